Source: an optimization exercise on an open RTL-to-GDS flow (aim: small area and a short achievable clock period). Production flows keep margins and buffers that such runs may drop.
Function was checked by simulation only, so behaviour that the tests miss may differ from the original.
Order is by start time. A run may have started before the one above it ended, and the first run may already hold edits.
The series may have gaps, and a smaller design here may also do less where the tests do not look.
No activity file was given, so power comes from the tool's default toggle rates.

[flow/run.sh]
#!/bin/bash
# synth_recipe.tcl (not shown) runs the flow's synth.tcl, then flattens the netlist and writes it again
# the make line also repeats each setting of config.mk as NAME=value (left out here)
make -C /OpenROAD-flow-scripts/flow DESIGN_CONFIG=/design/flow/config.mk WORK_HOME=/design/flow/orfs CLKGATE_MAP_FILE= SYNTH_SCRIPT=/design/flow/synth_recipe.tcl finish
[flow/design.v]
package dctPkg;
  typedef struct packed {
    logic                        valid;
    logic signed [8-1:0] data;
  } samplePort_t;
  typedef struct packed {
    logic                       valid;
    logic signed [12-1:0] data;
  } stagePort_t;
  typedef struct packed {
    logic                     valid;
    logic signed [14-1:0] data;
  } coefPort_t;
  typedef enum logic [1:0] {
    PASS_IDLE = 2'd0,
    PASS_EMIT = 2'd1
  } passState_t;
  typedef enum logic [1:0] {
    BANK_FREE     = 2'd0,
    BANK_FILLING  = 2'd1,
    BANK_DRAINING = 2'd2
  } bankState_t;
endpackage
`timescale 1ns/10ps
module coefRom (
  input  logic                                 clk,
  input  logic [2:0]                           idx,
  output logic [8/2*10-1:0]        coefs
);
  logic [8/2*10-1:0] row;
  always_comb begin
    case (idx)
      3'd0:    row = {10'sd181,  10'sd181,  10'sd181,  10'sd181};
      3'd1:    row = {10'sd50,   10'sd142,  10'sd213,  10'sd251};
      3'd2:    row = {-10'sd237, -10'sd98,  10'sd98,   10'sd237};
      3'd3:    row = {-10'sd142, -10'sd251, -10'sd50,  10'sd213};
      3'd4:    row = {10'sd181,  -10'sd181, -10'sd181, 10'sd181};
      3'd5:    row = {10'sd213,  10'sd50,   -10'sd251, 10'sd142};
      3'd6:    row = {-10'sd98,  10'sd237,  -10'sd237, 10'sd98};
      default: row = {-10'sd251, 10'sd213,  -10'sd142, 10'sd50};
    endcase
  end
  always_ff @(posedge clk) begin
    coefs <= row;
  end
endmodule
`timescale 1ns/10ps
module dctPass #(
  parameter int IN_W      = 8,
  parameter int OUT_WIDTH = 12
) (
  input  logic                        clk,
  input  logic                        rst_n,
  input  logic signed [IN_W-1:0]      inData,
  input  logic                        inValid,
  output logic signed [OUT_WIDTH-1:0] outData,
  output logic                        outValid
);
  localparam int HALF   = 8 / 2;
  localparam int SUM_W  = IN_W + 1;
  localparam int PROD_W = 10 + SUM_W;
  localparam int RND_W  = PROD_W - 9;
  localparam int ACC_W  = RND_W + 2;
  localparam logic signed [PROD_W-1:0] ROUND_BIAS = PROD_W'(1 << (9 - 1));
  logic signed [IN_W-1:0]    lineBuf [8-1];
  logic signed [IN_W-1:0]    group [8];
  logic [2:0]                inCnt;
  logic                      groupDone;
  logic signed [SUM_W-1:0]   holdSum [HALF];
  logic signed [SUM_W-1:0]   holdDiff [HALF];
  dctPkg::passState_t                state;
  logic [2:0]                kCnt;
  logic [HALF*10-1:0]   coefBus;
  logic signed [10-1:0] coefs [HALF];
  logic signed [SUM_W-1:0]   opReg [HALF];
  logic                      opValid;
  logic signed [PROD_W-1:0]  rawProd [HALF];
  logic signed [RND_W-1:0]   rndProd [HALF];
  logic signed [RND_W-1:0]   prodReg [HALF];
  logic                      prodValid;
  logic signed [ACC_W-1:0]   accSum;
  assign groupDone = inValid && (inCnt == 3'(8 - 1));
  always_ff @(posedge clk or negedge rst_n) begin
    if (!rst_n) begin
      inCnt <= '0;
    end else if (inValid) begin
      inCnt <= inCnt + 3'd1;
    end
  end
  always_ff @(posedge clk) begin
    if (inValid) begin
      lineBuf[0] <= inData;
      for (int i = 1; i < 8 - 1; i++) begin
        lineBuf[i] <= lineBuf[i-1];
      end
    end
  end
  always_comb begin
    for (int n = 0; n < 8 - 1; n++) begin
      group[n] = lineBuf[8-2-n];
    end
    group[8-1] = inData;
  end
  always_ff @(posedge clk) begin
    if (groupDone) begin
      for (int n = 0; n < HALF; n++) begin
        holdSum[n]  <= SUM_W'(group[n]) + SUM_W'(group[8-1-n]);
        holdDiff[n] <= SUM_W'(group[n]) - SUM_W'(group[8-1-n]);
      end
    end
  end
  always_ff @(posedge clk or negedge rst_n) begin
    if (!rst_n) begin
      state <= dctPkg::PASS_IDLE;
      kCnt  <= '0;
    end else if (groupDone) begin
      state <= dctPkg::PASS_EMIT;
      kCnt  <= '0;
    end else if (state == dctPkg::PASS_EMIT) begin
      kCnt <= kCnt + 3'd1;
      if (kCnt == 3'(8 - 1)) begin
        state <= dctPkg::PASS_IDLE;
      end
    end
  end
  coefRom rom (
    .clk   (clk),
    .idx   (kCnt),
    .coefs (coefBus)
  );
  always_comb begin
    for (int n = 0; n < HALF; n++) begin
      coefs[n] = $signed(coefBus[n*10 +: 10]);
    end
  end
  always_ff @(posedge clk) begin
    for (int n = 0; n < HALF; n++) begin
      opReg[n] <= kCnt[0] ? holdDiff[n] : holdSum[n];
    end
  end
  always_comb begin
    for (int n = 0; n < HALF; n++) begin
      rawProd[n] = PROD_W'(coefs[n]) * PROD_W'(opReg[n]) + ROUND_BIAS;
      rndProd[n] = rawProd[n][PROD_W-1:9];
    end
  end
  always_ff @(posedge clk) begin
    for (int n = 0; n < HALF; n++) begin
      prodReg[n] <= rndProd[n];
    end
  end
  always_comb begin
    accSum = '0;
    for (int n = 0; n < HALF; n++) begin
      accSum = accSum + ACC_W'(prodReg[n]);
    end
  end
  always_ff @(posedge clk) begin
    if (prodValid) begin
      outData <= accSum[OUT_WIDTH-1:0];
    end
  end
  always_ff @(posedge clk or negedge rst_n) begin
    if (!rst_n) begin
      opValid   <= 1'b0;
      prodValid <= 1'b0;
      outValid  <= 1'b0;
    end else begin
      opValid   <= (state == dctPkg::PASS_EMIT);
      prodValid <= opValid;
      outValid  <= prodValid;
    end
  end
endmodule
`timescale 1ns/10ps
module transposeBuffer (
  input  logic                clk,
  input  logic                rst_n,
  input  dctPkg::stagePort_t  z,
  output dctPkg::stagePort_t  t
);
  logic signed [12-1:0] bankMem [2*64];
  dctPkg::bankState_t                 bankState0;
  dctPkg::bankState_t                 bankState1;
  dctPkg::bankState_t                 wrState;
  dctPkg::bankState_t                 rdState;
  logic                       wrBank;
  logic                       rdBank;
  logic [5:0]                 wrPtr;
  logic [5:0]                 rdPtr;
  logic [5:0]                 rdAddr;
  logic                       wrEn;
  logic                       wrLast;
  logic                       rdEn;
  logic                       rdLast;
  logic                       tValid;
  logic signed [12-1:0] tData;
  assign wrState = wrBank ? bankState1 : bankState0;
  assign rdState = rdBank ? bankState1 : bankState0;
  assign wrEn   = z.valid && (wrState != dctPkg::BANK_DRAINING);
  assign wrLast = wrEn && (wrPtr == 6'(64 - 1));
  assign rdEn   = (rdState == dctPkg::BANK_DRAINING);
  assign rdLast = rdEn && (rdPtr == 6'(64 - 1));
  assign rdAddr = {rdPtr[2:0], rdPtr[5:3]};
  always_ff @(posedge clk or negedge rst_n) begin
    if (!rst_n) begin
      wrBank     <= 1'b0;
      rdBank     <= 1'b0;
      wrPtr      <= '0;
      rdPtr      <= '0;
      bankState0 <= dctPkg::BANK_FREE;
      bankState1 <= dctPkg::BANK_FREE;
      tValid     <= 1'b0;
    end else begin
      if (wrEn) begin
        wrPtr <= wrPtr + 6'd1;
        if (wrLast) begin
          if (wrBank) bankState1 <= dctPkg::BANK_DRAINING;
          else        bankState0 <= dctPkg::BANK_DRAINING;
          wrBank <= ~wrBank;
        end else begin
          if (wrBank) bankState1 <= dctPkg::BANK_FILLING;
          else        bankState0 <= dctPkg::BANK_FILLING;
        end
      end
      if (rdEn) begin
        rdPtr <= rdPtr + 6'd1;
        if (rdLast) begin
          if (rdBank) bankState1 <= dctPkg::BANK_FREE;
          else        bankState0 <= dctPkg::BANK_FREE;
          rdBank <= ~rdBank;
        end
      end
      tValid <= rdEn;
    end
  end
  always_ff @(posedge clk) begin
    if (wrEn) begin
      bankMem[{wrBank, wrPtr}] <= z.data;
    end
  end
  always_ff @(posedge clk) begin
    if (rdEn) begin
      tData <= bankMem[{rdBank, rdAddr}];
    end
  end
  assign t.valid = tValid;
  assign t.data  = tData;
endmodule
`timescale 1ns/10ps
module dct2d (
  input  logic                        clk,
  input  logic                        rst_n,
  input  logic                        x_valid,
  input  logic signed [8-1:0] x_data,
  output logic                        y_valid,
  output logic signed [14-1:0]    y_data
);
  dctPkg::stagePort_t              z;
  dctPkg::stagePort_t              t;
  logic signed [14-1:0] colData;
  logic                    colValid;
  dctPass #(
    .IN_W      (8),
    .OUT_WIDTH (12)
  ) rowPass (
    .clk      (clk),
    .rst_n    (rst_n),
    .inData   (x_data),
    .inValid  (x_valid),
    .outData  (z.data),
    .outValid (z.valid)
  );
  transposeBuffer tBuf (
    .clk   (clk),
    .rst_n (rst_n),
    .z     (z),
    .t     (t)
  );
  dctPass #(
    .IN_W      (12),
    .OUT_WIDTH (14)
  ) colPass (
    .clk      (clk),
    .rst_n    (rst_n),
    .inData   (t.data),
    .inValid  (t.valid),
    .outData  (colData),
    .outValid (colValid)
  );
  assign y_valid = colValid;
  assign y_data  = colData;
endmodule
[flow/constraint.sdc]
create_clock -name core_clock -period 7.0 [get_ports {clk}]
set_input_delay 1.4000 -clock core_clock [delete_from_list [all_inputs] [get_ports {clk}]]
set_output_delay 1.4000 -clock core_clock [all_outputs]
set_load 0.01 [all_outputs]
[flow/config.mk]
export PLATFORM = sky130hd
export DESIGN_NAME = dct2d
export DESIGN_NICKNAME = dct2d
export VERILOG_FILES = /design/flow/design.v
export SDC_FILE = /design/flow/constraint.sdc
export NUM_CORES = 4
export LEC_CHECK = 0
export CAP_MARGIN = 20
export CORE_MARGIN = 2
export CORE_UTILIZATION = 45
export SLEW_MARGIN = 20
==> flow_summary.yaml, run 1 <==
run_status:
  status: "finished clean"
sta:
  worst_pin_slew_ps: 1120
  setup_viol: 0
  maxSlewHeadroom: 0.252
  hold_viol: 0
  min_period_ps: 6160
  min_period_over_period: 0.880
  rsz0062_at_grt: "no"
  setup_tns_ps: 0
  maxSlewViolCount: 0
  skew_ps: 81.6
  clock.fmax_ghz: 0.162
routing:
  wl_per_cell_microns: 21.8
  vias_per_cell: 5.30
  drcViolationCount: 0
  vias: 61857
  drtIter0Drc: 4728
  finalWirelength_mm: 255
  drt-pass1-iter-count: 5
  ant_nets: 0
global_route:
  grt_pass1_vias: 64717
  antenna_found_initial: 3
  grt_max_degree: 96
  grt_first_pass_wirelength_mm: 393
  overflow: 0
  grt_use_total: 0.199
critical_path:
  arrival_ps: 6940
  cp_data_required_time_ps: 7780
  timing.rr.start: "colPass.rom.coefs[31]"
  crit_fanout: 14
  crit_path_start_kind: "flop"
  r2r_setup_slack_ps: 840
  r2r_end: "colPass.prodReg[0][13]"
  crit_start: "colPass.rom.coefs[31]"
  end_kind: "flop"
  r2r_cells: 17
  endpoint: "colPass.prodReg[0][13]"
  timing_worst_setup_path_type: "flop to flop"
final_layout:
  nNetsFinal: 9450
  final_cell_mix: "1882 x edfxtp_1, 1128 x inv_1, 756 x fa_1, 576 x ha_1, 569 x nand2_1"
  drive_gt1_frac: 0.124
  area_delta_synth_final_pct: 10.4
  final_common_cell: "edfxtp_1"
placed_design:
  dpl.hpwl_mm: 173
  numPortBuffers: 25
  gp_congestion: 0.845
clocking:
  cts_root_buf: "clkbuf_16"
  clkLatencyLatePin_ps: 870
  clkTransAtPathRegs_ps: 60
  cts_tree: "built"
  cts_resized: 0
  cts_buffers: 223
  cts_hold_buf: 0
  cts_setup_buffers: 0
  clockBufferDepth: 3
  cts_htree_levels: 4
  clock-sinks: 2173
yosys:
  synth.distinct_cells: 70
  yosysWarningCount: 22
  synth-seq-cells: 2173
  async_flop_share: 0.0179
  syn_avg_cell_area_sq_um: 14.4
  yosysSeqAreaShare: 0.543
  synth_ff_type: "edfxtp_1"
  synth-edff-count: 1882
  syn-cell-area_sq_mm: 0.115
  syn_inst: 8015
die:
  rows: 185
  die_w_microns: 510
  fp.dieH_microns: 510
  die-area_sq_mm: 0.260
  start_util: 0.453
  pin_count: 26
  core_sq_mm: 0.254
job:
  drv_cap: 0
worst_hold_path:
  hold-path-cell-count: 0
  hold_class: "flop to flop"
-- state kept, by name, summed over array words and instances, names as in the netlist, 40 cells and up --
name / flops
rowPass.prodReg: 40
tBuf.bankMem: 1536
colPass.holdDiff: 52
colPass.prodReg: 56
colPass.opReg: 52
colPass.holdSum: 48
rowPass.lineBuf: 56
colPass.lineBuf: 84
-- synthesized netlist by cell type, types with 4 or more instances --
cell	number	area [sq um]
edfxtp_1	1882	56500
inv_1	1128	4230
fa_1	756	15100
ha_1	576	7210
nand2_1	575	2160
mux4_2	386	8690
nor2_1	329	1230
and2_1	283	1770
dfxtp_1	252	5040
clkbuf_1	230	863
a21oi_1	221	1110
xnor2_1	190	1660
mux2i_1	151	1510
nor2b_1	127	795
o21ai_0	94	470
mux2_2	91	1020
a211oi_1	79	593
nand2b_1	63	394
nor3_1	63	315
xor2_1	62	543
buf_2	55	275
o22ai_1	50	313
o21bai_1	45	338
dfrtp_1	39	976
a21o_1	33	248
and3_1	27	169
o21a_1	24	180
nand3_1	22	110
buf_1	19	71.3
or3_1	16	100
a31oi_1	15	93.8
nand4_1	14	87.6
a21boi_0	13	97.6
a31o_2	11	96.3
or2_2	8	50.1
a221oi_1	7	61.3
nor4_1	6	37.5
a41o_1	4	40.0
nand4b_1	4	35.0
o2111ai_1	4	35.0
o211a_1	4	40.0
o21ai_1	4	20.0
o31a_1	4	35.0
o41a_1	4	45.0
o41ai_1	4	35.0
-- cells by family (layout without fill, tap and decap cells) --
logic type                 count (synthesis)  count (layout)  synth area share
adders and majority gates               1332            1332             0.194
DFF                                     2173            2173             0.543
muxes                                    628             628            0.0975
xor gates and xnor gates                 252             252            0.0192
AOI/OAI and AO/OA                        645             645            0.0353
buffers and inverters                   1435            1723            0.0474
and+or+nand+nor                         1550            1550            0.0639
other                                      0               2                 0
-- worst min-delay path by stage --
stage | from | end
finish | colPass.holdDiff[1][0] | colPass.opReg[1][0]
global route | colPass.holdDiff[1][0] | colPass.opReg[1][0]
CTS | colPass.holdDiff[1][0] | colPass.opReg[1][0]
detailed placement | colPass.holdDiff[0][0] | colPass.opReg[0][0]
global placement | colPass.holdDiff[1][0] | colPass.opReg[1][0]
floorplan | colPass.holdDiff[0][0] | colPass.opReg[0][0]
-- cell type report --
| class | instances | area (sq um) |
|---|---|---|
| diodes | 2 | 5.00 |
| clock buffers | 281 | 5940 |
| clock inverters | 140 | 1430 |
| fillers | 21386 | 127000 |
| inverters | 1130 | 4240 |
| multi-input cells | 4407 | 47300 |
| flip-flops and latches | 2173 | 62600 |
| well taps | 3366 | 4210 |
| repair buffers | 172 | 1500 |
-- metrics by stage --
| step | cell area, sq um | hold WS (ps) | utilization | cells | setup slack [ps] |
|---|---|---|---|---|---|
| floorplan | 115000 | 323 | - | 8015 | 1310 |
| global placement | 120000 | 325 | 0.471 | 11246 | 1020 |
| detailed placement | 120000 | 327 | 0.471 | 11248 | 967 |
| CTS | 127000 | 329 | 0.500 | 11669 | 921 |
| global route | 127000 | 343 | 0.500 | 11670 | 648 |
| finish | 127000 | 324 | 0.500 | 11671 | 838 |
-- critical path, cell delays in order (launching register included) --
cell     delay, ps
dfxtp_1        850
buf_4          340
nand2_1         90
fa_1           400
fa_1           470
fa_1           570
inv_1           50
fa_1           490
fa_1           420
ha_1           330
a21o_1         170
a21oi_1        190
nor3b_1        290
a21oi_1        200
o31a_1         390
a41o_1         330
o41ai_1        330
xnor2_1        170
-- layer usage --
metal / GRT usage / part of all wire / vias to the layer above
met3: 0.0254 / 0.045 / 292
met1: 0.275 / 0.44 / 32166
met5: 0 / 0 / -
met2: 0.335 / 0.50 / 1350
li1: - / - / 28049
met4: 0.0459 / 0.021 / 0
Power of run 1 is not shown: the default activity estimate is doubtful for this run.
==> run 2, diff against run 1 <==
==> flow/design.v (replaced) <==
package dctPkg;
  localparam int SAMPLE_W = 8;
  localparam int STAGE_W  = 10;
  localparam int COL_W    = 12;
  localparam int OUT_W    = 14;
endpackage
module coefRom (
  input  logic [2:0]        k,
  input  logic [1:0]        n,
  output logic signed [8:0] c
);
  always_comb begin
    case ({k, n})
      5'o00: c =  9'sd181;  5'o01: c =  9'sd181;  5'o02: c =  9'sd181;  5'o03: c =  9'sd181;
      5'o04: c =  9'sd251;  5'o05: c =  9'sd213;  5'o06: c =  9'sd142;  5'o07: c =  9'sd50;
      5'o10: c =  9'sd237;  5'o11: c =  9'sd98;   5'o12: c = -9'sd98;   5'o13: c = -9'sd237;
      5'o14: c =  9'sd213;  5'o15: c = -9'sd50;   5'o16: c = -9'sd251;  5'o17: c = -9'sd142;
      5'o20: c =  9'sd181;  5'o21: c = -9'sd181;  5'o22: c = -9'sd181;  5'o23: c =  9'sd181;
      5'o24: c =  9'sd142;  5'o25: c = -9'sd251;  5'o26: c =  9'sd50;   5'o27: c =  9'sd213;
      5'o30: c =  9'sd98;   5'o31: c = -9'sd237;  5'o32: c =  9'sd237;  5'o33: c = -9'sd98;
      5'o34: c =  9'sd50;   5'o35: c = -9'sd142;  5'o36: c =  9'sd213;  5'o37: c = -9'sd251;
      default: c = '0;
    endcase
  end
endmodule
module dctPass #(
  parameter int IN_W  = 8,
  parameter int OUT_W = 10,
  parameter bit GAPS  = 1
) (
  input  logic                    clk,
  input  logic                    rst_n,
  input  logic signed [IN_W-1:0]  inData,
  input  logic                    inValid,
  output logic signed [OUT_W-1:0] outData,
  output logic                    outValid
);
  localparam int E_W    = IN_W + 1;
  localparam int PROD_W = E_W + 9;
  localparam int RND_W  = PROD_W - 9;
  logic signed [IN_W-1:0]   lineBuf [7];
  logic signed [IN_W-1:0]   hold    [8];
  logic [2:0]               inCnt;
  logic                     groupDone;
  logic                     emit;
  logic [2:0]               kCnt;
  logic [2:0]               k1;
  logic                     v1, v2;
  logic signed [E_W-1:0]    opReg   [4];
  logic signed [8:0]        coef    [4];
  logic signed [PROD_W-1:0] rawProd [4];
  logic signed [RND_W-1:0]  prodReg [4];
  logic signed [OUT_W-1:0]  accSum;
  assign groupDone = inValid && (inCnt == 3'd7);
  always_ff @(posedge clk or negedge rst_n) begin
    if (!rst_n) begin
      inCnt <= '0;
    end else if (inValid) begin
      inCnt <= inCnt + 3'd1;
    end
  end
  always_ff @(posedge clk) begin
    if (inValid || !GAPS) begin
      lineBuf[0] <= inData;
      for (int i = 1; i < 7; i++) lineBuf[i] <= lineBuf[i-1];
    end
  end
  always_ff @(posedge clk) begin
    if (groupDone) begin
      for (int n = 0; n < 7; n++) hold[n] <= lineBuf[6-n];
      hold[7] <= inData;
    end
  end
  always_ff @(posedge clk or negedge rst_n) begin
    if (!rst_n) begin
      emit <= 1'b0;
      kCnt <= '0;
      v1   <= 1'b0;
      v2   <= 1'b0;
      outValid <= 1'b0;
    end else begin
      if (groupDone) begin
        emit <= 1'b1;
        kCnt <= '0;
      end else if (emit) begin
        kCnt <= kCnt + 3'd1;
        if (kCnt == 3'd7) emit <= 1'b0;
      end
      v1       <= emit;
      v2       <= v1;
      outValid <= v2;
    end
  end
  always_ff @(posedge clk) begin
    k1 <= kCnt;
    for (int n = 0; n < 4; n++) begin
      opReg[n] <= kCnt[0] ? E_W'(hold[n]) - E_W'(hold[7-n])
                          : E_W'(hold[n]) + E_W'(hold[7-n]);
    end
  end
  for (genvar n = 0; n < 4; n++) begin : g_lane
    coefRom rom (.k(k1), .n(2'(n)), .c(coef[n]));
    assign rawProd[n] = PROD_W'(coef[n]) * PROD_W'(opReg[n]) + PROD_W'(256);
  end
  always_ff @(posedge clk) begin
    for (int n = 0; n < 4; n++) prodReg[n] <= rawProd[n][PROD_W-1:9];
  end
  always_comb begin
    accSum = '0;
    for (int n = 0; n < 4; n++) accSum = accSum + OUT_W'(prodReg[n]);
  end
  always_ff @(posedge clk) begin
    outData <= accSum;
  end
endmodule
module transposeBuffer #(
  parameter int W = 10
) (
  input  logic                clk,
  input  logic                rst_n,
  input  logic signed [W-1:0] wrData,
  input  logic                wrValid,
  output logic signed [W-1:0] rdData,
  output logic                rdValid
);
  logic signed [W-1:0] mem [64];
  logic [5:0]          wrPtr;
  logic                wrPar;
  logic [5:0]          rdPtr;
  logic                rdPar;
  logic                rdActive;
  logic [5:0]          wrAddr;
  logic [5:0]          rdAddr;
  logic                wrLast;
  assign wrLast = wrValid && (wrPtr == 6'd63);
  assign wrAddr = wrPar ? {wrPtr[2:0], wrPtr[5:3]} : wrPtr;
  assign rdAddr = rdPar ? rdPtr : {rdPtr[2:0], rdPtr[5:3]};
  always_ff @(posedge clk or negedge rst_n) begin
    if (!rst_n) begin
      wrPtr    <= '0;
      wrPar    <= 1'b0;
      rdPtr    <= '0;
      rdPar    <= 1'b0;
      rdActive <= 1'b0;
      rdValid  <= 1'b0;
    end else begin
      if (wrValid) begin
        wrPtr <= wrPtr + 6'd1;
        if (wrLast) wrPar <= ~wrPar;
      end
      if (wrLast) begin
        rdActive <= 1'b1;
        rdPtr    <= '0;
        rdPar    <= wrPar;
      end else if (rdActive) begin
        rdPtr <= rdPtr + 6'd1;
        if (rdPtr == 6'd63) rdActive <= 1'b0;
      end
      rdValid <= rdActive;
    end
  end
  always_ff @(posedge clk) begin
    if (wrValid) mem[wrAddr] <= wrData;
  end
  logic [63:0] rdSel;
  logic [W-1:0] rdOr;
  always_comb begin
    rdSel = '0;
    rdSel[rdAddr] = 1'b1;
    rdOr = '0;
    for (int i = 0; i < 64; i++) rdOr = rdOr | ({W{rdSel[i]}} & mem[i]);
  end
  always_ff @(posedge clk) begin
    rdData <= rdOr;
  end
endmodule
module dct2d (
  input  logic              clk,
  input  logic              rst_n,
  input  logic              x_valid,
  input  logic signed [7:0] x_data,
  output logic              y_valid,
  output logic signed [13:0] y_data
);
  logic                                xValid;
  logic signed [dctPkg::SAMPLE_W-1:0]  xData;
  logic signed [dctPkg::STAGE_W-1:0]   rowData;
  logic                                rowValid;
  logic signed [dctPkg::STAGE_W-1:0]   colIn;
  logic                                colInValid;
  logic signed [dctPkg::COL_W-1:0]     colData;
  always_ff @(posedge clk or negedge rst_n) begin
    if (!rst_n) xValid <= 1'b0;
    else        xValid <= x_valid;
  end
  always_ff @(posedge clk) begin
    xData <= x_data;
  end
  dctPass #(
    .IN_W  (dctPkg::SAMPLE_W),
    .OUT_W (dctPkg::STAGE_W),
    .GAPS  (1'b1)
  ) rowPass (
    .clk      (clk),
    .rst_n    (rst_n),
    .inData   (xData),
    .inValid  (xValid),
    .outData  (rowData),
    .outValid (rowValid)
  );
  transposeBuffer #(
    .W (dctPkg::STAGE_W)
  ) tBuf (
    .clk     (clk),
    .rst_n   (rst_n),
    .wrData  (rowData),
    .wrValid (rowValid),
    .rdData  (colIn),
    .rdValid (colInValid)
  );
  dctPass #(
    .IN_W  (dctPkg::STAGE_W),
    .OUT_W (dctPkg::COL_W),
    .GAPS  (1'b0)
  ) colPass (
    .clk      (clk),
    .rst_n    (rst_n),
    .inData   (colIn),
    .inValid  (colInValid),
    .outData  (colData),
    .outValid (y_valid)
  );
  assign y_data = dctPkg::OUT_W'(colData);
endmodule
==> run 2 against run 1 <==
Compared with the run above: count of clock-buffer cells in the layout down 101; highest routed layer is now met5; core utilization up 0.58 points; sequential share of layout area down 6.4 points; cell count down 32%; register-to-register slack better by 230 ps; maximum frequency up 3.9%; non-clock buffer count down 19; via count down 30%; global-route usage up 3.7 points; synthesized cell count down 30%; largest cell class unchanged; critical endpoint is now colPass.prodReg[3][10]; setup slack better by 230 ps; hold slack better by 20 ps.
==> flow_summary.yaml, run 2 <==
yosys:
  syn-cell-area_sq_mm: 0.0692
  syn_inst: 5650
  synth-seq-cells: 1215
  synth-edff-count: 840
  synth_common_cells: "840 x edfxtp_1, 754 x inv_1, 618 x fa_1, 486 x nand2_1, 437 x ha_1"
  ys_top_cells_by_area: "edfxtp_1 36%, fa_1 18%, dfxtp_1 9.8%"
  async_flop_share: 0.0305
  yosysSeqAreaShare: 0.476
  synth_most_common_cell: "edfxtp_1"
  syn_avg_cell_area_sq_um: 12.2
  synth.distinct_cells: 95
  synth_area_leader_cell: "edfxtp_1"
  synth.top_cell.area_share: 0.365
  yosysWarningCount: 27
  synth_ff_type: "edfxtp_1"
sta:
  min_period_ps: 5930
  skew_ps: 59.2
  setup_viol: 0
  setup_tns_ps: 0
  clock.fmax_ghz: 0.169
  min_period_over_period: 0.848
  hold_viol: 0
  worst_pin_slew_ps: 1190
  rsz0062_at_grt: "no"
  maxSlewHeadroom: 0.205
  fin_ws_ps: 1070
  maxSlewViolCount: 0
die:
  rows: 143
  pin_count: 26
  start_util: 0.454
  die_w_microns: 396
  fp.dieH_microns: 396
  die-area_sq_mm: 0.157
  core_sq_mm: 0.152
critical_path:
  cp_data_required_time_ps: 7630
  r2r_cells: 20
  crit_path_start_kind: "flop"
  end_kind: "flop"
  timing.rr.start: "colPass.coef[3][1]"
  crit_start: "colPass.coef[3][1]"
  timing_worst_setup_path_type: "flop to flop"
  r2r_setup_slack_ps: 1070
  r2r_end: "colPass.prodReg[3][10]"
  endpoint: "colPass.prodReg[3][10]"
  arrival_ps: 6570
  crit_fanout: 14
final_layout:
  drive_gt1_frac: 0.0734
  num-fill-cells: 13151
  largest-register: "tBuf.mem"
  final_cell_mix: "840 x edfxtp_1, 754 x inv_1, 618 x fa_1, 486 x nand2_1, 437 x ha_1"
  top_regs: "tBuf.mem (640), colPass.hold (80), colPass.lineBuf (70)"
  area_delta_synth_final_pct: 11.3
  largest_reg_flops: 640
  final_common_cell: "edfxtp_1"
  nNetsFinal: 6830
clocking:
  cts_buffers: 132
  cts_root_buf: "clkbuf_16"
  clockBufferDepth: 3
  cts_htree_levels: 4
  clkLatencyLatePin_ps: 760
  cts_hold_buf: 0
  clock-sinks: 1215
  cts_tree: "built"
  cts_resized: 0
  cts_setup_buffers: 0
  clkTransAtPathRegs_ps: 60
placed_design:
  dpl.hpwl_mm: 134
  dp_slack_ps: 1040
  numPortBuffers: 25
  gp_congestion: 0.987
routing:
  vias_per_cell: 5.49
  wl_per_cell_microns: 23.1
  vias: 43410
  drcViolationCount: 0
  drtIter0Drc: 4264
  ant_nets: 0
  finalWirelength_mm: 183
  drt-pass1-iter-count: 6
global_route:
  use_met1: 0.321
  overflow: 0
  groute.layer.met2.usage: 0.369
  grt_first_pass_wirelength_mm: 277
  grt_use_total: 0.235
  grt_max_degree: 69
  antenna_found_initial: 7
  grtUsageMet3: 0.0501
  grt_pass1_vias: 44136
  grt-busiest-layer: "met2"
job:
  drv_cap: 0
worst_hold_path:
  hold_class: "flop to flop"
run_status:
  status: "finished clean"
[run 2: cell types whose count changed after synthesis, moves of 113 or more]
cell      delta
a22oi_1    +125
mux4_2     -386
inv_1      -374
ha_1       -139
edfxtp_1  -1042
mux2i_1    -113
fa_1       -138
[run 2: through the flow]
| stage | instance area [sq um] | hold WS [ps] | utilization | instances |
|---|---|---|---|---|
| 6_report | 77000 | 344 | 0.506 | 7906 |
| 5_1_grt | 77000 | 348 | 0.506 | 7903 |
| 4_1_cts | 77000 | 337 | 0.506 | 7900 |
| 3_5_place_dp | 72400 | 335 | 0.476 | 7657 |
| 3_3_place_gp | 72400 | 335 | 0.476 | 7657 |
| 2_1_floorplan | 69200 | 327 | - | 5650 |
[run 2: worst min-delay path by stage]
stage          slack [ps]                     to  cells after the start             startpoint
3_5_place_dp          330             colPass.v2                      0             colPass.v1
4_1_cts               340  colPass.lineBuf[6][6]                      0  colPass.lineBuf[5][6]
2_1_floorplan         330  colPass.lineBuf[0][0]                      0         tBuf.rdData[0]
6_report              340             colPass.v2                      0             colPass.v1
5_1_grt               350  colPass.lineBuf[6][6]                      0  colPass.lineBuf[5][6]
3_3_place_gp          330  colPass.lineBuf[5][8]                      0  colPass.lineBuf[4][8]
[run 2: cell type report]
| cell class | instances | area (sq um) | area share |
|---|---|---|---|
| Sequential cell | 1215 | 32900 | 0.428 |
| Multi-Input combinational cell | 3506 | 32900 | 0.428 |
| Clock buffer | 180 | 3710 | 0.0482 |
| Inverter | 756 | 2840 | 0.0368 |
| Tap cell | 2030 | 2540 | 0.0330 |
| Timing Repair Buffer | 153 | 1220 | 0.0159 |
| Clock inverter | 63 | 846 | 0.0110 |
| Antenna cell | 3 | 7.51 | 0.0000975 |
[run 2: cell families (layout without fill, tap and decap cells)]
| family | after synthesis | in the layout | share of synthesized area |
|---|---|---|---|
| simple gates | 1478 | 1478 | 0.107 |
| flops | 1215 | 1215 | 0.476 |
| fa+ha+maj | 1055 | 1055 | 0.258 |
| buf+inv | 929 | 1152 | 0.0513 |
| compound gates | 661 | 661 | 0.0676 |
| xor+xnor | 263 | 263 | 0.0335 |
| mux | 49 | 49 | 0.00738 |
| other cells | 0 | 3 | 0 |
[run 2: layer usage]
layer	part of all wire	wire length (microns)
met1	0.41	75200
met2	0.45	83000
met3	0.091	16600
met4	0.043	7850
met5	0.00014	26
[run 2: critical path: stages (launching register included)]
cell      delay (ps)
dfxtp_1          510
buf_4            270
nand2_1           90
fa_1             510
inv_1             50
fa_1             490
inv_1             50
fa_1             530
inv_1             50
fa_1             480
inv_1             50
fa_1             470
inv_1             40
ha_1             290
a21boi_0         160
o41ai_1          600
nand4b_1         220
a31oi_1          140
or4_1            450
a31oi_1          230
xnor2_1          130
Power of run 2 is not shown: default switching activity piles up to over one toggle a cycle in this logic, so the estimate is an artifact.
==> run 3, diff against run 2 <==
--- a/flow/design.v
+++ b/flow/design.v
@@ -4,22 +4,71 @@
   localparam int COL_W    = 12;
   localparam int OUT_W    = 14;
 endpackage
-module coefRom (
-  input  logic [2:0]        k,
-  input  logic [1:0]        n,
-  output logic signed [8:0] c
+module coefRom #(
+  parameter int N = 0
+) (
+  input  logic [2:0] k,
+  output logic [7:0] mag,
+  output logic       neg
 );
   always_comb begin
-    case ({k, n})
-      5'o00: c =  9'sd181;  5'o01: c =  9'sd181;  5'o02: c =  9'sd181;  5'o03: c =  9'sd181;
-      5'o04: c =  9'sd251;  5'o05: c =  9'sd213;  5'o06: c =  9'sd142;  5'o07: c =  9'sd50;
-      5'o10: c =  9'sd237;  5'o11: c =  9'sd98;   5'o12: c = -9'sd98;   5'o13: c = -9'sd237;
-      5'o14: c =  9'sd213;  5'o15: c = -9'sd50;   5'o16: c = -9'sd251;  5'o17: c = -9'sd142;
-      5'o20: c =  9'sd181;  5'o21: c = -9'sd181;  5'o22: c = -9'sd181;  5'o23: c =  9'sd181;
-      5'o24: c =  9'sd142;  5'o25: c = -9'sd251;  5'o26: c =  9'sd50;   5'o27: c =  9'sd213;
-      5'o30: c =  9'sd98;   5'o31: c = -9'sd237;  5'o32: c =  9'sd237;  5'o33: c = -9'sd98;
-      5'o34: c =  9'sd50;   5'o35: c = -9'sd142;  5'o36: c =  9'sd213;  5'o37: c = -9'sd251;
-      default: c = '0;
+    case (N)
+      0: begin
+        case (k)
+          3'd0: begin mag = 8'd181; neg = 1'b0; end
+          3'd1: begin mag = 8'd251; neg = 1'b0; end
+          3'd2: begin mag = 8'd237; neg = 1'b0; end
+          3'd3: begin mag = 8'd213; neg = 1'b0; end
+          3'd4: begin mag = 8'd181; neg = 1'b0; end
+          3'd5: begin mag = 8'd142; neg = 1'b0; end
+          3'd6: begin mag = 8'd98; neg = 1'b0; end
+          3'd7: begin mag = 8'd50; neg = 1'b0; end
+          default: begin mag = 8'd0; neg = 1'b0; end
+        endcase
+      end
+      1: begin
+        case (k)
+          3'd0: begin mag = 8'd181; neg = 1'b0; end
+          3'd1: begin mag = 8'd213; neg = 1'b0; end
+          3'd2: begin mag = 8'd98; neg = 1'b0; end
+          3'd3: begin mag = 8'd50; neg = 1'b1; end
+          3'd4: begin mag = 8'd181; neg = 1'b1; end
+          3'd5: begin mag = 8'd251; neg = 1'b1; end
+          3'd6: begin mag = 8'd237; neg = 1'b1; end
+          3'd7: begin mag = 8'd142; neg = 1'b1; end
+          default: begin mag = 8'd0; neg = 1'b0; end
+        endcase
+      end
+      2: begin
+        case (k)
+          3'd0: begin mag = 8'd181; neg = 1'b0; end
+          3'd1: begin mag = 8'd142; neg = 1'b0; end
+          3'd2: begin mag = 8'd98; neg = 1'b1; end
+          3'd3: begin mag = 8'd251; neg = 1'b1; end
+          3'd4: begin mag = 8'd181; neg = 1'b1; end
+          3'd5: begin mag = 8'd50; neg = 1'b0; end
+          3'd6: begin mag = 8'd237; neg = 1'b0; end
+          3'd7: begin mag = 8'd213; neg = 1'b0; end
+          default: begin mag = 8'd0; neg = 1'b0; end
+        endcase
+      end
+      3: begin
+        case (k)
+          3'd0: begin mag = 8'd181; neg = 1'b0; end
+          3'd1: begin mag = 8'd50; neg = 1'b0; end
+          3'd2: begin mag = 8'd237; neg = 1'b1; end
+          3'd3: begin mag = 8'd142; neg = 1'b1; end
+          3'd4: begin mag = 8'd181; neg = 1'b0; end
+          3'd5: begin mag = 8'd213; neg = 1'b0; end
+          3'd6: begin mag = 8'd98; neg = 1'b1; end
+          3'd7: begin mag = 8'd251; neg = 1'b1; end
+          default: begin mag = 8'd0; neg = 1'b0; end
+        endcase
+      end
+      default: begin
+        mag = 8'd0;
+        neg = 1'b0;
+      end
     endcase
   end
 endmodule
@@ -35,21 +84,17 @@
   output logic signed [OUT_W-1:0] outData,
   output logic                    outValid
 );
-  localparam int E_W    = IN_W + 1;
-  localparam int PROD_W = E_W + 9;
-  localparam int RND_W  = PROD_W - 9;
+  localparam int E_W   = IN_W + 1;    
+  localparam int W     = E_W + 8;     
+  localparam int RND_W = W - 9;       
   logic signed [IN_W-1:0]   lineBuf [7];
   logic signed [IN_W-1:0]   hold    [8];
   logic [2:0]               inCnt;
   logic                     groupDone;
   logic                     emit;
   logic [2:0]               kCnt;
-  logic [2:0]               k1;
-  logic                     v1, v2;
-  logic signed [E_W-1:0]    opReg   [4];
-  logic signed [8:0]        coef    [4];
-  logic signed [PROD_W-1:0] rawProd [4];
-  logic signed [RND_W-1:0]  prodReg [4];
+  logic                     v1, v2, v3;
+  logic signed [RND_W-1:0]  prod [4];
   logic signed [OUT_W-1:0]  accSum;
   assign groupDone = inValid && (inCnt == 3'd7);
   always_ff @(posedge clk or negedge rst_n) begin
@@ -73,10 +118,11 @@
   end
   always_ff @(posedge clk or negedge rst_n) begin
     if (!rst_n) begin
-      emit <= 1'b0;
-      kCnt <= '0;
-      v1   <= 1'b0;
-      v2   <= 1'b0;
+      emit     <= 1'b0;
+      kCnt     <= '0;
+      v1       <= 1'b0;
+      v2       <= 1'b0;
+      v3       <= 1'b0;
       outValid <= 1'b0;
     end else begin
       if (groupDone) begin
@@ -88,26 +134,71 @@
       end
       v1       <= emit;
       v2       <= v1;
-      outValid <= v2;
-    end
-  end
-  always_ff @(posedge clk) begin
-    k1 <= kCnt;
-    for (int n = 0; n < 4; n++) begin
-      opReg[n] <= kCnt[0] ? E_W'(hold[n]) - E_W'(hold[7-n])
-                          : E_W'(hold[n]) + E_W'(hold[7-n]);
+      v3       <= v2;
+      outValid <= v3;
     end
   end
   for (genvar n = 0; n < 4; n++) begin : g_lane
-    coefRom rom (.k(k1), .n(2'(n)), .c(coef[n]));
-    assign rawProd[n] = PROD_W'(coef[n]) * PROD_W'(opReg[n]) + PROD_W'(256);
-  end
-  always_ff @(posedge clk) begin
-    for (int n = 0; n < 4; n++) prodReg[n] <= rawProd[n][PROD_W-1:9];
+    logic [7:0]            mag;
+    logic                  neg;
+    logic signed [E_W-1:0] opReg;
+    logic [3:0]            one, two, ng;
+    logic                  top;
+    logic [W-1:0]          kRow;
+    logic [E_W:0]          m [4];
+    logic [E_W:0]          u [4];
+    logic [E_W-1:0]        u4;
+    logic [W-1:0]          r [5];
+    logic [W-1:0]          s1, c1, s2, c2, s3, c3, sRow, cRow;
+    logic [W-1:0]          csS, csC;
+    logic [W-1:0]          full;
+    coefRom #(.N(n)) rom (.k(kCnt), .mag(mag), .neg(neg));
+    always_ff @(posedge clk) begin
+      opReg <= (kCnt[0] ? E_W'(hold[n]) - E_W'(hold[7-n])
+                        : E_W'(hold[n]) + E_W'(hold[7-n])) ^ {E_W{neg}};
+      for (int i = 0; i < 4; i++) begin
+        one[i] <= mag[2*i] ^ (i == 0 ? 1'b0 : mag[2*i-1]);
+        two[i] <= (mag[2*i+1] & ~mag[2*i] & (i == 0 ? 1'b1 : ~mag[2*i-1])) |
+                  (~mag[2*i+1] & mag[2*i] & (i == 0 ? 1'b0 : mag[2*i-1]));
+        ng[i]  <= mag[2*i+1] & ~(mag[2*i] & (i == 0 ? 1'b0 : mag[2*i-1]));
+      end
+      top  <= mag[7];
+      kRow <= W'(256) - W'(1 << E_W) - W'(1 << (E_W + 2)) - W'(1 << (E_W + 4))
+              - W'(1 << (E_W + 6)) - W'(1 << (E_W + 7)) + (neg ? W'(mag) : W'(0));
+    end
+    always_comb begin
+      for (int i = 0; i < 4; i++) begin
+        m[i] = ((one[i] ? (E_W+1)'(opReg) : '0) | (two[i] ? {opReg, 1'b0} : '0))
+               ^ {(E_W+1){ng[i]}};
+        u[i] = {~m[i][E_W], m[i][E_W-1:0]};
+      end
+      u4 = top ? {~opReg[E_W-1], opReg[E_W-2:0]} : {1'b1, {(E_W-1){1'b0}}};
+      r[0] = W'(u[0]);
+      r[1] = (W'(u[1]) << 2) | W'(ng[0]);
+      r[2] = (W'(u[2]) << 4) | (W'(ng[1]) << 2);
+      r[3] = (W'(u[3]) << 6) | (W'(ng[2]) << 4);
+      r[4] = (W'(u4)   << 8) | (W'(ng[3]) << 6);
+      s1   = r[0] ^ r[1] ^ r[2];
+      c1   = ((r[0] & r[1]) | (r[0] & r[2]) | (r[1] & r[2])) << 1;
+      s2   = r[3] ^ r[4] ^ kRow;
+      c2   = ((r[3] & r[4]) | (r[3] & kRow) | (r[4] & kRow)) << 1;
+      s3   = s1 ^ c1 ^ s2;
+      c3   = ((s1 & c1) | (s1 & s2) | (c1 & s2)) << 1;
+      sRow = s3 ^ c3 ^ c2;
+      cRow = ((s3 & c3) | (s3 & c2) | (c3 & c2)) << 1;
+    end
+    always_ff @(posedge clk) begin
+      csS <= sRow;
+      csC <= cRow;
+    end
+    assign full = csS + csC;
+    always_ff @(posedge clk) begin
+      prod[n] <= full[W-1:9];
+    end
   end
   always_comb begin
     accSum = '0;
-    for (int n = 0; n < 4; n++) accSum = accSum + OUT_W'(prodReg[n]);
+    for (int n = 0; n < 4; n++) accSum = accSum + OUT_W'(prod[n]);
   end
   always_ff @(posedge clk) begin
     outData <= accSum;
==> run 3 against run 2 <==
Compared with the run above: first-iteration DRC count increased by 13%; global-route usage increased by 1.9 points; non-clock buffer count decreased by 32; cell area increased by 3.6%; highest routed layer unchanged.
==> flow_summary.yaml, run 3 <==
power_and_ir_drop:
  ir_drop_mv: 0.301
  clkPwrFrac: 0.254
  comb_power_share: 0.362
  power.density_mw_per_mm2: 444
  p_int_w: 0.0225
  switching_share: 0.364
  p_switching_w: 0.0129
  p_seq_frac: 0.384
  p_leak_nw: 30.6
sta:
  whs_ps: 334
  maxSlewHeadroom: 0.190
  worst_pin_slew_ps: 1210
  fin_ws_ps: 1110
  skew_ps: 65.0
  maxSlewViolCount: 0
  setup_tns_ps: 0
  hold_viol: 0
  clock.fmax_ghz: 0.170
  rsz0062_at_grt: "no"
  min_period_over_period: 0.842
  setup_viol: 0
  min_period_ps: 5890
yosys:
  yosys.area_share.adder: 0.147
  syn_inst: 5717
  ys_top_cells_by_area: "edfxtp_1 35%, dfxtp_1 19%, fa_1 7.5%"
  synth_area_leader_cell: "edfxtp_1"
  syn_avg_cell_area_sq_um: 12.5
  muxShareOfSynthArea: 0.00825
  synth.top_cell.area_share: 0.353
  yosysWarningCount: 38
  synth_most_common_cell: "edfxtp_1"
  async_flop_share: 0.0253
  synth-seq-cells: 1543
  synth_common_cells: "840 x edfxtp_1, 664 x dfxtp_1, 422 x inv_1, 411 x ha_1, 385 x xnor2_1"
  synth.distinct_cells: 92
  synth_compound_area_frac: 0.109
  syn-cell-area_sq_mm: 0.0714
  yosysSeqAreaShare: 0.553
  synth_ff_type: "edfxtp_1"
  synth_comb_area_leader: "adder cells"
  synth_xor_area_frac: 0.0752
  synth_simple_gate_area_frac: 0.0697
  synth-edff-count: 840
placed_design:
  gp_congestion: 0.963
  placed_area_sq_mm: 0.0741
  dp_slack_ps: 1320
  dpl.hpwl_mm: 148
  dp.cells: 7616
  numPortBuffers: 25
routing:
  finalWirelength_mm: 207
  met2_wirelength_mm: 94.1
  vias: 44999
  drcViolationCount: 0
  vias_per_cell: 5.68
  wl_met1_mm: 88.8
  ant_nets: 0
  top_layer: "met5"
  wl_met3_mm: 15.6
  drtIter0Drc: 4802
  drt-pass1-iter-count: 6
  wl_per_cell_microns: 26.1
final_layout:
  drive_gt1_frac: 0.0817
  final_area_sq_mm: 0.0798
  top_regs: "tBuf.mem (640), colPass.hold (80), colPass.lineBuf (70)"
  nNetsFinal: 6403
  largest-register: "tBuf.mem"
  final_common_cell: "edfxtp_1"
  final_cell_mix: "840 x edfxtp_1, 654 x dfxtp_1, 422 x inv_1, 411 x ha_1, 385 x xnor2_1"
  largest_reg_flops: 640
  layout.cells.non_filler: 7926
  area_delta_synth_final_pct: 11.7
clocking:
  clkTransAtPathRegs_ps: 70
  clock-sinks: 1543
  cts_buffers: 163
  cts_setup_buffers: 0
  clockBufferDepth: 3
  cts_hold_buf: 0
  clkLatencyLatePin_ps: 830
  cts_root_buf: "clkbuf_16"
  cts_tree: "built"
  cts_htree_levels: 4
  cts_resized: 0
critical_path:
  crit_path_start_kind: "flop"
  end_kind: "flop"
  crit_chain: "mux2i_1 -> buf_4 -> ha_1 -> nor4b_4 -> o22ai_1 -> buf_4 -> nand3_1 -> nor2_1 -> a222oi_1 -> nand4_1 -> a2111oi_0 -> buf_4 -> nand4_1"
  cp_data_required_time_ps: 7680
  cpMostUsedCell: "buf_4"
  arrival_ps: 6570
  cpPeakStageDelay_ps: 1010
  timing_worst_setup_path_type: "flop to flop"
  crit_fanout: 20
  crit_slowest_cell: "a222oi_1"
die:
  fp.dieH_microns: 402
  pin_count: 26
  die_w_microns: 402
  rows: 146
  start_util: 0.452
  die-area_sq_mm: 0.162
  core_sq_mm: 0.158
global_route:
  antenna_found_initial: 7
  overflow: 0
  grt_first_pass_wirelength_mm: 302
  grt_pass1_vias: 44255
  grt_max_degree: 85
  grt_use_total: 0.255
job:
  drv_cap: 0
worst_hold_path:
  hold_class: "flop to flop"
run_status:
  status: "finished clean"
==> run 3: metrics by stage <==
step | total power [W] | util
finish | 0.0354 | 0.505
floorplan | 0.0224 | -
global placement | 0.0263 | 0.469
global route | 0.0383 | 0.505
CTS | 0.0358 | 0.504
detailed placement | 0.0267 | 0.469
==> run 3: area by class of cell <==
cell class,count,area (sq um)
clock buffer,205,4420
multi-input combinational,3459,29400
inverter,425,1600
clock inverter,99,1190
fill,13667,78200
timing repair buffer,121,1000
sequential,1543,39500
tap,2072,2590
antenna,2,5.00
==> run 3: logic make-up after synthesis <==
logic type / after synthesis
DFF: 1543
and+or+nand+nor: 1037
xor gates and xnor gates: 613
adders and majority gates: 679
muxes: 55
AOI/OAI and AO/OA: 1075
buffers and inverters: 715
==> run 3: critical path, delay by kind of cell (launching register included) <==
family	cells	cell delay, ps
AOI/OAI and AO/OA	3	2080
and+or+nand+nor	5	1630
DFF	1	820
buffers and inverters	3	690
adders and majority gates	1	310
muxes	1	260
==> run 3: final timing paths <==
check	slack, ps	cells past startpoint	endpoint	start
max	1110	13	tBuf.rdData[6]	tBuf.rdPar
min	330	0	colPass.lineBuf[3][1]	colPass.lineBuf[2][1]
max reg2reg	1110	13	tBuf.rdData[6]	tBuf.rdPar
min reg2reg	330	0	colPass.lineBuf[3][1]	colPass.lineBuf[2][1]
max in group asynchronous	5780	2	colPass.kCnt[0]	rst_n
min in group asynchronous	690	2	rowPass.inCnt[0]	rst_n
==> run 3: metal layers <==
layer | vias up | GRT usage
met1 | 22420 | 0.348
met3 | 384 | 0.0509
li1 | 20453 | -
met2 | 1736 | 0.398
met5 | - | 0
met4 | 6 | 0.102
==> run 3: power by group through the flow <==
stage	logic (W)	registers [W]	clock network, W
after CTS	0.0131	0.0136	0.00915
after global placement	0.0125	0.0138	0
final	0.0128	0.0136	0.00899
after detailed placement	0.0129	0.0138	0
after floorplan	0.00990	0.0125	0
after global routing	0.0150	0.0138	0.00950
==> run 4, diff against run 3 <==
--- a/flow/design.v
+++ b/flow/design.v
@@ -82,7 +82,8 @@
   input  logic signed [IN_W-1:0]  inData,
   input  logic                    inValid,
   output logic signed [OUT_W-1:0] outData,
-  output logic                    outValid
+  output logic                    outValid,
+  output logic                    outSoon
 );
   localparam int E_W   = IN_W + 1;    
   localparam int W     = E_W + 8;     
@@ -203,63 +204,97 @@
   always_ff @(posedge clk) begin
     outData <= accSum;
   end
+  assign outSoon = v3;
 endmodule
 module transposeBuffer #(
   parameter int W = 10
 ) (
   input  logic                clk,
   input  logic                rst_n,
+  input  logic                wrSoon,
   input  logic signed [W-1:0] wrData,
-  input  logic                wrValid,
   output logic signed [W-1:0] rdData,
   output logic                rdValid
 );
   logic signed [W-1:0] mem [64];
   logic [5:0]          wrPtr;
   logic                wrPar;
+  logic [5:0]          wrAddr;
+  logic                wrEn;
+  logic                wrLast;
+  logic [7:0]          wrHi, wrLo;
   logic [5:0]          rdPtr;
   logic                rdPar;
   logic                rdActive;
-  logic [5:0]          wrAddr;
   logic [5:0]          rdAddr;
-  logic                wrLast;
-  assign wrLast = wrValid && (wrPtr == 6'd63);
+  logic                rdEn;
+  logic [7:0]          rdHi, rdLo;
+  logic [W-1:0]        rdOr;
   assign wrAddr = wrPar ? {wrPtr[2:0], wrPtr[5:3]} : wrPtr;
-  assign rdAddr = rdPar ? rdPtr : {rdPtr[2:0], rdPtr[5:3]};
+  always_comb begin
+    logic [5:0] step;
+    logic       par;
+    if (wrLast) begin
+      step = '0;
+      par  = ~wrPar;
+    end else begin
+      step = rdPtr;
+      par  = rdPar;
+    end
+    rdAddr = par ? step : {step[2:0], step[5:3]};
+  end
   always_ff @(posedge clk or negedge rst_n) begin
     if (!rst_n) begin
       wrPtr    <= '0;
       wrPar    <= 1'b0;
+      wrEn     <= 1'b0;
+      wrLast   <= 1'b0;
       rdPtr    <= '0;
       rdPar    <= 1'b0;
       rdActive <= 1'b0;
+      rdEn     <= 1'b0;
       rdValid  <= 1'b0;
     end else begin
-      if (wrValid) begin
+      wrEn   <= wrSoon;
+      wrLast <= wrSoon && (wrPtr == 6'd63);
+      if (wrSoon) begin
         wrPtr <= wrPtr + 6'd1;
-        if (wrLast) wrPar <= ~wrPar;
+        if (wrPtr == 6'd63) wrPar <= ~wrPar;
       end
       if (wrLast) begin
         rdActive <= 1'b1;
-        rdPtr    <= '0;
-        rdPar    <= wrPar;
+        rdPtr    <= 6'd1;
+        rdPar    <= ~wrPar;
       end else if (rdActive) begin
         rdPtr <= rdPtr + 6'd1;
-        if (rdPtr == 6'd63) rdActive <= 1'b0;
+        if (rdPtr == 6'd0) rdActive <= 1'b0;
       end
-      rdValid <= rdActive;
+      rdEn    <= wrLast || (rdActive && rdPtr != 6'd0);
+      rdValid <= rdEn;
     end
   end
   always_ff @(posedge clk) begin
-    if (wrValid) mem[wrAddr] <= wrData;
+    if (wrSoon) begin
+      wrHi <= 8'b1 << wrAddr[5:3];
+      wrLo <= 8'b1 << wrAddr[2:0];
+    end
+    rdHi <= 8'b1 << rdAddr[5:3];
+    rdLo <= 8'b1 << rdAddr[2:0];
+  end
+  always_ff @(posedge clk) begin
+    for (int a = 0; a < 8; a++) begin
+      for (int b = 0; b < 8; b++) begin
+        if (wrEn && wrHi[a] && wrLo[b]) mem[8*a+b] <= wrData;
+      end
+    end
   end
-  logic [63:0] rdSel;
-  logic [W-1:0] rdOr;
   always_comb begin
-    rdSel = '0;
-    rdSel[rdAddr] = 1'b1;
     rdOr = '0;
-    for (int i = 0; i < 64; i++) rdOr = rdOr | ({W{rdSel[i]}} & mem[i]);
+    for (int a = 0; a < 8; a++) begin
+      for (int b = 0; b < 8; b++) begin
+        rdOr = rdOr | ({W{rdHi[a] & rdLo[b]}} & mem[8*a+b]);
+      end
+    end
   end
   always_ff @(posedge clk) begin
     rdData <= rdOr;
@@ -276,7 +311,7 @@
   logic                                xValid;
   logic signed [dctPkg::SAMPLE_W-1:0]  xData;
   logic signed [dctPkg::STAGE_W-1:0]   rowData;
-  logic                                rowValid;
+  logic                                rowSoon;
   logic signed [dctPkg::STAGE_W-1:0]   colIn;
   logic                                colInValid;
   logic signed [dctPkg::COL_W-1:0]     colData;
@@ -297,15 +332,16 @@
     .inData   (xData),
     .inValid  (xValid),
     .outData  (rowData),
-    .outValid (rowValid)
+    .outValid (),
+    .outSoon  (rowSoon)
   );
   transposeBuffer #(
     .W (dctPkg::STAGE_W)
   ) tBuf (
     .clk     (clk),
     .rst_n   (rst_n),
+    .wrSoon  (rowSoon),
     .wrData  (rowData),
-    .wrValid (rowValid),
     .rdData  (colIn),
     .rdValid (colInValid)
   );
@@ -319,7 +355,8 @@
     .inData   (colIn),
     .inValid  (colInValid),
     .outData  (colData),
-    .outValid (y_valid)
+    .outValid (y_valid),
+    .outSoon  ()
   );
   assign y_data = dctPkg::OUT_W'(colData);
 endmodule
==> run 4 against run 3 <==
Compared with the run above: still clean; sequential power up 6%; maximum frequency up 70%; first-iteration DRC count up 2.7%; core utilization down 0.37 points; via count down 2.4%; routed wire length down 12%; global-route usage down 3.2 points; cell area down 0.39%; clock skew down 15 ps; cell count down 1.0%; critical endpoint is now colPass.g_lane[3].opReg[9]; largest cell class unchanged.
==> flow_summary.yaml, run 4 <==
final_layout:
  largest-register: "tBuf.mem"
  area_delta_synth_final_pct: 10.5
  fin_util: 0.501
  drive_gt1_frac: 0.0670
  largest_reg_flops: 640
  top_regs: "tBuf.mem (640), colPass.hold (80), colPass.lineBuf (70)"
  final_common_cell: "edfxtp_1"
  nNetsFinal: 6322
  num-fill-cells: 13661
  final_cell_mix: "856 x edfxtp_1, 656 x dfxtp_1, 441 x inv_1, 411 x ha_1, 401 x a22oi_1"
yosys:
  synth-seq-cells: 1576
  synth_simple_gate_area_frac: 0.0638
  syn_inst: 5737
  syn_avg_cell_area_sq_um: 12.5
  yosysWarningCount: 39
  ys_top_cells_by_area: "edfxtp_1 36%, dfxtp_1 19%, fa_1 7.5%"
  synth-edff-count: 856
  synth.distinct_cells: 73
  synth_area_leader_cell: "edfxtp_1"
  async_flop_share: 0.0254
  muxShareOfSynthArea: 0.00484
  synth_xor_area_frac: 0.0742
  yosysSeqAreaShare: 0.561
  yosys.area_share.adder: 0.146
  synth.top_cell.area_share: 0.357
  synth_compound_area_frac: 0.109
  synth_most_common_cell: "edfxtp_1"
  synth_common_cells: "856 x edfxtp_1, 680 x dfxtp_1, 441 x inv_1, 411 x ha_1, 401 x a22oi_1"
  synth_ff_type: "edfxtp_1"
  syn-cell-area_sq_mm: 0.0719
  synth_comb_area_leader: "adder cells"
placed_design:
  gp_congestion: 0.902
  numPortBuffers: 25
  dpl.hpwl_mm: 123
global_route:
  grt_first_pass_wirelength_mm: 273
  grt_use_total: 0.222
  grt_max_degree: 69
  antenna_found_initial: 7
  overflow: 0
  grt_pass1_vias: 43629
clocking:
  cts_hold_buf: 0
  cts_resized: 0
  cts_buffers: 167
  cts_root_buf: "clkbuf_16"
  cts_tree: "built"
  cts_htree_levels: 4
  clkTransAtPathRegs_ps: 60
  cts_setup_buffers: 0
  clock-sinks: 1576
  clockBufferDepth: 3
  clkLatencyLatePin_ps: 830
routing:
  ant_nets: 0
  drcViolationCount: 0
  finalWirelength_mm: 182
  vias: 43923
  wl_per_cell_microns: 23.2
  vias_per_cell: 5.60
  drt-pass1-iter-count: 6
  drtIter0Drc: 4933
sta:
  setup_viol: 0
  maxSlewViolCount: 0
  rsz0062_at_grt: "no"
  clock.fmax_ghz: 0.289
  maxSlewHeadroom: 0.177
  worst_pin_slew_ps: 1230
  setup_tns_ps: 0
  min_period_over_period: 0.494
  min_period_ps: 3460
  skew_ps: 49.7
  hold_viol: 0
critical_path:
  r2r_setup_slack_ps: 3540
  crit_path_start_kind: "flop"
  arrival_ps: 4150
  timing_worst_setup_path_type: "flop to flop"
  crit_fanout: 32
  end_kind: "flop"
  cp_data_required_time_ps: 7690
die:
  die_w_microns: 404
  core_sq_mm: 0.159
  pin_count: 26
  fp.dieH_microns: 404
  start_util: 0.453
  rows: 146
  die-area_sq_mm: 0.163
power_and_ir_drop:
  ir_drop_mv: 0.356
  power.density_mw_per_mm2: 458
  p_leak_nw: 31.0
job:
  drv_cap: 0
worst_hold_path:
  hold_class: "flop to flop"
run_status:
  status: "finished clean"
## run 4: changes by cell type after synthesis, sizes merged, moves of 17 or more
cell,previous run,this run
a31oi,14,33
nand2,254,189
clkbuf,242,286
a32o,22,5
a22oi,379,401
a22o,36,86
and3,24,80
nor3,113,78
a21boi,27,10
nor2,319,272
nand3,83,126
inv,422,441
## run 4: critical path, stage by stage, from the launching register on
cell       delay (ps)
dfrtp_2           740
buf_4             380
mux2_2            400
inv_1              70
ha_1              210
nor2b_1           130
o21ai_0           150
nand2b_1          110
a21o_1            180
a21o_1            200
a31o_2            270
a2111oi_0         410
nor3_1             90
## run 4: final cells by class
| type | instances | area [sq um] | area share |
|---|---|---|---|
| clock buffers | 228 | 4770 | 0.0600 |
| well taps | 2072 | 2590 | 0.0326 |
| inverters | 446 | 1670 | 0.0211 |
| clock inverters | 81 | 813 | 0.0102 |
| repair buffers | 74 | 658 | 0.00828 |
| flip-flops and latches | 1576 | 40400 | 0.508 |
| multi-input cells | 3367 | 28600 | 0.360 |
| diodes | 2 | 5.00 | 0.0000630 |
## run 4: where the power goes
| group | switching (W) | internal (W) | leakage [nW] |
|---|---|---|---|
| sequential | 0.00165 | 0.0127 | 14.0 |
| combinational | 0.00779 | 0.00538 | 14.2 |
| clock | 0.00377 | 0.00505 | 2.73 |
| total | 0.0132 | 0.0232 | 31.0 |
## run 4: per-stage QoR
| stage | instance area (sq um) | hold WS [ps] | cells | power, W | setup WS (ps) |
|---|---|---|---|---|---|
| final | 79500 | 340 | 7846 | 0.0364 | 3540 |
| after global routing | 79500 | 349 | 7845 | 0.0393 | 3310 |
| after CTS | 79500 | 341 | 7844 | 0.0369 | 3540 |
| after detailed placement | 73900 | 334 | 7535 | 0.0280 | 3560 |
| after global placement | 73900 | 328 | 7534 | 0.0277 | 3470 |
| after floorplan | 71900 | 327 | 5737 | 0.0236 | 2920 |
## run 4: cell families after synthesis
kind of cell | after synthesis
xor+xnor | 609
flops | 1576
buf+inv | 794
simple gates | 951
mux | 33
compound gates | 1095
fa+ha+maj | 679
## run 4: worst paths after layout
kind,start,endpoint,cells after the start
setup / recovery,colPass.kCnt[0],colPass.g_lane[3].opReg[9],12
hold / removal,colPass.lineBuf[3][6],colPass.lineBuf[4][6],0
setup reg to reg,colPass.kCnt[0],colPass.g_lane[3].opReg[9],12
hold reg to reg,colPass.lineBuf[3][6],colPass.lineBuf[4][6],0
max in group asynchronous,rst_n,rowPass.kCnt[0],2
min in group asynchronous,rst_n,tBuf.wrEn,2
## run 4: metal layers
| layer | up-vias | track usage | wire length [microns] |
|---|---|---|---|
| li1 | 20187 | - | - |
| met1 | 21495 | 0.285 | 72800 |
| met2 | 1848 | 0.356 | 84500 |
| met3 | 387 | 0.0617 | 17200 |
| met4 | 6 | 0.0892 | 7130 |
| met5 | - | 0 | 45 |
==> run 5, diff against run 4 <==
--- a/flow/config.mk
+++ b/flow/config.mk
@@ -5,7 +5,9 @@
 export SDC_FILE = /design/flow/constraint.sdc
 export NUM_CORES = 4
 export LEC_CHECK = 0
+export ABC_CLOCK_PERIOD_IN_PS = 2800
 export CAP_MARGIN = 20
 export CORE_MARGIN = 2
 export CORE_UTILIZATION = 45
+export SETUP_SLACK_MARGIN = 4.2
 export SLEW_MARGIN = 20
==> run 5 against run 4 <==
Compared with the run above: still clean; synthesized cell count is the same; count of clock-buffer cells in the layout decreased by 3; cell count is 0.46% higher; die area is the same; non-clock buffer count is 30 higher; core utilization is 0.56 points higher; critical path depth is the same; synthesized area is the same; sequential power about the same; critical endpoint is now colPass.outData[11]; largest cell class unchanged.
==> flow_summary.yaml, run 5 <==
routing:
  ant_nets: 0
  drcViolationCount: 0
  drt-pass1-iter-count: 9
  finalWirelength_mm: 184
  vias_per_cell: 5.62
  vias: 44267
  wl_per_cell_microns: 23.4
  drtIter0Drc: 5089
critical_path:
  cp_data_required_time_ps: 7690
  end_kind: "flop"
  crit_slowest_cell: "fa_1"
  crit_path_start_kind: "flop"
  arrival_ps: 3570
  timing_worst_setup_path_type: "flop to flop"
  cpPeakStageDelay_ps: 500
  crit_fanout: 2
  crit_chain: "fa_1 -> fa_1 -> ha_2 -> inv_2 -> fa_2 -> nor2b_2 -> o21ai_2 -> a21boi_2 -> o21ai_2 -> a21oi_2 -> o21ai_1 -> a211oi_1"
clocking:
  cts_root_buf: "clkbuf_16"
  clkTransAtPathRegs_ps: 60
  clkLatencyLatePin_ps: 820
  cts_htree_levels: 4
  cts_buffers: 167
  cts_hold_buf: 0
  clockBufferDepth: 3
  cts_tree: "built"
  clock-sinks: 1576
final_layout:
  drive_gt1_frac: 0.0843
  layout.cells.non_filler: 7882
  largest-register: "tBuf.mem"
  largest_reg_flops: 640
  final_common_cell: "edfxtp_1"
  top_regs: "tBuf.mem (640), colPass.hold (80), colPass.lineBuf (70)"
  nNetsFinal: 6352
  area_delta_synth_final_pct: 11.8
  final_cell_mix: "856 x edfxtp_1, 643 x dfxtp_1, 437 x inv_1, 402 x ha_1, 401 x a22oi_1"
die:
  fp.dieH_microns: 404
  start_util: 0.453
  die_w_microns: 404
  die-area_sq_mm: 0.163
  rows: 146
  core_sq_mm: 0.159
  pin_count: 26
power_and_ir_drop:
  switching_share: 0.360
  p_int_w: 0.0238
  clkPwrFrac: 0.250
  comb_power_share: 0.362
  power.density_mw_per_mm2: 463
  p_leak_nw: 31.3
  p_switching_w: 0.0134
  p_seq_frac: 0.388
  ir_drop_mv: 0.406
global_route:
  grt_max_degree: 69
  grt_first_pass_wirelength_mm: 276
  grt_use_total: 0.224
  overflow: 0
  antenna_found_initial: 5
  grt_pass1_vias: 43775
worst_hold_path:
  hold_class: "flop to flop"
sta:
  setup_tns_ps: 0
  clock.fmax_ghz: 0.348
  maxSlewHeadroom: 0.153
  rsz0062_at_grt: "yes"
  worst_pin_slew_ps: 1270
  hold_viol: 0
  setup_viol: 0
  maxSlewViolCount: 0
  skew_ps: 45.1
  min_period_ps: 2880
  min_period_over_period: 0.411
yosys:
  yosysSeqAreaShare: 0.561
  synth-edff-count: 856
  synth_most_common_cell: "edfxtp_1"
  synth-seq-cells: 1576
  synth_common_cells: "856 x edfxtp_1, 680 x dfxtp_1, 441 x inv_1, 411 x ha_1, 401 x a22oi_1"
  syn-cell-area_sq_mm: 0.0719
  ys_top_cells_by_area: "edfxtp_1 36%, dfxtp_1 19%, fa_1 7.5%"
  synth.top_cell.area_share: 0.357
  async_flop_share: 0.0254
  syn_avg_cell_area_sq_um: 12.5
  yosysWarningCount: 39
  syn_inst: 5737
  synth_ff_type: "edfxtp_1"
  synth_area_leader_cell: "edfxtp_1"
  synth.distinct_cells: 73
placed_design:
  dpl.hpwl_mm: 123
  numPortBuffers: 25
  gp_congestion: 0.898
  dp.cells: 7533
run_status:
  status: "finished clean"
job:
  drv_cap: 0
-- run 5: path summary, 6_finish.rpt --
path	start	end	slack (ps)	cells past startpoint
max	colPass.prod[3][1]	colPass.outData[11]	4120	12
min	colPass.lineBuf[3][2]	colPass.lineBuf[4][2]	340	0
max reg2reg	colPass.prod[3][1]	colPass.outData[11]	4120	12
min reg2reg	colPass.lineBuf[3][2]	colPass.lineBuf[4][2]	340	0
max in group asynchronous	rst_n	rowPass.kCnt[1]	5590	2
min in group asynchronous	rst_n	tBuf.wrPtr[4]	410	1
-- run 5: logic make-up (layout without fill, tap and decap cells) --
kind of cell               after synthesis  after routing  share of synthesized area
DFF                                   1576           1576                      0.561
AOI/OAI and AO/OA                     1095           1095                      0.109
and+or+nand+nor                        951            951                     0.0638
buffers and inverters                  794            859                     0.0416
adders and majority gates              679            679                      0.146
xor gates and xnor gates               609            609                     0.0742
muxes                                   33             33                    0.00484
other                                    0              8                          0
-- run 5: power groups by stage --
| stage | Combinational [W] | Sequential, W | Clock [W] |
|---|---|---|---|
| floorplan | 0.00996 | 0.0136 | 0 |
| global placement | 0.0131 | 0.0146 | 0 |
| detailed placement | 0.0134 | 0.0146 | 0 |
| CTS | 0.0136 | 0.0144 | 0.00945 |
| global route | 0.0157 | 0.0146 | 0.00983 |
| finish | 0.0135 | 0.0144 | 0.00929 |
-- run 5: metrics by stage --
stage	total power [W]	hold WS (ps)	cell area [sq um]	utilization	setup slack [ps]
6_report	0.0372	343	80400	0.507	4120
4_1_cts	0.0375	343	79900	0.504	3990
5_1_grt	0.0401	350	80300	0.507	3930
3_5_place_dp	0.0280	334	73900	0.466	3700
3_3_place_gp	0.0277	330	73900	0.466	3670
2_1_floorplan	0.0236	327	72000	-	4210
-- run 5: critical path, delay by kind of cell (launching register included) --
| kind | cells | cell delay (ps) |
|---|---|---|
| compound gates | 6 | 790 |
| fa+ha+maj | 4 | 1510 |
| buf+inv | 1 | 40 |
| flops | 1 | 320 |
| simple gates | 1 | 130 |
-- run 5: per-layer routing --
layer  vias up  share of wire  global-route usage
met2      1885           0.47               0.363
met3       428          0.087              0.0503
met5         -       0.000071                   0
met1     21713           0.40               0.294
li1      20239              -                   -
met4         2          0.042              0.0867
-- run 5: area by class of cell --
type | instances | area, sq um
antenna | 8 | 20.0
clock buffer | 225 | 4710
clock inverter | 84 | 1150
fill | 13649 | 78200
inverter | 446 | 1680
multi-input combinational | 3367 | 28900
sequential | 1576 | 40400
tap | 2072 | 2590
timing repair buffer | 104 | 948
-- run 5: repair_timing --
item | in CTS | in global routing
pin swaps | 21 | 29
setup buffers | 13 | 17
resized for setup | 61 | 73
endpoints found under the setup margin | 93 | 55
gates cloned | 1 | 1
==> run 6, diff against run 5 <==
--- a/flow/design.v
+++ b/flow/design.v
@@ -7,68 +7,64 @@
 module coefRom #(
   parameter int N = 0
 ) (
-  input  logic [2:0] k,
-  output logic [7:0] mag,
-  output logic       neg
+  input  logic [2:0]        k,
+  output logic signed [9:0] coef
 );
   always_comb begin
     case (N)
       0: begin
         case (k)
-          3'd0: begin mag = 8'd181; neg = 1'b0; end
-          3'd1: begin mag = 8'd251; neg = 1'b0; end
-          3'd2: begin mag = 8'd237; neg = 1'b0; end
-          3'd3: begin mag = 8'd213; neg = 1'b0; end
-          3'd4: begin mag = 8'd181; neg = 1'b0; end
-          3'd5: begin mag = 8'd142; neg = 1'b0; end
-          3'd6: begin mag = 8'd98; neg = 1'b0; end
-          3'd7: begin mag = 8'd50; neg = 1'b0; end
-          default: begin mag = 8'd0; neg = 1'b0; end
+          3'd0: coef =  10'sd181;
+          3'd1: coef =  10'sd251;
+          3'd2: coef =  10'sd237;
+          3'd3: coef =  10'sd213;
+          3'd4: coef =  10'sd181;
+          3'd5: coef =  10'sd142;
+          3'd6: coef =  10'sd98;
+          3'd7: coef =  10'sd50;
+          default: coef = '0;
         endcase
       end
       1: begin
         case (k)
-          3'd0: begin mag = 8'd181; neg = 1'b0; end
-          3'd1: begin mag = 8'd213; neg = 1'b0; end
-          3'd2: begin mag = 8'd98; neg = 1'b0; end
-          3'd3: begin mag = 8'd50; neg = 1'b1; end
-          3'd4: begin mag = 8'd181; neg = 1'b1; end
-          3'd5: begin mag = 8'd251; neg = 1'b1; end
-          3'd6: begin mag = 8'd237; neg = 1'b1; end
-          3'd7: begin mag = 8'd142; neg = 1'b1; end
-          default: begin mag = 8'd0; neg = 1'b0; end
+          3'd0: coef =  10'sd181;
+          3'd1: coef =  10'sd213;
+          3'd2: coef =  10'sd98;
+          3'd3: coef = -10'sd50;
+          3'd4: coef = -10'sd181;
+          3'd5: coef = -10'sd251;
+          3'd6: coef = -10'sd237;
+          3'd7: coef = -10'sd142;
+          default: coef = '0;
         endcase
       end
       2: begin
         case (k)
-          3'd0: begin mag = 8'd181; neg = 1'b0; end
-          3'd1: begin mag = 8'd142; neg = 1'b0; end
-          3'd2: begin mag = 8'd98; neg = 1'b1; end
-          3'd3: begin mag = 8'd251; neg = 1'b1; end
-          3'd4: begin mag = 8'd181; neg = 1'b1; end
-          3'd5: begin mag = 8'd50; neg = 1'b0; end
-          3'd6: begin mag = 8'd237; neg = 1'b0; end
-          3'd7: begin mag = 8'd213; neg = 1'b0; end
-          default: begin mag = 8'd0; neg = 1'b0; end
+          3'd0: coef =  10'sd181;
+          3'd1: coef =  10'sd142;
+          3'd2: coef = -10'sd98;
+          3'd3: coef = -10'sd251;
+          3'd4: coef = -10'sd181;
+          3'd5: coef =  10'sd50;
+          3'd6: coef =  10'sd237;
+          3'd7: coef =  10'sd213;
+          default: coef = '0;
         endcase
       end
       3: begin
         case (k)
-          3'd0: begin mag = 8'd181; neg = 1'b0; end
-          3'd1: begin mag = 8'd50; neg = 1'b0; end
-          3'd2: begin mag = 8'd237; neg = 1'b1; end
-          3'd3: begin mag = 8'd142; neg = 1'b1; end
-          3'd4: begin mag = 8'd181; neg = 1'b0; end
-          3'd5: begin mag = 8'd213; neg = 1'b0; end
-          3'd6: begin mag = 8'd98; neg = 1'b1; end
-          3'd7: begin mag = 8'd251; neg = 1'b1; end
-          default: begin mag = 8'd0; neg = 1'b0; end
+          3'd0: coef =  10'sd181;
+          3'd1: coef =  10'sd50;
+          3'd2: coef = -10'sd237;
+          3'd3: coef = -10'sd142;
+          3'd4: coef =  10'sd181;
+          3'd5: coef =  10'sd213;
+          3'd6: coef = -10'sd98;
+          3'd7: coef = -10'sd251;
+          default: coef = '0;
         endcase
       end
-      default: begin
-        mag = 8'd0;
-        neg = 1'b0;
-      end
+      default: coef = '0;
     endcase
   end
 endmodule
@@ -86,8 +82,7 @@
   output logic                    outSoon
 );
   localparam int E_W   = IN_W + 1;    
-  localparam int W     = E_W + 8;     
-  localparam int RND_W = W - 9;       
+  localparam int W     = OUT_W + 9;
   logic signed [IN_W-1:0]   lineBuf [7];
   logic signed [IN_W-1:0]   hold    [8];
   logic [2:0]               inCnt;
@@ -95,8 +90,11 @@
   logic                     emit;
   logic [2:0]               kCnt;
   logic                     v1, v2, v3;
-  logic signed [RND_W-1:0]  prod [4];
-  logic signed [OUT_W-1:0]  accSum;
+  logic [OUT_W-1:0]         hiS [4];
+  logic [OUT_W-1:0]         hiC [4];
+  logic [3:0]               cy;
+  logic [OUT_W-1:0]         a1, b1, a2, b2, a3, b3, a4, b4, a5, b5, a6, b6;
+  logic [OUT_W-1:0]         sumS, sumC;
   assign groupDone = inValid && (inCnt == 3'd7);
   always_ff @(posedge clk or negedge rst_n) begin
     if (!rst_n) begin
@@ -140,32 +138,33 @@
     end
   end
   for (genvar n = 0; n < 4; n++) begin : g_lane
-    logic [7:0]            mag;
-    logic                  neg;
+    logic signed [9:0]     coef;
     logic signed [E_W-1:0] opReg;
-    logic [3:0]            one, two, ng;
-    logic                  top;
+    logic [4:0]            one, ng;
+    logic [3:0]            two;
     logic [W-1:0]          kRow;
     logic [E_W:0]          m [4];
     logic [E_W:0]          u [4];
-    logic [E_W-1:0]        u4;
+    logic [E_W-1:0]        m4, u4;
     logic [W-1:0]          r [5];
     logic [W-1:0]          s1, c1, s2, c2, s3, c3, sRow, cRow;
     logic [W-1:0]          csS, csC;
-    logic [W-1:0]          full;
-    coefRom #(.N(n)) rom (.k(kCnt), .mag(mag), .neg(neg));
+    logic [9:0]            low;
+    coefRom #(.N(n)) rom (.k(kCnt), .coef(coef));
     always_ff @(posedge clk) begin
-      opReg <= (kCnt[0] ? E_W'(hold[n]) - E_W'(hold[7-n])
-                        : E_W'(hold[n]) + E_W'(hold[7-n])) ^ {E_W{neg}};
+      opReg <= kCnt[0] ? E_W'(hold[n]) - E_W'(hold[7-n])
+                       : E_W'(hold[n]) + E_W'(hold[7-n]);
+      for (int i = 0; i < 5; i++) begin
+        one[i] <= coef[2*i] ^ (i == 0 ? 1'b0 : coef[2*i-1]);
+        ng[i]  <= coef[2*i+1] & ~(coef[2*i] & (i == 0 ? 1'b0 : coef[2*i-1]));
+      end
       for (int i = 0; i < 4; i++) begin
-        one[i] <= mag[2*i] ^ (i == 0 ? 1'b0 : mag[2*i-1]);
-        two[i] <= (mag[2*i+1] & ~mag[2*i] & (i == 0 ? 1'b1 : ~mag[2*i-1])) |
-                  (~mag[2*i+1] & mag[2*i] & (i == 0 ? 1'b0 : mag[2*i-1]));
-        ng[i]  <= mag[2*i+1] & ~(mag[2*i] & (i == 0 ? 1'b0 : mag[2*i-1]));
+        two[i] <= (coef[2*i+1] & ~coef[2*i] & (i == 0 ? 1'b1 : ~coef[2*i-1])) |
+                  (~coef[2*i+1] & coef[2*i] & (i == 0 ? 1'b0 : coef[2*i-1]));
       end
-      top  <= mag[7];
       kRow <= W'(256) - W'(1 << E_W) - W'(1 << (E_W + 2)) - W'(1 << (E_W + 4))
-              - W'(1 << (E_W + 6)) - W'(1 << (E_W + 7)) + (neg ? W'(mag) : W'(0));
+              - W'(1 << (E_W + 6)) - W'(1 << (E_W + 7))
+              + W'(coef[9] & ~coef[7]) * W'(256);
     end
     always_comb begin
       for (int i = 0; i < 4; i++) begin
@@ -173,7 +172,8 @@
                ^ {(E_W+1){ng[i]}};
         u[i] = {~m[i][E_W], m[i][E_W-1:0]};
       end
-      u4 = top ? {~opReg[E_W-1], opReg[E_W-2:0]} : {1'b1, {(E_W-1){1'b0}}};
+      m4 = (one[4] ? opReg : '0) ^ {E_W{ng[4]}};
+      u4 = {~m4[E_W-1], m4[E_W-2:0]};
       r[0] = W'(u[0]);
       r[1] = (W'(u[1]) << 2) | W'(ng[0]);
       r[2] = (W'(u[2]) << 4) | (W'(ng[1]) << 2);
@@ -192,17 +192,31 @@
       csS <= sRow;
       csC <= cRow;
     end
-    assign full = csS + csC;
-    always_ff @(posedge clk) begin
-      prod[n] <= full[W-1:9];
-    end
+    assign low    = {1'b0, csS[8:0]} + {1'b0, csC[8:0]};
+    assign cy[n]  = low[9];
+    assign hiS[n] = csS[W-1:9];
+    assign hiC[n] = csC[W-1:9];
   end
   always_comb begin
-    accSum = '0;
-    for (int n = 0; n < 4; n++) accSum = accSum + OUT_W'(prod[n]);
+    a1 = hiS[0] ^ hiC[0] ^ hiS[1];
+    b1 = (((hiS[0] & hiC[0]) | (hiS[0] & hiS[1]) | (hiC[0] & hiS[1])) << 1) | OUT_W'(cy[0]);
+    a2 = hiC[1] ^ hiS[2] ^ hiC[2];
+    b2 = (((hiC[1] & hiS[2]) | (hiC[1] & hiC[2]) | (hiS[2] & hiC[2])) << 1) | OUT_W'(cy[1]);
+    a3 = a1 ^ b1 ^ a2;
+    b3 = (((a1 & b1) | (a1 & a2) | (b1 & a2)) << 1) | OUT_W'(cy[2]);
+    a4 = b2 ^ hiS[3] ^ hiC[3];
+    b4 = (((b2 & hiS[3]) | (b2 & hiC[3]) | (hiS[3] & hiC[3])) << 1) | OUT_W'(cy[3]);
+    a5 = a3 ^ b3 ^ a4;
+    b5 = ((a3 & b3) | (a3 & a4) | (b3 & a4)) << 1;
+    a6 = a5 ^ b5 ^ b4;
+    b6 = ((a5 & b5) | (a5 & b4) | (b5 & b4)) << 1;
+  end
+  always_ff @(posedge clk) begin
+    sumS <= a6;
+    sumC <= b6;
   end
   always_ff @(posedge clk) begin
-    outData <= accSum;
+    outData <= sumS + sumC;
   end
   assign outSoon = v3;
 endmodule
==> run 6 against run 5 <==
Compared with the run above: non-clock buffer count is 16 lower; synthesized cell count is 4.7% lower; cell area is 4.8% lower; cell count is 4.2% lower; sequential power is 4% lower; first-iteration DRC count is 3.4% lower; count of clock-buffer cells in the layout is 12 lower; critical path type unchanged; largest cell class unchanged; highest routed layer is now met4.
==> flow_summary.yaml, run 6 <==
run_status:
  status: "finished clean"
clocking:
  cts_root_buf: "clkbuf_16"
  cts_htree_levels: 4
  clockBufferDepth: 3
  clkTransAtPathRegs_ps: 60
  clkLatencyLatePin_ps: 810
  clock-sinks: 1497
  cts_tree: "built"
  cts_buffers: 160
critical_path:
  r2r_cells: 6
  timing.critical_path.depth: 6
  cpPeakStageDelay_ps: 550
  r2r_setup_slack_ps: 4150
  timing.rr.start: "tBuf.rdLo[6]"
  cp_data_required_time_ps: 7580
  arrival_ps: 3430
  timing_worst_setup_path_type: "flop to flop"
  critical-path-top-delay-family: "simple AND/OR/NAND/NOR gates"
  crit_slowest_cell: "a222oi_1"
  r2r_end: "tBuf.rdData[8]"
  crit_fanout: 30
  crit_chain: "buf_4 -> a222oi_1 -> nor2b_1 -> or4_1 -> nor4_1 -> nand4_1"
  cp_num_buf_inv: 1
  end_kind: "flop"
  crit_path_start_kind: "flop"
final_layout:
  fin_util: 0.503
  multiInputGateArea_sq_mm: 0.0270
  top_regs: "tBuf.mem (640), colPass.hold (80), colPass.lineBuf (70)"
  seqCellArea_sq_mm: 0.0388
  nNetsFinal: 6068
  largest_reg_flops: 640
  drive_gt1_frac: 0.0750
  largest-register: "tBuf.mem"
  area_delta_synth_final_pct: 10.8
  final_common_cell: "edfxtp_1"
  num-fill-cells: 13143
  final_cell_mix: "856 x edfxtp_1, 554 x dfxtp_1, 544 x inv_1, 446 x a22oi_1, 339 x ha_1"
power_and_ir_drop:
  power.density_mw_per_mm2: 459
  ir_drop_mv: 0.385
  p_leak_nw: 29.9
sta:
  hold_viol: 0
  min_period_over_period: 0.408
  maxSlewViolCount: 0
  setup_tns_ps: 0
  skew_ps: 35.8
  clock.fmax_ghz: 0.350
  worst_pin_slew_ps: 1220
  maxSlewHeadroom: 0.189
  min_period_ps: 2850
  setup_viol: 0
  rsz0062_at_grt: "yes"
yosys:
  synth_ff_type: "edfxtp_1"
  syn_inst: 5467
  synth-edff-count: 856
  synth.top_cell.area_share: 0.372
  yosysWarningCount: 41
  synth_most_common_cell: "edfxtp_1"
  async_flop_share: 0.0267
  synth-seq-cells: 1497
  yosysSeqAreaShare: 0.561
  synth.distinct_cells: 63
  ys_top_cells_by_area: "edfxtp_1 37%, dfxtp_1 17%, fa_1 9.6%"
  synth_area_leader_cell: "edfxtp_1"
  synth_common_cells: "856 x edfxtp_1, 601 x dfxtp_1, 551 x inv_1, 446 x a22oi_1, 341 x ha_1"
  syn-cell-area_sq_mm: 0.0691
  syn_avg_cell_area_sq_um: 12.6
routing:
  finalWirelength_mm: 177
  drtIter0Drc: 4916
  vias: 42111
  vias_per_cell: 5.58
  drt-pass1-iter-count: 8
  wl_per_cell_microns: 23.5
  drcViolationCount: 0
  ant_nets: 0
worst_hold_path:
  hp-start: "rowPass.sumS[0]"
  hold-path-cell-count: 0
  hold_class: "flop to flop"
  hold_end: "rowPass.outData[0]"
global_route:
  grt_pass1_vias: 42400
  antenna_found_initial: 2
  grt_first_pass_wirelength_mm: 268
  overflow: 0
  grt_use_total: 0.227
  grt_max_degree: 69
die:
  rows: 143
  die-area_sq_mm: 0.157
  core_sq_mm: 0.152
  pin_count: 26
  fp.dieH_microns: 396
  start_util: 0.454
  die_w_microns: 396
placed_design:
  numPortBuffers: 25
  gp_congestion: 0.905
  dpl.hpwl_mm: 118
job:
  drv_cap: 0
-- run 6: cell types whose count changed in the layout (fill, tap and decap cells not counted), sizes merged, moves of 23 or more --
cell / delta
a21o: -43
a22o: -31
a22oi: +45
a32oi: -40
and2: -37
dfxtp: -79
fa: +64
ha: -70
inv: +115
nand2: +23
nor2: -52
xnor2: -77
-- run 6: power breakdown --
part           switching (W)  total, W  internal, W  leakage, nW
combinational        0.00766    0.0129      0.00520         14.0
sequential           0.00161    0.0138       0.0122         13.4
clock                0.00358   0.00844      0.00485         2.57
total                 0.0129    0.0351       0.0222         29.9
-- run 6: final cells by class --
class | instances | area share
repair buffers | 88 | 0.0101
diodes | 3 | 0.0000981
multi-input cells | 3080 | 0.353
flip-flops and latches | 1497 | 0.507
inverters | 557 | 0.0275
clock inverters | 82 | 0.0110
clock buffers | 213 | 0.0577
well taps | 2030 | 0.0332
-- run 6: layer usage --
| metal | vias up | share of wire | global-route usage |
|---|---|---|---|
| li1 | 19004 | - | - |
| met1 | 20931 | 0.42 | 0.312 |
| met2 | 1856 | 0.45 | 0.352 |
| met3 | 320 | 0.096 | 0.0553 |
| met4 | 0 | 0.033 | 0.0756 |
| met5 | - | 0 | 0 |
-- run 6: timing repair --
| item | in CTS | in global routing |
|---|---|---|
| endpoints found under the setup margin | 69 | 41 |
| hold buffers | 0 | 0 |
| endpoints found under the hold margin | 0 | 0 |
| setup buffers | 6 | 8 |
| pin swaps | 8 | 29 |
| gates cloned | 0 | 0 |
| resized for setup | 53 | 45 |
-- run 6: cells by family after synthesis --
family,synth area share
buffers and inverters,0.0495
adders and majority gates,0.158
AOI/OAI and AO/OA,0.0986
and+or+nand+nor,0.0600
xor gates and xnor gates,0.0688
muxes,0.00447
DFF,0.561
other,0.0000543
-- run 6: metrics by stage --
step	hold WS (ps)	power [W]	setup slack, ps	instance area, sq um	instances
floorplan	310	0.0224	4210	69100	5468
global route	345	0.0382	4140	76500	7547
finish	326	0.0351	4150	76500	7550
detailed placement	315	0.0269	3760	71000	7238
CTS	328	0.0355	4130	76400	7539
global placement	315	0.0266	3790	71000	7237
-- run 6: worst max-delay path by stage --
stage	startpoint	end	slack (ps)
final	tBuf.rdLo[6]	tBuf.rdData[8]	4150
after global routing	colPass.kCnt[0]	colPass.g_lane[2].opReg[9]	4140
after CTS	colPass.kCnt[0]	colPass.g_lane[2].opReg[9]	4130
after detailed placement	colPass.kCnt[0]	colPass.g_lane[2].opReg[9]	3760
after global placement	colPass.kCnt[0]	colPass.g_lane[2].opReg[9]	3790
after floorplan	colPass.kCnt[0]	colPass.g_lane[0].opReg[9]	4210
-- run 6: worst register-to-register path, cell delays in order (launching register included) --
cell,delay (ps)
dfxtp_2,500
buf_4,410
a222oi_1,570
nor2b_1,80
or4_1,540
nor4_1,210
nand4_1,320
==> run 7, diff against run 6 <==
==> flow/config.mk (replaced) <==
export PLATFORM = sky130hd
export DESIGN_NAME = dct2d
export DESIGN_NICKNAME = dct2d
export VERILOG_FILES = /design/flow/design.v
export SDC_FILE = /design/flow/constraint.sdc
export NUM_CORES = 4
export LEC_CHECK = 0
export ABC_CLOCK_PERIOD_IN_PS = 2500
export CAP_MARGIN = 20
export CORE_MARGIN = 2
export CORE_UTILIZATION = 45
export SETUP_SLACK_MARGIN = 4.5
export SLEW_MARGIN = 20
==> run 7 against run 6 <==
Compared with the run above: still clean on timing, DRC and antenna; hold slack improved by 2.8 ps; critical endpoint is now y_valid; non-clock buffer count increased by 87; setup slack improved by 70 ps; highest routed layer is now met5.
==> flow_summary.yaml, run 7 <==
sta:
  hold_viol: 0
  worst_pin_slew_ps: 1230
  min_period_over_period: 0.398
  maxSlewHeadroom: 0.177
  min_period_ps: 2780
  rsz0062_at_grt: "yes"
  setup_tns_ps: 0
  whs_ps: 329
  skew_ps: 30.7
  maxSlewViolCount: 0
  clock.fmax_ghz: 0.359
  setup_viol: 0
die:
  die_w_microns: 396
  core_sq_mm: 0.152
  rows: 143
  start_util: 0.454
  fp.dieH_microns: 396
  die-area_sq_mm: 0.157
  pin_count: 26
worst_hold_path:
  hold_class: "flop to flop"
critical_path:
  crit_path_start_kind: "flop"
  cpPeakStageDelay_ps: 460
  critical-path-top-delay-family: "flip-flops"
  crit_chain: "buf_6"
  cp_data_required_time_ps: 5600
  cp_num_buf_inv: 1
  timing_worst_setup_path_type: "flop to output port"
  arrival_ps: 1380
  r2r_setup_slack_ps: 4320
  crit_slowest_cell: "dfrtp_2"
  crit_fanout: 1
  end_kind: "output port"
routing:
  vias: 42771
  top_layer: "met5"
  wl_met3_mm: 16.9
  drt-pass1-iter-count: 8
  drtIter0Drc: 5118
  vias_per_cell: 5.60
  finalWirelength_mm: 179
  wl_per_cell_microns: 23.5
  wl_met1_mm: 73.2
  drcViolationCount: 0
  ant_nets: 0
  met2_wirelength_mm: 83.0
clocking:
  clock-sinks: 1497
  cts_hold_buf: 0
  clkLatencyLatePin_ps: 800
  cts_buffers: 160
  cts_tree: "built"
  cts_htree_levels: 4
  clockBufferDepth: 3
  clkTransAtPathRegs_ps: 60
  cts_root_buf: "clkbuf_16"
final_layout:
  top_regs: "tBuf.mem (640), colPass.hold (80), colPass.lineBuf (70)"
  largest_reg_flops: 640
  area_delta_synth_final_pct: 13.9
  largest-register: "tBuf.mem"
  final_common_cell: "edfxtp_1"
  antenna_cells: 0
  num-fill-cells: 12840
  final_cell_mix: "856 x edfxtp_1, 532 x inv_1, 406 x a22oi_1, 371 x dfxtp_1, 321 x ha_1"
  nNetsFinal: 6155
  drive_gt1_frac: 0.156
power_and_ir_drop:
  p_seq_frac: 0.399
  ir_drop_mv: 0.456
  power.density_mw_per_mm2: 448
  switching_share: 0.365
  p_int_w: 0.0224
  clkPwrFrac: 0.239
  p_switching_w: 0.0129
  comb_power_share: 0.362
  p_total_w: 0.0352
  p_leak_nw: 30.6
global_route:
  antenna_found_initial: 2
  overflow: 0
  grt_use_total: 0.226
  grt_pass1_vias: 42381
  grt_first_pass_wirelength_mm: 268
  grt_max_degree: 85
yosys:
  syn_inst: 5467
  syn-cell-area_sq_mm: 0.0691
  syn_avg_cell_area_sq_um: 12.6
  synth_ff_type: "edfxtp_1"
  synth_common_cells: "856 x edfxtp_1, 601 x dfxtp_1, 551 x inv_1, 446 x a22oi_1, 341 x ha_1"
  synth_most_common_cell: "edfxtp_1"
  synth-edff-count: 856
  synth_area_leader_cell: "edfxtp_1"
  synth-seq-cells: 1497
  yosysSeqAreaShare: 0.561
  synth.distinct_cells: 63
  async_flop_share: 0.0267
  ys_top_cells_by_area: "edfxtp_1 37%, dfxtp_1 17%, fa_1 9.6%"
  synth.top_cell.area_share: 0.372
  yosysWarningCount: 41
placed_design:
  gp_congestion: 0.920
  dpl.hpwl_mm: 118
  numPortBuffers: 25
job:
  drv_cap: 0
run_status:
  status: "finished clean"
==> run 7: kinds of logic (layout without fill, tap and decap cells) <==
family / after synthesis / count (layout) / share of synthesized area
compound gates: 964 / 964 / 0.0986
fa+ha+maj: 673 / 673 / 0.158
simple gates: 868 / 868 / 0.0600
mux: 30 / 30 / 0.00447
other cells: 1 / 2 / 0.0000543
xor+xnor: 543 / 543 / 0.0688
buf+inv: 891 / 1025 / 0.0495
flops: 1497 / 1497 / 0.561
==> run 7: power by group through the flow <==
stage                     sequential, W  combinational (W)  clock [W]
after global placement           0.0141             0.0124          0
after floorplan                  0.0131            0.00938          0
after global routing             0.0142             0.0152    0.00894
after detailed placement         0.0141             0.0127          0
after CTS                        0.0140             0.0129    0.00857
final                            0.0141             0.0128    0.00842
==> run 7: final timing paths <==
| kind | start | cells after the start | endpoint |
|---|---|---|---|
| min | colPass.sumS[0] | 0 | colPass.outData[0] |
| min reg2reg | colPass.sumS[0] | 0 | colPass.outData[0] |
| max in group asynchronous | rst_n | 2 | colPass.kCnt[0] |
| max | colPass.outValid | 1 | y_valid |
| max reg2reg | rowPass.g_lane[0].csC[5] | 9 | rowPass.sumS[0] |
| min in group asynchronous | rst_n | 2 | rowPass.inCnt[2] |
==> run 7: worst register-to-register path, stage by stage, from the launching register on <==
cell and delay (ps):
dfxtp_1 300, ha_1 270, a41o_1 180, a21o_1 160
a21o_1 180, a21oi_4 250, fa_2 500, inv_2 70
fa_2 420, ha_2 320
==> run 7: what timing repair did <==
action                     4_1_cts  5_1_grt
pin swaps                       48      114
gates resized for setup        304      324
setup endpoints to repair      193      187
setup buffers                   39       63
cloned                           2        0
==> run 7: metrics by stage <==
step | util | cells | instance area [sq um] | worst slack, ps
final | 0.517 | 7632 | 78700 | 4220
after global routing | 0.517 | 7632 | 78700 | 4190
after CTS | 0.506 | 7568 | 77100 | 4180
after detailed placement | 0.466 | 7234 | 71000 | 3810
after global placement | 0.466 | 7234 | 71000 | 3820
after floorplan | - | 5468 | 69200 | 4400
==> run 7: routing by layer <==
metal	vias up	global-route usage
met3	385	0.0510
li1	19172	-
met4	4	0.0779
met1	21237	0.308
met5	-	0
met2	1973	0.357
==> run 7: layout make-up <==
| type | instances | area (sq um) | area share |
|---|---|---|---|
| tap | 2030 | 2540 | 0.0323 |
| timing repair buffer | 175 | 1590 | 0.0202 |
| inverter | 557 | 2120 | 0.0269 |
| clock inverter | 83 | 848 | 0.0108 |
| clock buffer | 210 | 4420 | 0.0561 |
| sequential | 1497 | 39200 | 0.498 |
| multi-input combinational | 3080 | 28000 | 0.355 |
==> run 8, diff against run 7 <==
==> flow/config.mk (replaced) <==
export PLATFORM = sky130hd
export DESIGN_NAME = dct2d
export DESIGN_NICKNAME = dct2d
export VERILOG_FILES = /design/flow/design.v
export SDC_FILE = /design/flow/constraint.sdc
export NUM_CORES = 4
export LEC_CHECK = 0
export ABC_CLOCK_PERIOD_IN_PS = 2800
export CAP_MARGIN = 20
export CORE_MARGIN = 2
export CORE_UTILIZATION = 45
export CTS_CLUSTER_DIAMETER = 150
export CTS_CLUSTER_SIZE = 30
export SETUP_SLACK_MARGIN = 4.2
export SLEW_MARGIN = 20
==> run 8 against run 7 <==
Compared with the run above: first-iteration DRC count down 3.8%; critical path depth up 5; non-clock buffer count down 83; cell area down 7.4%; synthesized cell count unchanged; count of clock-buffer cells in the layout down 115; highest routed layer is now met4; via count down 3.6%; synthesized area unchanged; clock power down about 50%.
==> flow_summary.yaml, run 8 <==
run_status:
  status: "finished clean"
job:
  drv_cap: 0
critical_path:
  crit_chain: "buf_4 -> a222oi_1 -> nor2b_1 -> or4_1 -> nor4_1 -> nand4_1"
  arrival_ps: 3290
  cpPeakStageDelay_ps: 530
  crit_path_start_kind: "flop"
  crit_fanout: 30
  timing_worst_setup_path_type: "flop to flop"
  critical-path-top-delay-family: "simple AND/OR/NAND/NOR gates"
  cp_data_required_time_ps: 7490
  crit_slowest_cell: "dfxtp_2"
  end_kind: "flop"
  cp_num_buf_inv: 1
final_layout:
  area_delta_synth_final_pct: 5.51
  largest-register: "tBuf.mem"
  final_common_cell: "edfxtp_1"
  layout.cells.non_filler: 7354
  largest_reg_flops: 640
  antenna_cells: 0
  top_regs: "tBuf.mem (640), colPass.hold (80), colPass.lineBuf (70)"
  nNetsFinal: 5967
  drive_gt1_frac: 0.0443
  final_cell_mix: "856 x edfxtp_1, 551 x dfxtp_1, 545 x inv_1, 446 x a22oi_1, 340 x ha_1"
die:
  pin_count: 26
  core_sq_mm: 0.152
  start_util: 0.454
  die-area_sq_mm: 0.157
  die_w_microns: 396
  fp.dieH_microns: 396
  rows: 143
yosys:
  syn_avg_cell_area_sq_um: 12.6
  synth-edff-count: 856
  synth.distinct_cells: 63
  synth-seq-cells: 1497
  syn_inst: 5467
  synth_ff_type: "edfxtp_1"
  yosysWarningCount: 41
  synth.top_cell.area_share: 0.372
  syn-cell-area_sq_mm: 0.0691
  synth_most_common_cell: "edfxtp_1"
  ys_top_cells_by_area: "edfxtp_1 37%, dfxtp_1 17%, fa_1 9.6%"
  async_flop_share: 0.0267
  synth_common_cells: "856 x edfxtp_1, 601 x dfxtp_1, 551 x inv_1, 446 x a22oi_1, 341 x ha_1"
  yosysSeqAreaShare: 0.561
  synth_area_leader_cell: "edfxtp_1"
placed_design:
  dpl.hpwl_mm: 118
  gp_congestion: 0.905
  dp_slack_ps: 3760
  numPortBuffers: 25
  dp.cells: 7238
clocking:
  clockBufferDepth: 3
  cts_buffers: 55
  clkLatencyLatePin_ps: 730
  clock-sinks: 1497
  cts_root_buf: "clkbuf_16"
  cts_htree_levels: 2
  cts_hold_buf: 0
  cts_tree: "built"
  clkTransAtPathRegs_ps: 120
global_route:
  grt_pass1_vias: 41182
  grt_first_pass_wirelength_mm: 263
  overflow: 0
  grt_use_total: 0.221
  antenna_found_initial: 1
  grt_max_degree: 69
sta:
  worst_pin_slew_ps: 1210
  setup_tns_ps: 0
  min_period_ps: 2800
  setup_viol: 0
  min_period_over_period: 0.400
  hold_viol: 0
  maxSlewHeadroom: 0.194
  rsz0062_at_grt: "yes"
  fin_ws_ps: 4200
  clock.fmax_ghz: 0.357
  maxSlewViolCount: 0
  skew_ps: 35.0
power_and_ir_drop:
  power.density_mw_per_mm2: 422
  p_leak_nw: 28.2
  ir_drop_mv: 0.414
routing:
  vias: 41243
  drt-pass1-iter-count: 7
  vias_per_cell: 5.61
  drcViolationCount: 0
  drtIter0Drc: 4923
  ant_nets: 0
  wl_per_cell_microns: 23.7
  finalWirelength_mm: 174
worst_hold_path:
  hold_class: "flop to flop"
run 8: logic make-up (layout without fill, tap and decap cells):
group                    Yosys count  after routing  share of synthesized area
flip-flops                      1497           1497                      0.561
AO/OA/AOI/OAI                    964            964                     0.0986
buffers and inverters            891            747                     0.0495
AND/OR/NAND/NOR                  868            868                     0.0600
adder cells (fa/ha/maj)          673            673                      0.158
XOR/XNOR                         543            543                     0.0688
multiplexers                      30             30                    0.00447
other                              1              2                  0.0000543
run 8: layout make-up:
class                           count  area (sq um)
Clock buffer                       95          1550
Tap cell                         2030          2540
Clock inverter                      3          55.1
Timing Repair Buffer               92           796
Fill cell                       13490         79400
Inverter                          557          2110
Multi-Input combinational cell   3080         27000
Sequential cell                  1497         38800
run 8: timing repair:
item / 4_1_cts / 5_1_grt
setup buffers: 6 / 12
pin swaps: 6 / 21
setup endpoints to repair: 74 / 43
gates resized for setup: 36 / 49
hold endpoints to repair: 0 / 0
run 8: path summary, 6_finish.rpt:
kind / cells after the start / from / slack (ps) / to
max in group asynchronous: 2 / rst_n / 5620 / colPass.kCnt[0]
min reg2reg: 0 / colPass.lineBuf[3][8] / 360 / colPass.lineBuf[4][8]
max: 6 / tBuf.rdLo[6] / 4200 / tBuf.rdData[8]
min in group asynchronous: 2 / rst_n / 780 / xValid
min: 0 / colPass.lineBuf[3][8] / 360 / colPass.lineBuf[4][8]
max reg2reg: 6 / tBuf.rdLo[6] / 4200 / tBuf.rdData[8]
run 8: worst register-to-register path, cell delays in order (launching register included):
cell      delay [ps]
dfxtp_2          530
buf_4            410
a222oi_1         520
nor2b_1           80
or4_1            530
nor4_1           210
nand4_1          320
run 8: per-stage QoR:
step | total power, W | utilization | cell area (sq um) | hold slack, ps
3_3_place_gp | 0.0266 | 0.466 | 71000 | 315
5_1_grt | 0.0338 | 0.479 | 72900 | 360
2_1_floorplan | 0.0224 | - | 69100 | 310
6_report | 0.0308 | 0.479 | 72900 | 356
3_5_place_dp | 0.0269 | 0.466 | 71000 | 315
4_1_cts | 0.0312 | 0.478 | 72700 | 356
run 8: power by group:
part           internal [W]  total, W  leakage [nW]  switching [W]
Combinational       0.00518    0.0128          14.0        0.00763
Sequential           0.0122    0.0138          13.4        0.00159
Clock               0.00157   0.00422         0.762        0.00265
Total                0.0189    0.0308          28.2         0.0119
run 8: metal layers:
metal,global-route usage,wire (microns),vias up
li1,-,-,18685
met1,0.314,73800,20542
met2,0.350,79400,1781
met3,0.0392,15800,235
met4,0.0632,5110,0
met5,0,0,-
==> run 9, diff against run 8 <==
--- a/flow/config.mk
+++ b/flow/config.mk
@@ -9,7 +9,7 @@
 export CAP_MARGIN = 20
 export CORE_MARGIN = 2
 export CORE_UTILIZATION = 45
-export CTS_CLUSTER_DIAMETER = 150
-export CTS_CLUSTER_SIZE = 30
+export CTS_CLUSTER_DIAMETER = 100
+export CTS_CLUSTER_SIZE = 24
 export SETUP_SLACK_MARGIN = 4.2
 export SLEW_MARGIN = 20
==> run 9 against run 8 <==
Compared with the run above: still clean on timing, DRC and antenna; core utilization grew 0.48 points; via count up 0.25%; die area unchanged; largest cell class unchanged; sequential power barely moved; synthesized cell count unchanged; cell count is 0.52% higher; maximum frequency up 0.16%; combinational power about the same; non-clock buffer count increased by 2; clock skew up 5.2 ps.
==> flow_summary.yaml, run 9 <==
placed_design:
  placed_area_sq_mm: 0.0710
  gp_congestion: 0.905
  numPortBuffers: 25
  dpl.hpwl_mm: 118
clocking:
  cts_tree: "built"
  clkTransAtPathRegs_ps: 100
  clock-sinks: 1497
  cts_buffers: 75
  clkLatencyLatePin_ps: 720
  clockBufferDepth: 3
  cts_htree_levels: 3
  cts_root_buf: "clkbuf_16"
yosys:
  synth.distinct_cells: 63
  yosysSeqAreaShare: 0.561
  synth_most_common_cell: "edfxtp_1"
  synth.top_cell.area_share: 0.372
  syn-cell-area_sq_mm: 0.0691
  synth_common_cells: "856 x edfxtp_1, 601 x dfxtp_1, 551 x inv_1, 446 x a22oi_1, 341 x ha_1"
  synth_comb_area_leader: "adder cells"
  muxShareOfSynthArea: 0.00447
  synth_compound_area_frac: 0.0986
  syn_inst: 5467
  synth_area_leader_cell: "edfxtp_1"
  synth_simple_gate_area_frac: 0.0600
  synth-seq-cells: 1497
  synth_xor_area_frac: 0.0688
  yosys.area_share.adder: 0.158
  async_flop_share: 0.0267
  synth-edff-count: 856
  yosysWarningCount: 41
  ys_top_cells_by_area: "edfxtp_1 37%, dfxtp_1 17%, fa_1 9.6%"
  syn_avg_cell_area_sq_um: 12.6
  synth_ff_type: "edfxtp_1"
sta:
  clock.fmax_ghz: 0.357
  maxSlewHeadroom: 0.178
  maxSlewViolCount: 0
  setup_viol: 0
  rsz0062_at_grt: "yes"
  setup_tns_ps: 0
  worst_pin_slew_ps: 1230
  min_period_over_period: 0.400
  min_period_ps: 2800
  skew_ps: 40.2
  hold_viol: 0
final_layout:
  largest_reg_flops: 640
  multiInputGateArea_sq_mm: 0.0270
  nNetsFinal: 5989
  largest-register: "tBuf.mem"
  final_area_sq_mm: 0.0736
  drive_gt1_frac: 0.0494
  top_regs: "tBuf.mem (640), colPass.hold (80), colPass.lineBuf (70)"
  seqCellArea_sq_mm: 0.0388
  area_delta_synth_final_pct: 6.57
  antenna_cells: 0
  final_cell_mix: "856 x edfxtp_1, 552 x dfxtp_1, 545 x inv_1, 446 x a22oi_1, 339 x ha_1"
  final_common_cell: "edfxtp_1"
  num-fill-cells: 13435
power_and_ir_drop:
  power.density_mw_per_mm2: 430
  p_leak_nw: 28.5
  p_total_w: 0.0317
  ir_drop_mv: 0.388
die:
  fp.dieH_microns: 396
  core_sq_mm: 0.152
  rows: 143
  start_util: 0.454
  die_w_microns: 396
  pin_count: 26
  die-area_sq_mm: 0.157
routing:
  ant_nets: 0
  vias_per_cell: 5.59
  wl_per_cell_microns: 23.7
  finalWirelength_mm: 175
  drtIter0Drc: 4879
  drcViolationCount: 0
  vias: 41345
  drt-pass1-iter-count: 8
critical_path:
  cp_data_required_time_ps: 7470
  crit_fanout: 30
  r2r_setup_slack_ps: 4200
  arrival_ps: 3270
  timing.rr.start: "tBuf.rdLo[6]"
  end_kind: "flop"
  r2r_cells: 6
  timing_worst_setup_path_type: "flop to flop"
  r2r_end: "tBuf.rdData[8]"
  crit_path_start_kind: "flop"
run_status:
  status: "finished clean"
worst_hold_path:
  hp-start: "rowPass.sumS[0]"
  hold-path-cell-count: 0
  hold_end: "rowPass.outData[0]"
  hold_class: "flop to flop"
global_route:
  grt_first_pass_wirelength_mm: 264
  overflow: 0
  grt_use_total: 0.223
  grt_max_degree: 69
  antenna_found_initial: 2
  grt_pass1_vias: 41299
job:
  drv_cap: 0
[run 9: critical path, stage by stage, from the launching register on]
cell and delay [ps]:
dfxtp_2 510, buf_4 390, a222oi_1 500, nor2b_1 80
or4_1 510, nor4_1 210, nand4_1 340
[run 9: worst max-delay path by stage]
| stage | slack, ps | endpoint | from |
|---|---|---|---|
| final | 4200 | tBuf.rdData[8] | tBuf.rdLo[6] |
| after global placement | 3790 | colPass.g_lane[2].opReg[9] | colPass.kCnt[0] |
| after detailed placement | 3760 | colPass.g_lane[2].opReg[9] | colPass.kCnt[0] |
| after global routing | 4150 | colPass.g_lane[3].opReg[9] | colPass.hold[4][1] |
| after floorplan | 4210 | colPass.g_lane[0].opReg[9] | colPass.kCnt[0] |
| after CTS | 4180 | colPass.g_lane[2].opReg[9] | colPass.kCnt[0] |
[run 9: layer usage]
layer / global-route usage / routed length [microns]
met1: 0.313 / 73900
met2: 0.350 / 79600
met3: 0.0452 / 16000
met4: 0.0682 / 5780
met5: 0 / 11
[run 9: cell type report]
class                   instances  share of cell area
clock buffers                 124              0.0294
well taps                    2030              0.0345
multi-input cells            3080               0.367
inverters                     557              0.0286
flip-flops and latches       1497               0.527
clock inverters                10             0.00218
repair buffers                 94              0.0110
[run 9: timing repair]
action	CTS	global route
hold buffers	0	0
setup buffers	3	17
pin swaps	8	16
gates resized for setup	37	44
setup endpoints to repair	73	35
endpoints found under the hold margin	0	0
[run 9: cell families after synthesis]
kind of cell / count (synthesis)
other: 1
adders and majority gates: 673
DFF: 1497
buffers and inverters: 891
and+or+nand+nor: 868
xor gates and xnor gates: 543
AOI/OAI and AO/OA: 964
muxes: 30
[run 9: where the power goes]
group	total [W]	internal, W	switching, W
Combinational	0.0128	0.00518	0.00764
Sequential	0.0138	0.0122	0.00160
Clock	0.00511	0.00224	0.00286
[run 9: stage by stage]
stage / util / hold slack, ps / setup slack, ps / instances
after detailed placement: 0.466 / 315 / 3760 / 7238
after floorplan: - / 310 / 4210 / 5468
after global routing: 0.484 / 336 / 4150 / 7392
after global placement: 0.466 / 315 / 3790 / 7237
final: 0.484 / 319 / 4200 / 7392
after CTS: 0.482 / 316 / 4180 / 7375
==> run 10, diff against run 9 <==
==> flow/config.mk (replaced) <==
export PLATFORM = sky130hd
export DESIGN_NAME = dct2d
export DESIGN_NICKNAME = dct2d
export VERILOG_FILES = /design/flow/design.v
export SDC_FILE = /design/flow/constraint.sdc
export NUM_CORES = 4
export LEC_CHECK = 0
export ABC_CLOCK_PERIOD_IN_PS = 2500
export CAP_MARGIN = 20
export CORE_MARGIN = 2
export CORE_UTILIZATION = 45
export CTS_CLUSTER_DIAMETER = 100
export CTS_CLUSTER_SIZE = 24
export SETUP_SLACK_MARGIN = 4.5
export SLEW_MARGIN = 20
==> run 10 against run 9 <==
Compared with the run above: first-iteration DRC count rose by 3.0%; register-to-register slack about the same; clock skew rose by 4.1 ps; via count grew 1.9%; die area is the same; still clean; cell count is 1.0% higher; hold slack improved by 19 ps; combinational power about the same; sequential share of layout area is 0.74 points lower.
==> flow_summary.yaml, run 10 <==
critical_path:
  crit_chain: "ha_4 -> a41o_1 -> a21o_1 -> a21o_1 -> a21oi_4 -> fa_1 -> inv_2 -> fa_2 -> ha_4"
  cpPeakStageDelay_ps: 480
  cp_num_buf_inv: 1
  r2r_cells: 9
  cp_data_required_time_ps: 7590
  r2r_end: "colPass.sumS[0]"
  arrival_ps: 3380
  crit_start: "colPass.g_lane[0].csC[5]"
  timing_worst_setup_path_type: "flop to flop"
  timing.rr.start: "colPass.g_lane[0].csC[5]"
  crit_path_start_kind: "flop"
  r2r_setup_slack_ps: 4220
  timing.critical_path.depth: 9
  crit_slowest_cell: "fa_1"
  critical-path-top-delay-family: "adder cells"
  crit_fanout: 1
  end_kind: "flop"
  endpoint: "colPass.sumS[0]"
routing:
  finalWirelength_mm: 177
  wl_per_cell_microns: 23.7
  drcViolationCount: 0
  drtIter0Drc: 5024
  vias_per_cell: 5.64
  drt-pass1-iter-count: 6
  ant_nets: 0
  vias: 42115
clocking:
  clkTransAtPathRegs_ps: 90
  cts_htree_levels: 3
  clockBufferDepth: 3
  clock-sinks: 1497
  clkLatencyLatePin_ps: 710
  cts_hold_buf: 0
  cts_tree: "built"
  cts_buffers: 74
  cts_root_buf: "clkbuf_16"
sta:
  min_period_ps: 2780
  skew_ps: 44.3
  maxSlewHeadroom: 0.140
  clock.fmax_ghz: 0.359
  whs_ps: 337
  worst_pin_slew_ps: 1290
  maxSlewViolCount: 0
  min_period_over_period: 0.398
  rsz0062_at_grt: "yes"
  setup_tns_ps: 0
  hold_viol: 0
  setup_viol: 0
die:
  core_sq_mm: 0.152
  start_util: 0.454
  die-area_sq_mm: 0.157
  fp.dieH_microns: 396
  pin_count: 26
  rows: 143
  die_w_microns: 396
yosys:
  synth-seq-cells: 1497
  yosysSeqAreaShare: 0.561
  synth.top_cell.area_share: 0.372
  synth_ff_type: "edfxtp_1"
  syn_inst: 5467
  syn-cell-area_sq_mm: 0.0691
  synth_most_common_cell: "edfxtp_1"
  synth-edff-count: 856
  syn_avg_cell_area_sq_um: 12.6
  yosysWarningCount: 41
  ys_top_cells_by_area: "edfxtp_1 37%, dfxtp_1 17%, fa_1 9.6%"
  synth_common_cells: "856 x edfxtp_1, 601 x dfxtp_1, 551 x inv_1, 446 x a22oi_1, 341 x ha_1"
  synth.distinct_cells: 63
  synth_area_leader_cell: "edfxtp_1"
  async_flop_share: 0.0267
placed_design:
  gp_congestion: 0.920
  dpl.hpwl_mm: 118
  numPortBuffers: 25
final_layout:
  final_common_cell: "edfxtp_1"
  top_regs: "tBuf.mem (640), colPass.hold (80), colPass.lineBuf (70)"
  nNetsFinal: 6067
  largest-register: "tBuf.mem"
  drive_gt1_frac: 0.130
  area_delta_synth_final_pct: 9.39
  largest_reg_flops: 640
  num-fill-cells: 13156
  antenna_cells: 0
  final_cell_mix: "856 x edfxtp_1, 531 x inv_1, 404 x a22oi_1, 364 x dfxtp_1, 322 x ha_1"
power_and_ir_drop:
  p_leak_nw: 29.0
  power.density_mw_per_mm2: 421
  p_total_w: 0.0318
  ir_drop_mv: 0.458
run_status:
  status: "finished clean"
global_route:
  grt_first_pass_wirelength_mm: 264
  grt_max_degree: 85
  grt_use_total: 0.223
  grt_pass1_vias: 41430
  antenna_found_initial: 3
  overflow: 0
job:
  drv_cap: 0
worst_hold_path:
  hold_class: "flop to flop"
  hp-start: "colPass.sumS[0]"
==> run 10: cell counts after synthesis <==
Identical to the previous run, type by type.
==> run 10: logic make-up after synthesis <==
group | after synthesis | synth area share
AOI/OAI and AO/OA | 964 | 0.0986
adders and majority gates | 673 | 0.158
DFF | 1497 | 0.561
buffers and inverters | 891 | 0.0495
and+or+nand+nor | 868 | 0.0600
muxes | 30 | 0.00447
xor gates and xnor gates | 543 | 0.0688
other | 1 | 0.0000543
==> run 10: through the flow <==
stage	setup slack [ps]	instance area, sq um	cells	util
after floorplan	4400	69200	5468	-
after global placement	3820	71000	7234	0.466
after detailed placement	3810	71000	7234	0.466
after CTS	4200	73900	7402	0.485
after global routing	4170	75600	7468	0.496
final	4220	75600	7468	0.496
==> run 10: worst min path at each step <==
stage	end	slack (ps)	cells after the start
2_1_floorplan	colPass.outData[0]	310	0
3_3_place_gp	rowPass.outData[0]	320	0
3_5_place_dp	colPass.outData[0]	320	0
4_1_cts	colPass.lineBuf[1][7]	340	0
5_1_grt	rowPass.outData[0]	350	0
6_report	colPass.outData[0]	340	0
==> run 10: power breakdown <==
part	leakage (nW)	switching (W)	internal [W]
registers	13.4	0.00179	0.0123
clock network	1.04	0.00282	0.00208
logic	14.6	0.00756	0.00531
total	29.0	0.0122	0.0196
==> run 10: layer usage <==
metal	part of all wire	track usage
met1	0.41	0.308
met2	0.46	0.355
met3	0.093	0.0420
met4	0.034	0.0710
met5	0.00013	0
==> run 10: area by class of cell <==
cell class	count	area, sq um	area share
Sequential cell	1497	39300	0.520
Multi-Input combinational cell	3080	27900	0.369
Tap cell	2030	2540	0.0336
Inverter	557	2110	0.0280
Clock buffer	121	2070	0.0274
Timing Repair Buffer	173	1570	0.0208
Clock inverter	10	106	0.00141
==> run 10: worst register-to-register path, cell delays in order, from the launching register on <==
cell     delay, ps
dfxtp_2        340
ha_4           230
a41o_1         210
a21o_1         190
a21o_1         180
a21oi_4        270
fa_1           480
inv_2           70
fa_2           450
ha_4           240
==> run 10: timing repair <==
| action | in CTS | in global routing |
|---|---|---|
| endpoints found under the setup margin | 191 | 210 |
| cloned | 2 | 0 |
| pin swaps | 43 | 113 |
| setup buffers | 35 | 65 |
| gates resized for setup | 291 | 339 |
==> run 11, diff against run 10 <==
--- a/flow/design.v
+++ b/flow/design.v
@@ -71,7 +71,8 @@
 module dctPass #(
   parameter int IN_W  = 8,
   parameter int OUT_W = 10,
-  parameter bit GAPS  = 1
+  parameter bit GAPS  = 1,
+  parameter bit OUT_REG = 1
 ) (
   input  logic                    clk,
   input  logic                    rst_n,
@@ -134,7 +135,7 @@
       v1       <= emit;
       v2       <= v1;
       v3       <= v2;
-      outValid <= v3;
+      outValid <= OUT_REG ? v3 : v2;
     end
   end
   for (genvar n = 0; n < 4; n++) begin : g_lane
@@ -215,10 +216,15 @@
     sumS <= a6;
     sumC <= b6;
   end
-  always_ff @(posedge clk) begin
-    outData <= sumS + sumC;
+  if (OUT_REG) begin : g_outReg
+    always_ff @(posedge clk) begin
+      outData <= sumS + sumC;
+    end
+    assign outSoon = v3;
+  end else begin : g_outComb
+    assign outData = sumS + sumC;
+    assign outSoon = v2;
   end
-  assign outSoon = v3;
 endmodule
 module transposeBuffer #(
   parameter int W = 10
@@ -267,7 +273,6 @@
       rdPar    <= 1'b0;
       rdActive <= 1'b0;
       rdEn     <= 1'b0;
-      rdValid  <= 1'b0;
     end else begin
       wrEn   <= wrSoon;
       wrLast <= wrSoon && (wrPtr == 6'd63);
@@ -284,7 +289,6 @@
         if (rdPtr == 6'd0) rdActive <= 1'b0;
       end
       rdEn    <= wrLast || (rdActive && rdPtr != 6'd0);
-      rdValid <= rdEn;
     end
   end
   always_ff @(posedge clk) begin
@@ -310,9 +314,8 @@
       end
     end
   end
-  always_ff @(posedge clk) begin
-    rdData <= rdOr;
-  end
+  assign rdData  = rdOr;
+  assign rdValid = rdEn;
 endmodule
 module dct2d (
   input  logic              clk,
@@ -329,17 +332,13 @@
   logic signed [dctPkg::STAGE_W-1:0]   colIn;
   logic                                colInValid;
   logic signed [dctPkg::COL_W-1:0]     colData;
-  always_ff @(posedge clk or negedge rst_n) begin
-    if (!rst_n) xValid <= 1'b0;
-    else        xValid <= x_valid;
-  end
-  always_ff @(posedge clk) begin
-    xData <= x_data;
-  end
+  assign xValid = x_valid;
+  assign xData  = x_data;
   dctPass #(
     .IN_W  (dctPkg::SAMPLE_W),
     .OUT_W (dctPkg::STAGE_W),
-    .GAPS  (1'b1)
+    .GAPS  (1'b1),
+    .OUT_REG (1'b0)
   ) rowPass (
     .clk      (clk),
     .rst_n    (rst_n),
@@ -362,7 +361,8 @@
   dctPass #(
     .IN_W  (dctPkg::STAGE_W),
     .OUT_W (dctPkg::COL_W),
-    .GAPS  (1'b0)
+    .GAPS  (1'b0),
+    .OUT_REG (1'b1)
   ) colPass (
     .clk      (clk),
     .rst_n    (rst_n),
==> flow/config.mk (replaced) <==
export PLATFORM = sky130hd
export DESIGN_NAME = dct2d
export DESIGN_NICKNAME = dct2d
export VERILOG_FILES = /design/flow/design.v
export SDC_FILE = /design/flow/constraint.sdc
export NUM_CORES = 4
export LEC_CHECK = 0
export ABC_CLOCK_PERIOD_IN_PS = 2800
export CAP_MARGIN = 20
export CORE_MARGIN = 2
export CORE_UTILIZATION = 45
export CTS_CLUSTER_DIAMETER = 100
export CTS_CLUSTER_SIZE = 24
export SETUP_SLACK_MARGIN = 4.2
export SLEW_MARGIN = 20
==> run 11 against run 10 <==
Compared with the run above: still clean on timing, DRC and antenna; core utilization is 1.3 points lower; clock power is 2% higher; maximum frequency is 4.3% lower; count of clock-buffer cells in the layout is 3 lower; cell area is 3.0% lower; sequential share of layout area is 0.082 points higher; critical path depth is 3 lower; sequential power is 9% higher; cell count is 1.3% lower; hold slack better by 14 ps; critical path type unchanged; largest cell class unchanged; largest power group unchanged.
==> flow_summary.yaml, run 11 <==
final_layout:
  final_common_cell: "edfxtp_1"
  layout.cells.non_filler: 7371
  area_delta_synth_final_pct: 7.12
  drive_gt1_frac: 0.0526
  largest-register: "tBuf.mem"
  largest_reg_flops: 640
  nNetsFinal: 5965
  top_regs: "tBuf.mem (640), colPass.hold (80), colPass.lineBuf (70)"
  final_cell_mix: "856 x edfxtp_1, 548 x inv_1, 541 x dfxtp_1, 459 x a22oi_1, 338 x ha_1"
routing:
  vias_per_cell: 5.64
  wl_per_cell_microns: 24.2
  ant_nets: 0
  drcViolationCount: 0
  vias: 41593
  finalWirelength_mm: 178
  drt-pass1-iter-count: 8
  drtIter0Drc: 4630
placed_design:
  gp_congestion: 0.893
  numPortBuffers: 25
  dp.cells: 7215
  dpl.hpwl_mm: 121
clocking:
  clkLatencyLatePin_ps: 740
  cts_htree_levels: 3
  cts_hold_buf: 0
  clkTransAtPathRegs_ps: 100
  cts_root_buf: "clkbuf_16"
  cts_buffers: 73
  clockBufferDepth: 3
  cts_tree: "built"
  clock-sinks: 1466
yosys:
  synth_most_common_cell: "edfxtp_1"
  synth_ff_type: "edfxtp_1"
  syn_inst: 5444
  synth-edff-count: 856
  synth.distinct_cells: 68
  yosysWarningCount: 40
  synth_common_cells: "856 x edfxtp_1, 573 x dfxtp_1, 557 x inv_1, 459 x a22oi_1, 341 x ha_1"
  synth-seq-cells: 1466
  async_flop_share: 0.0252
  syn_avg_cell_area_sq_um: 12.6
  ys_top_cells_by_area: "edfxtp_1 38%, dfxtp_1 17%, fa_1 9.7%"
  synth.top_cell.area_share: 0.376
  synth_area_leader_cell: "edfxtp_1"
  syn-cell-area_sq_mm: 0.0684
  yosysSeqAreaShare: 0.557
critical_path:
  crit_path_start_kind: "flop"
  r2r_cells: 6
  arrival_ps: 3400
  crit_fanout: 22
  cp_data_required_time_ps: 7490
  timing_worst_setup_path_type: "flop to flop"
  end_kind: "flop"
die:
  die-area_sq_mm: 0.155
  rows: 143
  pin_count: 26
  die_w_microns: 394
  fp.dieH_microns: 394
  start_util: 0.452
  core_sq_mm: 0.152
job:
  drv_cap: 0
sta:
  maxSlewViolCount: 0
  setup_tns_ps: 0
  maxSlewHeadroom: 0.203
  hold_viol: 0
  skew_ps: 70.9
  min_period_over_period: 0.416
  setup_viol: 0
  min_period_ps: 2910
  worst_pin_slew_ps: 1200
  rsz0062_at_grt: "yes"
  whs_ps: 352
  clock.fmax_ghz: 0.344
power_and_ir_drop:
  clkPwrFrac: 0.142
  ir_drop_mv: 0.804
  switching_share: 0.394
  p_int_w: 0.0214
  power.density_mw_per_mm2: 481
  p_seq_frac: 0.431
  comb_power_share: 0.427
  p_switching_w: 0.0139
  p_leak_nw: 28.3
global_route:
  grt_max_degree: 69
  grt_first_pass_wirelength_mm: 266
  grt_use_total: 0.226
  antenna_found_initial: 2
  overflow: 0
  grt_pass1_vias: 41203
run_status:
  status: "finished clean"
worst_hold_path:
  hold-path-cell-count: 0
  hold_class: "flop to flop"
run 11: changes by cell type in the layout (fill, tap and decap cells not counted), moves of 18 or more:
cell | previous run | this run
a22oi_2 | 42 | 0
fa_1 | 313 | 331
dfxtp_4 | 93 | 4
buf_4 | 122 | 53
dfxtp_2 | 144 | 28
a22oi_1 | 404 | 459
dfxtp_1 | 364 | 541
fa_2 | 19 | 1
run 11: routing by layer:
| layer | global-route usage | wire length [microns] | part of all wire |
|---|---|---|---|
| met1 | 0.311 | 74400 | 0.42 |
| met2 | 0.364 | 82900 | 0.46 |
| met3 | 0.0352 | 14400 | 0.080 |
| met4 | 0.0837 | 6760 | 0.038 |
| met5 | 0 | 27 | 0.00015 |
run 11: layout make-up:
cell class | instances | area [sq um]
Antenna cell | 3 | 7.51
Clock buffer | 118 | 2030
Clock inverter | 14 | 249
Fill cell | 13261 | 78200
Inverter | 560 | 2120
Multi-Input combinational cell | 3084 | 27300
Sequential cell | 1466 | 38200
Tap cell | 2030 | 2540
Timing Repair Buffer | 96 | 883
run 11: worst max-delay path, cell delays in order (launching register included):
cell and delay (ps):
dfxtp_1 340, buf_4 220, buf_4 410, clkinvlp_4 490, a21oi_1 690, nor3_1 190
nand4_1 320
run 11: cell families after synthesis:
family,after synthesis,synth area share
other,1,0.0000548
multiplexers,26,0.00391
adder cells (fa/ha/maj),673,0.159
flip-flops,1466,0.557
buffers and inverters,895,0.0499
AO/OA/AOI/OAI,968,0.0998
AND/OR/NAND/NOR,871,0.0605
XOR/XNOR,544,0.0696
run 11: per-stage QoR:
step                      area [sq um]   util  worst slack (ps)  power (W)
final                            73300  0.484              4090     0.0353
after detailed placement         70400  0.465              3520     0.0303
after floorplan                  68500      -              4200     0.0246
after global routing             73300  0.484              4140     0.0382
after global placement           70400  0.465              3500     0.0299
after CTS                        72900  0.481              4200     0.0354
run 11: what timing repair did:
action / 4_1_cts / 5_1_grt
pin swaps: 11 / 26
setup buffers: 1 / 20
hold endpoints to repair: 0 / 0
gates resized for setup: 66 / 68
setup endpoints to repair: 279 / 314
run 11: power groups by stage:
stage | combinational [W] | sequential [W] | clock (W)
2_1_floorplan | 0.0103 | 0.0143 | 0
3_3_place_gp | 0.0145 | 0.0154 | 0
6_report | 0.0151 | 0.0152 | 0.00502
4_1_cts | 0.0151 | 0.0152 | 0.00512
5_1_grt | 0.0173 | 0.0154 | 0.00541
3_5_place_dp | 0.0149 | 0.0154 | 0
run 11: worst paths after layout:
| path | from | to | slack (ps) |
|---|---|---|---|
| min | colPass.sumS[0] | colPass.outData[0] | 350 |
| max | tBuf.rdLo[0] | colPass.hold[7][3] | 4090 |
| min in group asynchronous | rst_n | tBuf.rdPtr[3] | 780 |
| max reg2reg | tBuf.rdLo[0] | colPass.hold[7][3] | 4090 |
| max in group asynchronous | rst_n | rowPass.kCnt[0] | 5620 |
| min reg2reg | colPass.sumS[0] | colPass.outData[0] | 350 |
==> run 12, diff against run 11 <==
==> flow/config.mk (replaced) <==
export PLATFORM = sky130hd
export DESIGN_NAME = dct2d
export DESIGN_NICKNAME = dct2d
export VERILOG_FILES = /design/flow/design.v
export SDC_FILE = /design/flow/constraint.sdc
export NUM_CORES = 4
export LEC_CHECK = 0
export ABC_CLOCK_PERIOD_IN_PS = 2500
export CAP_MARGIN = 20
export CORE_MARGIN = 2
export CORE_UTILIZATION = 45
export CTS_CLUSTER_DIAMETER = 100
export CTS_CLUSTER_SIZE = 24
export SETUP_SLACK_MARGIN = 4.5
export SLEW_MARGIN = 20
==> run 12 against run 11 <==
Compared with the run above: still clean; clock skew decreased by 19 ps; synthesized area unchanged; routed wire length increased by 3.8%; sequential share of layout area decreased by 1.2 points; core utilization increased by 1.7 points; highest routed layer unchanged.
==> flow_summary.yaml, run 12 <==
placed_design:
  gp_congestion: 0.897
  numPortBuffers: 25
  dp_slack_ps: 3930
  dpl.hpwl_mm: 123
run_status:
  status: "finished clean"
clocking:
  clkLatencyLatePin_ps: 730
  cts_htree_levels: 3
  clockBufferDepth: 3
  cts_tree: "built"
  cts_hold_buf: 0
  cts_root_buf: "clkbuf_16"
  cts_buffers: 73
  clkTransAtPathRegs_ps: 100
  clock-sinks: 1466
yosys:
  synth_ff_type: "edfxtp_1"
  yosysSeqAreaShare: 0.557
  syn-cell-area_sq_mm: 0.0684
  async_flop_share: 0.0252
  synth_most_common_cell: "edfxtp_1"
  synth_area_leader_cell: "edfxtp_1"
  yosysWarningCount: 40
  synth-edff-count: 856
  syn_avg_cell_area_sq_um: 12.6
  synth_common_cells: "856 x edfxtp_1, 573 x dfxtp_1, 557 x inv_1, 459 x a22oi_1, 341 x ha_1"
  synth.distinct_cells: 68
  synth-seq-cells: 1466
  synth.top_cell.area_share: 0.376
  ys_top_cells_by_area: "edfxtp_1 38%, dfxtp_1 17%, fa_1 9.7%"
  syn_inst: 5444
die:
  fp.dieH_microns: 394
  core_sq_mm: 0.152
  rows: 143
  die-area_sq_mm: 0.155
  start_util: 0.452
  die_w_microns: 394
  pin_count: 26
global_route:
  overflow: 0
  grt_max_degree: 65
  grt_pass1_vias: 41899
  antenna_found_initial: 4
  grt_use_total: 0.233
  grt_first_pass_wirelength_mm: 273
final_layout:
  seqCellArea_sq_mm: 0.0386
  drive_gt1_frac: 0.143
  num-fill-cells: 13070
  largest-register: "tBuf.mem"
  final_cell_mix: "856 x edfxtp_1, 532 x inv_1, 418 x a22oi_1, 345 x dfxtp_1, 321 x ha_1"
  multiInputGateArea_sq_mm: 0.0284
  nNetsFinal: 6061
  final_common_cell: "edfxtp_1"
  largest_reg_flops: 640
  area_delta_synth_final_pct: 10.9
  top_regs: "tBuf.mem (640), colPass.hold (80), colPass.lineBuf (70)"
critical_path:
  r2r_setup_slack_ps: 4290
  r2r_end: "colPass.sumS[0]"
  crit_path_start_kind: "flop"
  crit_slowest_cell: "dfrtp_1"
  cp_num_buf_inv: 1
  crit_start: "colPass.outValid"
  r2r_cells: 9
  crit_chain: "buf_2"
  crit_fanout: 1
  arrival_ps: 1320
  timing.critical_path.depth: 1
  endpoint: "y_valid"
  critical-path-top-delay-family: "flip-flops"
  timing.rr.start: "colPass.g_lane[0].csC[5]"
  cpPeakStageDelay_ps: 440
  cp_data_required_time_ps: 5600
  timing_worst_setup_path_type: "flop to output port"
  end_kind: "output port"
routing:
  finalWirelength_mm: 185
  drtIter0Drc: 5123
  drcViolationCount: 0
  drt-pass1-iter-count: 6
  ant_nets: 0
  top_layer: "met5"
  wl_met3_mm: 16.3
  wl_met1_mm: 75.0
  met2_wirelength_mm: 85.9
  vias_per_cell: 5.68
  vias: 42431
  wl_per_cell_microns: 24.8
sta:
  maxSlewViolCount: 0
  min_period_over_period: 0.388
  hold_viol: 0
  rsz0062_at_grt: "yes"
  setup_tns_ps: 0
  maxSlewHeadroom: 0.180
  skew_ps: 52.0
  fin_ws_ps: 4280
  clock.fmax_ghz: 0.368
  setup_viol: 0
  worst_pin_slew_ps: 1230
  min_period_ps: 2720
power_and_ir_drop:
  p_switching_w: 0.0147
  p_leak_nw: 29.2
  p_int_w: 0.0222
  clkPwrFrac: 0.135
  ir_drop_mv: 1.12
  comb_power_share: 0.448
  switching_share: 0.399
  p_total_w: 0.0370
  power.density_mw_per_mm2: 487
  p_seq_frac: 0.417
worst_hold_path:
  hold_class: "flop to flop"
job:
  drv_cap: 0
## run 12: cell counts after synthesis
No cell type changed its count.
## run 12: metrics by stage
step	area, sq um	hold WS (ps)	cells	utilization
6_report	75900	338	7466	0.501
5_1_grt	75900	345	7464	0.501
4_1_cts	74300	339	7406	0.490
3_5_place_dp	70500	318	7216	0.465
3_3_place_gp	70500	321	7216	0.465
2_1_floorplan	68700	310	5445	-
## run 12: worst min-delay path by stage
| stage | start | end | slack, ps | depth (start not counted) |
|---|---|---|---|---|
| 2_1_floorplan | colPass.sumS[0] | colPass.outData[0] | 310 | 0 |
| 3_3_place_gp | colPass.sumS[0] | colPass.outData[0] | 320 | 0 |
| 3_5_place_dp | colPass.sumS[0] | colPass.outData[0] | 320 | 0 |
| 4_1_cts | colPass.sumS[0] | colPass.outData[0] | 340 | 0 |
| 5_1_grt | colPass.sumS[0] | colPass.outData[0] | 350 | 0 |
| 6_report | colPass.sumS[0] | colPass.outData[0] | 340 | 0 |
## run 12: logic make-up after synthesis
logic type	Yosys count	synth area share
xor+xnor	544	0.0696
simple gates	871	0.0605
mux	26	0.00391
buf+inv	895	0.0499
other cells	1	0.0000548
compound gates	968	0.0998
fa+ha+maj	673	0.159
flops	1466	0.557
## run 12: area by class of cell
class                           count  share of cell area
Antenna cell                        2           0.0000659
Clock buffer                      117              0.0268
Clock inverter                     15             0.00336
Inverter                          560              0.0281
Multi-Input combinational cell   3084               0.374
Sequential cell                  1466               0.509
Tap cell                         2030              0.0335
Timing Repair Buffer              192              0.0260
## run 12: what timing repair did
action	CTS	global route
setup buffers	51	54
cloned	7	4
resized for setup	398	308
pin swaps	77	101
hold endpoints to repair	0	0
setup endpoints to repair	536	417
## run 12: power groups by stage
| stage | combinational (W) | sequential, W | clock (W) |
|---|---|---|---|
| after floorplan | 0.0104 | 0.0143 | 0 |
| after global placement | 0.0147 | 0.0155 | 0 |
| after detailed placement | 0.0150 | 0.0155 | 0 |
| after CTS | 0.0161 | 0.0153 | 0.00510 |
| after global routing | 0.0187 | 0.0156 | 0.00541 |
| final | 0.0166 | 0.0154 | 0.00500 |
## run 12: worst reg2reg max path, stage by stage (launching register included)
cell	delay, ps
dfxtp_1	310
ha_1	280
a41o_1	190
a21o_1	170
a21o_1	190
a21oi_4	250
fa_2	510
inv_2	60
fa_2	450
ha_4	270
## run 12: layer usage
layer	up-vias	global-route usage
li1	18875	-
met1	21151	0.318
met2	2000	0.371
met3	403	0.0395
met4	2	0.0903
met5	-	0
==> run 13, diff against run 12 <==
--- a/flow/design.v
+++ b/flow/design.v
@@ -273,6 +273,7 @@
       rdPar    <= 1'b0;
       rdActive <= 1'b0;
       rdEn     <= 1'b0;
+      rdValid  <= 1'b0;
     end else begin
       wrEn   <= wrSoon;
       wrLast <= wrSoon && (wrPtr == 6'd63);
@@ -289,6 +290,7 @@
         if (rdPtr == 6'd0) rdActive <= 1'b0;
       end
       rdEn    <= wrLast || (rdActive && rdPtr != 6'd0);
+      rdValid <= rdEn;
     end
   end
   always_ff @(posedge clk) begin
@@ -314,8 +316,9 @@
       end
     end
   end
-  assign rdData  = rdOr;
-  assign rdValid = rdEn;
+  always_ff @(posedge clk) begin
+    rdData <= rdOr;
+  end
 endmodule
 module dct2d (
   input  logic              clk,
==> flow/config.mk (replaced) <==
export PLATFORM = sky130hd
export DESIGN_NAME = dct2d
export DESIGN_NICKNAME = dct2d
export VERILOG_FILES = /design/flow/design.v
export SDC_FILE = /design/flow/constraint.sdc
export NUM_CORES = 4
export LEC_CHECK = 0
export ABC_CLOCK_PERIOD_IN_PS = 2800
export CAP_MARGIN = 20
export CORE_MARGIN = 2
export CORE_UTILIZATION = 45
export CTS_CLUSTER_DIAMETER = 100
export CTS_CLUSTER_SIZE = 24
export SETUP_SLACK_MARGIN = 4.2
export SLEW_MARGIN = 20
==> run 13 against run 12 <==
Compared with the run above: still clean on timing, DRC and antenna; combinational power fell by 11%; via count shrank 2.3%; hold slack improved by 14 ps; setup slack worse by 240 ps; core utilization down 1.7 points; cell count fell by 1.2%; global-route usage fell by 1.1 points; largest cell class unchanged.
==> flow_summary.yaml, run 13 <==
run_status:
  status: "finished clean"
sta:
  fin_ws_ps: 4040
  maxSlewHeadroom: 0.168
  worst_pin_slew_ps: 1250
  skew_ps: 56.1
  setup_viol: 0
  min_period_over_period: 0.423
  hold_viol: 0
  setup_tns_ps: 0
  min_period_ps: 2960
  rsz0062_at_grt: "yes"
  whs_ps: 353
  maxSlewViolCount: 0
  clock.fmax_ghz: 0.338
critical_path:
  arrival_ps: 3630
  cp_data_required_time_ps: 7670
  cp_num_buf_inv: 2
  crit_slowest_cell: "dfxtp_2"
  crit_fanout: 28
  critical-path-top-delay-family: "buffers and inverters"
  end_kind: "flop"
  timing_worst_setup_path_type: "flop to flop"
  crit_chain: "buf_4 -> clkinv_1 -> o22ai_1 -> nor2_1 -> nor4bb_1 -> nand4_1"
  crit_path_start_kind: "flop"
  cpPeakStageDelay_ps: 670
clocking:
  cts_buffers: 74
  clkLatencyLatePin_ps: 750
  clockBufferDepth: 3
  cts_hold_buf: 0
  cts_root_buf: "clkbuf_16"
  clkTransAtPathRegs_ps: 100
  cts_tree: "built"
  cts_htree_levels: 3
  clock-sinks: 1477
routing:
  finalWirelength_mm: 174
  drt-pass1-iter-count: 6
  drtIter0Drc: 4484
  vias_per_cell: 5.62
  vias: 41448
  wl_per_cell_microns: 23.6
  drcViolationCount: 0
  ant_nets: 0
global_route:
  antenna_found_initial: 8
  overflow: 0
  grt_use_total: 0.221
  grt_first_pass_wirelength_mm: 261
  grt_pass1_vias: 40589
  grt_max_degree: 74
die:
  die-area_sq_mm: 0.156
  rows: 143
  start_util: 0.453
  pin_count: 26
  die_w_microns: 394
  fp.dieH_microns: 394
  core_sq_mm: 0.152
final_layout:
  fin_util: 0.484
  largest_reg_flops: 640
  nNetsFinal: 5967
  largest-register: "tBuf.mem"
  top_regs: "tBuf.mem (640), colPass.hold (80), colPass.lineBuf (70)"
  num-fill-cells: 13442
  final_common_cell: "edfxtp_1"
  area_delta_synth_final_pct: 6.94
  drive_gt1_frac: 0.0500
  final_cell_mix: "856 x edfxtp_1, 552 x dfxtp_1, 550 x inv_1, 473 x a22oi_1, 335 x ha_1"
yosys:
  synth-seq-cells: 1477
  syn_inst: 5445
  syn-cell-area_sq_mm: 0.0686
  synth_common_cells: "856 x edfxtp_1, 583 x dfxtp_1, 555 x inv_1, 473 x a22oi_1, 341 x ha_1"
  syn_avg_cell_area_sq_um: 12.6
  synth_area_leader_cell: "edfxtp_1"
  ys_top_cells_by_area: "edfxtp_1 37%, dfxtp_1 17%, fa_1 9.7%"
  synth-edff-count: 856
  yosysWarningCount: 40
  yosysSeqAreaShare: 0.559
  async_flop_share: 0.0257
  synth.distinct_cells: 72
  synth.top_cell.area_share: 0.375
  synth_most_common_cell: "edfxtp_1"
  synth_ff_type: "edfxtp_1"
placed_design:
  numPortBuffers: 25
  dp_slack_ps: 3480
  gp_congestion: 0.887
  dpl.hpwl_mm: 118
worst_hold_path:
  hold_class: "flop to flop"
power_and_ir_drop:
  p_leak_nw: 28.3
  power.density_mw_per_mm2: 478
  ir_drop_mv: 0.810
job:
  drv_cap: 0
## run 13: changes by cell type in the layout (fill, tap and decap cells not counted), moves of 27 or more
cell / before / now
dfxtp_1: 345 / 552
dfxtp_2: 141 / 29
dfxtp_4: 87 / 2
buf_4: 113 / 57
a22oi_1: 418 / 473
a22oi_2: 41 / 1
a22o_1: 42 / 13
buf_6: 30 / 3
## run 13: path summary, 6_finish.rpt
| check | from | end | slack, ps | depth (start not counted) |
|---|---|---|---|---|
| worst min register to register | colPass.lineBuf[2][3] | colPass.lineBuf[3][3] | 350 | 0 |
| worst max-delay path | tBuf.rdHi[1] | tBuf.rdData[7] | 4040 | 6 |
| worst min-delay path | colPass.lineBuf[2][3] | colPass.lineBuf[3][3] | 350 | 0 |
| worst max register to register | tBuf.rdHi[1] | tBuf.rdData[7] | 4040 | 6 |
| max in group asynchronous | rst_n | colPass.kCnt[0] | 5550 | 2 |
| min in group asynchronous | rst_n | tBuf.rdPtr[0] | 810 | 2 |
## run 13: final cells by class
class | count | area, sq um | share of cell area
Antenna cell | 2 | 5.00 | 0.0000682
Timing Repair Buffer | 91 | 805 | 0.0110
Clock buffer | 120 | 2060 | 0.0280
Inverter | 565 | 2130 | 0.0290
Multi-Input combinational cell | 3074 | 27200 | 0.371
Clock inverter | 14 | 251 | 0.00343
Sequential cell | 1477 | 38400 | 0.523
Tap cell | 2030 | 2540 | 0.0346
## run 13: cell families after synthesis
| group | synth area share |
|---|---|
| XOR/XNOR | 0.0693 |
| AND/OR/NAND/NOR | 0.0604 |
| AO/OA/AOI/OAI | 0.0987 |
| other | 0.0000547 |
| buffers and inverters | 0.0503 |
| adder cells (fa/ha/maj) | 0.159 |
| multiplexers | 0.00328 |
| flip-flops | 0.559 |
## run 13: layer usage
| metal | GRT usage | vias to the layer above | share of wire |
|---|---|---|---|
| li1 | - | 18671 | - |
| met1 | 0.305 | 20700 | 0.42 |
| met2 | 0.350 | 1725 | 0.46 |
| met3 | 0.0401 | 346 | 0.081 |
| met4 | 0.0814 | 6 | 0.043 |
| met5 | 0 | - | 0.00022 |
## run 13: metrics by stage
stage,std cells,total power [W],cell area (sq um)
floorplan,5446,0.0247,68700
global placement,7218,0.0298,70600
detailed placement,7218,0.0302,70600
CTS,7358,0.0354,73000
global route,7371,0.0380,73300
finish,7373,0.0351,73300
## run 13: repair_timing
action,4_1_cts,5_1_grt
resized for setup,45,63
setup buffers,6,13
setup endpoints to repair,268,368
endpoints found under the hold margin,0,0
cloned,0,0
pin swaps,20,23
## run 13: power breakdown
group,switching (W),total [W],internal [W],leakage (nW)
combinational,0.00926,0.0148,0.00555,14.0
clock,0.00287,0.00498,0.00211,1.10
sequential,0.00162,0.0153,0.0137,13.2
==> run 14, diff against run 13 <==
==> flow/config.mk (replaced) <==
export PLATFORM = sky130hd
export DESIGN_NAME = dct2d
export DESIGN_NICKNAME = dct2d
export VERILOG_FILES = /design/flow/design.v
export SDC_FILE = /design/flow/constraint.sdc
export NUM_CORES = 4
export LEC_CHECK = 0
export ABC_CLOCK_PERIOD_IN_PS = 2500
export CAP_MARGIN = 20
export CORE_MARGIN = 2
export CORE_UTILIZATION = 45
export CTS_CLUSTER_DIAMETER = 100
export CTS_CLUSTER_SIZE = 24
export SETUP_SLACK_MARGIN = 4.5
export SLEW_MARGIN = 20
==> run 14 against run 13 <==
Compared with the run above: still clean; cell count increased by 2.0%; sequential power about the same; power increased by 4.3%; global-route usage increased by 0.34 points; synthesized area unchanged; largest power group is now combinational logic.
==> flow_summary.yaml, run 14 <==
clocking:
  clkTransAtPathRegs_ps: 90
  cts_root_buf: "clkbuf_16"
  clockBufferDepth: 3
  cts_tree: "built"
  cts_buffers: 74
  cts_htree_levels: 3
  clkLatencyLatePin_ps: 710
  clock-sinks: 1477
die:
  fp.dieH_microns: 394
  start_util: 0.453
  die_w_microns: 394
  die-area_sq_mm: 0.156
  rows: 143
  core_sq_mm: 0.152
  pin_count: 26
critical_path:
  cp_num_buf_inv: 1
  cp_data_required_time_ps: 7620
  crit_fanout: 1
  endpoint: "colPass.sumS[0]"
  end_kind: "flop"
  arrival_ps: 3350
  timing_worst_setup_path_type: "flop to flop"
  crit_slowest_cell: "fa_2"
  crit_chain: "ha_4 -> a41o_1 -> a21o_1 -> a21o_1 -> a21oi_4 -> fa_2 -> inv_2 -> fa_2 -> ha_4"
  r2r_end: "colPass.sumS[0]"
  timing.critical_path.depth: 9
  cpPeakStageDelay_ps: 500
  critical-path-top-delay-family: "adder cells"
  timing.rr.start: "colPass.g_lane[0].csC[5]"
  r2r_setup_slack_ps: 4270
  crit_path_start_kind: "flop"
  crit_start: "colPass.g_lane[0].csC[5]"
  r2r_cells: 9
sta:
  rsz0062_at_grt: "yes"
  setup_tns_ps: 0
  min_period_ps: 2730
  maxSlewViolCount: 0
  hold_viol: 0
  maxSlewHeadroom: 0.162
  skew_ps: 48.9
  setup_viol: 0
  clock.fmax_ghz: 0.367
  min_period_over_period: 0.390
  worst_pin_slew_ps: 1260
final_layout:
  final_common_cell: "edfxtp_1"
  num-fill-cells: 13077
  top_regs: "tBuf.mem (640), colPass.hold (80), colPass.lineBuf (70)"
  final_cell_mix: "856 x edfxtp_1, 514 x inv_1, 413 x a22oi_1, 355 x dfxtp_1, 316 x ha_1"
  area_delta_synth_final_pct: 11.7
  largest_reg_flops: 640
  fin_util: 0.506
  multiInputGateArea_sq_mm: 0.0285
  largest-register: "tBuf.mem"
  nNetsFinal: 6114
  seqCellArea_sq_mm: 0.0389
  drive_gt1_frac: 0.160
routing:
  finalWirelength_mm: 179
  ant_nets: 0
  drt-pass1-iter-count: 7
  vias_per_cell: 5.59
  drtIter0Drc: 4553
  vias: 42027
  drcViolationCount: 0
  wl_per_cell_microns: 23.8
power_and_ir_drop:
  p_int_w: 0.0222
  switching_share: 0.394
  p_leak_nw: 29.3
  ir_drop_mv: 0.651
  power.density_mw_per_mm2: 477
  comb_power_share: 0.443
  clkPwrFrac: 0.137
  p_seq_frac: 0.420
  p_switching_w: 0.0144
worst_hold_path:
  hold-path-cell-count: 0
  hold_class: "flop to flop"
placed_design:
  gp_congestion: 0.910
  numPortBuffers: 25
  dpl.hpwl_mm: 118
yosys:
  syn_inst: 5445
  synth.distinct_cells: 72
  synth_common_cells: "856 x edfxtp_1, 583 x dfxtp_1, 555 x inv_1, 473 x a22oi_1, 341 x ha_1"
  synth_ff_type: "edfxtp_1"
  yosysWarningCount: 40
  async_flop_share: 0.0257
  syn_avg_cell_area_sq_um: 12.6
  synth-seq-cells: 1477
  yosysSeqAreaShare: 0.559
  ys_top_cells_by_area: "edfxtp_1 37%, dfxtp_1 17%, fa_1 9.7%"
  synth_area_leader_cell: "edfxtp_1"
  synth_most_common_cell: "edfxtp_1"
  synth.top_cell.area_share: 0.375
  synth-edff-count: 856
  syn-cell-area_sq_mm: 0.0686
global_route:
  grt_max_degree: 69
  grt_first_pass_wirelength_mm: 264
  overflow: 0
  grt_use_total: 0.225
  grt_pass1_vias: 41033
  antenna_found_initial: 4
job:
  drv_cap: 0
run_status:
  status: "finished clean"
[run 14: cell counts after synthesis]
No cell type changed its count.
[run 14: through the flow]
stage | std cells | cell area (sq um) | worst slack, ps | power (W) | hold slack (ps)
global placement | 7219 | 70600 | 3490 | 0.0300 | 319
detailed placement | 7219 | 70600 | 3510 | 0.0304 | 315
global route | 7518 | 76600 | 4170 | 0.0395 | 337
CTS | 7434 | 74500 | 4180 | 0.0363 | 335
floorplan | 5446 | 68800 | 4400 | 0.0247 | 310
finish | 7519 | 76600 | 4270 | 0.0366 | 336
[run 14: final cells by class]
type,count,area share
sequential,1477,0.508
multi-input combinational,3074,0.372
tap,2030,0.0332
timing repair buffer,238,0.0285
inverter,565,0.0281
clock buffer,119,0.0269
clock inverter,15,0.00356
antenna,1,0.0000327
[run 14: how the worst min path moves through the flow]
stage          slack, ps            endpoint       startpoint
2_1_floorplan        310  colPass.outData[0]  colPass.sumS[0]
3_3_place_gp         320  colPass.outData[0]  colPass.sumS[0]
3_5_place_dp         310  colPass.outData[0]  colPass.sumS[0]
4_1_cts              340  colPass.outData[0]  colPass.sumS[0]
5_1_grt              340  colPass.outData[0]  colPass.sumS[0]
6_report             340  colPass.outData[0]  colPass.sumS[0]
[run 14: repair_timing]
action | 4_1_cts | 5_1_grt
setup buffers | 76 | 81
pin swaps | 94 | 164
resized for setup | 403 | 390
hold buffers | 0 | 0
cloned | 5 | 3
endpoints found under the setup margin | 519 | 442
[run 14: logic make-up after synthesis]
| group | after synthesis | share of synthesized area |
|---|---|---|
| buffers and inverters | 895 | 0.0503 |
| xor gates and xnor gates | 543 | 0.0693 |
| adders and majority gates | 673 | 0.159 |
| other | 1 | 0.0000547 |
| muxes | 22 | 0.00328 |
| DFF | 1477 | 0.559 |
| AOI/OAI and AO/OA | 969 | 0.0987 |
| and+or+nand+nor | 865 | 0.0604 |
[run 14: metal layers]
layer | vias to the layer above | track usage | wire length, microns
li1 | 18993 | - | -
met4 | 4 | 0.0870 | 7540
met3 | 375 | 0.0383 | 14200
met5 | - | 0 | 21
met1 | 20880 | 0.307 | 73800
met2 | 1775 | 0.359 | 83400
[run 14: power groups by stage]
stage / Sequential, W / Combinational [W] / Clock [W]
2_1_floorplan: 0.0144 / 0.0104 / 0
3_3_place_gp: 0.0155 / 0.0145 / 0
3_5_place_dp: 0.0155 / 0.0149 / 0
4_1_cts: 0.0153 / 0.0159 / 0.00513
5_1_grt: 0.0156 / 0.0184 / 0.00544
6_report: 0.0154 / 0.0162 / 0.00502
==> run 15, diff against run 14 <==
--- a/flow/design.v
+++ b/flow/design.v
@@ -240,7 +240,6 @@
   logic [5:0]          wrPtr;
   logic                wrPar;
   logic [5:0]          wrAddr;
-  logic                wrEn;
   logic                wrLast;
   logic [7:0]          wrHi, wrLo;
   logic [5:0]          rdPtr;
@@ -267,7 +266,6 @@
     if (!rst_n) begin
       wrPtr    <= '0;
       wrPar    <= 1'b0;
-      wrEn     <= 1'b0;
       wrLast   <= 1'b0;
       rdPtr    <= '0;
       rdPar    <= 1'b0;
@@ -275,7 +273,6 @@
       rdEn     <= 1'b0;
       rdValid  <= 1'b0;
     end else begin
-      wrEn   <= wrSoon;
       wrLast <= wrSoon && (wrPtr == 6'd63);
       if (wrSoon) begin
         wrPtr <= wrPtr + 6'd1;
@@ -294,26 +291,25 @@
     end
   end
   always_ff @(posedge clk) begin
-    if (wrSoon) begin
-      wrHi <= 8'b1 << wrAddr[5:3];
-      wrLo <= 8'b1 << wrAddr[2:0];
-    end
+    wrHi <= wrSoon ? 8'b1 << wrAddr[5:3] : 8'b0;
+    if (wrSoon) wrLo <= 8'b1 << wrAddr[2:0];
     rdHi <= 8'b1 << rdAddr[5:3];
     rdLo <= 8'b1 << rdAddr[2:0];
   end
   always_ff @(posedge clk) begin
     for (int a = 0; a < 8; a++) begin
       for (int b = 0; b < 8; b++) begin
-        if (wrEn && wrHi[a] && wrLo[b]) mem[8*a+b] <= wrData;
+        if (wrHi[a] && wrLo[b]) mem[8*a+b] <= wrData;
       end
     end
   end
+  logic [W-1:0] bankOr [8];
   always_comb begin
     rdOr = '0;
     for (int a = 0; a < 8; a++) begin
-      for (int b = 0; b < 8; b++) begin
-        rdOr = rdOr | ({W{rdHi[a] & rdLo[b]}} & mem[8*a+b]);
-      end
+      bankOr[a] = '0;
+      for (int b = 0; b < 8; b++) bankOr[a] = bankOr[a] | ({W{rdLo[b]}} & mem[8*a+b]);
+      rdOr = rdOr | ({W{rdHi[a]}} & bankOr[a]);
     end
   end
   always_ff @(posedge clk) begin
==> flow/config.mk (replaced) <==
export PLATFORM = sky130hd
export DESIGN_NAME = dct2d
export DESIGN_NICKNAME = dct2d
export VERILOG_FILES = /design/flow/design.v
export SDC_FILE = /design/flow/constraint.sdc
export NUM_CORES = 4
export LEC_CHECK = 0
export ABC_CLOCK_PERIOD_IN_PS = 2700
export CAP_MARGIN = 20
export CORE_MARGIN = 2
export CORE_UTILIZATION = 45
export CTS_CLUSTER_DIAMETER = 100
export CTS_CLUSTER_SIZE = 24
export SETUP_SLACK_MARGIN = 4.3
export SLEW_MARGIN = 20
==> run 15 against run 14 <==
Compared with the run above: maximum frequency rose by 1.4%; register-to-register slack improved by 40 ps; largest cell class unchanged; combinational power fell by 14%; sequential power fell by 6%; synthesized area fell by 1.1%; cell area fell by 5.3%; count of clock-buffer cells in the layout fell by 2; critical endpoint is now rowPass.sumS[0]; synthesized cell count fell by 3.2%; via count fell by 7.9%; sequential cell count fell by 1; global-route usage fell by 2.8 points; still clean.
==> flow_summary.yaml, run 15 <==
routing:
  vias: 38694
  drcViolationCount: 0
  drt-pass1-iter-count: 5
  vias_per_cell: 5.38
  finalWirelength_mm: 151
  drtIter0Drc: 2874
  wl_per_cell_microns: 21.0
  ant_nets: 0
power_and_ir_drop:
  comb_power_share: 0.418
  p_switching_w: 0.0125
  power.density_mw_per_mm2: 456
  p_total_w: 0.0331
  ir_drop_mv: 0.870
  clkPwrFrac: 0.148
  p_leak_nw: 27.7
  switching_share: 0.379
  p_int_w: 0.0206
  p_seq_frac: 0.434
die:
  start_util: 0.453
  fp.dieH_microns: 392
  rows: 142
  pin_count: 26
  die_w_microns: 392
  die-area_sq_mm: 0.154
  core_sq_mm: 0.150
final_layout:
  largest_reg_flops: 640
  final_area_sq_mm: 0.0726
  area_delta_synth_final_pct: 7.09
  largest-register: "tBuf.mem"
  multiInputGateArea_sq_mm: 0.0268
  final_cell_mix: "848 x edfxtp_1, 641 x a22oi_1, 529 x inv_1, 507 x dfxtp_1, 332 x ha_1"
  num-fill-cells: 13094
  drive_gt1_frac: 0.0650
  top_regs: "tBuf.mem (640), colPass.hold (80), colPass.lineBuf (70)"
  nNetsFinal: 5796
  final_common_cell: "edfxtp_1"
  seqCellArea_sq_mm: 0.0384
sta:
  setup_tns_ps: 0
  whs_ps: 342
  setup_viol: 0
  skew_ps: 27.1
  maxSlewViolCount: 0
  min_period_over_period: 0.384
  worst_pin_slew_ps: 1060
  fin_ws_ps: 4310
  min_period_ps: 2690
  hold_viol: 0
  rsz0062_at_grt: "yes"
  clock.fmax_ghz: 0.372
  maxSlewHeadroom: 0.296
clocking:
  cts_buffers: 73
  clkTransAtPathRegs_ps: 100
  clockBufferDepth: 3
  cts_hold_buf: 0
  cts_htree_levels: 3
  cts_tree: "built"
  clkLatencyLatePin_ps: 710
  cts_root_buf: "clkbuf_16"
  clock-sinks: 1476
critical_path:
  crit_fanout: 1
  timing_worst_setup_path_type: "flop to flop"
  end_kind: "flop"
  cpPeakStageDelay_ps: 470
  crit_path_start_kind: "flop"
  cp_data_required_time_ps: 7640
  crit_slowest_cell: "fa_2"
  arrival_ps: 3330
  crit_chain: "ha_4 -> a41o_1 -> a21o_1 -> a21o_1 -> a21oi_4 -> fa_2 -> inv_2 -> fa_2 -> ha_4"
yosys:
  synth_ff_type: "edfxtp_1"
  yosysSeqAreaShare: 0.564
  synth.top_cell.area_share: 0.376
  async_flop_share: 0.0251
  syn_avg_cell_area_sq_um: 12.9
  synth_most_common_cell: "edfxtp_1"
  synth.distinct_cells: 68
  yosysWarningCount: 41
  syn_inst: 5272
  synth-seq-cells: 1476
  synth_common_cells: "848 x edfxtp_1, 641 x a22oi_1, 591 x dfxtp_1, 534 x inv_1, 340 x ha_1"
  syn-cell-area_sq_mm: 0.0678
  synth_area_leader_cell: "edfxtp_1"
  synth-edff-count: 848
  ys_top_cells_by_area: "edfxtp_1 38%, dfxtp_1 17%, fa_1 9.8%"
global_route:
  antenna_found_initial: 3
  grt_first_pass_wirelength_mm: 232
  overflow: 0
  grt_pass1_vias: 38704
  grt_max_degree: 79
  grt_use_total: 0.196
job:
  drv_cap: 0
placed_design:
  numPortBuffers: 25
  dpl.hpwl_mm: 101
  gp_congestion: 0.823
  dp_slack_ps: 3500
  placed_area_sq_mm: 0.0697
run_status:
  status: "finished clean"
worst_hold_path:
  hold_class: "flop to flop"
[run 15: kinds of logic (layout without fill, tap and decap cells)]
logic type / Yosys count / count (layout) / synth area share
other cells: 1 / 4 / 0.0000553
buf+inv: 848 / 744 / 0.0473
compound gates: 943 / 943 / 0.0989
mux: 24 / 24 / 0.00362
xor+xnor: 542 / 542 / 0.0700
simple gates: 766 / 766 / 0.0555
flops: 1476 / 1476 / 0.564
fa+ha+maj: 672 / 672 / 0.161
[run 15: worst max-delay path, delay by kind of cell (launching register included)]
family | cells | cell delay [ps]
adders and majority gates | 4 | 1400
AOI/OAI and AO/OA | 4 | 810
DFF | 1 | 340
buffers and inverters | 1 | 60
[run 15: path summary, 6_finish.rpt]
check	startpoint	to	slack (ps)	depth (start not counted)
setup / recovery	rowPass.g_lane[0].csC[5]	rowPass.sumS[0]	4310	9
hold / removal	colPass.lineBuf[3][2]	colPass.lineBuf[4][2]	340	0
max in group asynchronous	rst_n	colPass.kCnt[0]	5650	2
min in group asynchronous	rst_n	tBuf.rdPtr[3]	790	2
hold reg to reg	colPass.lineBuf[3][2]	colPass.lineBuf[4][2]	340	0
setup reg to reg	rowPass.g_lane[0].csC[5]	rowPass.sumS[0]	4310	9
[run 15: metal layers]
layer / track usage / share of wire
met2: 0.323 / 0.48
met1: 0.275 / 0.45
met4: 0.0473 / 0.021
met3: 0.0274 / 0.053
met5: 0 / 0
[run 15: layout make-up]
type,count,share of cell area
diodes,2,0.0000689
clock buffers,117,0.0285
clock inverters,14,0.00252
inverters,536,0.0278
multi-input cells,2949,0.369
flip-flops and latches,1476,0.528
well taps,2016,0.0347
repair buffers,77,0.00888
[run 15: power by group through the flow]
stage | sequential, W | clock, W | combinational [W]
global route | 0.0145 | 0.00532 | 0.0163
floorplan | 0.0135 | 0 | 0.0101
global placement | 0.0145 | 0 | 0.0134
finish | 0.0144 | 0.00489 | 0.0139
detailed placement | 0.0146 | 0 | 0.0139
CTS | 0.0144 | 0.00503 | 0.0141
[run 15: through the flow]
step | utilization | instances
after floorplan | - | 5273
after global placement | 0.466 | 7028
after detailed placement | 0.466 | 7028
after CTS | 0.481 | 7159
after global routing | 0.485 | 7185
final | 0.485 | 7187
[run 15: what timing repair did]
item,in CTS,in global routing
endpoints found under the setup margin,353,248
gates resized for setup,113,109
gates cloned,0,1
setup buffers,0,25
pin swaps,23,30
==> run 16, diff against run 15 <==
==> flow/config.mk (replaced) <==
export PLATFORM = sky130hd
export DESIGN_NAME = dct2d
export DESIGN_NICKNAME = dct2d
export VERILOG_FILES = /design/flow/design.v
export SDC_FILE = /design/flow/constraint.sdc
export NUM_CORES = 4
export LEC_CHECK = 0
export ABC_CLOCK_PERIOD_IN_PS = 2500
export CAP_MARGIN = 20
export CORE_MARGIN = 2
export CORE_UTILIZATION = 45
export CTS_CLUSTER_DIAMETER = 100
export CTS_CLUSTER_SIZE = 24
export SETUP_SLACK_MARGIN = 4.5
export SLEW_MARGIN = 20
==> run 16 against run 15 <==
Compared with the run above: still clean; sequential cell count is the same; synthesized cell count is the same; hold slack better by 3.9 ps; via count up 1.5%; register-to-register slack lost 90 ps; sequential power about the same; sequential share of layout area is 0.75 points lower; count of clock-buffer cells in the layout is 1 higher; synthesized area is the same; setup slack worse by 94 ps; maximum frequency decreased by 3.4%; die area unchanged; critical endpoint is now colPass.sumS[0]; highest routed layer unchanged.
==> flow_summary.yaml, run 16 <==
die:
  rows: 142
  die-area_sq_mm: 0.154
  core_sq_mm: 0.150
  die_w_microns: 392
  start_util: 0.453
  fp.dieH_microns: 392
  pin_count: 26
yosys:
  synth_most_common_cell: "edfxtp_1"
  synth_xor_area_frac: 0.0700
  yosysSeqAreaShare: 0.564
  synth.top_cell.area_share: 0.376
  muxShareOfSynthArea: 0.00362
  synth_ff_type: "edfxtp_1"
  ys_top_cells_by_area: "edfxtp_1 38%, dfxtp_1 17%, fa_1 9.8%"
  syn_avg_cell_area_sq_um: 12.9
  synth-edff-count: 848
  synth_area_leader_cell: "edfxtp_1"
  synth_common_cells: "848 x edfxtp_1, 641 x a22oi_1, 591 x dfxtp_1, 534 x inv_1, 340 x ha_1"
  synth-seq-cells: 1476
  syn-cell-area_sq_mm: 0.0678
  async_flop_share: 0.0251
  synth_simple_gate_area_frac: 0.0555
  synth_compound_area_frac: 0.0989
  synth.distinct_cells: 68
  synth_comb_area_leader: "adder cells"
  yosysWarningCount: 41
  syn_inst: 5272
  yosys.area_share.adder: 0.161
global_route:
  grtUsageMet3: 0.0231
  grt_pass1_vias: 38616
  use_met1: 0.276
  antenna_found_initial: 7
  groute.layer.met2.usage: 0.327
  grt_max_degree: 84
  grt_first_pass_wirelength_mm: 233
  overflow: 0
  grt_use_total: 0.198
  grt-busiest-layer: "met2"
placed_design:
  gp_congestion: 0.823
  dp_slack_ps: 3510
  dpl.hpwl_mm: 100
  numPortBuffers: 25
sta:
  worst_pin_slew_ps: 859
  skew_ps: 31.9
  rsz0062_at_grt: "yes"
  whs_ps: 346
  fin_ws_ps: 4220
  maxSlewHeadroom: 0.428
  hold_viol: 0
  min_period_over_period: 0.398
  min_period_ps: 2780
  setup_viol: 0
  setup_tns_ps: 0
  maxSlewViolCount: 0
  clock.fmax_ghz: 0.359
critical_path:
  critical-path-top-delay-family: "adder cells"
  crit_fanout: 1
  crit_path_start_kind: "flop"
  timing.rr.start: "colPass.g_lane[0].csS[5]"
  cpPeakStageDelay_ps: 470
  crit_start: "colPass.g_lane[0].csS[5]"
  crit_chain: "ha_1 -> a41o_1 -> a21o_1 -> a21o_1 -> a21oi_4 -> fa_1 -> inv_2 -> fa_2 -> ha_2"
  r2r_cells: 9
  cp_num_buf_inv: 1
  cp_data_required_time_ps: 7600
  r2r_end: "colPass.sumS[0]"
  r2r_setup_slack_ps: 4220
  end_kind: "flop"
  arrival_ps: 3390
  crit_slowest_cell: "fa_1"
  cpMostUsedCell: "a21o_1"
  timing_worst_setup_path_type: "flop to flop"
clocking:
  clockBufferDepth: 3
  cts_htree_levels: 3
  clkTransAtPathRegs_ps: 100
  cts_root_buf: "clkbuf_16"
  clkLatencyLatePin_ps: 700
  cts_buffers: 73
  cts_tree: "built"
  clock-sinks: 1476
final_layout:
  antenna_cells: 0
  nNetsFinal: 5875
  final_common_cell: "edfxtp_1"
  largest_reg_flops: 640
  top_regs: "tBuf.mem (640), colPass.hold (80), colPass.lineBuf (70)"
  largest-register: "tBuf.mem"
  drive_gt1_frac: 0.128
  area_delta_synth_final_pct: 9.71
  num-fill-cells: 12957
  final_cell_mix: "848 x edfxtp_1, 607 x a22oi_1, 514 x inv_1, 374 x dfxtp_1, 326 x ha_1"
worst_hold_path:
  hp-start: "colPass.lineBuf[3][0]"
  hold_class: "flop to flop"
  hold-path-cell-count: 0
  hold_end: "colPass.lineBuf[4][0]"
power_and_ir_drop:
  p_int_w: 0.0209
  p_seq_frac: 0.425
  clkPwrFrac: 0.143
  p_leak_nw: 28.3
  switching_share: 0.381
  p_total_w: 0.0339
  comb_power_share: 0.432
  p_switching_w: 0.0129
  ir_drop_mv: 0.754
  power.density_mw_per_mm2: 455
routing:
  drtIter0Drc: 3079
  finalWirelength_mm: 153
  vias: 39286
  drt-pass1-iter-count: 7
  wl_per_cell_microns: 21.1
  ant_nets: 0
  drcViolationCount: 0
  vias_per_cell: 5.41
job:
  drv_cap: 0
run_status:
  status: "finished clean"
[run 16: cell types whose count changed in the layout (fill, tap and decap cells not counted), sizes merged]
| cell | previous run | this run |
|---|---|---|
| bufbuf | 0 | 2 |
| clkinv | 6 | 7 |
| bufinv | 2 | 1 |
| clkdlybuf4s15 | 1 | 0 |
| buf | 67 | 142 |
| diode | 2 | 0 |
| clkbuf | 118 | 122 |
| clkinvlp | 2 | 1 |
[run 16: cell type report]
cell class                      instances  area [sq um]  share of cell area
Timing Repair Buffer                  156          1500              0.0202
Tap cell                             2016          2520              0.0339
Inverter                              536          2010              0.0271
Clock buffer                          118          2040              0.0274
Clock inverter                         13           171             0.00230
Multi-Input combinational cell       2949         27400               0.368
Sequential cell                      1476         38700               0.521
[run 16: metal layers]
| metal | wire length [microns] | share of wire | vias to the layer above |
|---|---|---|---|
| met2 | 73700 | 0.48 | 1102 |
| met3 | 8790 | 0.057 | 159 |
| met1 | 67600 | 0.44 | 19799 |
| li1 | - | - | 18226 |
| met5 | 0 | 0 | - |
| met4 | 3430 | 0.022 | 0 |
[run 16: stage by stage]
| stage | instance area [sq um] | instances | util |
|---|---|---|---|
| finish | 74400 | 7264 | 0.497 |
| global route | 74400 | 7264 | 0.497 |
| CTS | 72800 | 7197 | 0.486 |
| detailed placement | 69800 | 7029 | 0.466 |
| global placement | 69800 | 7029 | 0.466 |
| floorplan | 68000 | 5273 | - |
[run 16: worst max-delay path by stage]
stage               slack [ps]                 end  cells after the start
floorplan                 4350      tBuf.mem[0][5]                      7
global placement          3540  rowPass.hold[7][6]                      4
detailed placement        3510  rowPass.hold[0][7]                      4
CTS                       4200     colPass.sumS[0]                      9
global route              4160     colPass.sumS[0]                      9
finish                    4220     colPass.sumS[0]                      9
[run 16: power groups by stage]
| stage | clock, W | combinational (W) | sequential (W) |
|---|---|---|---|
| after floorplan | 0 | 0.0101 | 0.0135 |
| after CTS | 0.00498 | 0.0145 | 0.0143 |
| after detailed placement | 0 | 0.0138 | 0.0145 |
| after global routing | 0.00529 | 0.0171 | 0.0145 |
| after global placement | 0 | 0.0135 | 0.0145 |
| final | 0.00485 | 0.0146 | 0.0144 |
[run 16: timing repair]
item / in CTS / in global routing
resized for setup: 298 / 314
cloned: 5 / 1
setup endpoints to repair: 552 / 316
setup buffers: 32 / 65
hold buffers: 0 / 0
pin swaps: 37 / 107
[run 16: cells by family (layout without fill, tap and decap cells)]
family	after synthesis	after routing
flops	1476	1476
compound gates	943	943
buf+inv	848	823
simple gates	766	766
fa+ha+maj	672	672
xor+xnor	542	542
mux	24	24
other cells	1	2
==> run 17, diff against run 16 <==
==> flow/config.mk (replaced) <==
export PLATFORM = sky130hd
export DESIGN_NAME = dct2d
export DESIGN_NICKNAME = dct2d
export VERILOG_FILES = /design/flow/design.v
export SDC_FILE = /design/flow/constraint.sdc
export NUM_CORES = 4
export LEC_CHECK = 0
export ABC_CLOCK_PERIOD_IN_PS = 2700
export CAP_MARGIN = 20
export CORE_MARGIN = 2
export CORE_UTILIZATION = 60
export CTS_CLUSTER_DIAMETER = 100
export CTS_CLUSTER_SIZE = 24
export SETUP_SLACK_MARGIN = 4.3
export SLEW_MARGIN = 20
==> run 17 against run 16 <==
Compared with the run above: still clean; sequential power about the same; global-route usage rose by 6.7 points; routed wire length decreased by 0.90%; first-iteration DRC count up 19%; sequential cell count did not move; register-to-register slack improved by 70 ps; clock skew down 7.5 ps; core utilization grew 14 points; cell count is 8.3% lower; critical path type unchanged; critical endpoint is now rowPass.sumS[0].
==> flow_summary.yaml, run 17 <==
global_route:
  overflow: 0
  use_met1: 0.374
  grt-busiest-layer: "met2"
  groute.layer.met2.usage: 0.437
  grt_max_degree: 69
  grt_use_total: 0.265
  grt_pass1_vias: 38564
  grt_first_pass_wirelength_mm: 234
  grtUsageMet3: 0.0309
  antenna_found_initial: 2
routing:
  vias: 38990
  finalWirelength_mm: 152
  drcViolationCount: 0
  ant_nets: 0
  drt-pass1-iter-count: 6
  vias_per_cell: 5.85
  wl_per_cell_microns: 22.8
  drtIter0Drc: 3650
clocking:
  cts_htree_levels: 3
  cts_root_buf: "clkbuf_16"
  clockBufferDepth: 3
  clkLatencyLatePin_ps: 690
  cts_tree: "built"
  clock-sinks: 1476
  cts_buffers: 73
  clkTransAtPathRegs_ps: 100
critical_path:
  cpPeakStageDelay_ps: 460
  r2r_setup_slack_ps: 4280
  cp_data_required_time_ps: 7620
  crit_path_start_kind: "flop"
  arrival_ps: 3340
  r2r_end: "rowPass.sumS[0]"
  crit_fanout: 1
  timing_worst_setup_path_type: "flop to flop"
  crit_chain: "ha_4 -> a41o_1 -> a21o_1 -> a21o_1 -> a21oi_4 -> fa_1 -> inv_2 -> fa_2 -> ha_4"
  r2r_cells: 9
  crit_slowest_cell: "fa_1"
  timing.rr.start: "rowPass.g_lane[1].csC[5]"
  end_kind: "flop"
sta:
  setup_tns_ps: 0
  maxSlewViolCount: 0
  min_period_ps: 2720
  rsz0062_at_grt: "yes"
  maxSlewHeadroom: 0.337
  hold_viol: 0
  setup_viol: 0
  skew_ps: 24.4
  worst_pin_slew_ps: 995
  clock.fmax_ghz: 0.368
  min_period_over_period: 0.388
yosys:
  synth_ff_type: "edfxtp_1"
  yosysSeqAreaShare: 0.564
  yosysWarningCount: 41
  synth.top_cell.area_share: 0.376
  synth-edff-count: 848
  async_flop_share: 0.0251
  synth_common_cells: "848 x edfxtp_1, 641 x a22oi_1, 591 x dfxtp_1, 534 x inv_1, 340 x ha_1"
  synth_most_common_cell: "edfxtp_1"
  synth.distinct_cells: 68
  syn_avg_cell_area_sq_um: 12.9
  synth_area_leader_cell: "edfxtp_1"
  syn-cell-area_sq_mm: 0.0678
  syn_inst: 5272
  synth-seq-cells: 1476
  ys_top_cells_by_area: "edfxtp_1 38%, dfxtp_1 17%, fa_1 9.8%"
final_layout:
  multiInputGateArea_sq_mm: 0.0268
  area_delta_synth_final_pct: 6.13
  num-fill-cells: 8560
  final_cell_mix: "848 x edfxtp_1, 641 x a22oi_1, 529 x inv_1, 501 x dfxtp_1, 331 x ha_1"
  final_common_cell: "edfxtp_1"
  seqCellArea_sq_mm: 0.0384
  largest_reg_flops: 640
  layout.cells.non_filler: 6663
  largest-register: "tBuf.mem"
  nNetsFinal: 5791
  antenna_cells: 0
  drive_gt1_frac: 0.0610
  top_regs: "tBuf.mem (640), colPass.hold (80), colPass.lineBuf (70)"
die:
  die-area_sq_mm: 0.116
  rows: 123
  fp.dieH_microns: 340
  core_sq_mm: 0.112
  pin_count: 26
  die_w_microns: 340
  start_util: 0.603
worst_hold_path:
  hold-path-cell-count: 0
  hp-start: "colPass.sumS[0]"
  hold_end: "colPass.outData[0]"
  hold_class: "flop to flop"
placed_design:
  numPortBuffers: 25
  gp_congestion: 0.870
  dp.cells: 6513
  dpl.hpwl_mm: 103
power_and_ir_drop:
  power.density_mw_per_mm2: 460
  ir_drop_mv: 0.747
  p_leak_nw: 27.7
run_status:
  status: "finished clean"
job:
  drv_cap: 0
-- run 17: through the flow --
stage	utilization	hold WS [ps]	area (sq um)	total power, W	setup WS, ps
finish	0.640	348	71900	0.0331	4280
global route	0.640	358	71900	0.0360	4180
CTS	0.636	352	71400	0.0332	4230
detailed placement	0.615	328	69100	0.0282	3550
global placement	0.615	332	69100	0.0279	3570
floorplan	-	310	67900	0.0236	4300
-- run 17: report_power, final --
group	leakage, nW	internal, W	switching, W	total, W
clock network	1.06	0.00212	0.00272	0.00484
logic	13.5	0.00551	0.00840	0.0139
registers	13.1	0.0129	0.00142	0.0143
total	27.7	0.0205	0.0125	0.0331
-- run 17: layout make-up --
cell class,count,share of cell area
Multi-Input combinational cell,2949,0.372
Clock inverter,14,0.00282
Timing Repair Buffer,72,0.00951
Clock buffer,116,0.0281
Inverter,536,0.0280
Sequential cell,1476,0.533
Tap cell,1500,0.0261
-- run 17: routing by layer --
| metal | vias up | share of wire | wire length [microns] |
|---|---|---|---|
| li1 | 18045 | - | - |
| met1 | 19564 | 0.43 | 65600 |
| met3 | 218 | 0.058 | 8840 |
| met5 | - | 0 | 0 |
| met2 | 1163 | 0.48 | 73100 |
| met4 | 0 | 0.030 | 4580 |
-- run 17: what timing repair did --
| item | in CTS | in global routing |
|---|---|---|
| setup buffers | 0 | 18 |
| gates cloned | 0 | 2 |
| setup endpoints to repair | 276 | 404 |
| resized for setup | 67 | 120 |
| pin swaps | 17 | 25 |
| hold buffers | 0 | 0 |
-- run 17: worst max path at each step --
stage                                   from                         end  slack [ps]  depth (start not counted)
floorplan                    colPass.kCnt[0]  colPass.g_lane[0].opReg[9]        4300                         11
global placement                     x_valid          rowPass.hold[0][6]        3570                          4
detailed placement                   x_valid          rowPass.hold[0][6]        3550                          4
CTS                 rowPass.g_lane[1].csC[5]             rowPass.sumS[0]        4230                          9
global route              colPass.hold[6][3]  colPass.g_lane[1].opReg[9]        4180                         10
finish              rowPass.g_lane[1].csC[5]             rowPass.sumS[0]        4280                          9
-- run 17: cell families (layout without fill, tap and decap cells) --
| kind of cell | after synthesis | count (layout) | synth area share |
|---|---|---|---|
| AOI/OAI and AO/OA | 943 | 943 | 0.0989 |
| xor gates and xnor gates | 542 | 542 | 0.0700 |
| adders and majority gates | 672 | 672 | 0.161 |
| buffers and inverters | 848 | 738 | 0.0473 |
| DFF | 1476 | 1476 | 0.564 |
| muxes | 24 | 24 | 0.00362 |
| other | 1 | 2 | 0.0000553 |
| and+or+nand+nor | 766 | 766 | 0.0555 |
-- run 17: critical path: cells and delay by family (launching register included) --
family / cells / cell delay (ps)
compound gates: 4 / 840
buf+inv: 1 / 80
fa+ha+maj: 4 / 1390
flops: 1 / 340
==> run 18, diff against run 17 <==
--- a/flow/design.v
+++ b/flow/design.v
@@ -123,7 +123,6 @@
       v1       <= 1'b0;
       v2       <= 1'b0;
       v3       <= 1'b0;
-      outValid <= 1'b0;
     end else begin
       if (groupDone) begin
         emit <= 1'b1;
@@ -135,9 +134,11 @@
       v1       <= emit;
       v2       <= v1;
       v3       <= v2;
-      outValid <= OUT_REG ? v3 : v2;
     end
   end
+  always_ff @(posedge clk) begin
+    outValid <= OUT_REG ? v3 : v2;
+  end
   for (genvar n = 0; n < 4; n++) begin : g_lane
     logic signed [9:0]     coef;
     logic signed [E_W-1:0] opReg;
@@ -200,17 +201,17 @@
   end
   always_comb begin
     a1 = hiS[0] ^ hiC[0] ^ hiS[1];
-    b1 = (((hiS[0] & hiC[0]) | (hiS[0] & hiS[1]) | (hiC[0] & hiS[1])) << 1) | OUT_W'(cy[0]);
+    b1 = ((hiS[0] & hiC[0]) | (hiS[0] & hiS[1]) | (hiC[0] & hiS[1])) << 1;
     a2 = hiC[1] ^ hiS[2] ^ hiC[2];
-    b2 = (((hiC[1] & hiS[2]) | (hiC[1] & hiC[2]) | (hiS[2] & hiC[2])) << 1) | OUT_W'(cy[1]);
+    b2 = ((hiC[1] & hiS[2]) | (hiC[1] & hiC[2]) | (hiS[2] & hiC[2])) << 1;
     a3 = a1 ^ b1 ^ a2;
-    b3 = (((a1 & b1) | (a1 & a2) | (b1 & a2)) << 1) | OUT_W'(cy[2]);
+    b3 = (((a1 & b1) | (a1 & a2) | (b1 & a2)) << 1) | OUT_W'(cy[0]);
     a4 = b2 ^ hiS[3] ^ hiC[3];
-    b4 = (((b2 & hiS[3]) | (b2 & hiC[3]) | (hiS[3] & hiC[3])) << 1) | OUT_W'(cy[3]);
+    b4 = (((b2 & hiS[3]) | (b2 & hiC[3]) | (hiS[3] & hiC[3])) << 1) | OUT_W'(cy[1]);
     a5 = a3 ^ b3 ^ a4;
-    b5 = ((a3 & b3) | (a3 & a4) | (b3 & a4)) << 1;
+    b5 = (((a3 & b3) | (a3 & a4) | (b3 & a4)) << 1) | OUT_W'(cy[2]);
     a6 = a5 ^ b5 ^ b4;
-    b6 = ((a5 & b5) | (a5 & b4) | (b5 & b4)) << 1;
+    b6 = (((a5 & b5) | (a5 & b4) | (b5 & b4)) << 1) | OUT_W'(cy[3]);
   end
   always_ff @(posedge clk) begin
     sumS <= a6;
--- a/flow/config.mk
+++ b/flow/config.mk
@@ -8,7 +8,7 @@
 export ABC_CLOCK_PERIOD_IN_PS = 2700
 export CAP_MARGIN = 20
 export CORE_MARGIN = 2
-export CORE_UTILIZATION = 60
+export CORE_UTILIZATION = 45
 export CTS_CLUSTER_DIAMETER = 100
 export CTS_CLUSTER_SIZE = 24
 export SETUP_SLACK_MARGIN = 4.3
==> run 18 against run 17 <==
Compared with the run above: global-route usage decreased by 7.0 points; register-to-register slack improved by 70 ps; via count decreased by 0.29%; sequential cell count increased by 3; hold slack improved by 0.60 ps; synthesized area increased by 0.35%; critical path depth decreased by 1.
==> flow_summary.yaml, run 18 <==
run_status:
  status: "finished clean"
die:
  die_w_microns: 393
  die-area_sq_mm: 0.154
  fp.dieH_microns: 393
  rows: 142
  pin_count: 26
  core_sq_mm: 0.150
  start_util: 0.454
worst_hold_path:
  hold_class: "flop to flop"
yosys:
  synth_most_common_cell: "edfxtp_1"
  synth_common_cells: "848 x edfxtp_1, 641 x a22oi_1, 595 x dfxtp_1, 531 x inv_1, 344 x ha_1"
  yosysWarningCount: 41
  syn-cell-area_sq_mm: 0.0680
  synth.top_cell.area_share: 0.374
  synth.distinct_cells: 69
  synth_area_leader_cell: "edfxtp_1"
  syn_avg_cell_area_sq_um: 12.8
  synth_ff_type: "edfxtp_1"
  yosysSeqAreaShare: 0.563
  syn_inst: 5294
  synth-seq-cells: 1479
  async_flop_share: 0.0243
  ys_top_cells_by_area: "edfxtp_1 37%, dfxtp_1 18%, fa_1 9.7%"
  synth-edff-count: 848
clocking:
  clkTransAtPathRegs_ps: 90
  cts_tree: "built"
  cts_root_buf: "clkbuf_16"
  clockBufferDepth: 3
  cts_buffers: 73
  cts_htree_levels: 3
  clock-sinks: 1479
  clkLatencyLatePin_ps: 700
global_route:
  antenna_found_initial: 2
  overflow: 0
  grt_pass1_vias: 38856
  grt_max_degree: 78
  grt_use_total: 0.195
  grt_first_pass_wirelength_mm: 232
final_layout:
  area_delta_synth_final_pct: 6.79
  largest_reg_flops: 640
  final_area_sq_mm: 0.0726
  final_common_cell: "edfxtp_1"
  final_cell_mix: "848 x edfxtp_1, 641 x a22oi_1, 530 x inv_1, 524 x dfxtp_1, 341 x ha_1"
  largest-register: "tBuf.mem"
  nNetsFinal: 5815
  top_regs: "tBuf.mem (640), colPass.hold (80), colPass.lineBuf (70)"
  drive_gt1_frac: 0.0575
routing:
  drtIter0Drc: 2993
  drt-pass1-iter-count: 6
  finalWirelength_mm: 150
  wl_per_cell_microns: 20.9
  ant_nets: 0
  vias_per_cell: 5.40
  vias: 38875
  drcViolationCount: 0
sta:
  clock.fmax_ghz: 0.378
  min_period_ps: 2650
  setup_tns_ps: 0
  maxSlewViolCount: 0
  rsz0062_at_grt: "yes"
  worst_pin_slew_ps: 1000
  fin_ws_ps: 4350
  hold_viol: 0
  min_period_over_period: 0.378
  skew_ps: 38.4
  setup_viol: 0
  maxSlewHeadroom: 0.333
power_and_ir_drop:
  switching_share: 0.379
  p_int_w: 0.0206
  power.density_mw_per_mm2: 458
  p_seq_frac: 0.434
  p_leak_nw: 27.7
  clkPwrFrac: 0.145
  ir_drop_mv: 1.42
  comb_power_share: 0.421
  p_switching_w: 0.0126
critical_path:
  end_kind: "flop"
  crit_path_start_kind: "flop"
  arrival_ps: 3240
  timing_worst_setup_path_type: "flop to flop"
  crit_chain: "or3_4 -> nor3b_4 -> nor2_1 -> xnor2_1 -> ha_1 -> o41ai_4 -> or4b_1 -> o211ai_1"
  cp_data_required_time_ps: 7590
  crit_fanout: 5
  crit_slowest_cell: "or4b_1"
  cpPeakStageDelay_ps: 460
job:
  drv_cap: 0
placed_design:
  gp_congestion: 0.829
  dp_slack_ps: 3800
  dpl.hpwl_mm: 101
  placed_area_sq_mm: 0.0699
  numPortBuffers: 25
run 18: changes by cell type after synthesis, sizes merged, moves of 4 or more:
cell / before / now
clkbuf: 276 / 287
nor3: 63 / 52
xnor2: 319 / 326
nand2: 191 / 185
nor2: 201 / 207
a21boi: 7 / 12
nor4: 18 / 13
o21ai: 98 / 93
o31ai: 2 / 7
buf: 36 / 32
dfxtp: 591 / 595
ha: 340 / 344
inv: 535 / 531
run 18: worst paths after layout:
kind,slack (ps),endpoint,from,depth (start not counted)
min,350,colPass.outValid,colPass.v3,0
min in group asynchronous,790,tBuf.rdPtr[3],rst_n,2
max reg2reg,4350,colPass.g_lane[3].opReg[9],colPass.hold[4][2],8
max,4350,colPass.g_lane[3].opReg[9],colPass.hold[4][2],8
min reg2reg,350,colPass.outValid,colPass.v3,0
max in group asynchronous,5700,colPass.kCnt[0],rst_n,2
run 18: what timing repair did:
item / 4_1_cts / 5_1_grt
pin swaps: 0 / 12
hold buffers: 0 / 0
setup buffers: 2 / 25
resized for setup: 81 / 88
setup endpoints to repair: 360 / 319
run 18: critical path, delay by kind of cell, from the launching register on:
kind / cells / cell delay (ps)
AND/OR/NAND/NOR: 4 / 1190
AO/OA/AOI/OAI: 2 / 520
flip-flops: 1 / 440
adder cells (fa/ha/maj): 1 / 270
XOR/XNOR: 1 / 130
run 18: area by class of cell:
type	count	area (sq um)
Fill cell	13084	77300
Sequential cell	1479	38400
Multi-Input combinational cell	2965	26800
Tap cell	2016	2520
Clock buffer	112	2040
Inverter	532	2000
Timing Repair Buffer	79	713
Clock inverter	12	139
Antenna cell	4	10.0
run 18: stage by stage:
stage | power (W) | std cells | hold slack [ps] | utilization
floorplan | 0.0238 | 5295 | 324 | -
global placement | 0.0283 | 7044 | 330 | 0.466
detailed placement | 0.0288 | 7044 | 330 | 0.466
CTS | 0.0337 | 7170 | 351 | 0.482
global route | 0.0362 | 7195 | 352 | 0.484
finish | 0.0332 | 7199 | 348 | 0.484
run 18: metal layers:
metal | part of all wire | global-route usage
met2 | 0.48 | 0.319
met5 | 0 | 0
met3 | 0.053 | 0.0247
met4 | 0.022 | 0.0525
met1 | 0.45 | 0.274
run 18: kinds of logic (layout without fill, tap and decap cells):
group	Yosys count	after routing	synth area share
buf+inv	851	735	0.0472
compound gates	961	961	0.101
flops	1479	1479	0.563
fa+ha+maj	674	674	0.160
other cells	1	6	0.0000551
mux	28	28	0.00423
simple gates	754	754	0.0545
xor+xnor	546	546	0.0703
run 18: power by group through the flow:
stage,clock [W],combinational [W],sequential (W)
global route,0.00524,0.0164,0.0146
finish,0.00482,0.0140,0.0144
detailed placement,0,0.0142,0.0146
floorplan,0,0.0102,0.0136
global placement,0,0.0138,0.0146
CTS,0.00496,0.0143,0.0144
==> run 19, diff against run 18 <==
--- a/flow/design.v
+++ b/flow/design.v
@@ -164,11 +164,10 @@
         two[i] <= (coef[2*i+1] & ~coef[2*i] & (i == 0 ? 1'b1 : ~coef[2*i-1])) |
                   (~coef[2*i+1] & coef[2*i] & (i == 0 ? 1'b0 : coef[2*i-1]));
       end
-      kRow <= W'(256) - W'(1 << E_W) - W'(1 << (E_W + 2)) - W'(1 << (E_W + 4))
-              - W'(1 << (E_W + 6)) - W'(1 << (E_W + 7))
-              + W'(coef[9] & ~coef[7]) * W'(256);
     end
     always_comb begin
+      kRow = W'(256) - W'(1 << E_W) - W'(1 << (E_W + 2)) - W'(1 << (E_W + 4))
+             - W'(1 << (E_W + 6)) - W'(1 << (E_W + 7)) + (ng[4] ? W'(256) : W'(0));
       for (int i = 0; i < 4; i++) begin
         m[i] = ((one[i] ? (E_W+1)'(opReg) : '0) | (two[i] ? {opReg, 1'b0} : '0))
                ^ {(E_W+1){ng[i]}};
==> run 19 against run 18 <==
Compared with the run above: still clean; synthesized cell count down 0.38%; cell area is 0.85% lower; sequential power barely moved; largest cell class unchanged; largest power group unchanged; highest routed layer unchanged.
==> flow_summary.yaml, run 19 <==
run_status:
  status: "finished clean"
sta:
  rsz0062_at_grt: "yes"
  skew_ps: 30.8
  whs_ps: 350
  setup_tns_ps: 0
  hold_viol: 0
  min_period_ps: 2700
  maxSlewHeadroom: 0.319
  worst_pin_slew_ps: 1020
  min_period_over_period: 0.386
  setup_viol: 0
  maxSlewViolCount: 0
  clock.fmax_ghz: 0.370
critical_path:
  end_kind: "flop"
  cpPeakStageDelay_ps: 630
  crit_chain: "buf_4 -> buf_4 -> a22oi_1 -> nand4_1 -> a22oi_1 -> nand4_1"
  crit_path_start_kind: "flop"
  cp_num_buf_inv: 2
  arrival_ps: 3280
  cp_data_required_time_ps: 7580
  crit_fanout: 41
  timing_worst_setup_path_type: "flop to flop"
  crit_slowest_cell: "buf_4"
  critical-path-top-delay-family: "buffers and inverters"
global_route:
  overflow: 0
  grt_first_pass_wirelength_mm: 230
  grt_pass1_vias: 38831
  grt_max_degree: 85
  antenna_found_initial: 0
  grt_use_total: 0.194
placed_design:
  numPortBuffers: 25
  dpl.hpwl_mm: 101
  gp_congestion: 0.816
yosys:
  syn_inst: 5274
  yosysWarningCount: 41
  synth_ff_type: "edfxtp_1"
  synth-edff-count: 848
  syn_avg_cell_area_sq_um: 12.8
  synth-seq-cells: 1472
  synth.top_cell.area_share: 0.377
  yosysSeqAreaShare: 0.564
  ys_top_cells_by_area: "edfxtp_1 38%, dfxtp_1 17%, fa_1 9.2%"
  synth_most_common_cell: "edfxtp_1"
  syn-cell-area_sq_mm: 0.0676
  synth_area_leader_cell: "edfxtp_1"
  synth.distinct_cells: 68
  async_flop_share: 0.0245
  synth_common_cells: "848 x edfxtp_1, 641 x a22oi_1, 588 x dfxtp_1, 499 x inv_1, 338 x ha_1"
die:
  start_util: 0.452
  die-area_sq_mm: 0.153
  pin_count: 26
  core_sq_mm: 0.149
  fp.dieH_microns: 392
  die_w_microns: 392
  rows: 142
routing:
  finalWirelength_mm: 148
  ant_nets: 0
  vias_per_cell: 5.40
  drt-pass1-iter-count: 7
  wl_per_cell_microns: 20.7
  vias: 38755
  drtIter0Drc: 2842
  drcViolationCount: 0
final_layout:
  top_regs: "tBuf.mem (640), colPass.hold (80), colPass.lineBuf (70)"
  final_cell_mix: "848 x edfxtp_1, 641 x a22oi_1, 546 x dfxtp_1, 497 x inv_1, 335 x ha_1"
  final_common_cell: "edfxtp_1"
  largest-register: "tBuf.mem"
  antenna_cells: 0
  drive_gt1_frac: 0.0502
  area_delta_synth_final_pct: 6.60
  nNetsFinal: 5764
  largest_reg_flops: 640
  num-fill-cells: 13090
clocking:
  cts_htree_levels: 3
  clkLatencyLatePin_ps: 700
  clockBufferDepth: 3
  clock-sinks: 1472
  cts_root_buf: "clkbuf_16"
  cts_buffers: 73
  cts_tree: "built"
  clkTransAtPathRegs_ps: 90
job:
  drv_cap: 0
power_and_ir_drop:
  p_leak_nw: 27.4
  p_total_w: 0.0328
  power.density_mw_per_mm2: 455
  ir_drop_mv: 0.560
worst_hold_path:
  hold_class: "flop to flop"
run 19: power breakdown:
part	internal, W	switching, W
Combinational	0.00527	0.00823
Sequential	0.0130	0.00139
Clock	0.00212	0.00275
Total	0.0204	0.0124
run 19: metal layers:
metal  up-vias  global-route usage  part of all wire
met5         -                   0                 0
met4         0              0.0456             0.019
met3       121              0.0249             0.052
met2       922               0.327              0.49
met1     19619               0.267              0.44
li1      18093                   -                 -
run 19: cell families (layout without fill, tap and decap cells):
family                   after synthesis  count (layout)  share of synthesized area
other                                  1               2                  0.0000555
AO/OA/AOI/OAI                        954             954                      0.101
multiplexers                          35              35                    0.00541
XOR/XNOR                             551             551                     0.0714
adder cells (fa/ha/maj)              650             650                      0.155
flip-flops                          1472            1472                      0.564
buffers and inverters                815             696                     0.0457
AND/OR/NAND/NOR                      796             796                     0.0575
run 19: stage by stage:
| stage | cell area, sq um | utilization | worst slack, ps | instances |
|---|---|---|---|---|
| global placement | 69500 | 0.465 | 3550 | 7032 |
| global route | 72000 | 0.482 | 4220 | 7172 |
| detailed placement | 69500 | 0.465 | 3510 | 7032 |
| floorplan | 67700 | - | 3460 | 5275 |
| CTS | 71800 | 0.480 | 4180 | 7162 |
| finish | 72000 | 0.482 | 4300 | 7172 |
run 19: final timing paths:
check	from	endpoint	slack, ps	cells after the start
setup / recovery	tBuf.rdLo[1]	tBuf.rdData[7]	4300	6
hold / removal	colPass.v3	colPass.outValid	350	0
setup reg to reg	tBuf.rdLo[1]	tBuf.rdData[7]	4300	6
hold reg to reg	colPass.v3	colPass.outValid	350	0
max in group asynchronous	rst_n	colPass.kCnt[0]	5680	2
min in group asynchronous	rst_n	rowPass.inCnt[2]	770	2
run 19: final cells by class:
type                       count  area (sq um)  share of cell area
clock inverter                16           228             0.00316
clock buffer                 112          1970              0.0274
sequential                  1472         38200               0.531
multi-input combinational   2988         26600               0.369
tap                         2016          2520              0.0350
inverter                     503          1890              0.0262
timing repair buffer          65           623             0.00865
run 19: what timing repair did:
action                                  4_1_cts  5_1_grt
endpoints found under the setup margin      381      301
pin swaps                                     1        5
hold buffers                                  0        0
gates cloned                                  0        1
setup buffers                                 2        8
resized for setup                            80       55
==> run 20, diff against run 19 <==
--- a/flow/config.mk
+++ b/flow/config.mk
@@ -9,7 +9,7 @@
 export CAP_MARGIN = 20
 export CORE_MARGIN = 2
 export CORE_UTILIZATION = 45
-export CTS_CLUSTER_DIAMETER = 100
-export CTS_CLUSTER_SIZE = 24
+export CTS_CLUSTER_DIAMETER = 120
+export CTS_CLUSTER_SIZE = 28
 export SETUP_SLACK_MARGIN = 4.3
 export SLEW_MARGIN = 20
==> run 20 against run 19 <==
Compared with the run above: still clean; maximum frequency rose by 1.3%; register-to-register slack better by 30 ps; cell count hardly changed; routed wire length increased by 0.24%; combinational power hardly changed; sequential cell count unchanged; clock skew rose by 6.0 ps; critical endpoint unchanged; largest cell class unchanged; largest power group unchanged.
==> flow_summary.yaml, run 20 <==
critical_path:
  crit_slowest_cell: "dfxtp_2"
  arrival_ps: 3290
  timing_worst_setup_path_type: "flop to flop"
  cpPeakStageDelay_ps: 620
  cp_num_buf_inv: 2
  crit_fanout: 41
  critical-path-top-delay-family: "buffers and inverters"
  timing.critical_path.depth: 6
  cp_data_required_time_ps: 7630
  r2r_cells: 6
  crit_chain: "buf_4 -> buf_4 -> a22oi_1 -> nand4_1 -> a22oi_1 -> nand4_1"
  end_kind: "flop"
  crit_path_start_kind: "flop"
yosys:
  synth_most_common_cell: "edfxtp_1"
  synth.top_cell.area_share: 0.377
  yosysSeqAreaShare: 0.564
  synth_ff_type: "edfxtp_1"
  synth_area_leader_cell: "edfxtp_1"
  synth_common_cells: "848 x edfxtp_1, 641 x a22oi_1, 588 x dfxtp_1, 499 x inv_1, 338 x ha_1"
  ys_top_cells_by_area: "edfxtp_1 38%, dfxtp_1 17%, fa_1 9.2%"
  async_flop_share: 0.0245
  synth.distinct_cells: 68
  yosysWarningCount: 41
  syn_inst: 5274
  syn-cell-area_sq_mm: 0.0676
  synth-seq-cells: 1472
  synth-edff-count: 848
  syn_avg_cell_area_sq_um: 12.8
power_and_ir_drop:
  p_seq_frac: 0.446
  power.density_mw_per_mm2: 450
  p_switching_w: 0.0123
  p_leak_nw: 27.3
  ir_drop_mv: 0.636
  switching_share: 0.380
  p_int_w: 0.0200
  clkPwrFrac: 0.136
  comb_power_share: 0.419
final_layout:
  area_delta_synth_final_pct: 6.25
  largest-register: "tBuf.mem"
  largest_reg_flops: 640
  final_cell_mix: "848 x edfxtp_1, 641 x a22oi_1, 546 x dfxtp_1, 496 x inv_1, 334 x ha_1"
  seqCellArea_sq_mm: 0.0382
  layout.cells.non_filler: 7168
  multiInputGateArea_sq_mm: 0.0266
  top_regs: "tBuf.mem (640), colPass.hold (80), colPass.lineBuf (70)"
  nNetsFinal: 5766
  drive_gt1_frac: 0.0507
  antenna_cells: 0
  final_common_cell: "edfxtp_1"
  num-fill-cells: 13118
clocking:
  cts_htree_levels: 2
  cts_tree: "built"
  cts_hold_buf: 0
  clkTransAtPathRegs_ps: 110
  clock-sinks: 1472
  cts_buffers: 60
  clkLatencyLatePin_ps: 740
  cts_root_buf: "clkbuf_16"
  clockBufferDepth: 3
sta:
  maxSlewHeadroom: 0.315
  setup_tns_ps: 0
  min_period_ps: 2670
  skew_ps: 36.8
  min_period_over_period: 0.381
  maxSlewViolCount: 0
  rsz0062_at_grt: "yes"
  hold_viol: 0
  whs_ps: 350
  setup_viol: 0
  clock.fmax_ghz: 0.375
  worst_pin_slew_ps: 1030
job:
  drv_cap: 0
routing:
  finalWirelength_mm: 149
  vias_per_cell: 5.39
  vias: 38654
  drcViolationCount: 0
  wl_per_cell_microns: 20.8
  drt-pass1-iter-count: 7
  ant_nets: 0
  drtIter0Drc: 2876
placed_design:
  dpl.hpwl_mm: 101
  numPortBuffers: 25
  dp.cells: 7032
  gp_congestion: 0.816
global_route:
  grt_first_pass_wirelength_mm: 229
  grt_use_total: 0.193
  grt_pass1_vias: 38690
  antenna_found_initial: 0
  grt_max_degree: 85
  overflow: 0
die:
  fp.dieH_microns: 392
  pin_count: 26
  die-area_sq_mm: 0.153
  core_sq_mm: 0.149
  die_w_microns: 392
  rows: 142
  start_util: 0.452
run_status:
  status: "finished clean"
worst_hold_path:
  hold_class: "flop to flop"
  hold-path-cell-count: 0
[run 20: cell counts after synthesis]
No cell type changed its count.
[run 20: cell families after synthesis]
kind of cell	share of synthesized area
simple gates	0.0575
compound gates	0.101
xor+xnor	0.0714
mux	0.00541
fa+ha+maj	0.155
buf+inv	0.0457
other cells	0.0000555
flops	0.564
[run 20: metrics by stage]
| step | total power, W | setup slack (ps) | cell area [sq um] | util |
|---|---|---|---|---|
| detailed placement | 0.0282 | 3510 | 69500 | 0.465 |
| global route | 0.0352 | 4210 | 71800 | 0.481 |
| floorplan | 0.0235 | 3460 | 67700 | - |
| global placement | 0.0276 | 3550 | 69500 | 0.465 |
| CTS | 0.0326 | 4140 | 71400 | 0.478 |
| finish | 0.0323 | 4330 | 71800 | 0.481 |
[run 20: layout make-up]
class / instances / area share
Clock buffer: 100 / 0.0230
Clock inverter: 9 / 0.00239
Inverter: 503 / 0.0263
Multi-Input combinational cell: 2988 / 0.371
Sequential cell: 1472 / 0.532
Tap cell: 2016 / 0.0351
Timing Repair Buffer: 80 / 0.00985
[run 20: routing by layer]
metal	part of all wire	up-vias	track usage
met5	0	-	0
met2	0.49	896	0.327
met4	0.019	0	0.0433
li1	-	18086	-
met3	0.049	128	0.0210
met1	0.44	19544	0.267
[run 20: power groups by stage]
stage / logic, W / registers, W / clock network, W
global placement: 0.0131 / 0.0146 / 0
global route: 0.0158 / 0.0146 / 0.00479
CTS: 0.0137 / 0.0144 / 0.00450
floorplan: 0.00989 / 0.0136 / 0
detailed placement: 0.0136 / 0.0146 / 0
finish: 0.0135 / 0.0144 / 0.00438
[run 20: path summary, 6_finish.rpt]
check / startpoint / endpoint / slack (ps)
worst max register to register: tBuf.rdLo[1] / tBuf.rdData[7] / 4330
min in group asynchronous: rst_n / rowPass.inCnt[1] / 720
worst min register to register: colPass.v3 / colPass.outValid / 350
worst max-delay path: tBuf.rdLo[1] / tBuf.rdData[7] / 4330
worst min-delay path: colPass.v3 / colPass.outValid / 350
max in group asynchronous: rst_n / colPass.kCnt[0] / 5720
[run 20: repair_timing]
| item | 4_1_cts | 5_1_grt |
|---|---|---|
| setup endpoints to repair | 355 | 363 |
| cloned | 0 | 2 |
| gates resized for setup | 84 | 66 |
| pin swaps | 1 | 14 |
| setup buffers | 1 | 23 |

[port drivers added, routing unchanged]
No port has a modelled driver above. Below, the same layouts with a new extraction and two added sets of constraints. Step 1, drivers: a clkbuf_16 drives clk and a buf_2 each remaining input, both assumed. Step 2 also shifts input and output timing later by t, the mid clock arrival at the registers, as if the neighbouring blocks saw the same clock. a / b / c = ideal ports / drivers / drivers and shift; a / b = the first two.
run | t (ns) | setup WS [ns] | worst setup path at the end | latest minus earliest clock arrival (ns) | pins driven straight from the clock port
run 1 | 0.931 | 0.838 / 0.838 / 0.838 | register to register | 0.092 / 0.092 | 1
run 2 | 0.834 | 1.067 / 1.067 / 1.067 | register to register | 0.098 / 0.098 | 1
run 3 | 0.873 | 1.108 / 1.108 / 1.108 | register to register | 0.068 / 0.069 | 1
run 4 | 0.881 | 3.541 / 3.541 / 3.541 | register to register | 0.058 / 0.059 | 1
run 5 | 0.871 | 4.123 / 4.123 / 4.123 | register to register | 0.053 / 0.053 | 1
run 6 | 0.863 | 4.147 / 4.147 / 4.147 | register to register | 0.038 / 0.038 | 1
run 7 | 0.852 | 4.216 / 4.144 / 4.321 | register to register | 0.033 / 0.034 | 1
run 8 | 0.784 | 4.198 / 4.198 / 4.198 | register to register | 0.038 / 0.038 | 1
run 9 | 0.772 | 4.202 / 4.202 / 4.202 | register to register | 0.046 / 0.046 | 1
run 10 | 0.763 | 4.215 / 4.215 / 4.215 | register to register | 0.046 / 0.046 | 1
run 11 | 0.781 | 4.091 / 4.091 / 3.712 | input to register | 0.072 / 0.072 | 1
run 12 | 0.791 | 4.285 / 4.198 / 3.979 | input to register | 0.059 / 0.059 | 1
run 13 | 0.781 | 4.040 / 4.040 / 3.694 | input to register | 0.085 / 0.085 | 1
run 14 | 0.788 | 4.272 / 4.253 / 3.896 | input to register | 0.080 / 0.079 | 1
run 15 | 0.770 | 4.309 / 4.285 / 3.698 | input to register | 0.035 / 0.035 | 1
run 16 | 0.767 | 4.216 / 4.216 / 3.889 | input to register | 0.036 / 0.036 | 1
run 17 | 0.750 | 4.281 / 4.275 / 3.740 | input to register | 0.029 / 0.029 | 1
run 18 | 0.762 | 4.354 / 4.293 / 4.286 | input to register | 0.045 / 0.045 | 1
run 19 | 0.754 | 4.299 / 4.296 / 3.729 | input to register | 0.034 / 0.033 | 1
run 20 | 0.791 | 4.333 / 4.313 / 3.743 | input to register | 0.039 / 0.038 | 1
After both steps every run listed still meets setup and hold. The setup slack of run 15, which loses most, moves by -0.024 ns with the drivers and by -0.611 ns with both steps.
